This design comes from an exercise in tuning for small area, a short achievable clock period and few clock cycles on the open sky130 flow, not from production work.
RTL that was checked went through simulation tests only; none was proved equivalent to the original.
Runs are listed by start time; runs that overlapped did not see each other's results, and the first one shown may already differ from the original design.
Some runs may be left out. An edit can pass the tests and still lose a function that they never use.
No functional check of the RTL was part of runs 5 to 13, 16, 17, 20 and 21.

==> design.v <==
`default_nettype none
module otpc_decode (
  input  wire logic          clk_i,
  input  wire logic          rst_ni,
  input  wire logic [35:0]   pt_i,
  input  wire logic          consume_i,
  output logic [304:0]       batch_o
);
  localparam logic [1:0] KIND_CONIC = 2'd0;
  localparam logic [1:0] KIND_ON    = 2'd1;
  localparam logic [1:0] KIND_CUBIC = 2'd2;
  localparam logic [2:0] CMD_MOVE  = 3'd0;
  localparam logic [2:0] CMD_LINE  = 3'd1;
  localparam logic [2:0] CMD_QUAD  = 3'd2;
  localparam logic [2:0] CMD_CUBIC = 3'd3;
  localparam logic [2:0] CMD_CLOSE = 3'd4;
  localparam logic [2:0] CMD_ERROR = 3'd5;
  localparam logic [1:0] ERR_NONE  = 2'd0;
  localparam logic [1:0] ERR_QUAD  = 2'd1;
  localparam logic [1:0] ERR_CUBIC = 2'd2;
  logic [15:0] px;
  logic [15:0] py;
  logic        p_on;
  logic        p_cubic;
  logic        p_cend;
  logic        p_oend;
  assign px      = pt_i[35:20];
  assign py      = pt_i[19:4];
  assign p_on    = pt_i[3];
  assign p_cubic = pt_i[2];
  assign p_cend  = pt_i[1];
  assign p_oend  = pt_i[0];
  logic [15:0] sx_q;
  logic [15:0] sy_q;
  logic [15:0] px0_q;
  logic [15:0] py0_q;
  logic [15:0] px1_q;
  logic [15:0] py1_q;
  logic [15:0] sx_d;
  logic [15:0] sy_d;
  logic [15:0] px0_d;
  logic [15:0] py0_d;
  logic [15:0] px1_d;
  logic [15:0] py1_d;
  logic [1:0]  rk0_q;
  logic [1:0]  rk1_q;
  logic [1:0]  rk2_q;
  logic [1:0]  rk0_d;
  logic [1:0]  rk1_d;
  logic [1:0]  rk2_d;
  logic        inc_q;
  logic        inc_d;
  logic        drop_q;
  logic        drop_d;
  logic [1:0]   kind;
  logic [1:0]   errk;
  logic         end_o;
  logic         end_c;
  logic [1:0]   n;
  logic [100:0] tmp;
  logic [100:0] r0;
  logic [100:0] r1;
  logic [100:0] r2;
  logic [16:0]  sum_x;
  logic [16:0]  sum_y;
  logic [16:0]  rnd_x;
  logic [16:0]  rnd_y;
  logic [15:0]  mx;
  logic [15:0]  my;
  always_comb begin
    sum_x = {px0_q[15], px0_q} + {px[15], px};
    sum_y = {py0_q[15], py0_q} + {py[15], py};
    rnd_x = sum_x + {16'd0, sum_x[16]};
    rnd_y = sum_y + {16'd0, sum_y[16]};
    mx    = rnd_x[16:1];
    my    = rnd_y[16:1];
  end
  always_comb begin
    sx_d   = sx_q;
    sy_d   = sy_q;
    px0_d  = px0_q;
    py0_d  = py0_q;
    px1_d  = px1_q;
    py1_d  = py1_q;
    rk0_d  = rk0_q;
    rk1_d  = rk1_q;
    rk2_d  = rk2_q;
    inc_d  = inc_q;
    drop_d = drop_q;
    r0     = '0;
    r1     = '0;
    r2     = '0;
    tmp    = '0;
    n      = 2'd0;
    errk   = ERR_NONE;
    end_o  = p_oend;
    end_c  = p_cend | p_oend;
    if (p_on) begin
      kind = KIND_ON;
    end else if (p_cubic) begin
      kind = KIND_CUBIC;
    end else begin
      kind = KIND_CONIC;
    end
    if (drop_q) begin
      if (end_o) begin
        drop_d = 1'b0;
      end
    end else begin
      if (!inc_q) begin
        tmp = {CMD_MOVE, ERR_NONE, px, py, 16'd0, 16'd0, 16'd0, 16'd0};
        r0 = tmp;
        n      = n + 2'd1;
        sx_d   = px;
        sy_d   = py;
        rk0_d  = kind;
        rk1_d  = KIND_ON;
        rk2_d  = KIND_ON;
        px0_d  = px;
        py0_d  = py;
        px1_d  = '0;
        py1_d  = '0;
        inc_d  = 1'b1;
      end else begin
        case (rk0_q)
          KIND_CONIC: begin
            if (kind == KIND_ON) begin
              tmp = {CMD_QUAD, ERR_NONE, px0_q, py0_q, px, py, 16'd0, 16'd0};
              r0 = tmp;
              n = n + 2'd1;
            end else if (kind == KIND_CONIC) begin
              tmp = {CMD_QUAD, ERR_NONE, px0_q, py0_q, mx, my, 16'd0, 16'd0};
              r0 = tmp;
              n      = n + 2'd1;
              px0_d  = mx;
              py0_d  = my;
              rk0_d  = KIND_ON;
            end else begin
              errk = ERR_QUAD;
            end
          end
          KIND_CUBIC: begin
            if (kind == KIND_ON) begin
              if (rk1_q == KIND_CUBIC && rk2_q == KIND_ON) begin
                tmp = {CMD_CUBIC, ERR_NONE, px1_q, py1_q, px0_q, py0_q, px, py};
                r0 = tmp;
                n = n + 2'd1;
              end else begin
                errk = ERR_CUBIC;
              end
            end else if (kind == KIND_CONIC || rk1_q != KIND_ON) begin
              errk = ERR_CUBIC;
            end
          end
          default: begin
            if (kind == KIND_ON) begin
              tmp = {CMD_LINE, ERR_NONE, px, py, 16'd0, 16'd0, 16'd0, 16'd0};
              r0 = tmp;
              n = n + 2'd1;
            end
          end
        endcase
        if (errk == ERR_NONE) begin
          rk2_d = rk1_d;
          rk1_d = rk0_d;
          rk0_d = kind;
          px1_d = px0_d;
          py1_d = py0_d;
          px0_d = px;
          py0_d = py;
        end
      end
      if (errk == ERR_NONE && end_c) begin
        case (rk0_d)
          KIND_CONIC: begin
            tmp = {CMD_QUAD, ERR_NONE, px0_d, py0_d, sx_d, sy_d, 16'd0, 16'd0};
            if (n == 2'd0) r0 = tmp;
            else r1 = tmp;
            n = n + 2'd1;
          end
          KIND_CUBIC: begin
            if (rk1_d == KIND_CUBIC && rk2_d == KIND_ON) begin
              tmp = {CMD_CUBIC, ERR_NONE, px1_d, py1_d, px0_d, py0_d, sx_d, sy_d};
              if (n == 2'd0) r0 = tmp;
              else r1 = tmp;
              n = n + 2'd1;
            end else begin
              errk = ERR_CUBIC;
            end
          end
          default: begin
            tmp = {CMD_LINE, ERR_NONE, sx_d, sy_d, 16'd0, 16'd0, 16'd0, 16'd0};
            if (n == 2'd0) r0 = tmp;
            else r1 = tmp;
            n = n + 2'd1;
          end
        endcase
        if (errk == ERR_NONE) begin
          tmp = {CMD_CLOSE, ERR_NONE, 16'd0, 16'd0, 16'd0, 16'd0, 16'd0, 16'd0};
          if (n == 2'd1) r1 = tmp;
          else r2 = tmp;
          n = n + 2'd1;
        end
        inc_d = 1'b0;
      end
      if (errk != ERR_NONE) begin
        tmp = {CMD_ERROR, errk, 16'd0, 16'd0, 16'd0, 16'd0, 16'd0, 16'd0};
        if (n == 2'd0) r0 = tmp;
        else r1 = tmp;
        n      = n + 2'd1;
        inc_d  = 1'b0;
        drop_d = ~end_o;
      end
    end
    batch_o = {r2, r1, r0, n};
  end
  always_ff @(posedge clk_i or negedge rst_ni) begin
    if (!rst_ni) begin
      sx_q   <= '0;
      sy_q   <= '0;
      px0_q  <= '0;
      py0_q  <= '0;
      px1_q  <= '0;
      py1_q  <= '0;
      rk0_q  <= KIND_ON;
      rk1_q  <= KIND_ON;
      rk2_q  <= KIND_ON;
      inc_q  <= 1'b0;
      drop_q <= 1'b0;
    end else if (consume_i) begin
      sx_q   <= sx_d;
      sy_q   <= sy_d;
      px0_q  <= px0_d;
      py0_q  <= py0_d;
      px1_q  <= px1_d;
      py1_q  <= py1_d;
      rk0_q  <= rk0_d;
      rk1_q  <= rk1_d;
      rk2_q  <= rk2_d;
      inc_q  <= inc_d;
      drop_q <= drop_d;
    end
  end
endmodule
`default_nettype wire
`default_nettype none
module otpc_outbuf (
  input  wire logic          clk_i,
  input  wire logic          rst_ni,
  input  wire logic [304:0]  batch_i,
  input  wire logic          consume_i,
  output logic               space_o,
  output logic               out_valid_o,
  input  wire logic          out_stall_i,
  output logic [100:0]       head_o,
  output logic               last_o
);
  logic [100:0] s0_q;
  logic [100:0] s1_q;
  logic [100:0] s2_q;
  logic [100:0] s0_d;
  logic [100:0] s1_d;
  logic [100:0] s2_d;
  logic [1:0]   cnt_q;
  logic [1:0]   cnt_d;
  logic         take;
  logic         push;
  assign take    = (cnt_q != 2'd0) && !out_stall_i;
  assign space_o = (cnt_q == 2'd0) || (cnt_q == 2'd1 && take);
  assign push    = consume_i && (batch_i[1:0] != 2'd0);
  always_comb begin
    s0_d  = s0_q;
    s1_d  = s1_q;
    s2_d  = s2_q;
    cnt_d = cnt_q;
    if (push) begin
      s0_d  = batch_i[102:2];
      s1_d  = batch_i[203:103];
      s2_d  = batch_i[304:204];
      cnt_d = batch_i[1:0];
    end else if (take) begin
      s0_d  = s1_q;
      s1_d  = s2_q;
      s2_d  = '0;
      cnt_d = cnt_q - 2'd1;
    end
  end
  always_ff @(posedge clk_i or negedge rst_ni) begin
    if (!rst_ni) begin
      cnt_q <= 2'd0;
    end else begin
      cnt_q <= cnt_d;
    end
  end
  always_ff @(posedge clk_i) begin
    s0_q <= s0_d;
    s1_q <= s1_d;
    s2_q <= s2_d;
  end
  assign out_valid_o = (cnt_q != 2'd0);
  assign head_o      = s0_q;
  assign last_o      = (cnt_q == 2'd1);
endmodule
`default_nettype wire
`default_nettype none
module outline_to_path_commands (
  input  wire logic                 clk_i,
  input  wire logic                 rst_ni,
  input  wire logic                 in_valid_i,
  output logic                      in_stall_o,
  input  wire logic signed [15:0]   point_x_i,
  input  wire logic signed [15:0]   point_y_i,
  input  wire logic                 on_curve_i,
  input  wire logic                 cubic_control_i,
  input  wire logic                 contour_end_i,
  input  wire logic                 outline_end_i,
  output logic                      out_valid_o,
  input  wire logic                 out_stall_i,
  output logic [2:0]                command_o,
  output logic [1:0]                error_kind_o,
  output logic signed [15:0]        ax_o,
  output logic signed [15:0]        ay_o,
  output logic signed [15:0]        bx_o,
  output logic signed [15:0]        by_o,
  output logic signed [15:0]        cx_o,
  output logic signed [15:0]        cy_o,
  output logic                      run_last_o
);
  logic [35:0]  pt_q;
  logic         vld_q;
  logic         accept;
  logic         consume;
  logic         space;
  logic [304:0] batch;
  logic [100:0] head;
  assign consume    = vld_q && space;
  assign in_stall_o = vld_q && !space;
  assign accept     = in_valid_i && !in_stall_o;
  always_ff @(posedge clk_i or negedge rst_ni) begin
    if (!rst_ni) begin
      vld_q <= 1'b0;
    end else if (accept) begin
      vld_q <= 1'b1;
    end else if (consume) begin
      vld_q <= 1'b0;
    end
  end
  always_ff @(posedge clk_i) begin
    if (accept) begin
      pt_q <= {point_x_i, point_y_i, on_curve_i, cubic_control_i, contour_end_i,
               outline_end_i};
    end
  end
  otpc_decode u_decode (
    .clk_i     (clk_i),
    .rst_ni    (rst_ni),
    .pt_i      (pt_q),
    .consume_i (consume),
    .batch_o   (batch)
  );
  otpc_outbuf u_outbuf (
    .clk_i       (clk_i),
    .rst_ni      (rst_ni),
    .batch_i     (batch),
    .consume_i   (consume),
    .space_o     (space),
    .out_valid_o (out_valid_o),
    .out_stall_i (out_stall_i),
    .head_o      (head),
    .last_o      (run_last_o)
  );
  assign command_o    = head[100:98];
  assign error_kind_o = head[97:96];
  assign ax_o         = head[95:80];
  assign ay_o         = head[79:64];
  assign bx_o         = head[63:48];
  assign by_o         = head[47:32];
  assign cx_o         = head[31:16];
  assign cy_o         = head[15:0];
endmodule
`default_nettype wire
==> run.sh <==
#!/bin/bash
# synth_recipe.tcl (not shown) runs the flow's synth.tcl, then flattens the netlist and writes it again
# the make line also repeats each setting of config.mk as NAME=value (left out here)
make -C /OpenROAD-flow-scripts/flow DESIGN_CONFIG=/design/flow/config.mk WORK_HOME=/design/flow/orfs CLKGATE_MAP_FILE= SYNTH_SCRIPT=/design/flow/synth_recipe.tcl finish
==> config.mk <==
export PLATFORM = sky130hd
export DESIGN_NAME = outline_to_path_commands
export DESIGN_NICKNAME = outline_to_path_commands
export VERILOG_FILES = /design/flow/design.v
export SDC_FILE = /design/flow/constraint.sdc
export NUM_CORES = 4
export LEC_CHECK = 0
export CAP_MARGIN = 20
export CORE_MARGIN = 2
export CORE_UTILIZATION = 40
export SLEW_MARGIN = 20
==> constraint.sdc <==
create_clock -name core_clock -period 5.5 [get_ports {clk_i}]
set_input_delay 1.1000 -clock core_clock [delete_from_list [all_inputs] [get_ports {clk_i}]]
set_output_delay 1.1000 -clock core_clock [all_outputs]
set_load 0.01 [all_outputs]
==> results.toml, run 1 <==
[setup_path]
startpoint_type = "register"
cp_cell_sequence = "nand4b_1 -> o211ai_2 -> a211oi_1 -> or2_4 -> or2_1 -> inv_4 -> ha_4 -> nand2_4 -> nand2_2 -> ha_4 -> a221oi_4 -> inv_1 -> ha_1 -> nor3_1 -> a21oi_2 -> o21ai_4 -> nor3b_1 -> nand2_1 -> buf_4 -> nor2_1"
crit_start = "u_decode.rk2_q[0]"
crit_arrival_ns = 5.57
path_max_fanout = 27
crit_path_end = "u_outbuf.s1_q[84]"
crit_slowest_cell = "dfstp_2"
reg2reg_from = "u_decode.rk2_q[0]"
reg2reg_to = "u_outbuf.s1_q[84]"
critPathCaptureType = "register"
cp.required_ns = 5.83
reg2reg_depth = 20
reg2reg_setup_slack_ns = 0.26
max_stage_delay_ns = 0.54
path_class = "register to register"
crit_top_cell = "ha_4"

[sta]
setup_ws_ns = 0.265
finalHoldViolCount = 0
rsz0062_at_grt = "false"
setup_tns_ns = 0
relSlewSlack = 0.151
timing.hold.ws_ns = 0.484
fin_crit_sh = 0.952
fin_crit_ns = 5.24
fin_skew_ns = 0.0200
tightest_slew_ns = 1.27
slew_violations = 0
fmax_mhz = 191
setup-violations-final = 0

[drt]
detail_route.wl_per_cell_um = 27.8
vias = 17700
postRouteAntennaNets = 0
routed_wl_mm = 78.7
vias_per_cell = 6.24
dr.pass1.iters = 9
drc = 0
drt_iter0_markers = 1912

[yosys]
avgSynthCellArea_um2 = 9.91
synth.area.top_cells = "edfxtp_1 (36%), dfrtp_1 (13%), o21ai_0 (5.1%), nand2_1 (5.1%), nor2_1 (3.3%)"
synth.distinct_cells = 87
ys.flop_type = "edfxtp_1"
yosys-top-cells-count = "nand2_1 (267), edfxtp_1 (239), o21ai_0 (202), nor2_1 (173), a21oi_1 (113)"
synth-seq-cells = 346
yosysTopAreaCell = "edfxtp_1"
syn_area_um2 = 19700
synth.top_cell.area_share = 0.364
yosysMostFrequentCell = "nand2_1"
ys_warn_count = 3
postSynthCellCount = 1989
yosysSeqAreaShare = 0.500
async_flop_share = 0.309
synth_edf_count = 239

[clocking]
post_cts_resized = 0
clock-sinks = 346
cts_tree = "built"
htree_levels = 2
holdBufCountCts = 0
clk_pin_slew_ns = 0.06
post_cts_buffers = 0
clk_latency_ns = 0.59
cts_buffer_depth = 3
numCtsBuffers = 42
cts_root_buf = "clkbuf_16"

[place]
dp_cells = 2754
dp_slack_ns = 0.340
dp_hpwl_mm = 55.3
gp_congestion = 0.990
numPortBuffers = 143

[floorplanning]
die_w_um = 226
start_util = 0.404
ios = 144
core_area_um2 = 48800
die_area_um2 = 51100
placement_rows = 81
die_h_um = 226

[global_routing]
grt-ovfl-total = 0
grt_pass1_wl_mm = 115
antenna_found_initial = 2
grt_max_degree = 95
gr-usage-all-layers = 0.309
grt_pass1_vias = 17300

[layout]
drive_above_1_share = 0.0982
fillers = 4580
seqCellArea_um2 = 9860
finalNonFillerCells = 2832
syn2layout_area_growth_pct = 19.9
layout.nets = 2215
multi_input_area_um2 = 9290
diodes = 0

[min_path]
hold_path_class = "register to register"

[job]
cap_viol_max_count = 0

[outcome]
run_status = "timing/DRC/antenna clean"
[layout by cell type (no fill, tap or decap), types with 12 or more instances in the layout]
| master | n |
|---|---|
| inv_1 | 34 |
| ha_1 | 37 |
| a32oi_1 | 39 |
| a21oi_1 | 113 |
| o22a_1 | 19 |
| buf_4 | 75 |
| xnor2_1 | 42 |
| nand2_1 | 265 |
| o21ai_0 | 197 |
| a211oi_1 | 12 |
| a22oi_1 | 36 |
| conb_1 | 32 |
| nor2_1 | 172 |
| xor2_1 | 13 |
| a221oi_1 | 28 |
| o211ai_1 | 18 |
| o22ai_1 | 14 |
| mux2_2 | 26 |
| clkdlybuf4s50_1 | 142 |
| a22o_1 | 47 |
| o31ai_1 | 16 |
| nor2b_1 | 14 |
| nand3_1 | 28 |
| dfrtp_1 | 103 |
| mux2i_1 | 46 |
| nor3_1 | 20 |
| o221ai_1 | 13 |
| a21o_1 | 22 |
| edfxtp_1 | 239 |
| and2_1 | 19 |
| clkbuf_16 | 43 |
[worst min path at each step]
stage                                  start                 end  slack, ns  cells after the start
final                     u_decode.px1_q[13]  u_decode.px1_q[13]       0.48                      2
after global routing       u_decode.py1_q[2]   u_decode.py1_q[2]       0.51                      1
after CTS                  u_decode.px1_q[4]   u_decode.px1_q[4]       0.49                      2
after detailed placement   u_decode.px1_q[4]   u_decode.px1_q[4]       0.48                      2
after global placement     u_decode.py1_q[2]   u_decode.py1_q[2]       0.46                      1
after floorplan                      pt_q[0]     u_decode.drop_q       0.42                      1
[sequential cells by signal (all words and copies together), names as in the netlist]
register / cells
u_decode.drop_q: 1
u_decode.rk2_q: 2
pt_q: 36
u_decode.py0_q: 16
u_decode.sy_q: 16
u_outbuf.s1_q: 101
u_decode.sx_q: 16
u_decode.py1_q: 16
u_decode.px0_q: 16
u_outbuf.s2_q: 1
u_outbuf.cnt_q: 2
u_outbuf.s0_q: 101
u_decode.px1_q: 16
vld_q: 1
u_decode.rk1_q: 2
u_decode.inc_q: 1
u_decode.rk0_q: 2
[kinds of logic (layout without fill, tap and decap cells)]
kind of cell	Yosys count	after routing	synth area share
DFF	346	346	0.500
other	1	32	0.000190
adders and majority gates	41	41	0.0268
muxes	72	72	0.0382
and+or+nand+nor	604	604	0.136
AOI/OAI and AO/OA	680	680	0.234
buffers and inverters	190	338	0.0401
xor gates and xnor gates	55	55	0.0244
[layout make-up]
cell class,count,area share
clock buffer,52,0.0482
tap,664,0.0351
multi-input combinational,1484,0.393
clock inverter,26,0.0102
sequential,346,0.417
inverter,35,0.00566
timing repair buffer,225,0.0910
[critical path: cells and delay by family (launching register included)]
| kind | cells | cell delay (ns) |
|---|---|---|
| compound gates | 5 | 1.42 |
| fa+ha+maj | 3 | 0.76 |
| buf+inv | 3 | 0.45 |
| flops | 1 | 0.54 |
| simple gates | 9 | 1.79 |
[metrics by stage]
step	cell area [um2]	util
4_1_cts	23700	0.484
3_3_place_gp	22200	0.455
2_1_floorplan	19900	-
3_5_place_dp	22300	0.456
6_report	23700	0.484
5_1_grt	23700	0.484
[layer usage]
layer | GRT usage | wire length (um) | vias to the layer above
met4 | 0.205 | 5910 | 2
met1 | 0.387 | 30900 | 8654
met3 | 0.0518 | 5690 | 285
met2 | 0.495 | 36200 | 979
met5 | 0 | 11 | -
li1 | - | - | 7762
Testbench counts, summed over its fixed seeds: cycles 16,813.
Power of run 1 is not shown: the default activity estimate is doubtful for this run.
==> run 2: changes to the inputs <==
==> design.v (replaced) <==
`default_nettype none
module otpc_decode (
  input  wire logic         clk_i,
  input  wire logic         rst_ni,
  input  wire logic         acc_i,
  input  wire logic [15:0]  px_i,
  input  wire logic [15:0]  py_i,
  input  wire logic         on_i,
  input  wire logic         cubic_i,
  input  wire logic         cend_i,
  input  wire logic         oend_i,
  output logic              d_vld_o,    
  output logic [13:0]       d_desc_o,   
  output logic [1:0]        d_rem_o,    
  output logic              k0_conic_o,
  output logic              k0_cubic_o,
  output logic [31:0]       s_o,
  output logic [31:0]       p0_o,
  output logic [31:0]       p1_o,
  output logic [31:0]       x_o
);
  localparam logic [1:0] REM_NONE  = 2'd0;
  localparam logic [1:0] REM_CURVE = 2'd1;   
  localparam logic [1:0] REM_CLOSE = 2'd2;   
  localparam logic [1:0] REM_ERR   = 2'd3;   
  localparam logic [13:0] D_MOVE   = {3'd0, 2'd0, 4'b1000, 3'b000, 2'b00};
  localparam logic [13:0] D_LINE   = {3'd1, 2'd0, 4'b1000, 3'b000, 2'b00};
  localparam logic [13:0] D_QUADON = {3'd2, 2'd0, 4'b0010, 3'b100, 2'b00};
  localparam logic [13:0] D_QUADCC = {3'd2, 2'd0, 4'b0010, 3'b010, 2'b00};
  localparam logic [13:0] D_CUBIC  = {3'd3, 2'd0, 4'b0010, 3'b010, 2'b10};
  localparam logic [13:0] D_CLQUAD = {3'd2, 2'd0, 4'b1000, 3'b001, 2'b00};
  localparam logic [13:0] D_CLLINE = {3'd1, 2'd0, 4'b0001, 3'b000, 2'b00};
  localparam logic [13:0] D_ERRQ   = {3'd5, 2'd1, 4'b0000, 3'b000, 2'b00};
  localparam logic [13:0] D_ERRC   = {3'd5, 2'd2, 4'b0000, 3'b000, 2'b00};
  logic [15:0] sx_q, sy_q, p0x_q, p0y_q, p1x_q, p1y_q, xx_q, xy_q;
  logic k0n_q, k0c_q, k1c_q, k1o_q, k2o_q;
  logic open_q, drop_q;
  logic p_on, p_cub, p_con, endc;
  assign p_on  = on_i;
  assign p_cub = !on_i && cubic_i;
  assign p_con = !on_i && !cubic_i;
  assign endc  = cend_i | oend_i;
  logic [16:0] sum_x, sum_y, rnd_x, rnd_y;
  always_comb begin
    sum_x = {p0x_q[15], p0x_q} + {px_i[15], px_i};
    sum_y = {p0y_q[15], p0y_q} + {py_i[15], py_i};
    rnd_x = sum_x + {16'd0, sum_x[16]};
    rnd_y = sum_y + {16'd0, sum_y[16]};
  end
  logic        k0on;
  logic        err3q, err3c, err3;
  logic        cl_err;
  logic [13:0] cmd3;
  logic        has3;
  logic [13:0] clk_desc;
  assign k0on = !k0n_q && !k0c_q;
  always_comb begin
    err3q = k0n_q && p_cub;
    err3c = k0c_q && ((p_on && !(k1c_q && k2o_q)) || p_con || (p_cub && !k1o_q));
    err3  = err3q | err3c;
    has3  = 1'b1;
    cmd3  = D_LINE;
    if (k0n_q && p_on)                       cmd3 = D_QUADON;
    else if (k0n_q && p_con)                 cmd3 = D_QUADCC;
    else if (k0c_q && p_on)                  cmd3 = D_CUBIC;
    else if (k0on && p_on)                   cmd3 = D_LINE;
    else                                     has3 = 1'b0;
    cl_err = p_cub && !(open_q && k0c_q);
    if (p_con)      clk_desc = D_CLQUAD;
    else if (p_cub) clk_desc = D_ERRC;    
    else            clk_desc = D_CLLINE;
    d_vld_o  = 1'b0;
    d_desc_o = D_MOVE;
    d_rem_o  = REM_NONE;
    if (drop_q) begin
      d_vld_o = 1'b0;
    end else if (!open_q) begin
      d_vld_o  = 1'b1;
      d_desc_o = D_MOVE;
      if (endc) d_rem_o = cl_err ? REM_ERR : REM_CURVE;
    end else if (err3) begin
      d_vld_o  = 1'b1;
      d_desc_o = err3q ? D_ERRQ : D_ERRC;
    end else if (has3) begin
      d_vld_o  = 1'b1;
      d_desc_o = cmd3;
      if (endc) d_rem_o = cl_err ? REM_ERR : REM_CURVE;
    end else if (endc) begin
      d_vld_o = 1'b1;
      if (cl_err) begin
        d_desc_o = D_ERRC;
      end else begin
        d_desc_o = p_con ? D_CLQUAD : {3'd3, 2'd0, 4'b0100, 3'b100, 2'b01};
        d_rem_o  = REM_CLOSE;
      end
    end
  end
  always_ff @(posedge clk_i or negedge rst_ni) begin
    if (!rst_ni) begin
      open_q <= 1'b0;
      drop_q <= 1'b0;
    end else if (acc_i) begin
      if (drop_q) begin
        drop_q <= !oend_i;
      end else if (!open_q) begin
        open_q <= !endc;
        drop_q <= endc && cl_err && !oend_i;
      end else begin
        open_q <= !(err3 || endc);
        drop_q <= (err3 || (endc && cl_err)) && !oend_i;
      end
    end
  end
  always_ff @(posedge clk_i) begin
    if (acc_i) begin
      p0x_q <= px_i;
      p0y_q <= py_i;
      p1x_q <= k0n_q ? rnd_x[16:1] : p0x_q;
      p1y_q <= k0n_q ? rnd_y[16:1] : p0y_q;
      xx_q  <= k0n_q ? p0x_q : p1x_q;
      xy_q  <= k0n_q ? p0y_q : p1y_q;
      if (!open_q) begin
        sx_q  <= px_i;
        sy_q  <= py_i;
      end
      k0n_q <= p_con;
      k0c_q <= p_cub;
      k1c_q <= open_q && k0c_q;
      k1o_q <= !open_q || k0on || (k0n_q && p_con);
      k2o_q <= !open_q || k1o_q;
    end
  end
  assign k0_conic_o = k0n_q;
  assign k0_cubic_o = k0c_q;
  assign s_o  = {sx_q, sy_q};
  assign p0_o = {p0x_q, p0y_q};
  assign p1_o = {p1x_q, p1y_q};
  assign x_o  = {xx_q, xy_q};
endmodule
`default_nettype wire
`default_nettype none
module otpc_outbuf (
  input  wire logic         clk_i,
  input  wire logic         rst_ni,
  input  wire logic         acc_i,
  input  wire logic         d_vld_i,
  input  wire logic [13:0]  d_desc_i,
  input  wire logic [1:0]   d_rem_i,
  input  wire logic         k0_conic_i,
  input  wire logic         k0_cubic_i,
  input  wire logic [31:0]  s_i,
  input  wire logic [31:0]  p0_i,
  input  wire logic [31:0]  p1_i,
  input  wire logic [31:0]  x_i,
  output logic              more_o,     
  output logic              out_valid_o,
  input  wire logic         out_stall_i,
  output logic [2:0]        cmd_o,
  output logic [1:0]        err_o,
  output logic [31:0]       a_o,
  output logic [31:0]       b_o,
  output logic [31:0]       c_o,
  output logic              last_o
);
  localparam logic [1:0] REM_NONE  = 2'd0;
  localparam logic [1:0] REM_CURVE = 2'd1;
  localparam logic [1:0] REM_CLOSE = 2'd2;
  localparam logic [1:0] REM_ERR   = 2'd3;
  localparam logic [13:0] D_CLQUAD = {3'd2, 2'd0, 4'b1000, 3'b001, 2'b00};
  localparam logic [13:0] D_CLCUB  = {3'd3, 2'd0, 4'b0100, 3'b100, 2'b01};
  localparam logic [13:0] D_CLLINE = {3'd1, 2'd0, 4'b0001, 3'b000, 2'b00};
  localparam logic [13:0] D_CLOSE  = {3'd4, 2'd0, 4'b0000, 3'b000, 2'b00};
  localparam logic [13:0] D_ERRC   = {3'd5, 2'd2, 4'b0000, 3'b000, 2'b00};
  logic        vld_q;
  logic [1:0]  rem_q;
  logic [13:0] desc_q;
  logic        take;
  assign take = vld_q && !out_stall_i;
  always_ff @(posedge clk_i or negedge rst_ni) begin
    if (!rst_ni) begin
      vld_q <= 1'b0;
      rem_q <= REM_NONE;
    end else if (acc_i) begin
      vld_q <= d_vld_i;
      rem_q <= d_vld_i ? d_rem_i : REM_NONE;
    end else if (take) begin
      vld_q <= (rem_q != REM_NONE);
      case (rem_q)
        REM_CURVE: rem_q <= REM_CLOSE;
        default:   rem_q <= REM_NONE;
      endcase
    end
  end
  always_ff @(posedge clk_i) begin
    if (acc_i) begin
      desc_q <= d_desc_i;
    end else if (take) begin
      case (rem_q)
        REM_CURVE: desc_q <= k0_conic_i ? D_CLQUAD : (k0_cubic_i ? D_CLCUB : D_CLLINE);
        REM_CLOSE: desc_q <= D_CLOSE;
        default:   desc_q <= D_ERRC;
      endcase
    end
  end
  assign more_o      = (rem_q != REM_NONE);
  assign out_valid_o = vld_q;
  assign last_o      = (rem_q == REM_NONE);
  assign cmd_o       = desc_q[13:11];
  assign err_o       = desc_q[10:9];
  assign a_o = ({32{desc_q[8]}} & p0_i) | ({32{desc_q[7]}} & p1_i) |
               ({32{desc_q[6]}} & x_i)  | ({32{desc_q[5]}} & s_i);
  assign b_o = ({32{desc_q[4]}} & p0_i) | ({32{desc_q[3]}} & p1_i) |
               ({32{desc_q[2]}} & s_i);
  assign c_o = ({32{desc_q[1]}} & p0_i) | ({32{desc_q[0]}} & s_i);
endmodule
`default_nettype wire
`default_nettype none
module outline_to_path_commands (
  input  wire logic                 clk_i,
  input  wire logic                 rst_ni,
  input  wire logic                 in_valid_i,
  output logic                      in_stall_o,
  input  wire logic signed [15:0]   point_x_i,
  input  wire logic signed [15:0]   point_y_i,
  input  wire logic                 on_curve_i,
  input  wire logic                 cubic_control_i,
  input  wire logic                 contour_end_i,
  input  wire logic                 outline_end_i,
  output logic                      out_valid_o,
  input  wire logic                 out_stall_i,
  output logic [2:0]                command_o,
  output logic [1:0]                error_kind_o,
  output logic signed [15:0]        ax_o,
  output logic signed [15:0]        ay_o,
  output logic signed [15:0]        bx_o,
  output logic signed [15:0]        by_o,
  output logic signed [15:0]        cx_o,
  output logic signed [15:0]        cy_o,
  output logic                      run_last_o
);
  logic        acc;
  logic        more;
  logic        d_vld;
  logic [13:0] d_desc;
  logic [1:0]  d_rem;
  logic        k0_conic, k0_cubic;
  logic [31:0] s, p0, p1, x;
  logic [31:0] a, b, c;
  assign in_stall_o = more || (out_valid_o && out_stall_i);
  assign acc        = in_valid_i && !in_stall_o;
  otpc_decode u_decode (
    .clk_i      (clk_i),
    .rst_ni     (rst_ni),
    .acc_i      (acc),
    .px_i       (point_x_i),
    .py_i       (point_y_i),
    .on_i       (on_curve_i),
    .cubic_i    (cubic_control_i),
    .cend_i     (contour_end_i),
    .oend_i     (outline_end_i),
    .d_vld_o    (d_vld),
    .d_desc_o   (d_desc),
    .d_rem_o    (d_rem),
    .k0_conic_o (k0_conic),
    .k0_cubic_o (k0_cubic),
    .s_o        (s),
    .p0_o       (p0),
    .p1_o       (p1),
    .x_o        (x)
  );
  otpc_outbuf u_outbuf (
    .clk_i       (clk_i),
    .rst_ni      (rst_ni),
    .acc_i       (acc),
    .d_vld_i     (d_vld),
    .d_desc_i    (d_desc),
    .d_rem_i     (d_rem),
    .k0_conic_i  (k0_conic),
    .k0_cubic_i  (k0_cubic),
    .s_i         (s),
    .p0_i        (p0),
    .p1_i        (p1),
    .x_i         (x),
    .more_o      (more),
    .out_valid_o (out_valid_o),
    .out_stall_i (out_stall_i),
    .cmd_o       (command_o),
    .err_o       (error_kind_o),
    .a_o         (a),
    .b_o         (b),
    .c_o         (c),
    .last_o      (run_last_o)
  );
  assign ax_o = a[31:16];
  assign ay_o = a[15:0];
  assign bx_o = b[31:16];
  assign by_o = b[15:0];
  assign cx_o = c[31:16];
  assign cy_o = c[15:0];
endmodule
`default_nettype wire
==> results.toml, run 2 <==
[outcome]
run_status = "timing/DRC/antenna clean"

[job]
cap_viol_max_count = 0

[yosys]
yosysTopAreaCell = "edfxtp_1"
async_flop_share = 0.0331
ys_warn_count = 2
synth.distinct_cells = 86
avgSynthCellArea_um2 = 10.5
syn_area_um2 = 9790
synth.area.top_cells = "edfxtp_1 (45%), a22oi_1 (4.9%), ha_1 (4.9%), mux2_2 (4.4%), a222oi_1 (3.3%)"
ys.flop_type = "edfxtp_1"
yosys-top-cells-count = "edfxtp_1 (146), nand2_1 (75), a22oi_1 (64), nor2_1 (61), inv_1 (60)"
postSynthCellCount = 929
synth_edf_count = 146
synth-seq-cells = 151
yosysSeqAreaShare = 0.461
synth.top_cell.area_share = 0.448
yosysMostFrequentCell = "edfxtp_1"

[layout]
final_cell_area_um2 = 12100
syn2layout_area_growth_pct = 23.4
drive_above_1_share = 0.110
final_common_cell = "edfxtp_1"
seqCellArea_um2 = 4510
diodes = 0
most-common-layout-cells = "edfxtp_1 (146), clkdlybuf4s50_1 (143), nand2_1 (75), a22oi_1 (64), nor2_1 (60)"
fillers = 2219
multi_input_area_um2 = 4800
layout.nets = 1130

[setup_path]
path_max_fanout = 6
crit_arrival_ns = 4.67
startpoint_type = "input pin"
critPathCaptureType = "register"
cp.required_ns = 5.69
path_class = "input pin to register"

[sta]
slew_violations = 0
fmax_mhz = 223
fin_crit_sh = 0.815
setup-violations-final = 0
rsz0062_at_grt = "false"
tightest_slew_ns = 1.15
setup_tns_ns = 0
relSlewSlack = 0.230
finalHoldViolCount = 0
fin_crit_ns = 4.48
fin_skew_ns = 0.00870

[min_path]
hold_path_class = "register to register"

[drt]
dr.pass1.iters = 7
drc = 0
vias = 8141
drt_iter0_markers = 913
routed_wl_mm = 27.7
detail_route.wl_per_cell_um = 20.0
vias_per_cell = 5.87
postRouteAntennaNets = 0

[place]
numPortBuffers = 143
dp_hpwl_mm = 18.7
gp_congestion = 0.942
placed_area_um2 = 11500

[global_routing]
gr-usage-all-layers = 0.218
grt_pass1_wl_mm = 44.2
grt_max_degree = 65
antenna_found_initial = 0
grt-ovfl-total = 0
grt_pass1_vias = 7984

[clocking]
cts_root_buf = "clkbuf_16"
holdBufCountCts = 0
htree_levels = 4
clock-sinks = 151
clk_pin_slew_ns = 0.07
clk_latency_ns = 0.44
post_cts_buffers = 0
post_cts_resized = 0
cts_buffer_depth = 2
numCtsBuffers = 17
cts_tree = "built"

[floorplanning]
placement_rows = 57
die_w_um = 160
ios = 144
start_util = 0.405
core_area_um2 = 24200
die_area_um2 = 25700
die_h_um = 160
==> run 2: cell types whose count changed in the layout (fill, tap and decap cells not counted), moves of 32 or more <==
cell / before / now
a21oi_1: 113 / 59
a32oi_1: 39 / 1
buf_4: 75 / 14
conb_1: 32 / 0
dfrtp_1: 103 / 5
edfxtp_1: 239 / 146
mux2i_1: 46 / 1
nand2_1: 265 / 75
nor2_1: 172 / 60
o21ai_0: 197 / 19
==> run 2: cell type report <==
| class | count | share of cell area |
|---|---|---|
| multi-input cells | 663 | 0.397 |
| flip-flops and latches | 151 | 0.373 |
| repair buffers | 157 | 0.127 |
| clock buffers | 18 | 0.0355 |
| well taps | 324 | 0.0335 |
| inverters | 60 | 0.0188 |
| clock inverters | 14 | 0.0143 |
==> run 2: cell families after synthesis <==
family | count (synthesis) | share of synthesized area
muxes | 39 | 0.0447
AOI/OAI and AO/OA | 294 | 0.225
xor gates and xnor gates | 43 | 0.0385
buffers and inverters | 115 | 0.0495
and+or+nand+nor | 247 | 0.129
DFF | 151 | 0.461
adders and majority gates | 40 | 0.0527
==> run 2: path summary, 6_finish.rpt <==
check | start | slack, ns | endpoint | depth (start not counted)
worst max register to register | u_decode.p0y_q[0] | 1.64 | u_decode.p1y_q[7] | 14
worst min register to register | u_decode.drop_q | 0.49 | u_outbuf.vld_q | 1
worst min-delay path | u_decode.drop_q | 0.49 | u_outbuf.vld_q | 1
min in group asynchronous | rst_ni | 0.89 | u_outbuf.rem_q[0] | 1
worst max-delay path | point_y_i[0] | 1.02 | u_decode.p1y_q[7] | 15
max in group asynchronous | rst_ni | 4.41 | u_decode.open_q | 1
==> run 2: layer usage <==
layer  vias up  GRT usage  wire (um)
li1       3849          -          -
met1      3940      0.290      12100
met2       317      0.359      13200
met4         0     0.0684        470
met5         -          0          0
met3        35     0.0436       1910
==> run 2: stage by stage <==
| step | hold slack (ns) | cells | setup slack (ns) | util |
|---|---|---|---|---|
| global route | 0.513 | 1387 | 0.729 | 0.500 |
| global placement | 0.482 | 1355 | 0.674 | 0.475 |
| finish | 0.494 | 1387 | 1.02 | 0.500 |
| CTS | 0.491 | 1387 | 1.03 | 0.500 |
| floorplan | 0.461 | 929 | 1.10 | - |
| detailed placement | 0.481 | 1355 | 0.568 | 0.475 |
==> run 2: worst max-delay path: stages <==
cell	delay (ns)
clkdlybuf4s50_1	0.46
ha_1	0.25
inv_1	0.08
fa_1	0.21
nor2b_1	0.07
o31a_1	0.31
o2111a_2	0.33
o221a_2	0.28
nor2b_1	0.12
ha_1	0.21
and2_1	0.16
nand3_1	0.12
o311ai_1	0.36
mux2_2	0.37
a221o_1	0.26
Testbench counts for the RTL of run 2, summed over its fixed seeds: cycles 16,807.
Power of run 2 is not shown: the default activity estimate is doubtful for this run.
==> run 3: changes to the inputs <==
--- a/config.mk
+++ b/config.mk
@@ -5,7 +5,9 @@
 export SDC_FILE = /design/flow/constraint.sdc
 export NUM_CORES = 4
 export LEC_CHECK = 0
+export ABC_CLOCK_PERIOD_IN_PS = 2500
 export CAP_MARGIN = 20
 export CORE_MARGIN = 2
 export CORE_UTILIZATION = 40
+export SETUP_SLACK_MARGIN = 2.9
 export SLEW_MARGIN = 20
==> results.toml, run 3 <==
[drt]
routed_wl_mm = 34.3
vias_per_cell = 5.94
drt_iter0_markers = 942
drc = 0
dr.pass1.iters = 8
vias = 9029
postRouteAntennaNets = 0
detail_route.wl_per_cell_um = 22.6

[floorplanning]
die_area_um2 = 25700
die_w_um = 160
core_area_um2 = 24200
start_util = 0.405
placement_rows = 57
die_h_um = 160
ios = 144

[yosys]
yosysSeqAreaShare = 0.461
synth-seq-cells = 151
synth_edf_count = 146
syn_area_um2 = 9790
ys_warn_count = 2
yosysMostFrequentCell = "edfxtp_1"
yosysTopAreaCell = "edfxtp_1"
postSynthCellCount = 929
synth.distinct_cells = 86
avgSynthCellArea_um2 = 10.5
synth.area.top_cells = "edfxtp_1 (45%), a22oi_1 (4.9%), ha_1 (4.9%), mux2_2 (4.4%), a222oi_1 (3.3%)"
synth.top_cell.area_share = 0.448
yosys-top-cells-count = "edfxtp_1 (146), nand2_1 (75), a22oi_1 (64), nor2_1 (61), inv_1 (60)"
async_flop_share = 0.0331
ys.flop_type = "edfxtp_1"

[layout]
final_cell_area_um2 = 14600
fin_util = 0.605
finalNonFillerCells = 1521
most-common-layout-cells = "edfxtp_1 (146), buf_2 (86), buf_4 (64), nand2_1 (63), buf_6 (54)"
syn2layout_area_growth_pct = 49.5
final_common_cell = "edfxtp_1"
diodes = 0
drive_above_1_share = 0.439
layout.nets = 1266

[sta]
slew_violations = 0
setup_tns_ns = 0
rsz0062_at_grt = "true"
setup-violations-final = 0
relSlewSlack = 0.259
fin_crit_ns = 3.75
finalHoldViolCount = 0
fmax_mhz = 267
fin_skew_ns = 0.00735
fin_crit_sh = 0.682
tightest_slew_ns = 1.11

[global_routing]
grt_pass1_wl_mm = 51.4
grt_max_degree = 89
grt-ovfl-total = 0
gr-usage-all-layers = 0.260
antenna_found_initial = 0
grt_pass1_vias = 8615

[min_path]
worstHoldStart = "u_decode.drop_q"
min_to = "u_outbuf.vld_q"
hold_path_class = "register to register"
min_path_cells = 1

[clocking]
numCtsBuffers = 17
cts_tree = "built"
clk_latency_ns = 0.43
clock-sinks = 151
cts_buffer_depth = 2
htree_levels = 4
clk_pin_slew_ns = 0.07
cts_root_buf = "clkbuf_16"

[place]
numPortBuffers = 143
placed_area_um2 = 11700
dp_hpwl_mm = 19.4
gp_congestion = 0.915
dp_cells = 1354

[setup_path]
cp.required_ns = 5.68
startpoint_type = "input pin"
reg2reg_depth = 13
reg2reg_to = "u_decode.p1y_q[7]"
critPathCaptureType = "register"
reg2reg_from = "u_decode.p0y_q[0]"
crit_arrival_ns = 3.93
path_max_fanout = 4
path_class = "input pin to register"
reg2reg_setup_slack_ns = 1.95

[job]
cap_viol_max_count = 0

[outcome]
run_status = "timing/DRC/antenna clean"
-- run 3: cell types whose count changed in the layout (fill, tap and decap cells not counted), sizes merged, moves of 3 or more --
cell           delta
clkdlybuf4s50   -133
clkinvlp          +5
buf             +240
clkbuf            +3
dlygate4sd2      +19
clkdlybuf4s15     +4
inv               -3
-- run 3: how the worst max path moves through the flow --
stage,startpoint,end,slack [ns]
floorplan,point_y_i[0],u_decode.p1y_q[7],1.47
global placement,point_y_i[0],u_decode.p1y_q[7],0.77
detailed placement,point_y_i[0],u_decode.p1y_q[7],0.67
CTS,point_y_i[0],u_decode.p1y_q[7],1.75
global route,point_y_i[0],u_decode.p1y_q[7],1.66
finish,point_y_i[0],u_decode.p1y_q[7],1.75
-- run 3: layout make-up --
class,count,area [um2]
clock inverters,12,131
repair buffers,292,2910
repair inverters,1,5.00
clock buffers,18,429
well taps,324,405
inverters,60,229
flip-flops and latches,151,4510
fillers,1925,9540
multi-input cells,663,6020
-- run 3: metrics by stage --
step / hold WS, ns / setup WS [ns]
3_5_place_dp: 0.489 / 0.669
3_3_place_gp: 0.482 / 0.773
5_1_grt: 0.528 / 1.66
4_1_cts: 0.494 / 1.75
6_report: 0.504 / 1.75
2_1_floorplan: 0.461 / 1.47
-- run 3: worst max-delay path, cell delays in order --
cell,delay [ns]
buf_8,0.08
ha_4,0.13
inv_2,0.04
fa_2,0.40
nor2b_2,0.14
o31a_1,0.21
buf_4,0.14
buf_4,0.13
nor2_1,0.09
xnor2_1,0.46
nand3_4,0.16
o311ai_4,0.28
mux2_4,0.32
a221o_1,0.25
-- run 3: cells by family after synthesis --
group / Yosys count / share of synthesized area
AO/OA/AOI/OAI: 294 / 0.225
AND/OR/NAND/NOR: 247 / 0.129
flip-flops: 151 / 0.461
buffers and inverters: 115 / 0.0495
XOR/XNOR: 43 / 0.0385
adder cells (fa/ha/maj): 40 / 0.0527
multiplexers: 39 / 0.0447
-- run 3: what timing repair did --
item	in CTS	in global routing
endpoints found under the setup margin	256	130
pin swaps	93	84
setup buffers	92	32
hold buffers	0	0
gates resized for setup	679	106
gates cloned	13	0
-- run 3: layer usage --
layer / vias up / wire length [um] / global-route usage
met5: - / 0 / 0
met4: 0 / 872 / 0.0770
met3: 61 / 2440 / 0.0504
met2: 414 / 17000 / 0.434
met1: 4427 / 14000 / 0.346
li1: 4127 / - / -
Power of run 3 is not shown: the default activity estimate is doubtful for this run.
==> run 4: changes to the inputs <==
--- a/config.mk
+++ b/config.mk
@@ -9,5 +9,4 @@
 export CAP_MARGIN = 20
 export CORE_MARGIN = 2
 export CORE_UTILIZATION = 40
-export SETUP_SLACK_MARGIN = 2.9
 export SLEW_MARGIN = 20
==> results.toml, run 4 <==
[clocking]
numCtsBuffers = 17
cts_buffer_depth = 2
post_cts_buffers = 0
post_cts_resized = 0
clock-sinks = 151
cts_tree = "built"
clk_pin_slew_ns = 0.07
htree_levels = 4
cts_root_buf = "clkbuf_16"
clk_latency_ns = 0.44
holdBufCountCts = 0

[yosys]
synth.distinct_cells = 86
synth_edf_count = 146
yosys-top-cells-count = "edfxtp_1 (146), nand2_1 (75), a22oi_1 (64), nor2_1 (61), inv_1 (60)"
synth-seq-cells = 151
syn_area_um2 = 9790
yosysTopAreaCell = "edfxtp_1"
yosysSeqAreaShare = 0.461
async_flop_share = 0.0331
synth.area.top_cells = "edfxtp_1 (45%), a22oi_1 (4.9%), ha_1 (4.9%), mux2_2 (4.4%), a222oi_1 (3.3%)"
yosysMostFrequentCell = "edfxtp_1"
avgSynthCellArea_um2 = 10.5
ys.flop_type = "edfxtp_1"
synth.top_cell.area_share = 0.448
ys_warn_count = 2
postSynthCellCount = 929

[drt]
routed_wl_mm = 27.7
vias = 8141
drc = 0
drt_iter0_markers = 913
vias_per_cell = 5.87
dr.pass1.iters = 7
postRouteAntennaNets = 0
detail_route.wl_per_cell_um = 20.0

[layout]
final_cell_area_um2 = 12100
layout.nets = 1130
fillers = 2219
fin_util = 0.500
drive_above_1_share = 0.110
most-common-layout-cells = "edfxtp_1 (146), clkdlybuf4s50_1 (143), nand2_1 (75), a22oi_1 (64), nor2_1 (60)"
final_common_cell = "edfxtp_1"
syn2layout_area_growth_pct = 23.4
diodes = 0

[sta]
setup_ws_ns = 1.02
setup_tns_ns = 0
finalHoldViolCount = 0
fin_skew_ns = 0.00870
fmax_mhz = 223
fin_crit_ns = 4.48
setup-violations-final = 0
rsz0062_at_grt = "false"
tightest_slew_ns = 1.15
fin_crit_sh = 0.815
slew_violations = 0
relSlewSlack = 0.230

[place]
gp_congestion = 0.942
numPortBuffers = 143
placed_area_um2 = 11500
dp_slack_ns = 0.568
dp_hpwl_mm = 18.7

[global_routing]
grt-ovfl-total = 0
grt_max_degree = 65
grt_pass1_vias = 7984
antenna_found_initial = 0
gr-usage-all-layers = 0.218
grt_pass1_wl_mm = 44.2

[setup_path]
path_max_fanout = 6
path_class = "input pin to register"
critPathCaptureType = "register"
startpoint_type = "input pin"
cp.required_ns = 5.69
crit_arrival_ns = 4.67

[min_path]
hold_path_class = "register to register"

[floorplanning]
die_w_um = 160
die_area_um2 = 25700
start_util = 0.405
die_h_um = 160
core_area_um2 = 24200
placement_rows = 57
ios = 144

[outcome]
run_status = "timing/DRC/antenna clean"

[job]
cap_viol_max_count = 0
## run 4: cell counts after synthesis
Identical to the previous run, type by type.
## run 4: worst paths after layout
| kind | start | to | slack [ns] | cells after the start |
|---|---|---|---|---|
| max | point_y_i[0] | u_decode.p1y_q[7] | 1.02 | 15 |
| min | u_decode.drop_q | u_outbuf.vld_q | 0.49 | 1 |
| max reg2reg | u_decode.p0y_q[0] | u_decode.p1y_q[7] | 1.64 | 14 |
| min reg2reg | u_decode.drop_q | u_outbuf.vld_q | 0.49 | 1 |
| max in group asynchronous | rst_ni | u_decode.open_q | 4.41 | 1 |
| min in group asynchronous | rst_ni | u_outbuf.rem_q[0] | 0.89 | 1 |
## run 4: worst max-delay path: stages
cell             delay, ns
clkdlybuf4s50_1       0.46
ha_1                  0.25
inv_1                 0.08
fa_1                  0.21
nor2b_1               0.07
o31a_1                0.31
o2111a_2              0.33
o221a_2               0.28
nor2b_1               0.12
ha_1                  0.21
and2_1                0.16
nand3_1               0.12
o311ai_1              0.36
mux2_2                0.37
a221o_1               0.26
## run 4: logic make-up after synthesis
| logic type | share of synthesized area |
|---|---|
| AOI/OAI and AO/OA | 0.225 |
| adders and majority gates | 0.0527 |
| and+or+nand+nor | 0.129 |
| DFF | 0.461 |
| muxes | 0.0447 |
| buffers and inverters | 0.0495 |
| xor gates and xnor gates | 0.0385 |
## run 4: per-stage QoR
stage	hold slack [ns]	instances
3_5_place_dp	0.481	1355
6_report	0.494	1387
5_1_grt	0.513	1387
3_3_place_gp	0.482	1355
4_1_cts	0.491	1387
2_1_floorplan	0.461	929
## run 4: area by class of cell
cell class | count | area [um2] | area share
clock inverter | 14 | 173 | 0.0143
inverter | 60 | 228 | 0.0188
tap | 324 | 405 | 0.0335
clock buffer | 18 | 429 | 0.0355
sequential | 151 | 4510 | 0.373
timing repair buffer | 157 | 1540 | 0.127
multi-input combinational | 663 | 4800 | 0.397
## run 4: per-layer routing
| layer | GRT usage | share of wire | vias to the layer above |
|---|---|---|---|
| li1 | - | - | 3849 |
| met4 | 0.0684 | 0.017 | 0 |
| met3 | 0.0436 | 0.069 | 35 |
| met1 | 0.290 | 0.44 | 3940 |
| met2 | 0.359 | 0.48 | 317 |
| met5 | 0 | 0 | - |
Power of run 4 is not shown: the default activity estimate is doubtful for this run.
==> run 5: changes to the inputs <==
--- a/design.v
+++ b/design.v
@@ -40,13 +40,31 @@
   assign p_cub = !on_i && cubic_i;
   assign p_con = !on_i && !cubic_i;
   assign endc  = cend_i | oend_i;
-  logic [16:0] sum_x, sum_y, rnd_x, rnd_y;
-  always_comb begin
-    sum_x = {p0x_q[15], p0x_q} + {px_i[15], px_i};
-    sum_y = {p0y_q[15], p0y_q} + {py_i[15], py_i};
-    rnd_x = sum_x + {16'd0, sum_x[16]};
-    rnd_y = sum_y + {16'd0, sum_y[16]};
-  end
+  function automatic logic [15:0] midpoint(input logic [15:0] a, input logic [15:0] b);
+    logic [15:0] t, g, pp, gn, pn;
+    logic        t16, neg;
+    t   = a ^ b;
+    g   = a & b;
+    pp  = t;
+    t16 = a[15] ^ b[15];
+    for (int d = 1; d < 16; d = d * 2) begin
+      gn = g;
+      pn = pp;
+      for (int i = d; i < 16; i++) begin
+        gn[i] = g[i] | (pp[i] & g[i-d]);
+        pn[i] = pp[i] & pp[i-d];
+      end
+      g  = gn;
+      pp = pn;
+    end
+    neg = t16 ^ g[15];
+    for (int j = 0; j < 16; j++) begin
+      midpoint[j] = ((j == 15) ? t16 : t[j+1]) ^ (g[j] | (pp[j] & neg));
+    end
+  endfunction
+  logic [15:0] mx, my;
+  assign mx = midpoint(p0x_q, px_i);
+  assign my = midpoint(p0y_q, py_i);
   logic        k0on;
   logic        err3q, err3c, err3;
   logic        cl_err;
@@ -115,8 +133,8 @@
     if (acc_i) begin
       p0x_q <= px_i;
       p0y_q <= py_i;
-      p1x_q <= k0n_q ? rnd_x[16:1] : p0x_q;
-      p1y_q <= k0n_q ? rnd_y[16:1] : p0y_q;
+      p1x_q <= k0n_q ? mx : p0x_q;
+      p1y_q <= k0n_q ? my : p0y_q;
       xx_q  <= k0n_q ? p0x_q : p1x_q;
       xy_q  <= k0n_q ? p0y_q : p1y_q;
       if (!open_q) begin
@@ -174,6 +192,8 @@
   logic        vld_q;
   logic [1:0]  rem_q;
   logic [13:0] desc_q;
+  logic [13:0] desc_d;
+  logic [8:0]  sely_n_q;   
   logic        take;
   assign take = vld_q && !out_stall_i;
   always_ff @(posedge clk_i or negedge rst_ni) begin
@@ -191,27 +211,39 @@
       endcase
     end
   end
-  always_ff @(posedge clk_i) begin
+  always_comb begin
+    desc_d = desc_q;
     if (acc_i) begin
-      desc_q <= d_desc_i;
+      desc_d = d_desc_i;
     end else if (take) begin
       case (rem_q)
-        REM_CURVE: desc_q <= k0_conic_i ? D_CLQUAD : (k0_cubic_i ? D_CLCUB : D_CLLINE);
-        REM_CLOSE: desc_q <= D_CLOSE;
-        default:   desc_q <= D_ERRC;
+        REM_CURVE: desc_d = k0_conic_i ? D_CLQUAD : (k0_cubic_i ? D_CLCUB : D_CLLINE);
+        REM_CLOSE: desc_d = D_CLOSE;
+        default:   desc_d = D_ERRC;
       endcase
     end
   end
+  always_ff @(posedge clk_i) begin
+    desc_q   <= desc_d;
+    sely_n_q <= ~desc_d[8:0];
+  end
   assign more_o      = (rem_q != REM_NONE);
   assign out_valid_o = vld_q;
   assign last_o      = (rem_q == REM_NONE);
   assign cmd_o       = desc_q[13:11];
   assign err_o       = desc_q[10:9];
-  assign a_o = ({32{desc_q[8]}} & p0_i) | ({32{desc_q[7]}} & p1_i) |
-               ({32{desc_q[6]}} & x_i)  | ({32{desc_q[5]}} & s_i);
-  assign b_o = ({32{desc_q[4]}} & p0_i) | ({32{desc_q[3]}} & p1_i) |
-               ({32{desc_q[2]}} & s_i);
-  assign c_o = ({32{desc_q[1]}} & p0_i) | ({32{desc_q[0]}} & s_i);
+  logic [8:0] sy;
+  assign sy = ~sely_n_q;
+  assign a_o[31:16] = ({16{desc_q[8]}} & p0_i[31:16]) | ({16{desc_q[7]}} & p1_i[31:16]) |
+                      ({16{desc_q[6]}} & x_i[31:16])  | ({16{desc_q[5]}} & s_i[31:16]);
+  assign b_o[31:16] = ({16{desc_q[4]}} & p0_i[31:16]) | ({16{desc_q[3]}} & p1_i[31:16]) |
+                      ({16{desc_q[2]}} & s_i[31:16]);
+  assign c_o[31:16] = ({16{desc_q[1]}} & p0_i[31:16]) | ({16{desc_q[0]}} & s_i[31:16]);
+  assign a_o[15:0]  = ({16{sy[8]}} & p0_i[15:0]) | ({16{sy[7]}} & p1_i[15:0]) |
+                      ({16{sy[6]}} & x_i[15:0])  | ({16{sy[5]}} & s_i[15:0]);
+  assign b_o[15:0]  = ({16{sy[4]}} & p0_i[15:0]) | ({16{sy[3]}} & p1_i[15:0]) |
+                      ({16{sy[2]}} & s_i[15:0]);
+  assign c_o[15:0]  = ({16{sy[1]}} & p0_i[15:0]) | ({16{sy[0]}} & s_i[15:0]);
 endmodule
 `default_nettype wire
 `default_nettype none
--- a/config.mk
+++ b/config.mk
@@ -5,8 +5,8 @@
 export SDC_FILE = /design/flow/constraint.sdc
 export NUM_CORES = 4
 export LEC_CHECK = 0
-export ABC_CLOCK_PERIOD_IN_PS = 2500
 export CAP_MARGIN = 20
 export CORE_MARGIN = 2
 export CORE_UTILIZATION = 40
+export SETUP_SLACK_MARGIN = 2.9
 export SLEW_MARGIN = 20
==> results.toml, run 5 <==
[outcome]
run_status = "timing/DRC/antenna clean"

[clocking]
htree_levels = 4
clock-sinks = 161
cts_tree = "built"
cts_buffer_depth = 2
numCtsBuffers = 17
clk_latency_ns = 0.43
clk_pin_slew_ns = 0.07
cts_root_buf = "clkbuf_16"
holdBufCountCts = 0

[floorplanning]
ios = 144
die_w_um = 156
placement_rows = 55
start_util = 0.410
die_h_um = 156
die_area_um2 = 24500
core_area_um2 = 22700

[drt]
vias_per_cell = 5.84
drt_iter0_markers = 688
vias = 8657
routed_wl_mm = 31.7
dr.pass1.iters = 6
detail_route.wl_per_cell_um = 21.4
drc = 0
postRouteAntennaNets = 0

[sta]
fin_skew_ns = 0.00945
relSlewSlack = 0.445
fin_crit_ns = 2.86
rsz0062_at_grt = "true"
fmax_mhz = 349
tightest_slew_ns = 0.833
setup-violations-final = 0
fin_crit_sh = 0.521
slew_violations = 0
finalHoldViolCount = 0
setup_tns_ns = 0

[yosys]
syn_area_um2 = 9300
yosys-top-cells-count = "edfxtp_1 (138), inv_1 (109), nand2_1 (67), a22oi_1 (50), clkbuf_1 (45)"
synth.top_cell.area_share = 0.446
yosysSeqAreaShare = 0.498
synth.area.top_cells = "edfxtp_1 (45%), ha_1 (4.7%), inv_1 (4.4%), a22oi_1 (4.0%), dfxtp_1 (3.9%)"
ys_warn_count = 2
yosysTopAreaCell = "edfxtp_1"
postSynthCellCount = 890
yosysMostFrequentCell = "edfxtp_1"
avgSynthCellArea_um2 = 10.4
synth.distinct_cells = 80
ys.flop_type = "edfxtp_1"
synth-seq-cells = 161
async_flop_share = 0.0311
synth_edf_count = 138

[setup_path]
crit_arrival_ns = 3.05
path_class = "input pin to register"
critPathCaptureType = "register"
reg2reg_setup_slack_ns = 2.77
cp.required_ns = 5.69
startpoint_type = "input pin"
path_max_fanout = 6

[global_routing]
grt-ovfl-total = 0
gr-usage-all-layers = 0.256
grt_pass1_vias = 8538
grt_max_degree = 62
antenna_found_initial = 0
grt_pass1_wl_mm = 47.7

[layout]
drive_above_1_share = 0.461
final_common_cell = "buf_4"
most-common-layout-cells = "buf_4 (144), edfxtp_1 (138), inv_1 (99), buf_2 (66), nand2_1 (61)"
syn2layout_area_growth_pct = 51.4
layout.nets = 1260
diodes = 0

[place]
numPortBuffers = 143
gp_congestion = 0.909
dp_hpwl_mm = 17.9

[min_path]
hold_path_class = "register to register"

[job]
cap_viol_max_count = 0
-- run 5: worst paths after layout --
kind                                      to               start  cells past startpoint
min in group asynchronous  u_outbuf.rem_q[0]              rst_ni                      1
min reg2reg                u_outbuf.rem_q[1]   u_outbuf.rem_q[1]                      2
max in group asynchronous    u_decode.drop_q              rst_ni                      1
max                        u_decode.p1x_q[7]       point_x_i[15]                      9
min                        u_outbuf.rem_q[1]   u_outbuf.rem_q[1]                      2
max reg2reg                u_decode.p1x_q[7]  u_decode.p0x_q[15]                      9
-- run 5: cell type report --
type	count	area, um2
Clock buffer	18	429
Tap cell	285	357
Fill cell	1814	8630
Multi-Input combinational cell	562	5240
Clock inverter	14	131
Timing Repair inverter	1	5.00
Sequential cell	161	4690
Inverter	109	429
Timing Repair Buffer	333	2800
-- run 5: critical path, stage by stage --
cell,delay (ns)
buf_8,0.10
ha_4,0.26
or3b_4,0.38
a221oi_4,0.24
o22ai_2,0.15
o21bai_4,0.23
o211ai_1,0.22
xor2_1,0.10
mux2_4,0.26
-- run 5: layer usage --
metal	vias to the layer above	wire length (um)	track usage
li1	3982	-	-
met1	4224	13000	0.319
met2	375	15500	0.439
met3	76	2030	0.0449
met4	0	1180	0.104
met5	-	0	0
-- run 5: logic make-up after synthesis --
| logic type | after synthesis | share of synthesized area |
|---|---|---|
| flip-flops | 161 | 0.498 |
| buffers and inverters | 167 | 0.0704 |
| multiplexers | 29 | 0.0346 |
| adder cells (fa/ha/maj) | 35 | 0.0471 |
| XOR/XNOR | 13 | 0.0122 |
| AND/OR/NAND/NOR | 169 | 0.0884 |
| AO/OA/AOI/OAI | 316 | 0.250 |
-- run 5: timing repair --
| action | in CTS | in global routing |
|---|---|---|
| setup endpoints to repair | 236 | 109 |
| gates cloned | 0 | 1 |
| pin swaps | 99 | 73 |
| resized for setup | 540 | 142 |
| setup buffers | 168 | 17 |
-- run 5: metrics by stage --
step                      hold slack [ns]  instances  area [um2]  setup WS (ns)  utilization
after floorplan                     0.501        890        9760           1.49            -
after global placement              0.527       1265       11300           1.71        0.499
after detailed placement            0.542       1265       11300           1.66        0.499
after CTS                           0.557       1465       13600           2.69        0.599
after global routing                0.576       1483       14100           2.59        0.620
final                               0.551       1483       14100           2.64        0.620
Power of run 5 is not shown: the default activity estimate is doubtful for this run.
==> run 6: changes to the inputs <==
--- a/config.mk
+++ b/config.mk
@@ -8,5 +8,5 @@
 export CAP_MARGIN = 20
 export CORE_MARGIN = 2
 export CORE_UTILIZATION = 40
-export SETUP_SLACK_MARGIN = 2.9
+export SETUP_SLACK_MARGIN = 2.4
 export SLEW_MARGIN = 20
==> results.toml, run 6 <==
[global_routing]
grt_max_degree = 97
grt_pass1_wl_mm = 42.6
antenna_found_initial = 0
grt_pass1_vias = 7666
grt-ovfl-total = 0
gr-usage-all-layers = 0.225

[floorplanning]
start_util = 0.410
die_area_um2 = 24500
ios = 144
placement_rows = 55
core_area_um2 = 22700
die_w_um = 156
die_h_um = 156

[sta]
finalHoldViolCount = 0
fin_skew_ns = 0.00977
rsz0062_at_grt = "true"
timing.hold.ws_ns = 0.539
setup_ws_ns = 2.46
fin_crit_ns = 3.04
fmax_mhz = 329
fin_crit_sh = 0.553
relSlewSlack = 0.245
setup-violations-final = 0
setup_tns_ns = 0
slew_violations = 0
tightest_slew_ns = 1.13

[drt]
drt_iter0_markers = 671
detail_route.wl_per_cell_um = 20.5
vias = 7789
drc = 0
vias_per_cell = 5.85
dr.pass1.iters = 7
routed_wl_mm = 27.2
postRouteAntennaNets = 0

[yosys]
synth_adder_area_share = 0.0471
yosysMostFrequentCell = "edfxtp_1"
synthSimpleGateAreaFrac = 0.0884
postSynthCellCount = 890
synth-compound-area-share = 0.250
synth_edf_count = 138
synth.area.top_cells = "edfxtp_1 (45%), ha_1 (4.7%), inv_1 (4.4%), a22oi_1 (4.0%), dfxtp_1 (3.9%)"
synth_comb_area_leader = "compound AO/OA/AOI/OAI gates"
ys_warn_count = 2
yosys-top-cells-count = "edfxtp_1 (138), inv_1 (109), nand2_1 (67), a22oi_1 (50), clkbuf_1 (45)"
async_flop_share = 0.0311
synth-seq-cells = 161
muxShareOfSynthArea = 0.0346
syn_area_um2 = 9300
synth.distinct_cells = 80
yosysSeqAreaShare = 0.498
yosys.area_share.xor_xnor = 0.0122
synth.top_cell.area_share = 0.446
ys.flop_type = "edfxtp_1"
avgSynthCellArea_um2 = 10.4
yosysTopAreaCell = "edfxtp_1"

[job]
cap_viol_max_count = 0

[clocking]
cts_root_buf = "clkbuf_16"
clk_latency_ns = 0.42
clock-sinks = 161
holdBufCountCts = 0
htree_levels = 4
numCtsBuffers = 17
clk_pin_slew_ns = 0.07
cts_buffer_depth = 2
cts_tree = "built"

[setup_path]
path_max_fanout = 9
cp_cell_sequence = "clkinvlp_4 -> buf_12 -> a22oi_1 -> o221ai_1 -> clkdlybuf4s50_1"
reg2reg_setup_slack_ns = 2.82
reg2reg_depth = 8
critPathCaptureType = "primary output"
crit_slowest_cell = "clkdlybuf4s50_1"
crit_arrival_ns = 1.94
max_stage_delay_ns = 0.55
cp.required_ns = 4.40
path_buf_inv = 3
startpoint_type = "register"
path_class = "register to primary output"
reg2reg_from = "u_decode.p0x_q[15]"
reg2reg_to = "u_decode.p1x_q[7]"
crit_family = "buffers and inverters"

[min_path]
worstHoldStart = "u_decode.k1o_q"
min_path_cells = 1
min_to = "u_decode.k2o_q"
hold_path_class = "register to register"

[layout]
most-common-layout-cells = "edfxtp_1 (138), inv_1 (105), clkdlybuf4s50_1 (101), nand2_1 (65), a22oi_1 (49)"
drive_above_1_share = 0.192
syn2layout_area_growth_pct = 33.6
layout.nets = 1108
diodes = 0
final_common_cell = "edfxtp_1"
final_cell_area_um2 = 12400
fillers = 1998

[outcome]
run_status = "timing/DRC/antenna clean"

[place]
dp_hpwl_mm = 17.5
gp_congestion = 0.870
placed_area_um2 = 11000
dp_slack_ns = 1.58
numPortBuffers = 143
-- run 6: cell counts after synthesis --
No cell type changed its count.
-- run 6: worst register-to-register path: stages, from the launching register on --
cell and delay, ns:
edfxtp_1 0.51, ha_4 0.31, or3b_4 0.38, a221oi_4 0.26
o22ai_2 0.16, o21bai_4 0.22, o211ai_1 0.22, xor2_1 0.10
mux2_2 0.27
-- run 6: layer usage --
layer,track usage,share of wire
met1,0.308,0.44
met2,0.369,0.48
met3,0.0352,0.061
met4,0.0712,0.024
met5,0,0
-- run 6: timing repair --
item / CTS / global route
resized for setup: 105 / 40
setup endpoints to repair: 140 / 46
setup buffers: 22 / 12
pin swaps: 24 / 20
-- run 6: cell families after synthesis --
logic type                 Yosys count
AOI/OAI and AO/OA                  316
adders and majority gates           35
DFF                                161
xor gates and xnor gates            13
and+or+nand+nor                    169
muxes                               29
buffers and inverters              167
-- run 6: cell type report --
cell class | instances | area (um2) | share of cell area
clock buffer | 18 | 429 | 0.0345
multi-input combinational | 562 | 4620 | 0.372
tap | 285 | 357 | 0.0287
sequential | 161 | 4660 | 0.375
timing repair buffer | 182 | 1760 | 0.142
inverter | 109 | 425 | 0.0342
clock inverter | 14 | 165 | 0.0133
-- run 6: worst max-delay path by stage --
stage	depth (start not counted)	from	slack, ns	end
floorplan	9	out_stall_i	1.49	u_outbuf.desc_q[4]
global placement	9	point_y_i[9]	1.57	u_decode.p1y_q[13]
detailed placement	9	point_y_i[11]	1.58	u_decode.p1y_q[3]
CTS	9	point_y_i[11]	2.31	u_decode.p1y_q[3]
global route	10	point_y_i[0]	2.37	u_decode.p1y_q[13]
finish	5	u_outbuf.sely_n_q[8]	2.46	ay_o[13]
-- run 6: through the flow --
step | utilization | std cells
global placement | 0.485 | 1264
CTS | 0.536 | 1318
finish | 0.547 | 1331
floorplan | - | 890
detailed placement | 0.485 | 1264
global route | 0.547 | 1331
Power of run 6 is not shown: the default activity estimate is doubtful for this run.
==> run 7: changes to the inputs <==
--- a/design.v
+++ b/design.v
@@ -40,13 +40,14 @@
   assign p_cub = !on_i && cubic_i;
   assign p_con = !on_i && !cubic_i;
   assign endc  = cend_i | oend_i;
-  function automatic logic [15:0] midpoint(input logic [15:0] a, input logic [15:0] b);
+  function automatic logic [15:0] next_p1(input logic [15:0] a, input logic [15:0] p,
+                                          input logic conic);
     logic [15:0] t, g, pp, gn, pn;
     logic        t16, neg;
-    t   = a ^ b;
-    g   = a & b;
+    t   = conic ? (a ^ p) : 16'd0;
+    g   = conic ? (a & p) : a;
     pp  = t;
-    t16 = a[15] ^ b[15];
+    t16 = t[15];
     for (int d = 1; d < 16; d = d * 2) begin
       gn = g;
       pn = pp;
@@ -59,12 +60,12 @@
     end
     neg = t16 ^ g[15];
     for (int j = 0; j < 16; j++) begin
-      midpoint[j] = ((j == 15) ? t16 : t[j+1]) ^ (g[j] | (pp[j] & neg));
+      next_p1[j] = ((j == 15) ? t16 : t[j+1]) ^ (g[j] | (pp[j] & neg));
     end
   endfunction
-  logic [15:0] mx, my;
-  assign mx = midpoint(p0x_q, px_i);
-  assign my = midpoint(p0y_q, py_i);
+  logic [15:0] p1x_d, p1y_d;
+  assign p1x_d = next_p1(p0x_q, px_i, k0n_q);
+  assign p1y_d = next_p1(p0y_q, py_i, k0n_q);
   logic        k0on;
   logic        err3q, err3c, err3;
   logic        cl_err;
@@ -133,8 +134,8 @@
     if (acc_i) begin
       p0x_q <= px_i;
       p0y_q <= py_i;
-      p1x_q <= k0n_q ? mx : p0x_q;
-      p1y_q <= k0n_q ? my : p0y_q;
+      p1x_q <= p1x_d;
+      p1y_q <= p1y_d;
       xx_q  <= k0n_q ? p0x_q : p1x_q;
       xy_q  <= k0n_q ? p0y_q : p1y_q;
       if (!open_q) begin
@@ -193,7 +194,7 @@
   logic [1:0]  rem_q;
   logic [13:0] desc_q;
   logic [13:0] desc_d;
-  logic [8:0]  sely_n_q;   
+  logic [8:0]  sely_q;   
   logic        take;
   assign take = vld_q && !out_stall_i;
   always_ff @(posedge clk_i or negedge rst_ni) begin
@@ -224,8 +225,14 @@
     end
   end
   always_ff @(posedge clk_i) begin
-    desc_q   <= desc_d;
-    sely_n_q <= ~desc_d[8:0];
+    desc_q <= desc_d;
+  end
+  always_ff @(posedge clk_i or negedge rst_ni) begin
+    if (!rst_ni) begin
+      sely_q <= '0;
+    end else begin
+      sely_q <= desc_d[8:0];
+    end
   end
   assign more_o      = (rem_q != REM_NONE);
   assign out_valid_o = vld_q;
@@ -233,7 +240,7 @@
   assign cmd_o       = desc_q[13:11];
   assign err_o       = desc_q[10:9];
   logic [8:0] sy;
-  assign sy = ~sely_n_q;
+  assign sy = sely_q;
   assign a_o[31:16] = ({16{desc_q[8]}} & p0_i[31:16]) | ({16{desc_q[7]}} & p1_i[31:16]) |
                       ({16{desc_q[6]}} & x_i[31:16])  | ({16{desc_q[5]}} & s_i[31:16]);
   assign b_o[31:16] = ({16{desc_q[4]}} & p0_i[31:16]) | ({16{desc_q[3]}} & p1_i[31:16]) |
--- a/config.mk
+++ b/config.mk
@@ -7,6 +7,7 @@
 export LEC_CHECK = 0
 export CAP_MARGIN = 20
 export CORE_MARGIN = 2
-export CORE_UTILIZATION = 40
+export CORE_UTILIZATION = 60
+export CTS_BUF_LIST = sky130_fd_sc_hd__clkbuf_4 sky130_fd_sc_hd__clkbuf_8
 export SETUP_SLACK_MARGIN = 2.4
 export SLEW_MARGIN = 20
==> results.toml, run 7 <==
[min_path]
min_path_cells = 2
worstHoldStart = "u_outbuf.rem_q[1]"
min_to = "u_outbuf.rem_q[1]"
hold_path_class = "register to register"

[sta]
fin_skew_ns = 0.0139
setup_ws_ns = 2.29
setup_tns_ns = 0
tightest_slew_ns = 0.968
fin_crit_ns = 3.21
rsz0062_at_grt = "true"
relSlewSlack = 0.351
setup-violations-final = 0
slew_violations = 0
fmax_mhz = 311
timing.hold.ws_ns = 0.543
finalHoldViolCount = 0
fin_crit_sh = 0.584

[layout]
final_common_cell = "edfxtp_1"
syn2layout_area_growth_pct = 32.7
finalNonFillerCells = 1256
most-common-layout-cells = "edfxtp_1 (138), clkdlybuf4s50_1 (92), nand2_1 (83), a22oi_1 (67), buf_4 (67)"
diodes = 0
drive_above_1_share = 0.265
layout.nets = 1107
seqCellArea_um2 = 4710
fillers = 888
multi_input_area_um2 = 4900

[drt]
vias_per_cell = 6.89
detail_route.wl_per_cell_um = 23.5
vias = 8648
postRouteAntennaNets = 0
routed_wl_mm = 29.5
drc = 0
dr.pass1.iters = 7
drt_iter0_markers = 1134

[setup_path]
path_max_fanout = 4
path_class = "input pin to register"
reg2reg_setup_slack_ns = 2.57
critPathCaptureType = "register"
reg2reg_depth = 11
cp.required_ns = 5.72
crit_arrival_ns = 3.44
reg2reg_to = "u_decode.p1x_q[2]"
startpoint_type = "input pin"
reg2reg_from = "u_decode.p0x_q[13]"

[yosys]
yosys.area_share.xor_xnor = 0.0158
synth-compound-area-share = 0.236
yosysMostFrequentCell = "edfxtp_1"
postSynthCellCount = 856
async_flop_share = 0.0870
synth_edf_count = 138
yosysSeqAreaShare = 0.498
synth.distinct_cells = 82
ys_warn_count = 2
synth-seq-cells = 161
yosysTopAreaCell = "edfxtp_1"
synth.top_cell.area_share = 0.441
synth_comb_area_leader = "compound AO/OA/AOI/OAI gates"
syn_area_um2 = 9400
synth_adder_area_share = 0.0466
yosys-top-cells-count = "edfxtp_1 (138), nand2_1 (87), a22oi_1 (67), inv_1 (49), a21oi_1 (44)"
ys.flop_type = "edfxtp_1"
synth.area.top_cells = "edfxtp_1 (44%), a22oi_1 (5.4%), mux2_2 (5.0%), ha_1 (4.7%), dfrtp_1 (3.7%)"
muxShareOfSynthArea = 0.0537
avgSynthCellArea_um2 = 11.0
synthSimpleGateAreaFrac = 0.101

[place]
dp_cells = 1161
dp_hpwl_mm = 17.9
gp_congestion = 0.970
dp_slack_ns = 1.52
numPortBuffers = 143

[global_routing]
grt_pass1_wl_mm = 43.0
grt-ovfl-total = 0
gr-usage-all-layers = 0.336
grt_max_degree = 39
grt_pass1_vias = 8234
antenna_found_initial = 0

[floorplanning]
placement_rows = 45
die_h_um = 129
die_w_um = 129
start_util = 0.616
ios = 144
core_area_um2 = 15300
die_area_um2 = 16700

[clocking]
cts_buffer_depth = 2
htree_levels = 4
clk_pin_slew_ns = 0.08
cts_root_buf = "clkbuf_8"
numCtsBuffers = 17
clock-sinks = 161
cts_tree = "built"
clk_latency_ns = 0.47
holdBufCountCts = 0

[outcome]
run_status = "timing/DRC/antenna clean"

[job]
cap_viol_max_count = 0
## run 7: how the worst max path moves through the flow
stage | from | cells after the start | slack (ns) | to
2_1_floorplan | out_stall_i | 5 | 1.75 | u_outbuf.desc_q[10]
3_3_place_gp | point_y_i[7] | 10 | 1.57 | u_decode.p1y_q[14]
3_5_place_dp | point_y_i[7] | 10 | 1.52 | u_decode.p1y_q[14]
4_1_cts | u_outbuf.sely_q[4] | 4 | 2.33 | by_o[8]
5_1_grt | point_x_i[15] | 11 | 2.21 | u_decode.p1x_q[2]
6_report | point_x_i[7] | 11 | 2.29 | u_decode.p1x_q[2]
## run 7: critical path, stage by stage
cell	delay, ns
clkdlybuf4s15_1	0.24
ha_4	0.32
a21oi_1	0.08
o221a_1	0.30
o32ai_4	0.33
o21ai_2	0.12
buf_4	0.16
a31oi_4	0.16
o21bai_1	0.13
or2_1	0.26
a31o_1	0.21
## run 7: routing by layer
metal,global-route usage,up-vias,wire length [um]
met5,0,-,0
met1,0.414,4165,10700
met3,0.0590,120,2910
li1,-,3701,-
met2,0.574,662,14700
met4,0.162,0,1190
## run 7: layout make-up
class,count,share of cell area
multi-input cells,585,0.393
flip-flops and latches,161,0.378
repair buffers,216,0.158
clock buffers,21,0.0222
well taps,211,0.0212
inverters,50,0.0154
clock inverters,11,0.0121
repair inverters,1,0.000401
## run 7: timing repair
item                       4_1_cts  5_1_grt
setup endpoints to repair      147       53
pin swaps                       33       35
setup buffers                   29       33
gates cloned                     0        1
hold endpoints to repair         0        0
gates resized for setup        128       45
## run 7: cell families after synthesis
kind of cell,Yosys count
muxes,45
and+or+nand+nor,201
adders and majority gates,35
xor gates and xnor gates,17
AOI/OAI and AO/OA,287
buffers and inverters,110
DFF,161
## run 7: through the flow
stage	area, um2	util
final	12500	0.817
after global routing	12500	0.817
after detailed placement	11200	0.736
after floorplan	9690	-
after global placement	11200	0.732
after CTS	12100	0.795
Power of run 7 is not shown: the default activity estimate is doubtful for this run.
==> run 8: changes to the inputs <==
--- a/config.mk
+++ b/config.mk
@@ -7,7 +7,6 @@
 export LEC_CHECK = 0
 export CAP_MARGIN = 20
 export CORE_MARGIN = 2
-export CORE_UTILIZATION = 60
-export CTS_BUF_LIST = sky130_fd_sc_hd__clkbuf_4 sky130_fd_sc_hd__clkbuf_8
+export CORE_UTILIZATION = 40
 export SETUP_SLACK_MARGIN = 2.4
 export SLEW_MARGIN = 20
==> results.toml, run 8 <==
[place]
dp_cells = 1266
dp_hpwl_mm = 17.9
dp_slack_ns = 1.52
gp_congestion = 0.848
numPortBuffers = 143

[drt]
drc = 0
drt_iter0_markers = 653
detail_route.wl_per_cell_um = 20.4
routed_wl_mm = 27.4
vias = 7890
vias_per_cell = 5.86
postRouteAntennaNets = 0
dr.pass1.iters = 8

[clocking]
clk_pin_slew_ns = 0.07
htree_levels = 4
clock-sinks = 161
cts_tree = "built"
clk_latency_ns = 0.43
numCtsBuffers = 17
cts_buffer_depth = 2
cts_root_buf = "clkbuf_16"

[sta]
fmax_mhz = 318
setup_tns_ns = 0
rsz0062_at_grt = "true"
fin_crit_sh = 0.571
tightest_slew_ns = 0.674
setup_ws_ns = 2.36
fin_crit_ns = 3.14
finalHoldViolCount = 0
fin_skew_ns = 0.0114
slew_violations = 0
relSlewSlack = 0.549
setup-violations-final = 0

[setup_path]
crit_slowest_cell = "or3_4"
reg2reg_depth = 10
critPathCaptureType = "register"
cp.required_ns = 5.74
path_class = "input pin to register"
cp_cell_sequence = "dlygate4sd2_1 -> ha_4 -> and3_1 -> o2111a_2 -> or3_4 -> o2111ai_4 -> nand3_2 -> o21a_1 -> o311ai_2"
path_max_fanout = 5
crit_arrival_ns = 3.38
startpoint_type = "input pin"
max_stage_delay_ns = 0.44

[min_path]
min_path_cells = 2
hold_path_class = "register to register"

[yosys]
postSynthCellCount = 856
synth-seq-cells = 161
yosys-top-cells-count = "edfxtp_1 (138), nand2_1 (87), a22oi_1 (67), inv_1 (49), a21oi_1 (44)"
yosysSeqAreaShare = 0.498
synth.top_cell.area_share = 0.441
synth.distinct_cells = 82
syn_area_um2 = 9400
ys.flop_type = "edfxtp_1"
yosysMostFrequentCell = "edfxtp_1"
synth.area.top_cells = "edfxtp_1 (44%), a22oi_1 (5.4%), mux2_2 (5.0%), ha_1 (4.7%), dfrtp_1 (3.7%)"
avgSynthCellArea_um2 = 11.0
synth_edf_count = 138
ys_warn_count = 2
yosysTopAreaCell = "edfxtp_1"
async_flop_share = 0.0870

[floorplanning]
die_w_um = 157
die_h_um = 157
start_util = 0.404
core_area_um2 = 23300
die_area_um2 = 24700
placement_rows = 56
ios = 144

[layout]
fillers = 2029
layout.nets = 1090
syn2layout_area_growth_pct = 35.1
diodes = 0
drive_above_1_share = 0.257
fin_util = 0.546
finalNonFillerCells = 1347
final_common_cell = "edfxtp_1"
most-common-layout-cells = "edfxtp_1 (138), clkdlybuf4s50_1 (93), nand2_1 (83), a22oi_1 (67), buf_4 (51)"

[global_routing]
antenna_found_initial = 0
gr-usage-all-layers = 0.220
grt_max_degree = 49
grt_pass1_vias = 7823
grt-ovfl-total = 0
grt_pass1_wl_mm = 41.9

[job]
cap_viol_max_count = 0

[outcome]
run_status = "timing/DRC/antenna clean"
==> run 8: cell counts after synthesis <==
No cell type changed its count.
==> run 8: layout make-up <==
cell class                      count  area, um2  share of cell area
Sequential cell                   161       4720               0.372
Clock buffer                       19        454              0.0358
Timing Repair Buffer              200       1880               0.148
Clock inverter                     13        111             0.00877
Inverter                           50        191              0.0151
Tap cell                          319        399              0.0314
Multi-Input combinational cell    585       4940               0.389
==> run 8: path summary, 6_finish.rpt <==
path | from | endpoint | slack, ns
max | point_y_i[10] | u_decode.p1y_q[14] | 2.36
min | u_outbuf.rem_q[1] | u_outbuf.rem_q[1] | 0.55
max reg2reg | u_decode.p0y_q[7] | u_decode.p1y_q[4] | 2.61
min reg2reg | u_outbuf.rem_q[1] | u_outbuf.rem_q[1] | 0.55
max in group asynchronous | rst_ni | u_outbuf.sely_q[3] | 3.91
min in group asynchronous | rst_ni | u_outbuf.vld_q | 1.08
==> run 8: timing repair <==
action	CTS	global route
cloned	0	0
endpoints found under the setup margin	125	54
setup buffers	22	27
pin swaps	36	54
endpoints found under the hold margin	0	0
hold buffers	0	0
gates resized for setup	110	80
==> run 8: metal layers <==
metal	track usage	wire length (um)
met1	0.283	11500
met2	0.366	13300
met5	0	0
met3	0.0322	1890
met4	0.105	752
==> run 8: kinds of logic (layout without fill, tap and decap cells) <==
group | Yosys count | count (layout) | synth area share
buffers and inverters | 110 | 282 | 0.0493
muxes | 45 | 45 | 0.0537
AOI/OAI and AO/OA | 287 | 287 | 0.236
and+or+nand+nor | 201 | 201 | 0.101
xor gates and xnor gates | 17 | 17 | 0.0158
adders and majority gates | 35 | 35 | 0.0466
DFF | 161 | 161 | 0.498
==> run 8: critical path: cells and delay by family <==
| kind | cells | cell delay, ns |
|---|---|---|
| buf+inv | 1 | 0.28 |
| fa+ha+maj | 1 | 0.27 |
| simple gates | 3 | 0.81 |
| compound gates | 4 | 0.91 |
==> run 8: metrics by stage <==
step | hold WS (ns) | area, um2
floorplan | 0.488 | 9690
global placement | 0.515 | 11300
detailed placement | 0.531 | 11300
CTS | 0.552 | 12300
global route | 0.577 | 12700
finish | 0.548 | 12700
Power of run 8 is not shown: the default activity estimate is doubtful for this run.
==> run 9: changes to the inputs <==
==> flow/run.sh (new file) <==
#!/bin/bash
# The standard layout, with the ports buffered by plain buf_2 cells rather
# than the delay cells buffer_ports picks on its own.
set -euo pipefail
bash standard.sh "BUFFER_PORTS_ARGS=-buffer_cell sky130_fd_sc_hd__buf_2" finish > make_finish.log 2>&1
==> standard.sh (new file) <==
#!/bin/bash
# synth_recipe.tcl (not shown) runs the flow's synth.tcl, then flattens the netlist and writes it again
# the make line also repeats each setting of config.mk as NAME=value (left out here)
make -C /OpenROAD-flow-scripts/flow DESIGN_CONFIG=/design/flow/config.mk WORK_HOME=/design/flow/orfs CLKGATE_MAP_FILE= SYNTH_SCRIPT=/design/flow/synth_recipe.tcl "${@:-finish}"
removed: run.sh
==> results.toml, run 9 <==
[place]
dp_cells = 1265
numPortBuffers = 143
dp_hpwl_mm = 17.4
gp_congestion = 0.859

[floorplanning]
die_h_um = 157
die_area_um2 = 24700
core_area_um2 = 23300
placement_rows = 56
ios = 144
start_util = 0.404
die_w_um = 157

[setup_path]
reg2reg_depth = 10
cp.required_ns = 5.67
crit_arrival_ns = 3.25
crit_start = "point_y_i[7]"
cp_cell_sequence = "buf_2 -> ha_4 -> a21oi_4 -> o211ai_1 -> and2_4 -> or4_4 -> buf_4 -> o211ai_1 -> a31oi_1 -> o2111ai_1 -> nand3_1"
max_stage_delay_ns = 0.55
path_class = "input pin to register"
startpoint_type = "input pin"
crit_slowest_cell = "or4_4"
crit_top_cell = "o211ai_1"
reg2reg_setup_slack_ns = 2.61
path_max_fanout = 4
critPathCaptureType = "register"
reg2reg_to = "u_decode.p1y_q[7]"
crit_path_end = "u_decode.p1y_q[7]"
reg2reg_from = "u_decode.p0y_q[9]"

[yosys]
synth.area.top_cells = "edfxtp_1 (44%), a22oi_1 (5.4%), mux2_2 (5.0%), ha_1 (4.7%), dfrtp_1 (3.7%)"
yosysTopAreaCell = "edfxtp_1"
synth.distinct_cells = 82
postSynthCellCount = 856
yosysSeqAreaShare = 0.498
yosysMostFrequentCell = "edfxtp_1"
ys.flop_type = "edfxtp_1"
yosys-top-cells-count = "edfxtp_1 (138), nand2_1 (87), a22oi_1 (67), inv_1 (49), a21oi_1 (44)"
syn_area_um2 = 9400
synth-seq-cells = 161
avgSynthCellArea_um2 = 11.0
synth.top_cell.area_share = 0.441
synth_edf_count = 138
ys_warn_count = 2
async_flop_share = 0.0870

[sta]
fin_crit_sh = 0.559
setup_tns_ns = 0
fin_skew_ns = 0.0113
rsz0062_at_grt = "true"
relSlewSlack = 0.216
fin_crit_ns = 3.07
setup-violations-final = 0
fmax_mhz = 325
slew_violations = 0
finalHoldViolCount = 0
tightest_slew_ns = 1.17

[layout]
layout.nets = 1050
drive_above_1_share = 0.304
final_common_cell = "buf_2"
most-common-layout-cells = "buf_2 (142), edfxtp_1 (138), nand2_1 (85), a22oi_1 (67), inv_1 (47)"
syn2layout_area_growth_pct = 21.0
diodes = 0
finalNonFillerCells = 1307

[job]
cap_viol_max_count = 0

[drt]
dr.pass1.iters = 6
vias = 7649
routed_wl_mm = 26.4
vias_per_cell = 5.85
drc = 0
drt_iter0_markers = 861
postRouteAntennaNets = 0
detail_route.wl_per_cell_um = 20.2

[global_routing]
grt-ovfl-total = 0
gr-usage-all-layers = 0.212
grt_pass1_vias = 7297
antenna_found_initial = 1
grt_pass1_wl_mm = 40.2
grt_max_degree = 46

[clocking]
numCtsBuffers = 17
clk_latency_ns = 0.44
cts_buffer_depth = 2
clk_pin_slew_ns = 0.07
htree_levels = 4
clock-sinks = 161
cts_tree = "built"
cts_root_buf = "clkbuf_16"

[min_path]
worstHoldStart = "u_decode.k1o_q"
hold_path_class = "register to register"

[outcome]
run_status = "timing/DRC/antenna clean"
run 9: cell count changes in the layout (fill, tap and decap cells not counted), moves of 4 or more:
cell	change
buf_4	-36
dlymetal6s2s_1	-14
clkbuf_2	-11
dlygate4sd2_1	-15
dfrtp_1	+9
dfxtp_1	+8
buf_2	+139
dfxtp_4	-6
ha_1	+14
buf_12	-4
clkinv_8	+5
clkdlybuf4s50_1	-93
dfrtp_2	-6
ha_4	-14
run 9: what timing repair did:
item | CTS | global route
endpoints found under the setup margin | 0 | 37
setup buffers | 0 | 9
resized for setup | 0 | 19
hold buffers | 0 | 0
run 9: per-layer routing:
layer / vias up / GRT usage / wire (um)
li1: 3599 / - / -
met1: 3693 / 0.278 / 11100
met2: 314 / 0.355 / 12900
met3: 41 / 0.0328 / 1870
met4: 2 / 0.0797 / 546
met5: - / 0 / 18
run 9: through the flow:
step / cell area, um2 / utilization / setup slack, ns / hold slack [ns]
after floorplan: 9690 / - / 1.75 / 0.488
after global placement: 10600 / 0.455 / 1.96 / 0.524
after detailed placement: 10600 / 0.455 / 1.96 / 0.534
after CTS: 11200 / 0.481 / 2.40 / 0.550
after global routing: 11400 / 0.489 / 2.32 / 0.574
final: 11400 / 0.489 / 2.43 / 0.542
run 9: final cells by class:
type	instances	area, um2
clock buffers	17	425
clock inverters	15	181
fillers	2168	11900
inverters	50	191
multi-input cells	585	4630
flip-flops and latches	161	4680
well taps	319	399
repair buffers	159	858
repair inverters	1	5.00
run 9: cell families (layout without fill, tap and decap cells):
logic type                 Yosys count  in the layout  synth area share
and+or+nand+nor                    201            201             0.101
adders and majority gates           35             35            0.0466
AOI/OAI and AO/OA                  287            287             0.236
muxes                               45             45            0.0537
DFF                                161            161             0.498
xor gates and xnor gates            17             17            0.0158
buffers and inverters              110            242            0.0493
run 9: how the worst min path moves through the flow:
stage / end / slack (ns) / depth (start not counted)
final: u_decode.k2o_q / 0.54 / 1
after global routing: u_outbuf.rem_q[1] / 0.57 / 2
after CTS: u_outbuf.sely_q[3] / 0.55 / 1
after detailed placement: u_decode.k2o_q / 0.53 / 1
after global placement: u_decode.k2o_q / 0.52 / 1
after floorplan: u_outbuf.rem_q[1] / 0.49 / 2
run 9: worst max-delay path, delay by kind of cell:
kind | cells | cell delay [ns]
AOI/OAI and AO/OA | 5 | 0.77
adders and majority gates | 1 | 0.24
buffers and inverters | 2 | 0.30
and+or+nand+nor | 3 | 0.84
Power of run 9 is not shown: the default activity estimate is doubtful for this run.
==> run 10: changes to the inputs <==
--- a/config.mk
+++ b/config.mk
@@ -8,5 +8,5 @@
 export CAP_MARGIN = 20
 export CORE_MARGIN = 2
 export CORE_UTILIZATION = 40
-export SETUP_SLACK_MARGIN = 2.4
+export SETUP_SLACK_MARGIN = 3.0
 export SLEW_MARGIN = 20
==> results.toml, run 10 <==
[sta]
tightest_slew_ns = 0.667
fin_skew_ns = 0.0154
slew_violations = 0
setup_tns_ns = 0
setup-violations-final = 0
fin_crit_ns = 2.98
finalHoldViolCount = 0
fmax_mhz = 336
fin_crit_sh = 0.542
rsz0062_at_grt = "true"
relSlewSlack = 0.553

[yosys]
yosysTopAreaCell = "edfxtp_1"
ys_warn_count = 2
yosysMostFrequentCell = "edfxtp_1"
async_flop_share = 0.0870
synth.top_cell.area_share = 0.441
yosysSeqAreaShare = 0.498
postSynthCellCount = 856
synth_edf_count = 138
yosys-top-cells-count = "edfxtp_1 (138), nand2_1 (87), a22oi_1 (67), inv_1 (49), a21oi_1 (44)"
synth.area.top_cells = "edfxtp_1 (44%), a22oi_1 (5.4%), mux2_2 (5.0%), ha_1 (4.7%), dfrtp_1 (3.7%)"
synth-seq-cells = 161
synth.distinct_cells = 82
syn_area_um2 = 9400
avgSynthCellArea_um2 = 11.0
ys.flop_type = "edfxtp_1"

[layout]
most-common-layout-cells = "edfxtp_1 (138), buf_2 (132), nand2_1 (78), buf_4 (57)"
drive_above_1_share = 0.474
layout.nets = 1140
fillers = 1992
final_common_cell = "edfxtp_1"
final_cell_area_um2 = 13100
diodes = 0
syn2layout_area_growth_pct = 39.8

[min_path]
hold_path_class = "input pin to asynchronous set/reset pin"

[clocking]
htree_levels = 4
clk_pin_slew_ns = 0.07
cts_buffer_depth = 2
holdBufCountCts = 0
numCtsBuffers = 17
cts_tree = "built"
clock-sinks = 161
clk_latency_ns = 0.45
cts_root_buf = "clkbuf_16"

[place]
placed_area_um2 = 10600
dp_hpwl_mm = 17.4
numPortBuffers = 143
gp_congestion = 0.822

[floorplanning]
die_area_um2 = 24700
die_h_um = 157
core_area_um2 = 23300
start_util = 0.404
die_w_um = 157
placement_rows = 56
ios = 144

[drt]
vias = 8231
drc = 0
vias_per_cell = 5.89
drt_iter0_markers = 961
detail_route.wl_per_cell_um = 21.7
dr.pass1.iters = 7
postRouteAntennaNets = 0
routed_wl_mm = 30.2

[setup_path]
critPathCaptureType = "register"
crit_path_end = "u_decode.p1y_q[14]"
reg2reg_from = "u_decode.p0y_q[9]"
path_class = "input pin to register"
path_max_fanout = 6
crit_start = "point_y_i[9]"
reg2reg_depth = 9
cp.required_ns = 5.68
startpoint_type = "input pin"
crit_arrival_ns = 3.16
reg2reg_setup_slack_ns = 2.67
reg2reg_to = "u_decode.p1y_q[14]"

[global_routing]
grt_pass1_vias = 7864
grt_pass1_wl_mm = 44.6
gr-usage-all-layers = 0.239
grt_max_degree = 125
antenna_found_initial = 2
grt-ovfl-total = 0

[job]
cap_viol_max_count = 0

[outcome]
run_status = "timing/DRC/antenna clean"
## run 10: cell types whose count changed in the layout (fill, tap and decap cells not counted), sizes merged
cell	change
buf	+89
bufinv	+1
clkbuf	+1
clkinv	-1
clkinvlp	+3
inv	-3
## run 10: how the worst min path moves through the flow
stage / depth (start not counted) / from / to
2_1_floorplan: 2 / u_outbuf.rem_q[1] / u_outbuf.rem_q[1]
3_3_place_gp: 2 / u_outbuf.rem_q[1] / u_outbuf.rem_q[1]
3_5_place_dp: 2 / u_outbuf.rem_q[1] / u_outbuf.rem_q[1]
4_1_cts: 2 / u_outbuf.rem_q[1] / u_outbuf.rem_q[1]
5_1_grt: 1 / rst_ni / u_outbuf.vld_q
6_report: 1 / rst_ni / u_outbuf.vld_q
## run 10: worst max-delay path, cell delays in order
cell	delay, ns
buf_6	0.10
ha_4	0.24
a21oi_2	0.15
o211ai_1	0.14
and2_4	0.20
or4_4	0.48
o2111ai_4	0.25
nand3_2	0.16
o211ai_1	0.22
o311ai_2	0.12
## run 10: layout make-up
cell class                 instances  area [um2]  area share
clock buffer                      17         425      0.0324
sequential                       161        4730       0.360
tap                              319         399      0.0304
clock inverter                    15         148      0.0112
timing repair inverter             1        5.00    0.000381
inverter                          50         194      0.0148
multi-input combinational        585        5330       0.406
timing repair buffer             249        1900       0.145
## run 10: cells by family after synthesis
logic type	synth area share
AND/OR/NAND/NOR	0.101
multiplexers	0.0537
buffers and inverters	0.0493
AO/OA/AOI/OAI	0.236
flip-flops	0.498
adder cells (fa/ha/maj)	0.0466
XOR/XNOR	0.0158
## run 10: repair_timing
item / CTS / global route
setup buffers: 73 / 27
cloned: 0 / 2
endpoints found under the setup margin: 195 / 220
pin swaps: 79 / 66
gates resized for setup: 147 / 104
## run 10: through the flow
step,std cells,worst slack (ns),hold slack [ns],util
4_1_cts,1368,2.56,0.543,0.533
2_1_floorplan,856,1.75,0.488,-
3_5_place_dp,1263,1.98,0.526,0.458
3_3_place_gp,1263,2.02,0.516,0.458
6_report,1397,2.52,0.555,0.565
5_1_grt,1397,2.40,0.580,0.565
## run 10: routing by layer
metal  share of wire  GRT usage  vias to the layer above
met2            0.48      0.393                      383
met4           0.027     0.0844                        2
li1                -          -                     3771
met3           0.078     0.0498                       66
met1            0.42      0.313                     4009
met5         0.00036          0                        -
Power of run 10 is not shown: the default activity estimate is doubtful for this run.
==> run 11: changes to the inputs <==
--- a/config.mk
+++ b/config.mk
@@ -8,5 +8,5 @@
 export CAP_MARGIN = 20
 export CORE_MARGIN = 2
 export CORE_UTILIZATION = 40
-export SETUP_SLACK_MARGIN = 3.0
+export SETUP_SLACK_MARGIN = 2.7
 export SLEW_MARGIN = 20
==> results.toml, run 11 <==
[drt]
vias_per_cell = 5.85
vias = 7956
drc = 0
routed_wl_mm = 28.4
drt_iter0_markers = 761
detail_route.wl_per_cell_um = 20.9
postRouteAntennaNets = 0
dr.pass1.iters = 8

[place]
placed_area_um2 = 10600
gp_congestion = 0.849
numPortBuffers = 143
dp_hpwl_mm = 17.1
dp_cells = 1262

[global_routing]
grt_max_degree = 125
gr-usage-all-layers = 0.223
met1_usage = 0.301
grt_pass1_vias = 7539
antenna_found_initial = 1
top_usage_layer = "met2"
use_met3 = 0.0438
grt-ovfl-total = 0
grtUsageMet2 = 0.369
grt_pass1_wl_mm = 42.0

[yosys]
synth.top_cell.area_share = 0.441
synth-seq-cells = 161
ys.flop_type = "edfxtp_1"
async_flop_share = 0.0870
synth.area.top_cells = "edfxtp_1 (44%), a22oi_1 (5.4%), mux2_2 (5.0%), ha_1 (4.7%), dfrtp_1 (3.7%)"
postSynthCellCount = 856
synth.distinct_cells = 82
avgSynthCellArea_um2 = 11.0
yosysMostFrequentCell = "edfxtp_1"
yosysTopAreaCell = "edfxtp_1"
ys_warn_count = 2
yosysSeqAreaShare = 0.498
synth_edf_count = 138
syn_area_um2 = 9400
yosys-top-cells-count = "edfxtp_1 (138), nand2_1 (87), a22oi_1 (67), inv_1 (49), a21oi_1 (44)"

[outcome]
run_status = "timing/DRC/antenna clean"

[layout]
layout.nets = 1104
final_cell_area_um2 = 12300
final_common_cell = "edfxtp_1"
drive_above_1_share = 0.396
fillers = 2083
most-common-layout-cells = "edfxtp_1 (138), buf_2 (133), nand2_1 (81), a22oi_1 (67), buf_4 (57)"
diodes = 0
syn2layout_area_growth_pct = 30.7
finalNonFillerCells = 1361

[floorplanning]
die_h_um = 157
die_w_um = 157
core_area_um2 = 23300
placement_rows = 56
ios = 144
die_area_um2 = 24700
start_util = 0.404

[sta]
timing.hold.ws_ns = 0.546
relSlewSlack = 0.495
fin_skew_ns = 0.0109
slew_violations = 0
tightest_slew_ns = 0.758
fin_crit_ns = 3.05
rsz0062_at_grt = "true"
setup-violations-final = 0
finalHoldViolCount = 0
fmax_mhz = 328
fin_crit_sh = 0.554
setup_tns_ns = 0

[min_path]
hold_path_class = "register to register"
worstHoldStart = "u_outbuf.rem_q[1]"

[setup_path]
path_max_fanout = 4
cp.required_ns = 5.69
reg2reg_setup_slack_ns = 2.64
reg2reg_to = "u_decode.p1x_q[9]"
critPathCaptureType = "register"
reg2reg_depth = 13
crit_path_end = "u_decode.p1x_q[9]"
crit_arrival_ns = 3.24
crit_start = "point_x_i[7]"
path_class = "input pin to register"
startpoint_type = "input pin"
reg2reg_from = "u_decode.k0n_q"

[clocking]
holdBufCountCts = 0
clk_latency_ns = 0.44
cts_tree = "built"
cts_root_buf = "clkbuf_16"
htree_levels = 4
cts_buffer_depth = 2
numCtsBuffers = 17
clock-sinks = 161
clk_pin_slew_ns = 0.07

[job]
cap_viol_max_count = 0
## run 11: changes by cell type in the layout (fill, tap and decap cells not counted), sizes merged
cell	before	now
inv	55	58
clkinv	5	3
clkinvlp	5	3
buf	248	213
## run 11: worst max-delay path, stage by stage
cell and delay (ns):
buf_8 0.10, ha_4 0.30, nand3_4 0.09, buf_4 0.16, buf_4 0.12, buf_4 0.12
buf_4 0.12, buf_4 0.12, buf_4 0.12, o21bai_1 0.22, o21ai_2 0.12, o21bai_1 0.20
xor2_1 0.09, mux2_4 0.25
## run 11: area by class of cell
cell class / count / area, um2 / area share
multi-input combinational: 585 / 4980 / 0.405
sequential: 161 / 4710 / 0.383
timing repair buffer: 214 / 1410 / 0.115
clock buffer: 17 / 425 / 0.0346
tap: 319 / 399 / 0.0325
inverter: 50 / 194 / 0.0158
clock inverter: 15 / 165 / 0.0134
## run 11: worst min path at each step
| stage | endpoint | slack (ns) | depth (start not counted) |
|---|---|---|---|
| global route | u_outbuf.sely_q[4] | 0.57 | 1 |
| finish | u_outbuf.rem_q[1] | 0.55 | 2 |
| detailed placement | u_outbuf.rem_q[1] | 0.53 | 2 |
| CTS | u_outbuf.rem_q[1] | 0.55 | 2 |
| global placement | u_outbuf.rem_q[1] | 0.52 | 2 |
| floorplan | u_outbuf.rem_q[1] | 0.49 | 2 |
## run 11: routing by layer
| layer | part of all wire | vias to the layer above | wire length (um) |
|---|---|---|---|
| li1 | - | 3703 | - |
| met1 | 0.43 | 3871 | 12200 |
| met2 | 0.48 | 338 | 13700 |
| met3 | 0.072 | 42 | 2060 |
| met4 | 0.015 | 2 | 427 |
| met5 | 0.00046 | - | 13 |
## run 11: kinds of logic (layout without fill, tap and decap cells)
logic type | Yosys count | in the layout | share of synthesized area
compound gates | 287 | 287 | 0.236
xor+xnor | 17 | 17 | 0.0158
fa+ha+maj | 35 | 35 | 0.0466
buf+inv | 110 | 296 | 0.0493
flops | 161 | 161 | 0.498
mux | 45 | 45 | 0.0537
simple gates | 201 | 201 | 0.101
## run 11: per-stage QoR
| stage | util | worst slack [ns] |
|---|---|---|
| after floorplan | - | 1.75 |
| after global placement | 0.457 | 2.02 |
| after detailed placement | 0.457 | 1.97 |
| after CTS | 0.509 | 2.53 |
| after global routing | 0.528 | 2.43 |
| final | 0.528 | 2.45 |
## run 11: timing repair
item | in CTS | in global routing
setup endpoints to repair | 104 | 41
setup buffers | 43 | 23
pin swaps | 53 | 26
resized for setup | 73 | 49
gates cloned | 0 | 1
Power of run 11 is not shown: the default activity estimate is doubtful for this run.
==> run 12: changes to the inputs <==
--- a/design.v
+++ b/design.v
@@ -285,18 +285,37 @@
   logic        k0_conic, k0_cubic;
   logic [31:0] s, p0, p1, x;
   logic [31:0] a, b, c;
-  assign in_stall_o = more || (out_valid_o && out_stall_i);
-  assign acc        = in_valid_i && !in_stall_o;
+  logic [35:0] pt_q;
+  logic        vld_q;
+  logic        take_in;
+  assign acc        = vld_q && !more && !(out_valid_o && out_stall_i);
+  assign in_stall_o = vld_q && !acc;
+  assign take_in    = in_valid_i && !in_stall_o;
+  always_ff @(posedge clk_i or negedge rst_ni) begin
+    if (!rst_ni) begin
+      vld_q <= 1'b0;
+    end else if (take_in) begin
+      vld_q <= 1'b1;
+    end else if (acc) begin
+      vld_q <= 1'b0;
+    end
+  end
+  always_ff @(posedge clk_i) begin
+    if (take_in) begin
+      pt_q <= {point_x_i, point_y_i, on_curve_i, cubic_control_i, contour_end_i,
+               outline_end_i};
+    end
+  end
   otpc_decode u_decode (
     .clk_i      (clk_i),
     .rst_ni     (rst_ni),
     .acc_i      (acc),
-    .px_i       (point_x_i),
-    .py_i       (point_y_i),
-    .on_i       (on_curve_i),
-    .cubic_i    (cubic_control_i),
-    .cend_i     (contour_end_i),
-    .oend_i     (outline_end_i),
+    .px_i       (pt_q[35:20]),
+    .py_i       (pt_q[19:4]),
+    .on_i       (pt_q[3]),
+    .cubic_i    (pt_q[2]),
+    .cend_i     (pt_q[1]),
+    .oend_i     (pt_q[0]),
     .d_vld_o    (d_vld),
     .d_desc_o   (d_desc),
     .d_rem_o    (d_rem),
--- a/config.mk
+++ b/config.mk
@@ -8,5 +8,5 @@
 export CAP_MARGIN = 20
 export CORE_MARGIN = 2
 export CORE_UTILIZATION = 40
-export SETUP_SLACK_MARGIN = 2.7
+export SETUP_SLACK_MARGIN = 2.4
 export SLEW_MARGIN = 20
==> results.toml, run 12 <==
[outcome]
run_status = "timing/DRC/antenna clean"

[layout]
fin_util = 0.467
drive_above_1_share = 0.260
syn2layout_area_growth_pct = 15.6
final_common_cell = "edfxtp_1"
layout.nets = 1068
most-common-layout-cells = "edfxtp_1 (174), buf_2 (143), nand2_1 (75), a22oi_1 (67), mux2_2 (53)"
largest_reg_flops = 36
largest-register = "pt_q"
diodes = 0

[yosys]
ys_warn_count = 3
synth.area.top_cells = "edfxtp_1 (50%), mux2_2 (5.7%), a22oi_1 (4.8%), ha_1 (4.2%), dfrtp_1 (3.6%)"
synth-compound-area-share = 0.201
avgSynthCellArea_um2 = 11.9
yosys-top-cells-count = "edfxtp_1 (174), nand2_1 (76), a22oi_1 (67), mux2_2 (53)"
yosysTopAreaCell = "edfxtp_1"
synth-seq-cells = 198
syn_area_um2 = 10400
synth_adder_area_share = 0.0420
yosysSeqAreaShare = 0.554
postSynthCellCount = 873
yosys.area_share.xor_xnor = 0.0202
synth_comb_area_leader = "compound AO/OA/AOI/OAI gates"
synth_edf_count = 174
muxShareOfSynthArea = 0.0582
synthSimpleGateAreaFrac = 0.0824
synth.distinct_cells = 69
synth.top_cell.area_share = 0.501
async_flop_share = 0.0758
yosysMostFrequentCell = "edfxtp_1"
ys.flop_type = "edfxtp_1"

[floorplanning]
core_area_um2 = 25800
die_area_um2 = 27400
start_util = 0.404
die_w_um = 165
die_h_um = 165
ios = 144
placement_rows = 59

[drt]
dr.pass1.iters = 6
detail_route.wl_per_cell_um = 20.9
routed_wl_mm = 28.0
drc = 0
vias = 7817
vias_per_cell = 5.83
drt_iter0_markers = 672
postRouteAntennaNets = 0

[global_routing]
antenna_found_initial = 0
grt_max_degree = 64
gr-usage-all-layers = 0.204
grt_pass1_vias = 7469
grt_pass1_wl_mm = 42.1
grt-ovfl-total = 0

[sta]
fin_crit_sh = 0.561
timing.hold.ws_ns = 0.483
setup-violations-final = 0
finalHoldViolCount = 0
fin_skew_ns = 0.0154
tightest_slew_ns = 0.943
rsz0062_at_grt = "true"
slew_violations = 0
setup_ws_ns = 2.42
relSlewSlack = 0.370
fin_crit_ns = 3.08
setup_tns_ns = 0
fmax_mhz = 324

[setup_path]
crit_family = "compound AO/OA/AOI/OAI gates"
max_stage_delay_ns = 0.71
cp.required_ns = 4.40
startpoint_type = "register"
path_max_fanout = 17
path_class = "register to primary output"
crit_arrival_ns = 1.98
critPathCaptureType = "primary output"
crit_slowest_cell = "a222oi_1"
path_buf_inv = 2
cp_cell_sequence = "a222oi_1 -> inv_1 -> buf_2"

[clocking]
clk_pin_slew_ns = 0.06
clk_latency_ns = 0.44
holdBufCountCts = 0
cts_tree = "built"
cts_root_buf = "clkbuf_16"
htree_levels = 4
cts_buffer_depth = 2
clock-sinks = 198
numCtsBuffers = 17

[min_path]
hold_path_class = "register to register"

[place]
gp_congestion = 0.885
dp_hpwl_mm = 18.0
dp_slack_ns = 2.30
numPortBuffers = 143

[job]
cap_viol_max_count = 0
==> run 12: cell count changes after synthesis, sizes merged, moves of 6 or more <==
cell and delta:
a21o -6, nand2 -11, mux2 +10, edfxtp +36, o21ai +7, nor2 -6, xnor2 +10, or2 -6
buf -11, clkbuf +8
==> run 12: metal layers <==
metal,up-vias,GRT usage,wire length [um]
met4,0,0.0748,667
met2,280,0.349,14000
met3,42,0.0350,1690
met5,-,0,0
li1,3667,-,-
met1,3828,0.260,11600
==> run 12: cell families after synthesis <==
logic type | Yosys count
compound gates | 275
xor+xnor | 24
simple gates | 181
fa+ha+maj | 35
mux | 54
flops | 198
buf+inv | 106
==> run 12: area by class of cell <==
| cell class | instances | area (um2) |
|---|---|---|
| Clock buffer | 21 | 440 |
| Fill cell | 2384 | 13800 |
| Multi-Input combinational cell | 569 | 4280 |
| Timing Repair Buffer | 158 | 848 |
| Tap cell | 335 | 419 |
| Inverter | 49 | 188 |
| Sequential cell | 198 | 5780 |
| Clock inverter | 11 | 101 |
==> run 12: worst paths after layout <==
kind                       depth (start not counted)                 end               start  slack [ns]
max in group asynchronous                          1  u_outbuf.sely_q[2]              rst_ni        4.68
min in group asynchronous                          1   u_outbuf.rem_q[1]              rst_ni        0.56
min reg2reg                                        0    u_decode.sx_q[5]            pt_q[25]        0.48
max                                                3             bx_o[5]  u_outbuf.desc_q[4]        2.42
min                                                0    u_decode.sx_q[5]            pt_q[25]        0.48
max reg2reg                                        9  u_decode.p1y_q[12]  u_decode.p0y_q[13]        2.48
==> run 12: metrics by stage <==
stage / cell area [um2] / std cells
6_report: 12100 / 1341
5_1_grt: 12100 / 1341
4_1_cts: 12000 / 1334
3_5_place_dp: 11400 / 1301
3_3_place_gp: 11400 / 1301
2_1_floorplan: 10500 / 873
==> run 12: timing repair <==
item / CTS / global route
setup buffers: 1 / 7
resized for setup: 0 / 9
endpoints found under the setup margin: 2 / 18
pin swaps: 1 / 1
==> run 12: worst register-to-register path, delay by kind of cell, from the launching register on <==
family                   cells  cell delay [ns]
AO/OA/AOI/OAI                5             1.24
XOR/XNOR                     1             0.15
adder cells (fa/ha/maj)      1             0.31
flip-flops                   1             0.50
multiplexers                 1             0.26
AND/OR/NAND/NOR              1             0.31
Power of run 12 is not shown: the default activity estimate is doubtful for this run.
==> run 13: changes to the inputs <==
--- a/config.mk
+++ b/config.mk
@@ -8,5 +8,5 @@
 export CAP_MARGIN = 20
 export CORE_MARGIN = 2
 export CORE_UTILIZATION = 40
-export SETUP_SLACK_MARGIN = 2.4
+export SETUP_SLACK_MARGIN = 2.9
 export SLEW_MARGIN = 20
==> results.toml, run 13 <==
[outcome]
run_status = "timing/DRC/antenna clean"

[floorplanning]
placement_rows = 59
die_w_um = 165
die_area_um2 = 27400
die_h_um = 165
start_util = 0.404
ios = 144
core_area_um2 = 25800

[min_path]
hold_path_class = "register to register"
min_path_cells = 1
min_to = "u_decode.drop_q"
worstHoldStart = "pt_q[0]"

[global_routing]
grt_pass1_wl_mm = 44.6
antenna_found_initial = 0
grt_max_degree = 67
grt_pass1_vias = 8007
gr-usage-all-layers = 0.215
grt-ovfl-total = 0

[clocking]
clock-sinks = 198
cts_tree = "built"
clk_latency_ns = 0.43
clk_pin_slew_ns = 0.08
cts_buffer_depth = 2
numCtsBuffers = 17
htree_levels = 4
cts_root_buf = "clkbuf_16"
holdBufCountCts = 0

[place]
numPortBuffers = 143
dp_hpwl_mm = 18.2
gp_congestion = 0.855

[drt]
vias_per_cell = 5.78
drc = 0
dr.pass1.iters = 7
postRouteAntennaNets = 0
vias = 8387
detail_route.wl_per_cell_um = 21.4
drt_iter0_markers = 842
routed_wl_mm = 31.1

[yosys]
ys_warn_count = 3
yosys-top-cells-count = "edfxtp_1 (174), nand2_1 (76), a22oi_1 (67), mux2_2 (53)"
syn_area_um2 = 10400
synth_edf_count = 174
yosysTopAreaCell = "edfxtp_1"
yosysSeqAreaShare = 0.554
ys.flop_type = "edfxtp_1"
synth-seq-cells = 198
async_flop_share = 0.0758
synth.top_cell.area_share = 0.501
postSynthCellCount = 873
avgSynthCellArea_um2 = 11.9
synth.distinct_cells = 69
yosysMostFrequentCell = "edfxtp_1"
synth.area.top_cells = "edfxtp_1 (50%), mux2_2 (5.7%), a22oi_1 (4.8%), ha_1 (4.2%), dfrtp_1 (3.6%)"

[sta]
setup_tns_ns = 0
slew_violations = 0
relSlewSlack = 0.311
fin_crit_sh = 0.514
fin_crit_ns = 2.83
tightest_slew_ns = 1.03
rsz0062_at_grt = "true"
finalHoldViolCount = 0
setup-violations-final = 0
fmax_mhz = 354
fin_skew_ns = 0.0135

[setup_path]
cp.required_ns = 5.68
path_class = "register to register"
crit_start = "pt_q[19]"
reg2reg_setup_slack_ns = 2.67
startpoint_type = "register"
path_max_fanout = 4
reg2reg_depth = 10
critPathCaptureType = "register"
reg2reg_to = "u_decode.p1y_q[11]"
crit_arrival_ns = 3.01
reg2reg_from = "pt_q[19]"

[layout]
drive_above_1_share = 0.461
fillers = 2197
largest_reg_flops = 36
most-common-layout-cells = "edfxtp_1 (174), buf_2 (139), buf_4 (79), nand2_1 (70)"
syn2layout_area_growth_pct = 36.2
final_common_cell = "edfxtp_1"
largest-register = "pt_q"
layout.nets = 1178
diodes = 0

[job]
cap_viol_max_count = 0
## run 13: cell type report
cell class	count	area [um2]	area share
Clock buffer	22	485	0.0342
Multi-Input combinational cell	569	5230	0.368
Clock inverter	10	72.6	0.00511
Timing Repair inverter	1	5.00	0.000352
Timing Repair Buffer	267	1960	0.138
Sequential cell	198	5840	0.412
Tap cell	335	419	0.0295
Inverter	49	188	0.0132
## run 13: metal layers
layer	vias up	global-route usage	share of wire
met2	289	0.367	0.51
met3	37	0.0400	0.058
met5	-	0	0
li1	3876	-	-
met1	4185	0.279	0.41
met4	0	0.0619	0.020
## run 13: cells by family after synthesis
family,count (synthesis),share of synthesized area
AOI/OAI and AO/OA,275,0.201
buffers and inverters,106,0.0418
xor gates and xnor gates,24,0.0202
muxes,54,0.0582
and+or+nand+nor,181,0.0824
adders and majority gates,35,0.0420
DFF,198,0.554
## run 13: worst max-delay path, cell delays in order (launching register included)
cell and delay [ns]:
edfxtp_1 0.50, ha_4 0.34, nand2_4 0.05, a2111oi_4 0.36
buf_4 0.17, a221o_1 0.22, o21ai_1 0.08, o211ai_1 0.23
a311oi_2 0.20, xnor2_1 0.17, mux2_4 0.26
## run 13: per-stage QoR
step | instances | hold WS, ns | utilization | area (um2) | worst slack, ns
after global routing | 1451 | 0.524 | 0.550 | 14200 | 2.60
after CTS | 1409 | 0.499 | 0.513 | 13200 | 2.64
final | 1451 | 0.495 | 0.550 | 14200 | 2.67
after global placement | 1301 | 0.480 | 0.445 | 11500 | 2.00
after detailed placement | 1301 | 0.486 | 0.445 | 11500 | 1.99
after floorplan | 873 | 0.439 | - | 10600 | 1.75
## run 13: worst max path at each step
stage,cells after the start,slack [ns],end
after floorplan,5,1.75,u_outbuf.desc_q[10]
after global placement,6,2.00,u_outbuf.desc_q[10]
after detailed placement,7,1.99,u_outbuf.rem_q[0]
after CTS,10,2.64,u_decode.p1y_q[12]
after global routing,10,2.60,u_decode.p1y_q[14]
final,10,2.67,u_decode.p1y_q[11]
## run 13: timing repair
item / CTS / global route
cloned: 1 / 0
setup buffers: 75 / 42
pin swaps: 60 / 87
gates resized for setup: 126 / 124
setup endpoints to repair: 217 / 92
Power of run 13 is not shown: the default activity estimate is doubtful for this run.
==> run 14: changes to the inputs <==
--- a/design.v
+++ b/design.v
@@ -10,7 +10,7 @@
   input  wire logic         cend_i,
   input  wire logic         oend_i,
   output logic              d_vld_o,    
-  output logic [13:0]       d_desc_o,   
+  output logic [12:0]       d_desc_o,   
   output logic [1:0]        d_rem_o,    
   output logic              k0_conic_o,
   output logic              k0_cubic_o,
@@ -23,15 +23,16 @@
   localparam logic [1:0] REM_CURVE = 2'd1;   
   localparam logic [1:0] REM_CLOSE = 2'd2;   
   localparam logic [1:0] REM_ERR   = 2'd3;   
-  localparam logic [13:0] D_MOVE   = {3'd0, 2'd0, 4'b1000, 3'b000, 2'b00};
-  localparam logic [13:0] D_LINE   = {3'd1, 2'd0, 4'b1000, 3'b000, 2'b00};
-  localparam logic [13:0] D_QUADON = {3'd2, 2'd0, 4'b0010, 3'b100, 2'b00};
-  localparam logic [13:0] D_QUADCC = {3'd2, 2'd0, 4'b0010, 3'b010, 2'b00};
-  localparam logic [13:0] D_CUBIC  = {3'd3, 2'd0, 4'b0010, 3'b010, 2'b10};
-  localparam logic [13:0] D_CLQUAD = {3'd2, 2'd0, 4'b1000, 3'b001, 2'b00};
-  localparam logic [13:0] D_CLLINE = {3'd1, 2'd0, 4'b0001, 3'b000, 2'b00};
-  localparam logic [13:0] D_ERRQ   = {3'd5, 2'd1, 4'b0000, 3'b000, 2'b00};
-  localparam logic [13:0] D_ERRC   = {3'd5, 2'd2, 4'b0000, 3'b000, 2'b00};
+  localparam logic [12:0] D_MOVE   = {3'd0, 2'd0, 3'b100, 3'b000, 2'b00};
+  localparam logic [12:0] D_LINE   = {3'd1, 2'd0, 3'b100, 3'b000, 2'b00};
+  localparam logic [12:0] D_QUADON = {3'd2, 2'd0, 3'b010, 3'b100, 2'b00};
+  localparam logic [12:0] D_QUADCC = {3'd2, 2'd0, 3'b010, 3'b010, 2'b00};
+  localparam logic [12:0] D_CUBIC  = {3'd3, 2'd0, 3'b010, 3'b010, 2'b10};
+  localparam logic [12:0] D_CLQUAD = {3'd2, 2'd0, 3'b100, 3'b001, 2'b00};
+  localparam logic [12:0] D_CLCUB  = {3'd3, 2'd0, 3'b010, 3'b100, 2'b01};
+  localparam logic [12:0] D_CLLINE = {3'd1, 2'd0, 3'b001, 3'b000, 2'b00};
+  localparam logic [12:0] D_ERRQ   = {3'd5, 2'd1, 3'b000, 3'b000, 2'b00};
+  localparam logic [12:0] D_ERRC   = {3'd5, 2'd2, 3'b000, 3'b000, 2'b00};
   logic [15:0] sx_q, sy_q, p0x_q, p0y_q, p1x_q, p1y_q, xx_q, xy_q;
   logic k0n_q, k0c_q, k1c_q, k1o_q, k2o_q;
   logic open_q, drop_q;
@@ -40,7 +41,7 @@
   assign p_cub = !on_i && cubic_i;
   assign p_con = !on_i && !cubic_i;
   assign endc  = cend_i | oend_i;
-  function automatic logic [15:0] next_p1(input logic [15:0] a, input logic [15:0] p,
+  function automatic logic [15:0] next_x(input logic [15:0] a, input logic [15:0] p,
                                           input logic conic);
     logic [15:0] t, g, pp, gn, pn;
     logic        t16, neg;
@@ -60,18 +61,18 @@
     end
     neg = t16 ^ g[15];
     for (int j = 0; j < 16; j++) begin
-      next_p1[j] = ((j == 15) ? t16 : t[j+1]) ^ (g[j] | (pp[j] & neg));
+      next_x[j] = ((j == 15) ? t16 : t[j+1]) ^ (g[j] | (pp[j] & neg));
     end
   endfunction
-  logic [15:0] p1x_d, p1y_d;
-  assign p1x_d = next_p1(p0x_q, px_i, k0n_q);
-  assign p1y_d = next_p1(p0y_q, py_i, k0n_q);
+  logic [15:0] xx_d, xy_d;
+  assign xx_d = next_x(p0x_q, px_i, k0n_q);
+  assign xy_d = next_x(p0y_q, py_i, k0n_q);
   logic        k0on;
   logic        err3q, err3c, err3;
   logic        cl_err;
-  logic [13:0] cmd3;
+  logic [12:0] cmd3;
   logic        has3;
-  logic [13:0] clk_desc;
+  logic [12:0] clk_desc;
   assign k0on = !k0n_q && !k0c_q;
   always_comb begin
     err3q = k0n_q && p_cub;
@@ -109,7 +110,7 @@
       if (cl_err) begin
         d_desc_o = D_ERRC;
       end else begin
-        d_desc_o = p_con ? D_CLQUAD : {3'd3, 2'd0, 4'b0100, 3'b100, 2'b01};
+        d_desc_o = p_con ? D_CLQUAD : D_CLCUB;
         d_rem_o  = REM_CLOSE;
       end
     end
@@ -134,10 +135,12 @@
     if (acc_i) begin
       p0x_q <= px_i;
       p0y_q <= py_i;
-      p1x_q <= p1x_d;
-      p1y_q <= p1y_d;
-      xx_q  <= k0n_q ? p0x_q : p1x_q;
-      xy_q  <= k0n_q ? p0y_q : p1y_q;
+      xx_q  <= xx_d;
+      xy_q  <= xy_d;
+      if (!(k0c_q && p_on)) begin
+        p1x_q <= p0x_q;
+        p1y_q <= p0y_q;
+      end
       if (!open_q) begin
         sx_q  <= px_i;
         sy_q  <= py_i;
@@ -163,7 +166,7 @@
   input  wire logic         rst_ni,
   input  wire logic         acc_i,
   input  wire logic         d_vld_i,
-  input  wire logic [13:0]  d_desc_i,
+  input  wire logic [12:0]  d_desc_i,
   input  wire logic [1:0]   d_rem_i,
   input  wire logic         k0_conic_i,
   input  wire logic         k0_cubic_i,
@@ -185,16 +188,16 @@
   localparam logic [1:0] REM_CURVE = 2'd1;
   localparam logic [1:0] REM_CLOSE = 2'd2;
   localparam logic [1:0] REM_ERR   = 2'd3;
-  localparam logic [13:0] D_CLQUAD = {3'd2, 2'd0, 4'b1000, 3'b001, 2'b00};
-  localparam logic [13:0] D_CLCUB  = {3'd3, 2'd0, 4'b0100, 3'b100, 2'b01};
-  localparam logic [13:0] D_CLLINE = {3'd1, 2'd0, 4'b0001, 3'b000, 2'b00};
-  localparam logic [13:0] D_CLOSE  = {3'd4, 2'd0, 4'b0000, 3'b000, 2'b00};
-  localparam logic [13:0] D_ERRC   = {3'd5, 2'd2, 4'b0000, 3'b000, 2'b00};
+  localparam logic [12:0] D_CLQUAD = {3'd2, 2'd0, 3'b100, 3'b001, 2'b00};
+  localparam logic [12:0] D_CLCUB  = {3'd3, 2'd0, 3'b010, 3'b100, 2'b01};
+  localparam logic [12:0] D_CLLINE = {3'd1, 2'd0, 3'b001, 3'b000, 2'b00};
+  localparam logic [12:0] D_CLOSE  = {3'd4, 2'd0, 3'b000, 3'b000, 2'b00};
+  localparam logic [12:0] D_ERRC   = {3'd5, 2'd2, 3'b000, 3'b000, 2'b00};
   logic        vld_q;
   logic [1:0]  rem_q;
-  logic [13:0] desc_q;
-  logic [13:0] desc_d;
-  logic [8:0]  sely_q;   
+  logic [12:0] desc_q;
+  logic [12:0] desc_d;
+  logic [7:0]  sely_q;   
   logic        take;
   assign take = vld_q && !out_stall_i;
   always_ff @(posedge clk_i or negedge rst_ni) begin
@@ -231,24 +234,24 @@
     if (!rst_ni) begin
       sely_q <= '0;
     end else begin
-      sely_q <= desc_d[8:0];
+      sely_q <= desc_d[7:0];
     end
   end
   assign more_o      = (rem_q != REM_NONE);
   assign out_valid_o = vld_q;
   assign last_o      = (rem_q == REM_NONE);
-  assign cmd_o       = desc_q[13:11];
-  assign err_o       = desc_q[10:9];
-  logic [8:0] sy;
+  assign cmd_o       = desc_q[12:10];
+  assign err_o       = desc_q[9:8];
+  logic [7:0] sy;
   assign sy = sely_q;
-  assign a_o[31:16] = ({16{desc_q[8]}} & p0_i[31:16]) | ({16{desc_q[7]}} & p1_i[31:16]) |
-                      ({16{desc_q[6]}} & x_i[31:16])  | ({16{desc_q[5]}} & s_i[31:16]);
-  assign b_o[31:16] = ({16{desc_q[4]}} & p0_i[31:16]) | ({16{desc_q[3]}} & p1_i[31:16]) |
+  assign a_o[31:16] = ({16{desc_q[7]}} & p0_i[31:16]) | ({16{desc_q[6]}} & p1_i[31:16]) |
+                      ({16{desc_q[5]}} & s_i[31:16]);
+  assign b_o[31:16] = ({16{desc_q[4]}} & p0_i[31:16]) | ({16{desc_q[3]}} & x_i[31:16]) |
                       ({16{desc_q[2]}} & s_i[31:16]);
   assign c_o[31:16] = ({16{desc_q[1]}} & p0_i[31:16]) | ({16{desc_q[0]}} & s_i[31:16]);
-  assign a_o[15:0]  = ({16{sy[8]}} & p0_i[15:0]) | ({16{sy[7]}} & p1_i[15:0]) |
-                      ({16{sy[6]}} & x_i[15:0])  | ({16{sy[5]}} & s_i[15:0]);
-  assign b_o[15:0]  = ({16{sy[4]}} & p0_i[15:0]) | ({16{sy[3]}} & p1_i[15:0]) |
+  assign a_o[15:0]  = ({16{sy[7]}} & p0_i[15:0]) | ({16{sy[6]}} & p1_i[15:0]) |
+                      ({16{sy[5]}} & s_i[15:0]);
+  assign b_o[15:0]  = ({16{sy[4]}} & p0_i[15:0]) | ({16{sy[3]}} & x_i[15:0]) |
                       ({16{sy[2]}} & s_i[15:0]);
   assign c_o[15:0]  = ({16{sy[1]}} & p0_i[15:0]) | ({16{sy[0]}} & s_i[15:0]);
 endmodule
@@ -280,42 +283,23 @@
   logic        acc;
   logic        more;
   logic        d_vld;
-  logic [13:0] d_desc;
+  logic [12:0] d_desc;
   logic [1:0]  d_rem;
   logic        k0_conic, k0_cubic;
   logic [31:0] s, p0, p1, x;
   logic [31:0] a, b, c;
-  logic [35:0] pt_q;
-  logic        vld_q;
-  logic        take_in;
-  assign acc        = vld_q && !more && !(out_valid_o && out_stall_i);
-  assign in_stall_o = vld_q && !acc;
-  assign take_in    = in_valid_i && !in_stall_o;
-  always_ff @(posedge clk_i or negedge rst_ni) begin
-    if (!rst_ni) begin
-      vld_q <= 1'b0;
-    end else if (take_in) begin
-      vld_q <= 1'b1;
-    end else if (acc) begin
-      vld_q <= 1'b0;
-    end
-  end
-  always_ff @(posedge clk_i) begin
-    if (take_in) begin
-      pt_q <= {point_x_i, point_y_i, on_curve_i, cubic_control_i, contour_end_i,
-               outline_end_i};
-    end
-  end
+  assign in_stall_o = more || (out_valid_o && out_stall_i);
+  assign acc        = in_valid_i && !in_stall_o;
   otpc_decode u_decode (
     .clk_i      (clk_i),
     .rst_ni     (rst_ni),
     .acc_i      (acc),
-    .px_i       (pt_q[35:20]),
-    .py_i       (pt_q[19:4]),
-    .on_i       (pt_q[3]),
-    .cubic_i    (pt_q[2]),
-    .cend_i     (pt_q[1]),
-    .oend_i     (pt_q[0]),
+    .px_i       (point_x_i),
+    .py_i       (point_y_i),
+    .on_i       (on_curve_i),
+    .cubic_i    (cubic_control_i),
+    .cend_i     (contour_end_i),
+    .oend_i     (outline_end_i),
     .d_vld_o    (d_vld),
     .d_desc_o   (d_desc),
     .d_rem_o    (d_rem),
--- a/config.mk
+++ b/config.mk
@@ -8,5 +8,5 @@
 export CAP_MARGIN = 20
 export CORE_MARGIN = 2
 export CORE_UTILIZATION = 40
-export SETUP_SLACK_MARGIN = 2.9
+export SETUP_SLACK_MARGIN = 2.6
 export SLEW_MARGIN = 20
==> results.toml, run 14 <==
[outcome]
run_status = "timing/DRC/antenna clean"

[floorplanning]
placement_rows = 53
die_w_um = 151
die_h_um = 151
core_area_um2 = 21200
die_area_um2 = 22800
ios = 144
start_util = 0.409

[sta]
relSlewSlack = 0.515
slew_violations = 0
setup_tns_ns = 0
finalHoldViolCount = 0
fin_skew_ns = 0.00977
tightest_slew_ns = 0.727
rsz0062_at_grt = "true"
fmax_mhz = 328
fin_crit_ns = 3.05
fin_crit_sh = 0.555
setup-violations-final = 0

[min_path]
min_path_cells = 2
hold_path_class = "register to register"

[yosys]
avgSynthCellArea_um2 = 11.2
postSynthCellCount = 772
synth.area.top_cells = "edfxtp_1 (48%), a222oi_1 (7.4%), ha_1 (5.1%), dfrtp_1 (3.8%), inv_1 (3.5%)"
synth-seq-cells = 159
syn_area_um2 = 8660
synth.distinct_cells = 62
yosysTopAreaCell = "edfxtp_1"
synth.top_cell.area_share = 0.479
synth_edf_count = 138
ys_warn_count = 2
yosys-top-cells-count = "edfxtp_1 (138), inv_1 (81), a222oi_1 (64), nand2_1 (50), a21oi_1 (38)"
ys.flop_type = "edfxtp_1"
yosysSeqAreaShare = 0.535
async_flop_share = 0.0818
yosysMostFrequentCell = "edfxtp_1"

[drt]
drc = 0
detail_route.wl_per_cell_um = 20.6
dr.pass1.iters = 7
vias = 7309
drt_iter0_markers = 731
postRouteAntennaNets = 0
vias_per_cell = 5.99
routed_wl_mm = 25.1

[global_routing]
grtUsageMet2 = 0.356
grt_max_degree = 60
grt-ovfl-total = 0
use_met3 = 0.0325
gr-usage-all-layers = 0.218
top_usage_layer = "met2"
antenna_found_initial = 1
met1_usage = 0.290
grt_pass1_vias = 7037
grt_pass1_wl_mm = 38.0

[setup_path]
crit_start = "point_x_i[1]"
reg2reg_to = "u_decode.xx_q[13]"
crit_family = "simple AND/OR/NAND/NOR gates"
crit_slowest_cell = "or4_4"
critPathCaptureType = "register"
startpoint_type = "input pin"
worst-path-stages = 9
reg2reg_from = "u_decode.p0x_q[3]"
crit_arrival_ns = 3.21
path_buf_inv = 1
max_stage_delay_ns = 0.44
crit_path_end = "u_decode.xx_q[13]"
reg2reg_setup_slack_ns = 2.64
reg2reg_depth = 8
cp_cell_sequence = "buf_8 -> ha_4 -> nand2_4 -> or3_4 -> or2_4 -> or4_4 -> a211o_1 -> a31oi_1 -> o221ai_1"
path_class = "input pin to register"
cp.required_ns = 5.66
path_max_fanout = 3

[layout]
most-common-layout-cells = "edfxtp_1 (138), buf_2 (134), inv_1 (76), a222oi_1 (64), nand2_1 (47)"
fillers = 1820
diodes = 0
drive_above_1_share = 0.360
syn2layout_area_growth_pct = 30.5
final_common_cell = "edfxtp_1"
layout.nets = 1007

[clocking]
cts_tree = "built"
cts_root_buf = "clkbuf_16"
htree_levels = 4
clock-sinks = 159
clk_latency_ns = 0.43
numCtsBuffers = 17
clk_pin_slew_ns = 0.06
cts_buffer_depth = 2
holdBufCountCts = 0

[place]
dp_hpwl_mm = 16.2
gp_congestion = 0.909
numPortBuffers = 143

[job]
cap_viol_max_count = 0
[run 14: kinds of logic after synthesis]
logic type      Yosys count  share of synthesized area
buf+inv                 127                     0.0581
xor+xnor                 15                     0.0152
mux                      14                     0.0176
flops                   159                      0.535
simple gates            173                     0.0974
fa+ha+maj                35                     0.0506
compound gates          249                      0.226
[run 14: how the worst min path moves through the flow]
| stage | startpoint | end | slack (ns) |
|---|---|---|---|
| floorplan | u_outbuf.rem_q[1] | u_outbuf.rem_q[1] | 0.49 |
| global placement | u_outbuf.rem_q[1] | u_outbuf.rem_q[1] | 0.51 |
| detailed placement | u_outbuf.rem_q[1] | u_outbuf.rem_q[1] | 0.51 |
| CTS | u_outbuf.rem_q[1] | u_outbuf.rem_q[1] | 0.53 |
| global route | rst_ni | u_outbuf.sely_q[6] | 0.57 |
| finish | u_outbuf.rem_q[1] | u_outbuf.rem_q[1] | 0.52 |
[run 14: worst register-to-register path, delay by kind of cell, from the launching register on]
family          cells  cell delay, ns
simple gates        4            1.11
compound gates      3            0.59
flops               1            0.53
fa+ha+maj           1            0.36
[run 14: timing repair]
item,in CTS,in global routing
pin swaps,31,37
setup buffers,20,18
hold endpoints to repair,0,0
setup endpoints to repair,64,37
cloned,0,0
gates resized for setup,46,79
[run 14: layer usage]
metal / vias up / routed length [um]
met2: 337 / 12200
met1: 3568 / 10600
li1: 3370 / -
met4: 2 / 548
met5: - / 13
met3: 32 / 1700
[run 14: per-stage QoR]
stage	hold slack [ns]	instance area, um2	instances	setup slack [ns]	utilization
after floorplan	0.488	8970	772	2.18	-
after global placement	0.515	9890	1150	1.86	0.467
after detailed placement	0.511	9890	1150	1.86	0.467
after CTS	0.526	10800	1202	2.43	0.510
after global routing	0.566	11300	1220	2.40	0.534
final	0.525	11300	1220	2.45	0.534
[run 14: layout make-up]
class | count | area [um2] | share of cell area
Sequential cell | 159 | 4650 | 0.411
Multi-Input combinational cell | 486 | 4270 | 0.378
Timing Repair Buffer | 187 | 1140 | 0.101
Clock buffer | 21 | 493 | 0.0436
Tap cell | 275 | 344 | 0.0305
Inverter | 81 | 314 | 0.0278
Clock inverter | 11 | 90.1 | 0.00797
Testbench counts for the RTL of run 14, summed over its fixed seeds: cycles 16,807.
Power of run 14 is not shown: the default activity estimate is doubtful for this run.
==> run 15: changes to the inputs <==
--- a/config.mk
+++ b/config.mk
@@ -8,5 +8,5 @@
 export CAP_MARGIN = 20
 export CORE_MARGIN = 2
 export CORE_UTILIZATION = 40
-export SETUP_SLACK_MARGIN = 2.6
+export SETUP_SLACK_MARGIN = 2.4
 export SLEW_MARGIN = 20
==> results.toml, run 15 <==
[sta]
setup_tns_ns = 0
fin_crit_sh = 0.562
fmax_mhz = 323
fin_crit_ns = 3.09
tightest_slew_ns = 1.01
rsz0062_at_grt = "true"
finalHoldViolCount = 0
setup-violations-final = 0
fin_skew_ns = 0.0173
relSlewSlack = 0.327
slew_violations = 0

[setup_path]
reg2reg_setup_slack_ns = 2.41
critPathCaptureType = "register"
path_max_fanout = 51
reg2reg_depth = 8
reg2reg_to = "u_decode.xy_q[14]"
reg2reg_from = "u_decode.k0n_q"
path_class = "register to register"
max_stage_delay_ns = 0.54
crit_slowest_cell = "buf_4"
startpoint_type = "register"
cp.required_ns = 5.75
cp_cell_sequence = "buf_4 -> and3_1 -> nand3_2 -> or4_4 -> o21ba_4 -> o211a_4 -> or2_1 -> o311ai_2"
path_buf_inv = 1
crit_arrival_ns = 3.34
crit_family = "simple AND/OR/NAND/NOR gates"

[layout]
diodes = 0
most-common-layout-cells = "buf_2 (143), edfxtp_1 (138), inv_1 (79), a222oi_1 (64), nand2_1 (49)"
fillers = 1954
drive_above_1_share = 0.272
layout.nets = 977
final_common_cell = "buf_2"
syn2layout_area_growth_pct = 21.8

[floorplanning]
ios = 144
core_area_um2 = 21200
placement_rows = 53
die_w_um = 151
die_area_um2 = 22800
die_h_um = 151
start_util = 0.409

[yosys]
yosysMostFrequentCell = "edfxtp_1"
synth.area.top_cells = "edfxtp_1 (48%), a222oi_1 (7.4%), ha_1 (5.1%), dfrtp_1 (3.8%), inv_1 (3.5%)"
yosysSeqAreaShare = 0.535
ys.flop_type = "edfxtp_1"
synth.distinct_cells = 62
ys_warn_count = 2
synth_edf_count = 138
yosysTopAreaCell = "edfxtp_1"
avgSynthCellArea_um2 = 11.2
yosys-top-cells-count = "edfxtp_1 (138), inv_1 (81), a222oi_1 (64), nand2_1 (50), a21oi_1 (38)"
postSynthCellCount = 772
async_flop_share = 0.0818
synth-seq-cells = 159
synth.top_cell.area_share = 0.479
syn_area_um2 = 8660

[global_routing]
antenna_found_initial = 0
grt-ovfl-total = 0
grt_pass1_vias = 6666
gr-usage-all-layers = 0.221
grt_pass1_wl_mm = 38.1
grt_max_degree = 52

[outcome]
run_status = "timing/DRC/antenna clean"

[clocking]
clk_latency_ns = 0.43
numCtsBuffers = 17
htree_levels = 4
clock-sinks = 159
clk_pin_slew_ns = 0.06
cts_buffer_depth = 2
cts_root_buf = "clkbuf_16"
cts_tree = "built"

[drt]
drt_iter0_markers = 1090
postRouteAntennaNets = 0
drc = 0
dr.pass1.iters = 7
vias = 7068
routed_wl_mm = 25.3
vias_per_cell = 5.94
detail_route.wl_per_cell_um = 21.3

[place]
dp_hpwl_mm = 17.0
numPortBuffers = 143
gp_congestion = 0.895

[job]
cap_viol_max_count = 0

[min_path]
min_to = "u_outbuf.rem_q[1]"
min_path_cells = 2
hold_path_class = "register to register"
worstHoldStart = "u_outbuf.rem_q[1]"
run 15: cell counts after synthesis:
No cell type changed its count.
run 15: final cells by class:
type / count / area, um2 / area share
inverters: 81 / 308 / 0.0292
clock buffers: 20 / 437 / 0.0414
repair buffers: 157 / 833 / 0.0790
multi-input cells: 486 / 3830 / 0.364
well taps: 275 / 344 / 0.0326
flip-flops and latches: 159 / 4630 / 0.439
clock inverters: 12 / 160 / 0.0152
run 15: per-layer routing:
layer | vias to the layer above | global-route usage | routed length (um)
li1 | 3305 | - | -
met1 | 3443 | 0.331 | 11700
met2 | 301 | 0.330 | 11300
met3 | 19 | 0.0413 | 2110
met4 | 0 | 0.0556 | 268
met5 | - | 0 | 0
run 15: kinds of logic after synthesis:
| kind of cell | synth area share |
|---|---|
| AO/OA/AOI/OAI | 0.226 |
| AND/OR/NAND/NOR | 0.0974 |
| flip-flops | 0.535 |
| buffers and inverters | 0.0581 |
| adder cells (fa/ha/maj) | 0.0506 |
| XOR/XNOR | 0.0152 |
| multiplexers | 0.0176 |
run 15: what timing repair did:
action	CTS	global route
hold buffers	0	0
setup buffers	5	2
pin swaps	14	12
setup endpoints to repair	12	17
gates resized for setup	15	14
run 15: per-stage QoR:
| step | cell area (um2) | utilization | worst slack (ns) | hold slack [ns] | instances |
|---|---|---|---|---|---|
| 3_3_place_gp | 9760 | 0.461 | 1.75 | 0.522 | 1150 |
| 2_1_floorplan | 8840 | - | 2.18 | 0.488 | 772 |
| 5_1_grt | 10500 | 0.499 | 2.34 | 0.564 | 1190 |
| 6_report | 10500 | 0.499 | 2.41 | 0.540 | 1190 |
| 4_1_cts | 10500 | 0.496 | 2.41 | 0.533 | 1188 |
| 3_5_place_dp | 9780 | 0.462 | 1.75 | 0.517 | 1151 |
run 15: worst max path at each step:
| stage | endpoint | slack (ns) | depth (start not counted) | startpoint |
|---|---|---|---|---|
| 2_1_floorplan | u_decode.xx_q[13] | 2.18 | 8 | point_x_i[2] |
| 3_3_place_gp | u_decode.xx_q[14] | 1.75 | 9 | point_x_i[9] |
| 3_5_place_dp | u_decode.xx_q[14] | 1.75 | 9 | point_x_i[9] |
| 4_1_cts | u_decode.xy_q[14] | 2.41 | 10 | point_y_i[13] |
| 5_1_grt | u_decode.xx_q[13] | 2.34 | 10 | point_x_i[9] |
| 6_report | u_decode.xy_q[14] | 2.41 | 8 | u_decode.k0n_q |
run 15: tightest hold or removal path, delay by kind of cell (launching register included):
| family | cells | cell delay, ns |
|---|---|---|
| and+or+nand+nor | 1 | 0.07 |
| AOI/OAI and AO/OA | 1 | 0.07 |
| DFF | 1 | 0.37 |
Power of run 15 is not shown: the default activity estimate is doubtful for this run.
==> run 16: changes to the inputs <==
--- a/design.v
+++ b/design.v
@@ -35,6 +35,7 @@
   localparam logic [12:0] D_ERRC   = {3'd5, 2'd2, 3'b000, 3'b000, 2'b00};
   logic [15:0] sx_q, sy_q, p0x_q, p0y_q, p1x_q, p1y_q, xx_q, xy_q;
   logic k0n_q, k0c_q, k1c_q, k1o_q, k2o_q;
+  logic k0ny_q;   
   logic open_q, drop_q;
   logic p_on, p_cub, p_con, endc;
   assign p_on  = on_i;
@@ -66,7 +67,7 @@
   endfunction
   logic [15:0] xx_d, xy_d;
   assign xx_d = next_x(p0x_q, px_i, k0n_q);
-  assign xy_d = next_x(p0y_q, py_i, k0n_q);
+  assign xy_d = next_x(p0y_q, py_i, k0ny_q);
   logic        k0on;
   logic        err3q, err3c, err3;
   logic        cl_err;
@@ -116,6 +117,13 @@
     end
   end
   always_ff @(posedge clk_i or negedge rst_ni) begin
+    if (!rst_ni) begin
+      k0ny_q <= 1'b0;
+    end else if (acc_i) begin
+      k0ny_q <= p_con;
+    end
+  end
+  always_ff @(posedge clk_i or negedge rst_ni) begin
     if (!rst_ni) begin
       open_q <= 1'b0;
       drop_q <= 1'b0;
==> flow/run.sh (replaced) <==
#!/bin/bash
# The standard layout, with the ports buffered by plain buf_1 cells rather
# than the delay cells buffer_ports picks on its own.
set -euo pipefail
bash standard.sh "BUFFER_PORTS_ARGS=-buffer_cell sky130_fd_sc_hd__buf_1" finish > make_finish.log 2>&1
--- a/config.mk
+++ b/config.mk
@@ -7,6 +7,8 @@
 export LEC_CHECK = 0
 export CAP_MARGIN = 20
 export CORE_MARGIN = 2
-export CORE_UTILIZATION = 40
+export CORE_UTILIZATION = 60
+export CTS_BUF_LIST = sky130_fd_sc_hd__clkbuf_8
+export CTS_CLUSTER_SIZE = 40
 export SETUP_SLACK_MARGIN = 2.4
 export SLEW_MARGIN = 20
==> results.toml, run 16 <==
[global_routing]
grt_pass1_wl_mm = 37.2
antenna_found_initial = 0
grt-ovfl-total = 0
gr-usage-all-layers = 0.303
grt_pass1_vias = 6980
grt_max_degree = 42

[clocking]
cts_tree = "built"
numCtsBuffers = 17
cts_root_buf = "clkbuf_8"
clk_pin_slew_ns = 0.08
htree_levels = 4
clock-sinks = 160
cts_buffer_depth = 2
clk_latency_ns = 0.46

[sta]
fin_crit_ns = 3.08
finalHoldViolCount = 0
relSlewSlack = 0.386
setup_tns_ns = 0
fin_skew_ns = 0.0109
setup-violations-final = 0
fmax_mhz = 325
rsz0062_at_grt = "true"
timing.hold.ws_ns = 0.546
tightest_slew_ns = 0.920
fin_crit_sh = 0.559
slew_violations = 0

[drt]
drt_iter0_markers = 1031
drc = 0
vias = 7298
routed_wl_mm = 23.9
dr.pass1.iters = 6
postRouteAntennaNets = 0
detail_route.wl_per_cell_um = 21.7
vias_per_cell = 6.62

[yosys]
synth_edf_count = 138
ys.flop_type = "edfxtp_1"
yosysSeqAreaShare = 0.532
synth.top_cell.area_share = 0.474
syn_area_um2 = 8740
synth.area.top_cells = "edfxtp_1 (47%), a222oi_1 (7.3%), ha_1 (5.0%), dfrtp_1 (4.0%), inv_1 (3.5%)"
yosysMostFrequentCell = "edfxtp_1"
yosysTopAreaCell = "edfxtp_1"
async_flop_share = 0.0875
yosys-top-cells-count = "edfxtp_1 (138), inv_1 (81), a222oi_1 (64), nand2_1 (58), nor2_1 (49)"
synth.distinct_cells = 74
ys_warn_count = 2
avgSynthCellArea_um2 = 11.2
postSynthCellCount = 784
synth-seq-cells = 160

[setup_path]
startpoint_type = "input pin"
critPathCaptureType = "register"
cp.required_ns = 5.70
path_max_fanout = 7
cp_cell_sequence = "buf_1 -> ha_1 -> nand2_1 -> o21ai_4 -> nor2b_2 -> o21ai_1 -> a31o_4 -> a311o_4 -> o311ai_2 -> o221ai_1"
path_class = "input pin to register"
crit_arrival_ns = 3.28
crit_family = "compound AO/OA/AOI/OAI gates"
crit_slowest_cell = "a311o_4"
path_buf_inv = 1
max_stage_delay_ns = 0.38
reg2reg_setup_slack_ns = 2.62

[floorplanning]
core_area_um2 = 14400
die_area_um2 = 15600
start_util = 0.608
ios = 144
placement_rows = 44
die_w_um = 125
die_h_um = 125

[layout]
final_common_cell = "buf_1"
syn2layout_area_growth_pct = 16.2
multi_input_area_um2 = 3960
most-common-layout-cells = "buf_1 (140), edfxtp_1 (138), inv_1 (82), a222oi_1 (64), nand2_1 (56)"
layout.nets = 982
drive_above_1_share = 0.122
diodes = 0
final_cell_area_um2 = 10200
fillers = 1065
seqCellArea_um2 = 4660

[place]
placed_area_um2 = 9670
dp_hpwl_mm = 15.8
numPortBuffers = 143
gp_congestion = 0.918

[job]
cap_viol_max_count = 0

[min_path]
hold_path_class = "register to register"

[outcome]
run_status = "timing/DRC/antenna clean"
run 16: worst paths after layout:
kind,startpoint,to,depth (start not counted)
min reg2reg,u_outbuf.rem_q[1],u_outbuf.rem_q[1],2
max reg2reg,u_decode.p0x_q[13],u_decode.xx_q[10],9
min in group asynchronous,rst_ni,u_decode.drop_q,1
max in group asynchronous,rst_ni,u_outbuf.sely_q[6],1
min,u_outbuf.rem_q[1],u_outbuf.rem_q[1],2
max,point_x_i[2],u_decode.xx_q[10],10
run 16: metrics by stage:
step | instances | utilization | setup slack, ns
5_1_grt | 1103 | 0.707 | 2.37
2_1_floorplan | 784 | - | 2.30
3_3_place_gp | 1069 | 0.672 | 1.98
3_5_place_dp | 1070 | 0.673 | 1.94
4_1_cts | 1101 | 0.700 | 2.40
6_report | 1103 | 0.707 | 2.42
run 16: layer usage:
layer  vias to the layer above  part of all wire  track usage
met1                      3527              0.39        0.404
met3                        51             0.093       0.0636
met5                         -                 0            0
met2                       425              0.49        0.485
li1                       3295                 -            -
met4                         0             0.027        0.126
run 16: timing repair:
action / in CTS / in global routing
pin swaps: 0 / 1
gates resized for setup: 1 / 15
setup buffers: 0 / 2
setup endpoints to repair: 2 / 14
hold buffers: 0 / 0
run 16: cell type report:
cell class                      count  area share
Sequential cell                   160       0.458
Multi-Input combinational cell    495       0.390
Timing Repair Buffer              151      0.0607
Inverter                           82      0.0307
Clock buffer                       17      0.0230
Tap cell                          184      0.0227
Clock inverter                     14      0.0150
run 16: tightest hold or removal path: stages (launching register included):
cell	delay [ns]
dfrtp_1	0.38
a21oi_1	0.07
o21ai_0	0.07
run 16: logic make-up (layout without fill, tap and decap cells):
group	count (synthesis)	after routing	synth area share
xor+xnor	22	22	0.0220
compound gates	246	246	0.221
fa+ha+maj	35	35	0.0501
flops	160	160	0.532
mux	17	17	0.0216
buf+inv	129	264	0.0584
simple gates	175	175	0.0942
Power of run 16 is not shown: the default activity estimate is doubtful for this run.
==> run 17: changes to the inputs <==
--- a/config.mk
+++ b/config.mk
@@ -10,5 +10,5 @@
 export CORE_UTILIZATION = 60
 export CTS_BUF_LIST = sky130_fd_sc_hd__clkbuf_8
 export CTS_CLUSTER_SIZE = 40
-export SETUP_SLACK_MARGIN = 2.4
+export SETUP_SLACK_MARGIN = 2.7
 export SLEW_MARGIN = 20
==> results.toml, run 17 <==
[outcome]
run_status = "timing/DRC/antenna clean"

[place]
numPortBuffers = 143
dp_hpwl_mm = 15.9
gp_congestion = 0.939

[drt]
drc = 0
drt_iter0_markers = 1220
vias_per_cell = 6.69
routed_wl_mm = 26.9
postRouteAntennaNets = 0
detail_route.wl_per_cell_um = 23.2
vias = 7763
dr.pass1.iters = 9

[yosys]
postSynthCellCount = 784
synth.distinct_cells = 74
synth.area.top_cells = "edfxtp_1 (47%), a222oi_1 (7.3%), ha_1 (5.0%), dfrtp_1 (4.0%), inv_1 (3.5%)"
synth.top_cell.area_share = 0.474
synth_edf_count = 138
yosys-top-cells-count = "edfxtp_1 (138), inv_1 (81), a222oi_1 (64), nand2_1 (58), nor2_1 (49)"
synth-seq-cells = 160
syn_area_um2 = 8740
async_flop_share = 0.0875
yosysSeqAreaShare = 0.532
ys_warn_count = 2
yosysMostFrequentCell = "edfxtp_1"
ys.flop_type = "edfxtp_1"
avgSynthCellArea_um2 = 11.2
yosysTopAreaCell = "edfxtp_1"

[sta]
fin_crit_sh = 0.551
fin_crit_ns = 3.03
slew_violations = 0
setup-violations-final = 0
setup_tns_ns = 0
relSlewSlack = 0.443
rsz0062_at_grt = "true"
fmax_mhz = 330
fin_skew_ns = 0.0143
finalHoldViolCount = 0
tightest_slew_ns = 0.835

[floorplanning]
core_area_um2 = 14400
placement_rows = 44
die_h_um = 125
die_area_um2 = 15600
die_w_um = 125
ios = 144
start_util = 0.608

[clocking]
clk_pin_slew_ns = 0.08
holdBufCountCts = 0
cts_buffer_depth = 2
cts_tree = "built"
cts_root_buf = "clkbuf_8"
clock-sinks = 160
htree_levels = 4
numCtsBuffers = 17
clk_latency_ns = 0.47

[setup_path]
crit_top_cell = "a41oi_2"
max_stage_delay_ns = 0.37
startpoint_type = "input pin"
cp_cell_sequence = "buf_8 -> ha_4 -> a21o_1 -> a2111o_1 -> a41oi_2 -> or2_4 -> a41oi_2 -> o21bai_1 -> xor2_1 -> mux2_4"
path_buf_inv = 1
path_class = "input pin to register"
crit_arrival_ns = 3.24
path_max_fanout = 7
cp.required_ns = 5.71
critPathCaptureType = "register"
crit_slowest_cell = "a2111o_1"
crit_family = "compound AO/OA/AOI/OAI gates"

[layout]
diodes = 0
syn2layout_area_growth_pct = 29.1
fillers = 878
most-common-layout-cells = "edfxtp_1 (138), buf_1 (115), inv_1 (82), a222oi_1 (64), nand2_1 (52)"
final_common_cell = "edfxtp_1"
layout.nets = 1039
fin_util = 0.785
drive_above_1_share = 0.263

[global_routing]
grt_pass1_wl_mm = 39.2
grt-ovfl-total = 0
grt_max_degree = 53
grtUsageMet2 = 0.529
top_usage_layer = "met2"
grt_pass1_vias = 7351
gr-usage-all-layers = 0.319
use_met3 = 0.0515
met1_usage = 0.422
antenna_found_initial = 0

[min_path]
hold_path_class = "register to register"

[job]
cap_viol_max_count = 0
-- run 17: changes by cell type in the layout (fill, tap and decap cells not counted), moves of 9 or more --
cell	delta
buf_1	-25
ha_4	+13
buf_6	+13
ha_1	-13
buf_4	+42
buf_2	+9
-- run 17: final cells by class --
cell class	count	area, um2	area share
clock buffers	19	262	0.0232
clock inverters	13	149	0.0132
inverters	82	312	0.0276
multi-input cells	495	4400	0.390
flip-flops and latches	160	4690	0.416
well taps	184	230	0.0204
repair buffers	208	1240	0.110
-- run 17: metrics by stage --
step	cell area, um2	setup slack, ns	hold WS [ns]	std cells
after floorplan	9130	2.30	0.494	784
after global placement	9740	1.99	0.509	1069
after detailed placement	9760	1.88	0.532	1070
after CTS	10700	2.50	0.553	1125
after global routing	11300	2.41	0.559	1161
final	11300	2.47	0.552	1161
-- run 17: worst paths after layout --
| kind | start | endpoint | slack [ns] | cells past startpoint |
|---|---|---|---|---|
| min | u_outbuf.rem_q[1] | u_outbuf.rem_q[1] | 0.55 | 2 |
| max | point_y_i[13] | u_decode.xy_q[2] | 2.47 | 10 |
| max in group asynchronous | rst_ni | u_outbuf.sely_q[6] | 4.18 | 1 |
| max reg2reg | u_decode.p0y_q[3] | u_decode.xy_q[14] | 2.62 | 10 |
| min in group asynchronous | rst_ni | u_outbuf.sely_q[3] | 0.71 | 1 |
| min reg2reg | u_outbuf.rem_q[1] | u_outbuf.rem_q[1] | 0.55 | 2 |
-- run 17: kinds of logic (layout without fill, tap and decap cells) --
group / count (synthesis) / after routing / synth area share
flops: 160 / 160 / 0.532
simple gates: 175 / 175 / 0.0942
compound gates: 246 / 246 / 0.221
xor+xnor: 22 / 22 / 0.0220
mux: 17 / 17 / 0.0216
fa+ha+maj: 35 / 35 / 0.0501
buf+inv: 129 / 322 / 0.0584
-- run 17: repair_timing --
item | in CTS | in global routing
resized for setup | 72 | 84
endpoints found under the setup margin | 105 | 53
setup buffers | 23 | 36
pin swaps | 33 | 68
-- run 17: worst reg2reg max path, stage by stage, from the launching register on --
cell and delay, ns:
edfxtp_1 0.53, ha_4 0.38, a21oi_2 0.07, a21o_1 0.25, buf_4 0.17, a21o_1 0.19, a21oi_1 0.35, a21oi_1 0.17
and2_4 0.20, mux2i_1 0.14, nor4_2 0.27
-- run 17: routing by layer --
layer / vias up / share of wire
met5: - / 0
met4: 0 / 0.036
met3: 97 / 0.090
met2: 509 / 0.49
met1: 3744 / 0.38
li1: 3413 / -
Power of run 17 is not shown: the default activity estimate is doubtful for this run.
==> run 18: changes to the inputs <==
--- a/design.v
+++ b/design.v
@@ -35,7 +35,6 @@
   localparam logic [12:0] D_ERRC   = {3'd5, 2'd2, 3'b000, 3'b000, 2'b00};
   logic [15:0] sx_q, sy_q, p0x_q, p0y_q, p1x_q, p1y_q, xx_q, xy_q;
   logic k0n_q, k0c_q, k1c_q, k1o_q, k2o_q;
-  logic k0ny_q;   
   logic open_q, drop_q;
   logic p_on, p_cub, p_con, endc;
   assign p_on  = on_i;
@@ -67,7 +66,7 @@
   endfunction
   logic [15:0] xx_d, xy_d;
   assign xx_d = next_x(p0x_q, px_i, k0n_q);
-  assign xy_d = next_x(p0y_q, py_i, k0ny_q);
+  assign xy_d = next_x(p0y_q, py_i, k0n_q);
   logic        k0on;
   logic        err3q, err3c, err3;
   logic        cl_err;
@@ -117,13 +116,6 @@
     end
   end
   always_ff @(posedge clk_i or negedge rst_ni) begin
-    if (!rst_ni) begin
-      k0ny_q <= 1'b0;
-    end else if (acc_i) begin
-      k0ny_q <= p_con;
-    end
-  end
-  always_ff @(posedge clk_i or negedge rst_ni) begin
     if (!rst_ni) begin
       open_q <= 1'b0;
       drop_q <= 1'b0;
--- a/config.mk
+++ b/config.mk
@@ -10,5 +10,5 @@
 export CORE_UTILIZATION = 60
 export CTS_BUF_LIST = sky130_fd_sc_hd__clkbuf_8
 export CTS_CLUSTER_SIZE = 40
-export SETUP_SLACK_MARGIN = 2.7
+export SETUP_SLACK_MARGIN = 2.4
 export SLEW_MARGIN = 20
==> results.toml, run 18 <==
[sta]
tightest_slew_ns = 0.917
fin_crit_ns = 3.09
fin_crit_sh = 0.561
fin_skew_ns = 0.00937
setup_tns_ns = 0
timing.hold.ws_ns = 0.548
relSlewSlack = 0.388
rsz0062_at_grt = "true"
setup-violations-final = 0
fmax_mhz = 324
finalHoldViolCount = 0
slew_violations = 0

[global_routing]
grtUsageMet2 = 0.511
grt_pass1_vias = 6736
grt_max_degree = 62
top_usage_layer = "met2"
met1_usage = 0.390
gr-usage-all-layers = 0.302
use_met3 = 0.0664
grt_pass1_wl_mm = 35.1
antenna_found_initial = 0
grt-ovfl-total = 0

[yosys]
synth-compound-area-share = 0.226
yosysTopAreaCell = "edfxtp_1"
yosysMostFrequentCell = "edfxtp_1"
synth.top_cell.area_share = 0.479
avgSynthCellArea_um2 = 11.2
synth.distinct_cells = 62
synthSimpleGateAreaFrac = 0.0974
synth_edf_count = 138
synth.area.top_cells = "edfxtp_1 (48%), a222oi_1 (7.4%), ha_1 (5.1%), dfrtp_1 (3.8%), inv_1 (3.5%)"
ys_warn_count = 2
async_flop_share = 0.0818
synth_adder_area_share = 0.0506
yosys.area_share.xor_xnor = 0.0152
synth-seq-cells = 159
muxShareOfSynthArea = 0.0176
yosysSeqAreaShare = 0.535
yosys-top-cells-count = "edfxtp_1 (138), inv_1 (81), a222oi_1 (64), nand2_1 (50), a21oi_1 (38)"
ys.flop_type = "edfxtp_1"
synth_comb_area_leader = "compound AO/OA/AOI/OAI gates"
postSynthCellCount = 772
syn_area_um2 = 8660

[setup_path]
path_class = "input pin to register"
cp.required_ns = 5.69
path_max_fanout = 3
startpoint_type = "input pin"
crit_arrival_ns = 3.28
critPathCaptureType = "register"

[clocking]
cts_tree = "built"
numCtsBuffers = 17
htree_levels = 4
cts_root_buf = "clkbuf_8"
cts_buffer_depth = 2
clk_pin_slew_ns = 0.08
clock-sinks = 159
holdBufCountCts = 0
clk_latency_ns = 0.45

[drt]
detail_route.wl_per_cell_um = 21.3
routed_wl_mm = 23.4
drc = 0
vias_per_cell = 6.60
drt_iter0_markers = 1040
dr.pass1.iters = 8
postRouteAntennaNets = 0
vias = 7232

[layout]
syn2layout_area_growth_pct = 16.1
layout.nets = 978
diodes = 0
multi_input_area_um2 = 3810
seqCellArea_um2 = 4630
final_common_cell = "edfxtp_1"
most-common-layout-cells = "edfxtp_1 (138), buf_1 (136), inv_1 (80), a222oi_1 (64), nand2_1 (48)"
fillers = 1061
drive_above_1_share = 0.122
fin_util = 0.718

[job]
cap_viol_max_count = 0

[place]
gp_congestion = 0.995
dp_hpwl_mm = 15.4
numPortBuffers = 143

[floorplanning]
die_area_um2 = 15400
core_area_um2 = 14000
die_h_um = 124
die_w_um = 124
start_util = 0.619
ios = 144
placement_rows = 43

[min_path]
hold_path_class = "register to register"

[outcome]
run_status = "timing/DRC/antenna clean"
## run 18: changes by cell type after synthesis, moves of 4 or more
cell,change
nand3_1,+9
mux2_2,-5
a21o_1,+5
o21ai_0,-8
nor2_1,-14
nand2b_1,+12
and2_1,-4
a21oi_1,-6
a211o_1,+5
xor2_1,-7
o311ai_0,+4
nand2_1,-8
or2_2,+4
## run 18: cell type report
| cell class | instances | area share |
|---|---|---|
| Multi-Input combinational cell | 486 | 0.379 |
| Timing Repair Buffer | 158 | 0.0687 |
| Clock buffer | 17 | 0.0233 |
| Sequential cell | 159 | 0.461 |
| Inverter | 81 | 0.0306 |
| Clock inverter | 15 | 0.0144 |
| Tap cell | 180 | 0.0224 |
## run 18: stage by stage
step                      instances  cell area [um2]  setup WS [ns]
final                          1096            10000           2.41
after global routing           1096            10000           2.38
after CTS                      1091             9890           2.38
after detailed placement       1053             9460           1.83
after global placement         1053             9460           1.90
after floorplan                 772             8840           2.18
## run 18: repair_timing
| item | in CTS | in global routing |
|---|---|---|
| setup buffers | 6 | 4 |
| resized for setup | 4 | 32 |
| pin swaps | 3 | 14 |
| endpoints found under the setup margin | 9 | 17 |
## run 18: final timing paths
| path | start | end | slack, ns | cells after the start |
|---|---|---|---|---|
| max | point_x_i[3] | u_decode.xx_q[13] | 2.41 | 9 |
| min | u_outbuf.rem_q[1] | u_outbuf.rem_q[1] | 0.55 | 2 |
| max reg2reg | u_decode.p0x_q[3] | u_decode.xx_q[13] | 2.61 | 8 |
| min reg2reg | u_outbuf.rem_q[1] | u_outbuf.rem_q[1] | 0.55 | 2 |
| max in group asynchronous | rst_ni | u_outbuf.sely_q[1] | 4.38 | 1 |
| min in group asynchronous | rst_ni | u_outbuf.vld_q | 0.67 | 1 |
## run 18: cell families (layout without fill, tap and decap cells)
| family | count (synthesis) | in the layout |
|---|---|---|
| compound gates | 249 | 249 |
| simple gates | 173 | 173 |
| flops | 159 | 159 |
| buf+inv | 127 | 271 |
| fa+ha+maj | 35 | 35 |
| xor+xnor | 15 | 15 |
| mux | 14 | 14 |
## run 18: critical path: stages
cell	delay [ns]
buf_2	0.13
ha_4	0.27
nand2_2	0.05
or3_4	0.41
or2_4	0.28
or4_4	0.42
a211o_1	0.32
a31oi_1	0.17
o221ai_1	0.12
## run 18: routing by layer
layer / share of wire / vias up
li1: - / 3310
met1: 0.40 / 3502
met4: 0.020 / 0
met2: 0.50 / 380
met5: 0 / -
met3: 0.082 / 40
Testbench counts for the RTL of run 18, summed over its fixed seeds: cycles 16,807.
Power of run 18 is not shown: the default activity estimate is doubtful for this run.
==> run 19: changes to the inputs <==
--- a/config.mk
+++ b/config.mk
@@ -7,8 +7,8 @@
 export LEC_CHECK = 0
 export CAP_MARGIN = 20
 export CORE_MARGIN = 2
-export CORE_UTILIZATION = 60
+export CORE_UTILIZATION = 70
 export CTS_BUF_LIST = sky130_fd_sc_hd__clkbuf_8
 export CTS_CLUSTER_SIZE = 40
-export SETUP_SLACK_MARGIN = 2.4
+export SETUP_SLACK_MARGIN = 2.2
 export SLEW_MARGIN = 20
==> results.toml, run 19 <==
[yosys]
yosysMostFrequentCell = "edfxtp_1"
yosysSeqAreaShare = 0.535
ys.flop_type = "edfxtp_1"
yosysTopAreaCell = "edfxtp_1"
synth_edf_count = 138
synth.top_cell.area_share = 0.479
yosys-top-cells-count = "edfxtp_1 (138), inv_1 (81), a222oi_1 (64), nand2_1 (50), a21oi_1 (38)"
synth.distinct_cells = 62
avgSynthCellArea_um2 = 11.2
syn_area_um2 = 8660
ys_warn_count = 2
synth-seq-cells = 159
postSynthCellCount = 772
async_flop_share = 0.0818
synth.area.top_cells = "edfxtp_1 (48%), a222oi_1 (7.4%), ha_1 (5.1%), dfrtp_1 (3.8%), inv_1 (3.5%)"

[setup_path]
cp.required_ns = 5.80
crit_family = "compound AO/OA/AOI/OAI gates"
path_buf_inv = 1
crit_slowest_cell = "or4_1"
cp_cell_sequence = "clkbuf_2 -> ha_4 -> a21o_1 -> a21oi_1 -> a31oi_2 -> or4_1 -> o21ba_4 -> o211a_1 -> or2_1 -> o311ai_1"
reg2reg_from = "u_decode.p0y_q[13]"
critPathCaptureType = "register"
crit_arrival_ns = 3.55
reg2reg_setup_slack_ns = 2.48
reg2reg_depth = 9
startpoint_type = "input pin"
reg2reg_to = "u_decode.xy_q[14]"
max_stage_delay_ns = 0.46
path_class = "input pin to register"
path_max_fanout = 7

[floorplanning]
core_area_um2 = 12100
start_util = 0.718
die_area_um2 = 13300
die_w_um = 115
ios = 144
placement_rows = 40
die_h_um = 115

[global_routing]
grt_pass1_wl_mm = 36.1
met1_usage = 0.443
top_usage_layer = "met2"
use_met3 = 0.0738
grt_max_degree = 63
antenna_found_initial = 0
grtUsageMet2 = 0.601
gr-usage-all-layers = 0.356
grt-ovfl-total = 0
grt_pass1_vias = 7163

[outcome]
run_status = "timing/DRC/antenna clean"

[clocking]
clk_pin_slew_ns = 0.09
clk_latency_ns = 0.48
htree_levels = 4
numCtsBuffers = 17
clock-sinks = 159
cts_tree = "built"
cts_buffer_depth = 2
cts_root_buf = "clkbuf_8"

[sta]
slew_violations = 0
fin_skew_ns = 0.0106
setup-violations-final = 0
fin_crit_sh = 0.591
rsz0062_at_grt = "false"
relSlewSlack = 0.367
fin_crit_ns = 3.25
fmax_mhz = 308
setup_tns_ns = 0
finalHoldViolCount = 0
tightest_slew_ns = 0.948

[drt]
vias_per_cell = 6.81
drt_iter0_markers = 1227
drc = 0
dr.pass1.iters = 9
vias = 7338
detail_route.wl_per_cell_um = 21.8
postRouteAntennaNets = 0
routed_wl_mm = 23.5

[min_path]
hold_path_class = "register to register"
min_to = "u_outbuf.vld_q"
min_path_cells = 1
worstHoldStart = "u_outbuf.vld_q"

[place]
placed_area_um2 = 9370
numPortBuffers = 143
dp_hpwl_mm = 15.2
gp_congestion = 1.09

[layout]
final_cell_area_um2 = 9900
most-common-layout-cells = "buf_1 (141), edfxtp_1 (138), inv_1 (80), a222oi_1 (64), nand2_1 (50)"
fin_util = 0.820
syn2layout_area_growth_pct = 14.3
drive_above_1_share = 0.0880
diodes = 0
final_common_cell = "buf_1"
layout.nets = 971

[job]
cap_viol_max_count = 0
-- run 19: cell types whose count changed in the layout (fill, tap and decap cells not counted), sizes merged --
| cell | previous run | this run |
|---|---|---|
| buf | 152 | 149 |
| bufinv | 2 | 3 |
| clkbuf | 23 | 19 |
| clkinv | 5 | 3 |
| clkinvlp | 5 | 1 |
| inv | 84 | 89 |
-- run 19: layout make-up --
type                            instances  area [um2]
Clock buffer                           17         234
Clock inverter                         15         196
Fill cell                             724        2170
Inverter                               81         308
Multi-Input combinational cell        486        3690
Sequential cell                       159        4630
Tap cell                              168         210
Timing Repair Buffer                  151         632
-- run 19: worst max path at each step --
stage                       start                end  slack [ns]  depth (start not counted)
finish              point_y_i[13]  u_decode.xy_q[14]        2.25                         10
CTS                  point_x_i[1]   u_decode.xx_q[3]        2.22                         10
global route        point_y_i[13]  u_decode.xy_q[14]        2.19                         10
floorplan            point_x_i[2]  u_decode.xx_q[13]        2.18                          8
global placement    point_y_i[13]  u_decode.xy_q[14]        1.82                         10
detailed placement   point_x_i[1]   u_decode.xx_q[3]        1.71                         10
-- run 19: logic make-up (layout without fill, tap and decap cells) --
| logic type | after synthesis | in the layout | share of synthesized area |
|---|---|---|---|
| AO/OA/AOI/OAI | 249 | 249 | 0.226 |
| AND/OR/NAND/NOR | 173 | 173 | 0.0974 |
| flip-flops | 159 | 159 | 0.535 |
| buffers and inverters | 127 | 264 | 0.0581 |
| adder cells (fa/ha/maj) | 35 | 35 | 0.0506 |
| XOR/XNOR | 15 | 15 | 0.0152 |
| multiplexers | 14 | 14 | 0.0176 |
-- run 19: what timing repair did --
action / CTS / global route
hold endpoints to repair: 0 / 0
resized for setup: 1 / 14
setup buffers: 0 / 3
endpoints found under the setup margin: 1 / 16
pin swaps: 0 / 0
hold buffers: 0 / 0
-- run 19: per-layer routing --
metal	vias to the layer above	routed length, um
met5	-	0
met4	0	744
met3	77	2450
met2	514	11800
met1	3456	8480
li1	3291	-
-- run 19: through the flow --
stage          setup WS [ns]  hold slack, ns  instances
6_report                2.25           0.553       1077
5_1_grt                 2.19           0.573       1077
4_1_cts                 2.22           0.556       1073
3_5_place_dp            1.71           0.536       1041
3_3_place_gp            1.82           0.508       1041
2_1_floorplan           2.18           0.488        772
Power of run 19 is not shown: the default activity estimate is doubtful for this run.
==> run 20: changes to the inputs <==
--- a/design.v
+++ b/design.v
@@ -35,6 +35,7 @@
   localparam logic [12:0] D_ERRC   = {3'd5, 2'd2, 3'b000, 3'b000, 2'b00};
   logic [15:0] sx_q, sy_q, p0x_q, p0y_q, p1x_q, p1y_q, xx_q, xy_q;
   logic k0n_q, k0c_q, k1c_q, k1o_q, k2o_q;
+  logic k0ny_q;   
   logic open_q, drop_q;
   logic p_on, p_cub, p_con, endc;
   assign p_on  = on_i;
@@ -42,31 +43,41 @@
   assign p_con = !on_i && !cubic_i;
   assign endc  = cend_i | oend_i;
   function automatic logic [15:0] next_x(input logic [15:0] a, input logic [15:0] p,
-                                          input logic conic);
+                                         input logic conic);
     logic [15:0] t, g, pp, gn, pn;
     logic        t16, neg;
-    t   = conic ? (a ^ p) : 16'd0;
-    g   = conic ? (a & p) : a;
+    t   = a ^ p;
+    g   = a & p;
     pp  = t;
-    t16 = t[15];
-    for (int d = 1; d < 16; d = d * 2) begin
-      gn = g;
-      pn = pp;
-      for (int i = d; i < 16; i++) begin
+    t16 = a[15] ^ p[15];
+    gn = g; pn = pp;
+    for (int i = 1; i < 16; i += 2) begin
+      gn[i] = g[i] | (pp[i] & g[i-1]);
+      pn[i] = pp[i] & pp[i-1];
+    end
+    g = gn; pp = pn;
+    for (int d = 2; d < 16; d = d * 2) begin
+      gn = g; pn = pp;
+      for (int i = d + 1; i < 16; i += 2) begin
         gn[i] = g[i] | (pp[i] & g[i-d]);
         pn[i] = pp[i] & pp[i-d];
       end
-      g  = gn;
-      pp = pn;
+      g = gn; pp = pn;
+    end
+    gn = g; pn = pp;
+    for (int i = 2; i < 16; i += 2) begin
+      gn[i] = g[i] | (pp[i] & g[i-1]);
+      pn[i] = pp[i] & pp[i-1];
     end
+    g = gn; pp = pn;
     neg = t16 ^ g[15];
     for (int j = 0; j < 16; j++) begin
-      next_x[j] = ((j == 15) ? t16 : t[j+1]) ^ (g[j] | (pp[j] & neg));
+      next_x[j] = conic ? (((j == 15) ? t16 : t[j+1]) ^ (g[j] | (pp[j] & neg))) : a[j];
     end
   endfunction
   logic [15:0] xx_d, xy_d;
   assign xx_d = next_x(p0x_q, px_i, k0n_q);
-  assign xy_d = next_x(p0y_q, py_i, k0n_q);
+  assign xy_d = next_x(p0y_q, py_i, k0ny_q);
   logic        k0on;
   logic        err3q, err3c, err3;
   logic        cl_err;
@@ -116,6 +127,13 @@
     end
   end
   always_ff @(posedge clk_i or negedge rst_ni) begin
+    if (!rst_ni) begin
+      k0ny_q <= 1'b0;
+    end else if (acc_i) begin
+      k0ny_q <= p_con;
+    end
+  end
+  always_ff @(posedge clk_i or negedge rst_ni) begin
     if (!rst_ni) begin
       open_q <= 1'b0;
       drop_q <= 1'b0;
--- a/config.mk
+++ b/config.mk
@@ -7,8 +7,8 @@
 export LEC_CHECK = 0
 export CAP_MARGIN = 20
 export CORE_MARGIN = 2
-export CORE_UTILIZATION = 70
+export CORE_UTILIZATION = 60
 export CTS_BUF_LIST = sky130_fd_sc_hd__clkbuf_8
 export CTS_CLUSTER_SIZE = 40
-export SETUP_SLACK_MARGIN = 2.2
+export SETUP_SLACK_MARGIN = 2.4
 export SLEW_MARGIN = 20
==> results.toml, run 20 <==
[setup_path]
crit_arrival_ns = 3.30
max_stage_delay_ns = 0.32
crit_top_cell = "a21o_1"
crit_path_end = "u_decode.xx_q[10]"
crit_slowest_cell = "a221oi_2"
crit_family = "compound AO/OA/AOI/OAI gates"
cp_cell_sequence = "clkbuf_2 -> ha_4 -> a21o_1 -> a21o_1 -> a21o_1 -> a31oi_1 -> o221ai_4 -> a221oi_2 -> xnor2_1 -> mux2_2"
reg2reg_setup_slack_ns = 2.64
worst-path-stages = 10
critPathCaptureType = "register"
reg2reg_from = "u_decode.p0y_q[7]"
startpoint_type = "input pin"
path_buf_inv = 1
reg2reg_depth = 9
path_class = "input pin to register"
crit_start = "point_x_i[1]"
cp.required_ns = 5.72
path_max_fanout = 4
reg2reg_to = "u_decode.xy_q[4]"

[min_path]
hold_path_class = "register to register"

[drt]
drc = 0
dr.pass1.iters = 9
postRouteAntennaNets = 0
drt_iter0_markers = 775
detail_route.wl_per_cell_um = 21.5
routed_wl_mm = 22.3
vias = 6728
vias_per_cell = 6.51

[clocking]
htree_levels = 4
clk_pin_slew_ns = 0.09
numCtsBuffers = 17
cts_buffer_depth = 2
cts_root_buf = "clkbuf_8"
clock-sinks = 160
clk_latency_ns = 0.46
holdBufCountCts = 0
cts_tree = "built"

[global_routing]
grt_max_degree = 42
grt-ovfl-total = 0
antenna_found_initial = 0
grt_pass1_wl_mm = 33.1
gr-usage-all-layers = 0.291
grt_pass1_vias = 6383

[yosys]
synth.area.top_cells = "edfxtp_1 (49%), a222oi_1 (7.6%), ha_1 (5.2%), dfrtp_1 (4.1%), inv_1 (3.8%)"
postSynthCellCount = 708
ys.flop_type = "edfxtp_1"
async_flop_share = 0.0875
yosysTopAreaCell = "edfxtp_1"
yosys-top-cells-count = "edfxtp_1 (138), inv_1 (85), a222oi_1 (64), clkbuf_1 (35), ha_1 (35)"
ys_warn_count = 2
synth.top_cell.area_share = 0.489
yosysMostFrequentCell = "edfxtp_1"
syn_area_um2 = 8470
avgSynthCellArea_um2 = 12.0
synth.distinct_cells = 68
synth-seq-cells = 160
yosysSeqAreaShare = 0.549
synth_edf_count = 138

[layout]
final_common_cell = "edfxtp_1"
syn2layout_area_growth_pct = 17.9
layout.nets = 917
drive_above_1_share = 0.153
diodes = 0
most-common-layout-cells = "edfxtp_1 (138), buf_1 (136), inv_1 (86), a222oi_1 (64), a22o_1 (34)"

[floorplanning]
ios = 144
die_w_um = 123
placement_rows = 43
start_util = 0.613
core_area_um2 = 13800
die_area_um2 = 15100
die_h_um = 123

[sta]
fin_crit_sh = 0.560
setup_tns_ns = 0
finalHoldViolCount = 0
fmax_mhz = 325
slew_violations = 0
fin_crit_ns = 3.08
fin_skew_ns = 0.0129
setup-violations-final = 0
relSlewSlack = 0.392
tightest_slew_ns = 0.910
rsz0062_at_grt = "true"

[place]
dp_hpwl_mm = 14.4
gp_congestion = 0.957
numPortBuffers = 143

[outcome]
run_status = "timing/DRC/antenna clean"

[job]
cap_viol_max_count = 0
==> run 20: cell types whose count changed after synthesis, moves of 5 or more <==
cell and change:
nand2_1 -17, nor2_1 -14, mux2_2 +13, nand3_1 -10, a21oi_1 -8, nand2b_1 -8, and3_1 -7, o21ai_0 -7
o211ai_1 +5, o221ai_1 -5
==> run 20: cell type report <==
cell class                      count  area (um2)
Sequential cell                   160        4660
Inverter                           86         327
Clock buffer                       17         234
Fill cell                         957        3840
Clock inverter                     14         151
Multi-Input combinational cell    419        3710
Tap cell                          180         225
Timing Repair Buffer              158         683
==> run 20: worst min path at each step <==
stage,startpoint,endpoint,cells past startpoint
floorplan,u_decode.k1o_q,u_decode.k2o_q,1
global placement,u_outbuf.vld_q,u_outbuf.vld_q,1
detailed placement,u_decode.k1o_q,u_decode.k2o_q,1
CTS,u_outbuf.vld_q,u_outbuf.vld_q,1
global route,u_outbuf.rem_q[1],u_outbuf.rem_q[1],1
finish,u_outbuf.vld_q,u_outbuf.vld_q,1
==> run 20: kinds of logic after synthesis <==
family,after synthesis,share of synthesized area
adder cells (fa/ha/maj),35,0.0517
XOR/XNOR,23,0.0238
multiplexers,23,0.0306
AO/OA/AOI/OAI,215,0.206
flip-flops,160,0.549
AND/OR/NAND/NOR,123,0.0793
buffers and inverters,129,0.0599
==> run 20: metal layers <==
| layer | GRT usage | wire, um | vias up |
|---|---|---|---|
| met5 | 0 | 0 | - |
| met4 | 0.102 | 448 | 0 |
| met3 | 0.0572 | 1780 | 39 |
| met2 | 0.499 | 11400 | 352 |
| met1 | 0.367 | 8690 | 3273 |
| li1 | - | - | 3064 |
==> run 20: through the flow <==
step / hold WS [ns] / std cells / util / setup slack (ns) / cell area (um2)
6_report: 0.570 / 1034 / 0.722 / 2.42 / 9990
4_1_cts: 0.568 / 1024 / 0.706 / 2.41 / 9770
3_3_place_gp: 0.526 / 991 / 0.675 / 1.94 / 9330
3_5_place_dp: 0.546 / 993 / 0.678 / 1.83 / 9380
5_1_grt: 0.581 / 1034 / 0.722 / 2.35 / 9990
2_1_floorplan: 0.505 / 708 / - / 2.28 / 8730
==> run 20: repair_timing <==
action	in CTS	in global routing
setup endpoints to repair	1	15
gates resized for setup	1	28
pin swaps	0	18
setup buffers	0	10
==> run 20: worst register-to-register path: stages (launching register included) <==
cell and delay (ns):
edfxtp_1 0.52, ha_4 0.35, nand4_4 0.13, nor3_4 0.22, a21oi_2 0.08, a32o_2 0.33
a211o_4 0.37, a21oi_4 0.17, nor4b_2 0.08, or3_1 0.34
Power of run 20 is not shown: the default activity estimate is doubtful for this run.
==> run 21: changes to the inputs <==
--- a/config.mk
+++ b/config.mk
@@ -10,5 +10,5 @@
 export CORE_UTILIZATION = 60
 export CTS_BUF_LIST = sky130_fd_sc_hd__clkbuf_8
 export CTS_CLUSTER_SIZE = 40
-export SETUP_SLACK_MARGIN = 2.4
+export SETUP_SLACK_MARGIN = 2.6
 export SLEW_MARGIN = 20
==> results.toml, run 21 <==
[sta]
setup-violations-final = 0
setup_ws_ns = 2.41
fmax_mhz = 324
fin_skew_ns = 0.0102
setup_tns_ns = 0
fin_crit_ns = 3.09
relSlewSlack = 0.365
slew_violations = 0
tightest_slew_ns = 0.947
fin_crit_sh = 0.561
rsz0062_at_grt = "true"
finalHoldViolCount = 0

[place]
dp_cells = 992
numPortBuffers = 143
placed_area_um2 = 9540
dp_hpwl_mm = 14.8
dp_slack_ns = 1.95
gp_congestion = 0.919

[drt]
drt_iter0_markers = 889
dr.pass1.iters = 8
drc = 0
detail_route.wl_per_cell_um = 22.7
routed_wl_mm = 24.3
postRouteAntennaNets = 0
vias = 7079
vias_per_cell = 6.63

[layout]
diodes = 0
syn2layout_area_growth_pct = 27.0
final_common_cell = "edfxtp_1"
drive_above_1_share = 0.259
most-common-layout-cells = "edfxtp_1 (138), buf_1 (122), inv_1 (86), a222oi_1 (64), buf_4 (38)"
finalNonFillerCells = 1067
final_cell_area_um2 = 10800
layout.nets = 949

[yosys]
synth.distinct_cells = 68
postSynthCellCount = 708
avgSynthCellArea_um2 = 12.0
ys_warn_count = 2
synth.top_cell.area_share = 0.489
yosys-top-cells-count = "edfxtp_1 (138), inv_1 (85), a222oi_1 (64), clkbuf_1 (35), ha_1 (35)"
ys.flop_type = "edfxtp_1"
yosysTopAreaCell = "edfxtp_1"
async_flop_share = 0.0875
yosysSeqAreaShare = 0.549
syn_area_um2 = 8470
synth.area.top_cells = "edfxtp_1 (49%), a222oi_1 (7.6%), ha_1 (5.2%), dfrtp_1 (4.1%), inv_1 (3.8%)"
synth-seq-cells = 160
yosysMostFrequentCell = "edfxtp_1"
synth_edf_count = 138

[min_path]
hold_path_class = "register to register"

[floorplanning]
die_h_um = 123
die_w_um = 123
start_util = 0.613
placement_rows = 43
ios = 144
die_area_um2 = 15100
core_area_um2 = 13800

[setup_path]
critPathCaptureType = "register"
max_stage_delay_ns = 0.38
path_max_fanout = 6
crit_slowest_cell = "a211o_4"
path_class = "input pin to register"
cp_cell_sequence = "buf_4 -> ha_4 -> nand4_1 -> o211ai_2 -> a21oi_2 -> a32o_2 -> a211o_4 -> a21oi_4 -> nor4b_2 -> or3_1"
cp.required_ns = 5.70
startpoint_type = "input pin"
crit_arrival_ns = 3.29

[outcome]
run_status = "timing/DRC/antenna clean"

[global_routing]
grt_pass1_wl_mm = 34.8
grt-ovfl-total = 0
antenna_found_initial = 0
grt_pass1_vias = 6526
gr-usage-all-layers = 0.307
grt_max_degree = 42

[job]
cap_viol_max_count = 0

[clocking]
htree_levels = 4
clk_pin_slew_ns = 0.08
clock-sinks = 160
cts_buffer_depth = 2
numCtsBuffers = 17
cts_tree = "built"
cts_root_buf = "clkbuf_8"
holdBufCountCts = 0
clk_latency_ns = 0.46
-- run 21: changes by cell type in the layout (fill, tap and decap cells not counted), moves of 10 or more --
cell | previous run | this run
buf_6 | 0 | 11
buf_4 | 12 | 38
mux2_4 | 0 | 10
mux2_2 | 23 | 13
a21oi_1 | 25 | 15
buf_1 | 136 | 122
-- run 21: worst paths after layout --
kind	start	to	slack [ns]	cells after the start
min in group asynchronous	rst_ni	u_outbuf.vld_q	0.68	1
worst max register to register	u_decode.p0y_q[5]	u_decode.xy_q[4]	2.57	9
worst min register to register	u_decode.k1o_q	u_decode.k2o_q	0.56	1
worst min-delay path	u_decode.k1o_q	u_decode.k2o_q	0.56	1
max in group asynchronous	rst_ni	u_outbuf.sely_q[4]	4.27	1
worst max-delay path	point_y_i[2]	u_decode.xy_q[4]	2.41	10
-- run 21: final cells by class --
cell class / instances / area (um2)
multi-input combinational: 419 / 4090
timing repair buffer: 189 / 1000
fill: 862 / 3060
tap: 180 / 225
sequential: 160 / 4680
timing repair inverter: 1 / 5.00
inverter: 86 / 327
clock buffer: 18 / 248
clock inverter: 14 / 196
-- run 21: per-layer routing --
| metal | track usage | vias to the layer above | wire length (um) |
|---|---|---|---|
| met3 | 0.0530 | 47 | 1980 |
| met1 | 0.398 | 3481 | 9120 |
| li1 | - | 3132 | - |
| met4 | 0.113 | 0 | 569 |
| met5 | 0 | - | 0 |
| met2 | 0.520 | 419 | 12600 |
-- run 21: worst max-delay path: cells and delay by family --
kind | cells | cell delay [ns]
AOI/OAI and AO/OA | 5 | 1.25
and+or+nand+nor | 3 | 0.54
adders and majority gates | 1 | 0.27
buffers and inverters | 1 | 0.13
-- run 21: per-stage QoR --
step | hold WS [ns] | util
6_report | 0.559 | 0.779
5_1_grt | 0.591 | 0.779
4_1_cts | 0.564 | 0.749
3_5_place_dp | 0.546 | 0.690
3_3_place_gp | 0.524 | 0.689
2_1_floorplan | 0.505 | -
-- run 21: what timing repair did --
action                                  in CTS  in global routing
endpoints found under the setup margin      48                113
resized for setup                           47                 66
pin swaps                                   45                 56
cloned                                       0                  1
setup buffers                               20                 22
-- run 21: logic make-up after synthesis --
group | count (synthesis) | share of synthesized area
fa+ha+maj | 35 | 0.0517
mux | 23 | 0.0306
buf+inv | 129 | 0.0599
compound gates | 215 | 0.206
flops | 160 | 0.549
xor+xnor | 23 | 0.0238
simple gates | 123 | 0.0793
Power of run 21 is not shown: the default activity estimate is doubtful for this run.
==> run 22: changes to the inputs <==
--- a/design.v
+++ b/design.v
@@ -1,4 +1,47 @@
 `default_nettype none
+module otpc_mid (
+  input  wire logic [15:0] a_i,
+  input  wire logic [15:0] p_i,
+  input  wire logic        conic_i,
+  output logic [15:0]      x_o
+);
+  function automatic logic [15:0] next_x(input logic [15:0] a, input logic [15:0] p,
+                                         input logic conic);
+    logic [15:0] t, g, pp, gn, pn;
+    logic        t16, neg;
+    t   = a ^ p;
+    g   = a & p;
+    pp  = t;
+    t16 = a[15] ^ p[15];
+    gn = g; pn = pp;
+    for (int i = 1; i < 16; i += 2) begin
+      gn[i] = g[i] | (pp[i] & g[i-1]);
+      pn[i] = pp[i] & pp[i-1];
+    end
+    g = gn; pp = pn;
+    for (int d = 2; d < 16; d = d * 2) begin
+      gn = g; pn = pp;
+      for (int i = d + 1; i < 16; i += 2) begin
+        gn[i] = g[i] | (pp[i] & g[i-d]);
+        pn[i] = pp[i] & pp[i-d];
+      end
+      g = gn; pp = pn;
+    end
+    gn = g; pn = pp;
+    for (int i = 2; i < 16; i += 2) begin
+      gn[i] = g[i] | (pp[i] & g[i-1]);
+      pn[i] = pp[i] & pp[i-1];
+    end
+    g = gn; pp = pn;
+    neg = t16 ^ g[15];
+    for (int j = 0; j < 16; j++) begin
+      next_x[j] = conic ? (((j == 15) ? t16 : t[j+1]) ^ (g[j] | (pp[j] & neg))) : a[j];
+    end
+  endfunction
+  assign x_o = next_x(a_i, p_i, conic_i);
+endmodule
+`default_nettype wire
+`default_nettype none
 module otpc_decode (
   input  wire logic         clk_i,
   input  wire logic         rst_ni,
@@ -42,42 +85,9 @@
   assign p_cub = !on_i && cubic_i;
   assign p_con = !on_i && !cubic_i;
   assign endc  = cend_i | oend_i;
-  function automatic logic [15:0] next_x(input logic [15:0] a, input logic [15:0] p,
-                                         input logic conic);
-    logic [15:0] t, g, pp, gn, pn;
-    logic        t16, neg;
-    t   = a ^ p;
-    g   = a & p;
-    pp  = t;
-    t16 = a[15] ^ p[15];
-    gn = g; pn = pp;
-    for (int i = 1; i < 16; i += 2) begin
-      gn[i] = g[i] | (pp[i] & g[i-1]);
-      pn[i] = pp[i] & pp[i-1];
-    end
-    g = gn; pp = pn;
-    for (int d = 2; d < 16; d = d * 2) begin
-      gn = g; pn = pp;
-      for (int i = d + 1; i < 16; i += 2) begin
-        gn[i] = g[i] | (pp[i] & g[i-d]);
-        pn[i] = pp[i] & pp[i-d];
-      end
-      g = gn; pp = pn;
-    end
-    gn = g; pn = pp;
-    for (int i = 2; i < 16; i += 2) begin
-      gn[i] = g[i] | (pp[i] & g[i-1]);
-      pn[i] = pp[i] & pp[i-1];
-    end
-    g = gn; pp = pn;
-    neg = t16 ^ g[15];
-    for (int j = 0; j < 16; j++) begin
-      next_x[j] = conic ? (((j == 15) ? t16 : t[j+1]) ^ (g[j] | (pp[j] & neg))) : a[j];
-    end
-  endfunction
   logic [15:0] xx_d, xy_d;
-  assign xx_d = next_x(p0x_q, px_i, k0n_q);
-  assign xy_d = next_x(p0y_q, py_i, k0ny_q);
+  otpc_mid u_mid_x (.a_i(p0x_q), .p_i(px_i), .conic_i(k0n_q),  .x_o(xx_d));
+  otpc_mid u_mid_y (.a_i(p0y_q), .p_i(py_i), .conic_i(k0ny_q), .x_o(xy_d));
   logic        k0on;
   logic        err3q, err3c, err3;
   logic        cl_err;
--- a/config.mk
+++ b/config.mk
@@ -10,5 +10,6 @@
 export CORE_UTILIZATION = 60
 export CTS_BUF_LIST = sky130_fd_sc_hd__clkbuf_8
 export CTS_CLUSTER_SIZE = 40
-export SETUP_SLACK_MARGIN = 2.6
+export SETUP_SLACK_MARGIN = 2.4
 export SLEW_MARGIN = 20
+export SYNTH_HIERARCHICAL = 1
==> results.toml, run 22 <==
[place]
dp_cells = 1028
gp_congestion = 0.889
numPortBuffers = 143
dp_hpwl_mm = 14.6

[floorplanning]
die_w_um = 125
core_area_um2 = 14400
die_h_um = 125
placement_rows = 44
start_util = 0.608
ios = 144
die_area_um2 = 15600

[min_path]
hold_path_class = "register to register"
worstHoldStart = "u_decode.k1o_q"
min_path_cells = 1
min_to = "u_decode.k2o_q"

[drt]
drc = 0
vias_per_cell = 6.37
drt_iter0_markers = 756
postRouteAntennaNets = 0
detail_route.wl_per_cell_um = 20.6
dr.pass1.iters = 6
routed_wl_mm = 22.0
vias = 6786

[yosys]
synth.area.top_cells = "edfxtp_1 (47%), a222oi_1 (7.3%), ha_1 (5.1%), dfrtp_1 (4.0%), a22o_1 (3.8%)"
yosysSeqAreaShare = 0.531
yosys.area_share.xor_xnor = 0.0180
syn_area_um2 = 8770
ys.flop_type = "edfxtp_1"
yosys-top-cells-count = "edfxtp_1 (138), inv_1 (81), a222oi_1 (64), nand2_1 (58), a22o_1 (38)"
postSynthCellCount = 745
synth_comb_area_leader = "compound AO/OA/AOI/OAI gates"
synth-seq-cells = 160
avgSynthCellArea_um2 = 11.8
muxShareOfSynthArea = 0.0264
synthSimpleGateAreaFrac = 0.0802
yosysMostFrequentCell = "edfxtp_1"
synth-compound-area-share = 0.219
synth_adder_area_share = 0.0514
async_flop_share = 0.0875
synth.top_cell.area_share = 0.473
yosysTopAreaCell = "edfxtp_1"
synth_edf_count = 138
ys_warn_count = 9
synth.distinct_cells = 65

[setup_path]
max_stage_delay_ns = 0.38
path_class = "input pin to register"
crit_arrival_ns = 3.21
cp.required_ns = 5.70
critPathCaptureType = "register"
startpoint_type = "input pin"
reg2reg_depth = 9
crit_slowest_cell = "a2111oi_4"
path_max_fanout = 6
reg2reg_to = "u_outbuf.desc_q[11]"
reg2reg_setup_slack_ns = 2.62
reg2reg_from = "u_outbuf.rem_q[0]"
cp_cell_sequence = "buf_1 -> ha_1 -> a21o_1 -> a2111oi_4 -> o22ai_1 -> a21oi_2 -> a21oi_1 -> xnor2_1 -> mux2_2"

[global_routing]
grt_pass1_vias = 6770
antenna_found_initial = 0
grt_max_degree = 68
grt-ovfl-total = 0
grt_pass1_wl_mm = 34.5
gr-usage-all-layers = 0.281

[clocking]
clk_latency_ns = 0.45
clk_pin_slew_ns = 0.08
htree_levels = 4
cts_root_buf = "clkbuf_8"
clock-sinks = 160
holdBufCountCts = 0
cts_tree = "built"
cts_buffer_depth = 2
numCtsBuffers = 17

[layout]
final_common_cell = "buf_1"
finalNonFillerCells = 1066
syn2layout_area_growth_pct = 12.2
most-common-layout-cells = "buf_1 (143), edfxtp_1 (138), inv_1 (84), a222oi_1 (64), nand2_1 (58)"
layout.nets = 945
diodes = 0
drive_above_1_share = 0.115

[sta]
finalHoldViolCount = 0
setup-violations-final = 0
fin_crit_ns = 3.01
setup_tns_ns = 0
tightest_slew_ns = 0.908
slew_violations = 0
fin_skew_ns = 0.0135
fin_crit_sh = 0.547
fmax_mhz = 333
relSlewSlack = 0.394
rsz0062_at_grt = "false"

[outcome]
run_status = "timing/DRC/antenna clean"

[job]
cap_viol_max_count = 0
run 22: cell types whose count changed in the layout (fill, tap and decap cells not counted), sizes merged, moves of 5 or more:
cell    change
nand3       -5
buf        -25
nor2       +11
o21ai       +7
and3        -6
nand2      +27
o21a        +5
xor2        -5
mux2        -6
a21oi       +6
clkbuf      -8
run 22: how the worst max path moves through the flow:
stage / startpoint / endpoint / slack (ns) / depth (start not counted)
finish: point_x_i[13] / u_decode.xx_q[3] / 2.49 / 9
global route: point_x_i[13] / u_decode.xx_q[3] / 2.40 / 9
CTS: out_stall_i / u_decode.p1y_q[4] / 2.49 / 7
detailed placement: out_stall_i / u_decode.p1x_q[11] / 2.04 / 7
global placement: out_stall_i / u_decode.sx_q[10] / 1.99 / 6
floorplan: out_stall_i / u_decode.p1x_q[0] / 1.64 / 4
run 22: cell families after synthesis:
group                    Yosys count
AND/OR/NAND/NOR                  147
XOR/XNOR                          18
flip-flops                       160
multiplexers                      21
adder cells (fa/ha/maj)           36
buffers and inverters            130
other                              1
AO/OA/AOI/OAI                    232
run 22: what timing repair did:
item                       in CTS  in global routing
resized for setup               0                  3
setup endpoints to repair       0                 24
setup buffers                   0                  6
run 22: metrics by stage:
stage | setup slack, ns | util | hold WS, ns | cell area (um2)
floorplan | 1.64 | - | 0.479 | 8870
global route | 2.40 | 0.682 | 0.587 | 9840
global placement | 1.99 | 0.647 | 0.545 | 9330
detailed placement | 2.04 | 0.648 | 0.547 | 9350
CTS | 2.49 | 0.678 | 0.570 | 9790
finish | 2.49 | 0.682 | 0.559 | 9840
run 22: modules after synthesis (local to each module, per instance):
module | copies in the design | cell area (um2) | cells
otpc_decode | 1 | 4490 | 209
otpc_mid | 2 | 953 | 128
otpc_outbuf | 1 | 2350 | 277
outline_to_path_commands | 1 | 17.5 | 3
run 22: area by class of cell:
class                      instances  area (um2)
tap                              184         230
inverter                          81         304
clock inverter                    12         165
clock buffer                      20         275
timing repair buffer             154         632
multi-input combinational        455        3570
sequential                       160        4660
fill                            1088        4590
run 22: critical path: cells and delay by family:
family	cells	cell delay, ns
adder cells (fa/ha/maj)	1	0.35
AO/OA/AOI/OAI	5	1.24
buffers and inverters	1	0.11
XOR/XNOR	1	0.15
multiplexers	1	0.27
run 22: routing by layer:
| metal | track usage | routed length [um] | up-vias | share of wire |
|---|---|---|---|---|
| met4 | 0.118 | 575 | 0 | 0.026 |
| met5 | 0 | 0 | - | 0 |
| met2 | 0.484 | 11100 | 319 | 0.50 |
| li1 | - | - | 3146 | - |
| met3 | 0.0442 | 1610 | 44 | 0.073 |
| met1 | 0.355 | 8720 | 3277 | 0.40 |
Testbench counts for the RTL of run 22, summed over its fixed seeds: cycles 16,807.
Power of run 22 is not shown: the default activity estimate is doubtful for this run.
==> run 23: changes to the inputs <==
--- a/config.mk
+++ b/config.mk
@@ -7,9 +7,9 @@
 export LEC_CHECK = 0
 export CAP_MARGIN = 20
 export CORE_MARGIN = 2
-export CORE_UTILIZATION = 60
+export CORE_UTILIZATION = 70
 export CTS_BUF_LIST = sky130_fd_sc_hd__clkbuf_8
-export CTS_CLUSTER_SIZE = 40
+export CTS_CLUSTER_SIZE = 80
 export SETUP_SLACK_MARGIN = 2.4
 export SLEW_MARGIN = 20
 export SYNTH_HIERARCHICAL = 1
==> results.toml, run 23 <==
[drt]
postRouteAntennaNets = 0
vias = 6934
drt_iter0_markers = 1067
detail_route.wl_per_cell_um = 21.0
drc = 0
dr.pass1.iters = 6
routed_wl_mm = 21.9
vias_per_cell = 6.64

[sta]
relSlewSlack = 0.333
tightest_slew_ns = 0.999
finalHoldViolCount = 0
setup_tns_ns = 0
setup-violations-final = 0
rsz0062_at_grt = "false"
fin_skew_ns = 0.0122
setup_ws_ns = 2.41
fin_crit_sh = 0.562
fin_crit_ns = 3.09
fmax_mhz = 324
slew_violations = 0

[place]
dp_slack_ns = 1.82
dp_cells = 1010
dp_hpwl_mm = 14.2
placed_area_um2 = 9300
numPortBuffers = 143
gp_congestion = 0.895

[yosys]
yosys-top-cells-count = "edfxtp_1 (138), inv_1 (81), a222oi_1 (64), nand2_1 (58), a22o_1 (38)"
yosysMostFrequentCell = "edfxtp_1"
synth_edf_count = 138
ys.flop_type = "edfxtp_1"
async_flop_share = 0.0875
yosysSeqAreaShare = 0.531
synth.top_cell.area_share = 0.473
ys_warn_count = 9
synth.area.top_cells = "edfxtp_1 (47%), a222oi_1 (7.3%), ha_1 (5.1%), dfrtp_1 (4.0%), a22o_1 (3.8%)"
synth.distinct_cells = 65
yosysTopAreaCell = "edfxtp_1"
syn_area_um2 = 8770
synth-seq-cells = 160
postSynthCellCount = 745
avgSynthCellArea_um2 = 11.8

[setup_path]
path_class = "register to primary output"
cp.required_ns = 4.40
path_max_fanout = 17
reg2reg_to = "u_decode.p1x_q[9]"
crit_arrival_ns = 1.99
reg2reg_setup_slack_ns = 2.71
reg2reg_from = "u_outbuf.rem_q[0]"
startpoint_type = "register"
critPathCaptureType = "primary output"
reg2reg_depth = 8

[layout]
final_cell_area_um2 = 9700
drive_above_1_share = 0.108
diodes = 0
layout.nets = 939
finalNonFillerCells = 1044
syn2layout_area_growth_pct = 10.6
final_common_cell = "buf_1"
most-common-layout-cells = "buf_1 (143), edfxtp_1 (138), inv_1 (83), a222oi_1 (64), nand2_1 (58)"

[clocking]
htree_levels = 4
clk_pin_slew_ns = 0.08
post_cts_buffers = 0
clk_latency_ns = 0.45
clock-sinks = 160
holdBufCountCts = 0
cts_buffer_depth = 2
cts_root_buf = "clkbuf_8"
cts_tree = "built"
numCtsBuffers = 17

[min_path]
min_to = "u_decode.k2o_q"
worstHoldStart = "u_decode.k1o_q"
min_path_cells = 1
hold_path_class = "register to register"

[floorplanning]
start_util = 0.724
die_h_um = 116
placement_rows = 40
core_area_um2 = 12100
ios = 144
die_area_um2 = 13400
die_w_um = 116

[global_routing]
grt_pass1_vias = 6596
grt_pass1_wl_mm = 33.4
antenna_found_initial = 0
gr-usage-all-layers = 0.329
grt-ovfl-total = 0
grt_max_degree = 85

[job]
cap_viol_max_count = 0

[outcome]
run_status = "timing/DRC/antenna clean"
==> run 23: cell types whose count changed in the layout (fill, tap and decap cells not counted), sizes merged <==
cell      previous run  this run
buf                154       146
bufinv               4         1
clkinv               3         5
clkinvlp             0         3
inv                 86        84
nor2                32        34
==> run 23: layer usage <==
metal | part of all wire | up-vias | GRT usage
li1 | - | 3136 | -
met2 | 0.50 | 422 | 0.552
met1 | 0.38 | 3311 | 0.416
met5 | 0 | - | 0
met3 | 0.086 | 65 | 0.0591
met4 | 0.032 | 0 | 0.164
==> run 23: worst max path at each step <==
stage                        from                   to  slack (ns)  cells past startpoint
4_1_cts               out_stall_i  u_outbuf.desc_q[11]        2.40                      6
6_report       u_outbuf.desc_q[5]              ax_o[6]        2.41                      3
3_5_place_dp          out_stall_i     u_decode.sy_q[1]        1.82                      5
2_1_floorplan         out_stall_i    u_decode.p1x_q[0]        1.64                      4
3_3_place_gp          out_stall_i     u_decode.sy_q[3]        1.92                      5
5_1_grt             point_x_i[13]     u_decode.xx_q[3]        2.40                      9
==> run 23: cell type report <==
type | count | area [um2]
fillers | 786 | 2410
well taps | 168 | 210
clock inverters | 12 | 93.8
clock buffers | 20 | 275
flip-flops and latches | 160 | 4650
multi-input cells | 457 | 3600
repair buffers | 146 | 563
inverters | 81 | 304
==> run 23: per-module statistics from Yosys, one instance, submodules excluded <==
| module | cells inside | copies in the design | flip-flops and latches |
|---|---|---|---|
| otpc_outbuf | 277 | 1 | 24 |
| outline_to_path_commands | 3 | 1 | 0 |
| otpc_mid | 128 | 2 | 0 |
| otpc_decode | 209 | 1 | 136 |
==> run 23: per-stage QoR <==
step	hold WS, ns	util
floorplan	0.479	-
global placement	0.532	0.768
detailed placement	0.542	0.768
CTS	0.564	0.799
global route	0.606	0.801
finish	0.564	0.801
==> run 23: critical path, cell delays in order, from the launching register on <==
cell and delay, ns:
dfxtp_1 0.98, a222oi_1 0.28, inv_1 0.10, buf_1 0.17
==> run 23: timing repair <==
action,4_1_cts,5_1_grt
gates resized for setup,1,3
cloned,1,1
pin swaps,0,1
endpoints found under the hold margin,0,0
setup endpoints to repair,33,45
==> run 23: kinds of logic (layout without fill, tap and decap cells) <==
family / Yosys count / in the layout / share of synthesized area
AO/OA/AOI/OAI: 232 / 232 / 0.219
XOR/XNOR: 18 / 18 / 0.0180
multiplexers: 21 / 21 / 0.0264
AND/OR/NAND/NOR: 147 / 149 / 0.0802
other: 1 / 1 / 0.000428
buffers and inverters: 130 / 259 / 0.0732
flip-flops: 160 / 160 / 0.531
adder cells (fa/ha/maj): 36 / 36 / 0.0514
Power of run 23 is not shown: the default activity estimate is doubtful for this run.
==> run 24: changes to the inputs <==
--- a/config.mk
+++ b/config.mk
@@ -7,7 +7,7 @@
 export LEC_CHECK = 0
 export CAP_MARGIN = 20
 export CORE_MARGIN = 2
-export CORE_UTILIZATION = 70
+export CORE_UTILIZATION = 60
 export CTS_BUF_LIST = sky130_fd_sc_hd__clkbuf_8
 export CTS_CLUSTER_SIZE = 80
 export SETUP_SLACK_MARGIN = 2.4
==> results.toml, run 24 <==
[outcome]
run_status = "timing/DRC/antenna clean"

[clocking]
numCtsBuffers = 17
clk_pin_slew_ns = 0.08
clock-sinks = 160
clk_latency_ns = 0.45
htree_levels = 4
cts_buffer_depth = 2
cts_root_buf = "clkbuf_8"
cts_tree = "built"

[setup_path]
critPathCaptureType = "register"
max_stage_delay_ns = 0.38
crit_arrival_ns = 3.21
path_class = "input pin to register"
cp.required_ns = 5.70
cp_cell_sequence = "buf_1 -> ha_1 -> a21o_1 -> a2111oi_4 -> o22ai_1 -> a21oi_2 -> a21oi_1 -> xnor2_1 -> mux2_2"
path_max_fanout = 6
crit_slowest_cell = "a2111oi_4"
startpoint_type = "input pin"

[floorplanning]
die_area_um2 = 15600
start_util = 0.608
ios = 144
placement_rows = 44
die_w_um = 125
core_area_um2 = 14400
die_h_um = 125

[global_routing]
grt_max_degree = 68
grt_pass1_wl_mm = 34.5
gr-usage-all-layers = 0.281
grt-ovfl-total = 0
antenna_found_initial = 0
grt_pass1_vias = 6770

[sta]
fin_skew_ns = 0.0135
fin_crit_ns = 3.01
setup_ws_ns = 2.49
fmax_mhz = 333
fin_crit_sh = 0.547
slew_violations = 0
setup-violations-final = 0
tightest_slew_ns = 0.908
relSlewSlack = 0.394
timing.hold.ws_ns = 0.559
finalHoldViolCount = 0
rsz0062_at_grt = "false"
setup_tns_ns = 0

[layout]
drive_above_1_share = 0.115
diodes = 0
syn2layout_area_growth_pct = 12.2
layout.nets = 945
final_common_cell = "buf_1"
most-common-layout-cells = "buf_1 (143), edfxtp_1 (138), inv_1 (84), a222oi_1 (64), nand2_1 (58)"

[yosys]
avgSynthCellArea_um2 = 11.8
synth_edf_count = 138
async_flop_share = 0.0875
yosysMostFrequentCell = "edfxtp_1"
syn_area_um2 = 8770
ys.flop_type = "edfxtp_1"
postSynthCellCount = 745
synth.distinct_cells = 65
ys_warn_count = 9
yosysTopAreaCell = "edfxtp_1"
synth.top_cell.area_share = 0.473
synth.area.top_cells = "edfxtp_1 (47%), a222oi_1 (7.3%), ha_1 (5.1%), dfrtp_1 (4.0%), a22o_1 (3.8%)"
yosysSeqAreaShare = 0.531
synth-seq-cells = 160
yosys-top-cells-count = "edfxtp_1 (138), inv_1 (81), a222oi_1 (64), nand2_1 (58), a22o_1 (38)"

[place]
dp_hpwl_mm = 14.6
gp_congestion = 0.889
dp_slack_ns = 2.04
numPortBuffers = 143

[drt]
drt_iter0_markers = 756
detail_route.wl_per_cell_um = 20.6
routed_wl_mm = 22.0
vias = 6786
dr.pass1.iters = 6
vias_per_cell = 6.37
drc = 0
postRouteAntennaNets = 0

[job]
cap_viol_max_count = 0

[min_path]
hold_path_class = "register to register"
run 24: cell counts after synthesis:
No cell type changed its count.
run 24: layout make-up:
cell class | instances | area (um2)
clock buffers | 20 | 275
clock inverters | 12 | 165
fillers | 1088 | 4590
inverters | 81 | 304
multi-input cells | 455 | 3570
flip-flops and latches | 160 | 4660
well taps | 184 | 230
repair buffers | 154 | 632
run 24: worst max-delay path, delay by kind of cell:
| kind | cells | cell delay [ns] |
|---|---|---|
| buf+inv | 1 | 0.11 |
| xor+xnor | 1 | 0.15 |
| fa+ha+maj | 1 | 0.35 |
| mux | 1 | 0.27 |
| compound gates | 5 | 1.24 |
run 24: kinds of logic (layout without fill, tap and decap cells):
logic type      count (synthesis)  in the layout  share of synthesized area
simple gates                  147            147                     0.0802
other cells                     1              1                   0.000428
mux                            21             21                     0.0264
flops                         160            160                      0.531
fa+ha+maj                      36             36                     0.0514
compound gates                232            232                      0.219
buf+inv                       130            267                     0.0732
xor+xnor                       18             18                     0.0180
run 24: metal layers:
metal	wire length, um	track usage
met5	0	0
met3	1610	0.0442
met1	8720	0.355
met2	11100	0.484
met4	575	0.118
run 24: path summary, 6_finish.rpt:
check	slack [ns]	depth (start not counted)	from	endpoint
max	2.49	9	point_x_i[13]	u_decode.xx_q[3]
min	0.56	1	u_decode.k1o_q	u_decode.k2o_q
max reg2reg	2.62	9	u_outbuf.rem_q[0]	u_outbuf.desc_q[11]
min reg2reg	0.56	1	u_decode.k1o_q	u_decode.k2o_q
max in group asynchronous	4.27	1	rst_ni	u_outbuf.sely_q[7]
min in group asynchronous	0.69	1	rst_ni	u_outbuf.rem_q[0]
run 24: metrics by stage:
stage	instances	utilization	instance area, um2
3_3_place_gp	1027	0.647	9330
2_1_floorplan	745	-	8870
6_report	1066	0.682	9840
4_1_cts	1060	0.678	9790
3_5_place_dp	1028	0.648	9350
5_1_grt	1066	0.682	9840
run 24: per-module statistics from Yosys, one instance, submodules excluded:
module	times used	cell area (um2)	flip-flops and latches	cells inside
otpc_outbuf	1	2350	24	277
otpc_mid	2	953	0	128
outline_to_path_commands	1	17.5	0	3
otpc_decode	1	4490	136	209
run 24: timing repair:
item                       in CTS  in global routing
setup endpoints to repair       0                 24
hold buffers                    0                  0
setup buffers                   0                  6
resized for setup               0                  3
Power of run 24 is not shown: the default activity estimate is doubtful for this run.
==> run 25: changes to the inputs <==
--- a/design.v
+++ b/design.v
@@ -78,7 +78,6 @@
   localparam logic [12:0] D_ERRC   = {3'd5, 2'd2, 3'b000, 3'b000, 2'b00};
   logic [15:0] sx_q, sy_q, p0x_q, p0y_q, p1x_q, p1y_q, xx_q, xy_q;
   logic k0n_q, k0c_q, k1c_q, k1o_q, k2o_q;
-  logic k0ny_q;   
   logic open_q, drop_q;
   logic p_on, p_cub, p_con, endc;
   assign p_on  = on_i;
@@ -87,7 +86,7 @@
   assign endc  = cend_i | oend_i;
   logic [15:0] xx_d, xy_d;
   otpc_mid u_mid_x (.a_i(p0x_q), .p_i(px_i), .conic_i(k0n_q),  .x_o(xx_d));
-  otpc_mid u_mid_y (.a_i(p0y_q), .p_i(py_i), .conic_i(k0ny_q), .x_o(xy_d));
+  otpc_mid u_mid_y (.a_i(p0y_q), .p_i(py_i), .conic_i(k0n_q),  .x_o(xy_d));
   logic        k0on;
   logic        err3q, err3c, err3;
   logic        cl_err;
@@ -137,13 +136,6 @@
     end
   end
   always_ff @(posedge clk_i or negedge rst_ni) begin
-    if (!rst_ni) begin
-      k0ny_q <= 1'b0;
-    end else if (acc_i) begin
-      k0ny_q <= p_con;
-    end
-  end
-  always_ff @(posedge clk_i or negedge rst_ni) begin
     if (!rst_ni) begin
       open_q <= 1'b0;
       drop_q <= 1'b0;
--- a/config.mk
+++ b/config.mk
@@ -9,7 +9,7 @@
 export CORE_MARGIN = 2
 export CORE_UTILIZATION = 60
 export CTS_BUF_LIST = sky130_fd_sc_hd__clkbuf_8
-export CTS_CLUSTER_SIZE = 80
+export CTS_CLUSTER_SIZE = 40
 export SETUP_SLACK_MARGIN = 2.4
 export SLEW_MARGIN = 20
 export SYNTH_HIERARCHICAL = 1
==> results.toml, run 25 <==
[clocking]
htree_levels = 4
clock-sinks = 159
clk_pin_slew_ns = 0.09
cts_buffer_depth = 2
cts_tree = "built"
clk_latency_ns = 0.46
post_cts_buffers = 0
numCtsBuffers = 17
cts_root_buf = "clkbuf_8"

[layout]
diodes = 0
layout.nets = 940
fillers = 1127
most-common-layout-cells = "buf_1 (143), edfxtp_1 (138), inv_1 (81), a222oi_1 (64), nand2_1 (58)"
syn2layout_area_growth_pct = 11.3
finalNonFillerCells = 1061
final_common_cell = "buf_1"
drive_above_1_share = 0.119

[outcome]
run_status = "timing/DRC/antenna clean"

[drt]
dr.pass1.iters = 9
drt_iter0_markers = 795
drc = 0
vias_per_cell = 6.37
vias = 6758
detail_route.wl_per_cell_um = 20.7
routed_wl_mm = 21.9
postRouteAntennaNets = 0

[yosys]
yosys-top-cells-count = "edfxtp_1 (138), inv_1 (79), a222oi_1 (64), nand2_1 (58), a22o_1 (38)"
yosysSeqAreaShare = 0.528
synth.top_cell.area_share = 0.472
ys_warn_count = 9
ys.flop_type = "edfxtp_1"
yosysMostFrequentCell = "edfxtp_1"
synth-seq-cells = 159
yosysTopAreaCell = "edfxtp_1"
synth.distinct_cells = 66
synth.area.top_cells = "edfxtp_1 (47%), a222oi_1 (7.3%), ha_1 (5.1%), a22o_1 (3.8%), dfrtp_1 (3.7%)"
syn_area_um2 = 8770
async_flop_share = 0.0818
avgSynthCellArea_um2 = 11.7
synth_edf_count = 138
postSynthCellCount = 747

[setup_path]
path_max_fanout = 17
reg2reg_depth = 6
crit_path_end = "ax_o[15]"
startpoint_type = "register"
cp.required_ns = 4.40
path_class = "register to primary output"
reg2reg_setup_slack_ns = 2.61
critPathCaptureType = "primary output"
crit_arrival_ns = 1.92
crit_start = "u_outbuf.desc_q[6]"
reg2reg_to = "u_decode.p1x_q[5]"
reg2reg_from = "u_outbuf.rem_q[0]"

[sta]
timing.hold.ws_ns = 0.566
fin_crit_sh = 0.549
fmax_mhz = 331
rsz0062_at_grt = "false"
setup_tns_ns = 0
fin_skew_ns = 0.0116
fin_crit_ns = 3.02
tightest_slew_ns = 1.01
finalHoldViolCount = 0
slew_violations = 0
relSlewSlack = 0.324
setup-violations-final = 0

[floorplanning]
start_util = 0.608
die_h_um = 125
die_area_um2 = 15600
placement_rows = 44
ios = 144
core_area_um2 = 14400
die_w_um = 125

[global_routing]
grt_max_degree = 56
gr-usage-all-layers = 0.283
grt-ovfl-total = 0
grt_pass1_wl_mm = 34.7
antenna_found_initial = 0
grt_pass1_vias = 6712

[job]
cap_viol_max_count = 0

[min_path]
hold_path_class = "register to register"

[place]
numPortBuffers = 143
dp_cells = 1029
gp_congestion = 0.942
dp_hpwl_mm = 14.4
[run 25: changes by cell type after synthesis, sizes merged, moves of 2 or more]
| cell | before | now |
|---|---|---|
| clkbuf | 9 | 7 |
| a31oi | 8 | 6 |
| nor4 | 0 | 3 |
| o41ai | 0 | 2 |
| a21boi | 4 | 2 |
| buf | 40 | 42 |
| a21oi | 38 | 42 |
[run 25: critical path, stage by stage (launching register included)]
cell,delay (ns)
dfxtp_1,0.95
a222oi_1,0.20
inv_1,0.15
buf_1,0.16
[run 25: worst min path at each step]
stage,to,slack [ns],start,cells past startpoint
detailed placement,u_decode.p1y_q[14],0.56,u_decode.p0y_q[14],0
finish,u_decode.k2o_q,0.57,u_decode.k1o_q,1
CTS,u_decode.k2o_q,0.57,u_decode.k1o_q,1
global route,u_decode.k2o_q,0.60,u_decode.k1o_q,1
global placement,u_decode.p1y_q[14],0.55,u_decode.p0y_q[14],0
floorplan,u_decode.p1y_q[14],0.52,u_decode.p0y_q[14],0
[run 25: layout make-up]
cell class,instances,area [um2],area share
well taps,184,230,0.0236
flip-flops and latches,159,4640,0.475
multi-input cells,458,3600,0.369
repair buffers,147,571,0.0585
clock buffers,18,248,0.0254
inverters,81,304,0.0312
clock inverters,14,166,0.0171
[run 25: timing repair]
action | 4_1_cts | 5_1_grt
endpoints found under the setup margin | 0 | 41
resized for setup | 0 | 9
hold buffers | 0 | 0
[run 25: through the flow]
step	util	instance area, um2	setup slack (ns)
after global placement	0.646	9320	2.11
after global routing	0.677	9760	2.42
final	0.677	9760	2.48
after floorplan	-	8850	1.57
after detailed placement	0.646	9320	2.06
after CTS	0.675	9730	2.45
[run 25: cells by family (layout without fill, tap and decap cells)]
logic type      count (synthesis)  count (layout)  share of synthesized area
compound gates                232             232                      0.221
xor+xnor                       18              18                     0.0180
fa+ha+maj                      36              36                     0.0514
buf+inv                       130             260                     0.0733
flops                         159             159                      0.528
mux                            21              21                     0.0262
other cells                     1               1                   0.000428
simple gates                  150             150                     0.0820
[run 25: modules after synthesis (local to each module, per instance)]
module | area (um2) | copies in the design
otpc_outbuf | 2350 | 1
otpc_decode | 4490 | 1
otpc_mid | 953 | 2
outline_to_path_commands | 17.5 | 1
[run 25: metal layers]
metal / global-route usage / share of wire
met2: 0.474 / 0.50
met1: 0.355 / 0.39
met3: 0.0571 / 0.083
met5: 0 / 0
met4: 0.134 / 0.028
Testbench counts for the RTL of run 25, summed over its fixed seeds: cycles 16,807.
Power of run 25 is not shown: the default activity estimate is doubtful for this run.
==> run 26: changes to the inputs <==
--- a/config.mk
+++ b/config.mk
@@ -10,6 +10,6 @@
 export CORE_UTILIZATION = 60
 export CTS_BUF_LIST = sky130_fd_sc_hd__clkbuf_8
 export CTS_CLUSTER_SIZE = 40
-export SETUP_SLACK_MARGIN = 2.4
+export SETUP_SLACK_MARGIN = 2.55
 export SLEW_MARGIN = 20
 export SYNTH_HIERARCHICAL = 1
==> results.toml, run 26 <==
[outcome]
run_status = "timing/DRC/antenna clean"

[yosys]
synth.distinct_cells = 66
async_flop_share = 0.0818
yosysMostFrequentCell = "edfxtp_1"
muxShareOfSynthArea = 0.0262
yosys.area_share.xor_xnor = 0.0180
syn_area_um2 = 8770
synth.area.top_cells = "edfxtp_1 (47%), a222oi_1 (7.3%), ha_1 (5.1%), a22o_1 (3.8%), dfrtp_1 (3.7%)"
ys_warn_count = 9
synth_edf_count = 138
yosysSeqAreaShare = 0.528
avgSynthCellArea_um2 = 11.7
synth-seq-cells = 159
synth.top_cell.area_share = 0.472
postSynthCellCount = 747
synth_comb_area_leader = "compound AO/OA/AOI/OAI gates"
ys.flop_type = "edfxtp_1"
yosysTopAreaCell = "edfxtp_1"
synthSimpleGateAreaFrac = 0.0820
synth-compound-area-share = 0.221
yosys-top-cells-count = "edfxtp_1 (138), inv_1 (79), a222oi_1 (64), nand2_1 (58), a22o_1 (38)"
synth_adder_area_share = 0.0514

[layout]
final_common_cell = "buf_1"
fillers = 1098
diodes = 0
multi_input_area_um2 = 3850
syn2layout_area_growth_pct = 14.5
most-common-layout-cells = "buf_1 (141), edfxtp_1 (138), inv_1 (80), a222oi_1 (64), nand2_1 (58)"
layout.nets = 940
drive_above_1_share = 0.153
seqCellArea_um2 = 4640

[place]
dp_hpwl_mm = 15.0
gp_congestion = 0.905
numPortBuffers = 143

[global_routing]
antenna_found_initial = 0
grt_max_degree = 75
gr-usage-all-layers = 0.285
grt-ovfl-total = 0
grt_pass1_wl_mm = 34.8
grt_pass1_vias = 6636

[sta]
fin_crit_ns = 2.87
tightest_slew_ns = 0.819
fmax_mhz = 348
relSlewSlack = 0.453
fin_crit_sh = 0.522
fin_skew_ns = 0.0128
slew_violations = 0
finalHoldViolCount = 0
setup_tns_ns = 0
rsz0062_at_grt = "false"
setup-violations-final = 0

[clocking]
clk_latency_ns = 0.46
clk_pin_slew_ns = 0.08
clock-sinks = 159
htree_levels = 4
post_cts_buffers = 0
numCtsBuffers = 17
cts_buffer_depth = 2
cts_tree = "built"
cts_root_buf = "clkbuf_8"
holdBufCountCts = 0

[setup_path]
max_stage_delay_ns = 0.66
startpoint_type = "register"
crit_family = "flip-flops"
crit_arrival_ns = 1.77
cp_cell_sequence = "a222oi_1 -> inv_1 -> buf_1"
path_buf_inv = 2
crit_slowest_cell = "dfrtp_1"
critPathCaptureType = "primary output"
cp.required_ns = 4.40
path_class = "register to primary output"
path_max_fanout = 16

[floorplanning]
placement_rows = 44
die_h_um = 125
die_area_um2 = 15600
start_util = 0.608
die_w_um = 125
ios = 144
core_area_um2 = 14400

[drt]
postRouteAntennaNets = 0
drc = 0
detail_route.wl_per_cell_um = 20.9
vias_per_cell = 6.45
routed_wl_mm = 22.2
vias = 6840
drt_iter0_markers = 713
dr.pass1.iters = 8

[job]
cap_viol_max_count = 0

[min_path]
hold_path_class = "register to register"
run 26: final cells by class:
| class | instances | area share |
|---|---|---|
| Tap cell | 184 | 0.0229 |
| Multi-Input combinational cell | 458 | 0.383 |
| Inverter | 81 | 0.0303 |
| Sequential cell | 159 | 0.462 |
| Clock inverter | 15 | 0.0192 |
| Timing Repair Buffer | 147 | 0.0590 |
| Clock buffer | 17 | 0.0233 |
run 26: path summary, 6_finish.rpt:
check	from	end	slack (ns)	cells after the start
max in group asynchronous	rst_ni	u_outbuf.sely_q[6]	4.28	1
hold reg to reg	u_decode.k1o_q	u_decode.k2o_q	0.57	1
hold / removal	u_decode.k1o_q	u_decode.k2o_q	0.57	1
setup / recovery	u_outbuf.sely_q[5]	ay_o[15]	2.63	3
setup reg to reg	u_outbuf.rem_q[0]	u_decode.p1x_q[13]	2.80	7
min in group asynchronous	rst_ni	u_decode.drop_q	0.69	1
run 26: layer usage:
metal  vias up  global-route usage  share of wire  wire length [um]
li1       3142                   -              -                 -
met1      3288               0.363           0.40              8920
met2       351               0.475           0.49             10900
met3        59              0.0567          0.074              1640
met4         0               0.128          0.033               728
met5         -                   0              0                 0
run 26: through the flow:
stage                     utilization  instance area [um2]  std cells  hold slack (ns)  setup slack [ns]
after floorplan                     -                 9090        747            0.518              1.58
after global placement          0.662                 9550       1028            0.540              1.97
after detailed placement        0.664                 9580       1029            0.548              1.90
after CTS                       0.694                10000       1061            0.569              2.56
after global routing            0.696                10000       1061            0.602              2.55
final                           0.696                10000       1061            0.565              2.63
run 26: cell families (layout without fill, tap and decap cells):
group	count (synthesis)	after routing
XOR/XNOR	18	18
other	1	1
AND/OR/NAND/NOR	150	150
buffers and inverters	130	260
multiplexers	21	21
adder cells (fa/ha/maj)	36	36
AO/OA/AOI/OAI	232	232
flip-flops	159	159
run 26: repair_timing:
item,in CTS,in global routing
endpoints found under the setup margin,36,66
gates resized for setup,5,15
cloned,0,0
run 26: Yosys stat by module, one instance, submodules excluded:
module	cells	copies in the design	flip-flops and latches	area, um2
otpc_decode	211	1	135	4490
otpc_outbuf	277	1	24	2350
outline_to_path_commands	3	1	0	17.5
otpc_mid	128	2	0	953
Power of run 26 is not shown: the default activity estimate is doubtful for this run.
==> run 27: changes to the inputs <==
--- a/config.mk
+++ b/config.mk
@@ -10,6 +10,6 @@
 export CORE_UTILIZATION = 60
 export CTS_BUF_LIST = sky130_fd_sc_hd__clkbuf_8
 export CTS_CLUSTER_SIZE = 40
-export SETUP_SLACK_MARGIN = 2.55
+export SETUP_SLACK_MARGIN = 2.7
 export SLEW_MARGIN = 20
 export SYNTH_HIERARCHICAL = 1
==> results.toml, run 27 <==
[outcome]
run_status = "timing/DRC/antenna clean"

[yosys]
async_flop_share = 0.0818
yosysTopAreaCell = "edfxtp_1"
synth-seq-cells = 159
ys_warn_count = 9
yosys-top-cells-count = "edfxtp_1 (138), inv_1 (79), a222oi_1 (64), nand2_1 (58), a22o_1 (38)"
synth.top_cell.area_share = 0.472
ys.flop_type = "edfxtp_1"
yosysSeqAreaShare = 0.528
synth.distinct_cells = 66
yosysMostFrequentCell = "edfxtp_1"
avgSynthCellArea_um2 = 11.7
synth_edf_count = 138
postSynthCellCount = 747
synth.area.top_cells = "edfxtp_1 (47%), a222oi_1 (7.3%), ha_1 (5.1%), a22o_1 (3.8%), dfrtp_1 (3.7%)"
syn_area_um2 = 8770

[sta]
fin_crit_sh = 0.512
slew_violations = 0
fin_skew_ns = 0.00944
relSlewSlack = 0.309
fin_crit_ns = 2.82
fmax_mhz = 355
setup-violations-final = 0
finalHoldViolCount = 0
tightest_slew_ns = 1.04
rsz0062_at_grt = "true"
setup_ws_ns = 2.68
setup_tns_ns = 0

[floorplanning]
ios = 144
die_h_um = 125
die_w_um = 125
core_area_um2 = 14400
die_area_um2 = 15600
start_util = 0.608
placement_rows = 44

[clocking]
clk_pin_slew_ns = 0.08
clock-sinks = 159
cts_tree = "built"
cts_root_buf = "clkbuf_8"
cts_buffer_depth = 2
htree_levels = 4
numCtsBuffers = 17
clk_latency_ns = 0.46

[setup_path]
reg2reg_from = "u_decode.p0y_q[2]"
path_max_fanout = 16
reg2reg_setup_slack_ns = 2.85
critPathCaptureType = "primary output"
crit_arrival_ns = 1.72
reg2reg_depth = 9
path_class = "register to primary output"
cp.required_ns = 4.40
reg2reg_to = "u_decode.xy_q[13]"
startpoint_type = "register"

[place]
dp_slack_ns = 2.13
gp_congestion = 0.866
numPortBuffers = 143
dp_hpwl_mm = 15.0
placed_area_um2 = 9620

[layout]
fin_util = 0.711
drive_above_1_share = 0.207
diodes = 0
fillers = 1039
final_common_cell = "edfxtp_1"
most-common-layout-cells = "edfxtp_1 (138), buf_1 (127), inv_1 (80), a222oi_1 (64), nand2_1 (58)"
final_cell_area_um2 = 10300
seqCellArea_um2 = 4650
multi_input_area_um2 = 3940
layout.nets = 959
syn2layout_area_growth_pct = 16.9

[global_routing]
grt-ovfl-total = 0
grt_pass1_vias = 6773
antenna_found_initial = 0
gr-usage-all-layers = 0.287
grt_max_degree = 69
grt_pass1_wl_mm = 35.3

[drt]
detail_route.wl_per_cell_um = 21.1
routed_wl_mm = 22.8
postRouteAntennaNets = 0
drt_iter0_markers = 815
dr.pass1.iters = 8
vias_per_cell = 6.42
vias = 6924
drc = 0

[min_path]
min_path_cells = 1
worstHoldStart = "u_decode.k1o_q"
min_to = "u_decode.k2o_q"
hold_path_class = "register to register"

[job]
cap_viol_max_count = 0
==> run 27: worst max path at each step <==
stage	from	to	cells after the start
final	u_outbuf.sely_q[3]	by_o[15]	3
after global routing	point_x_i[5]	u_decode.xx_q[1]	9
after CTS	u_outbuf.sely_q[1]	cy_o[0]	2
after detailed placement	point_y_i[13]	u_decode.xy_q[11]	9
after global placement	point_y_i[1]	u_decode.xy_q[13]	9
after floorplan	out_stall_i	u_decode.sx_q[0]	3
==> run 27: Yosys stat by module, one instance, submodules excluded <==
module	copies in the design	flops+latches
otpc_decode	1	135
outline_to_path_commands	1	0
otpc_outbuf	1	24
otpc_mid	2	0
==> run 27: worst max-delay path, cell delays in order, from the launching register on <==
cell and delay, ns:
dfrtp_2 0.56, a222oi_1 0.49, inv_1 0.08, buf_1 0.14
==> run 27: layout make-up <==
type,count,share of cell area
flip-flops and latches,159,0.454
well taps,184,0.0225
clock buffers,17,0.0228
multi-input cells,458,0.385
inverters,81,0.0297
repair buffers,166,0.0743
clock inverters,14,0.0124
==> run 27: repair_timing <==
| item | CTS | global route |
|---|---|---|
| resized for setup | 16 | 30 |
| hold buffers | 0 | 0 |
| setup endpoints to repair | 87 | 59 |
| setup buffers | 4 | 15 |
| pin swaps | 1 | 15 |
==> run 27: cell families (layout without fill, tap and decap cells) <==
group	Yosys count	after routing	share of synthesized area
mux	21	21	0.0262
simple gates	150	150	0.0820
fa+ha+maj	36	36	0.0514
flops	159	159	0.528
compound gates	232	232	0.221
xor+xnor	18	18	0.0180
other cells	1	1	0.000428
buf+inv	130	278	0.0733
==> run 27: layer usage <==
layer | wire length [um] | GRT usage | vias up
met4 | 360 | 0.0856 | 0
met5 | 0 | 0 | -
met3 | 1960 | 0.0576 | 34
li1 | - | - | 3177
met1 | 8890 | 0.371 | 3349
met2 | 11600 | 0.495 | 364
==> run 27: metrics by stage <==
| step | instances | hold slack (ns) |
|---|---|---|
| 6_report | 1079 | 0.569 |
| 3_5_place_dp | 1029 | 0.547 |
| 3_3_place_gp | 1029 | 0.540 |
| 5_1_grt | 1079 | 0.587 |
| 2_1_floorplan | 747 | 0.518 |
| 4_1_cts | 1064 | 0.568 |
Power of run 27 is not shown: the default activity estimate is doubtful for this run.

what the ideal ports hide:
The flow's constraints put no driver on any port. The routed layouts listed below were extracted and timed again, unchanged, in two steps.
Step 1 sets driving cells, clkbuf_16 on the clock port and buf_2 on the other inputs (assumed; they add their load-dependent delay and slew).
Step 2 times the ports against the registers' clock, not the clock port: input delays grow and output delays shrink by t, the midpoint of the rising clock arrivals with the driver on.
a / b / c = ideal / step 1 / step 2; a / b = the first two.
run | t (ns) | setup slack, ns | hold slack, ns | worst setup path after step 2 | worst data-port slew with drivers (ns)
run 1 | 0.639 | 0.265 / 0.265 / 0.265 | 0.484 / 0.484 / 0.484 | register to register | 0.04
run 2 | 0.475 | 1.017 / 1.035 / 0.560 | 0.494 / 0.494 / 0.494 | input to register | 0.06
run 3 | 0.475 | 1.751 / 1.749 / 1.274 | 0.504 / 0.504 / 0.504 | input to register | 0.06
run 4 | 0.475 | 1.017 / 1.035 / 0.560 | 0.494 / 0.494 / 0.494 | input to register | 0.06
run 5 | 0.476 | 2.637 / 2.645 / 2.168 | 0.551 / 0.551 / 0.551 | input to register | 0.06
run 6 | 0.467 | 2.456 / 2.410 / 2.021 | 0.539 / 0.539 / 0.539 | input to register | 0.07
run 7 | 0.501 | 2.287 / 2.302 / 1.801 | 0.543 / 0.543 / 0.543 | input to register | 0.04
run 8 | 0.468 | 2.360 / 2.387 / 1.919 | 0.548 / 0.548 / 0.548 | input to register | 0.06
run 9 | 0.480 | 2.428 / 2.410 / 1.967 | 0.542 / 0.528 / 0.542 | input to register | 0.05
run 10 | 0.488 | 2.520 / 2.522 / 2.033 | 0.555 / 0.532 / 0.561 | input to register | 0.07
run 11 | 0.478 | 2.453 / 2.462 / 1.984 | 0.546 / 0.533 / 0.546 | input to register | 0.07
run 12 | 0.483 | 2.416 / 2.367 / 2.480 | 0.483 / 0.483 / 0.483 | register to register | 0.04
run 13 | 0.474 | 2.672 / 2.637 / 2.489 | 0.495 / 0.495 / 0.495 | input to register | 0.05
run 14 | 0.470 | 2.447 / 2.452 / 1.982 | 0.525 / 0.525 / 0.525 | input to register | 0.06
run 15 | 0.460 | 2.407 / 2.407 / 1.976 | 0.540 / 0.540 / 0.540 | input to register | 0.04
run 16 | 0.495 | 2.424 / 2.433 / 1.938 | 0.546 / 0.546 / 0.546 | input to register | 0.05
run 17 | 0.499 | 2.471 / 2.467 / 1.968 | 0.552 / 0.552 / 0.552 | input to register | 0.05
run 18 | 0.487 | 2.414 / 2.429 / 1.942 | 0.548 / 0.548 / 0.548 | input to register | 0.05
run 19 | 0.508 | 2.250 / 2.261 / 1.752 | 0.553 / 0.553 / 0.553 | input to register | 0.06
run 20 | 0.490 | 2.419 / 2.434 / 1.943 | 0.570 / 0.570 / 0.570 | input to register | 0.06
run 21 | 0.490 | 2.412 / 2.410 / 1.920 | 0.559 / 0.559 / 0.559 | input to register | 0.06
run 22 | 0.482 | 2.493 / 2.490 / 2.027 | 0.559 / 0.559 / 0.559 | input to register | 0.06
run 23 | 0.482 | 2.410 / 2.372 / 2.050 | 0.564 / 0.564 / 0.564 | input to register | 0.06
run 24 | 0.482 | 2.493 / 2.490 / 2.027 | 0.559 / 0.559 / 0.559 | input to register | 0.06
run 25 | 0.496 | 2.481 / 2.443 / 2.037 | 0.566 / 0.566 / 0.566 | input to register | 0.05
run 26 | 0.494 | 2.627 / 2.586 / 2.162 | 0.565 / 0.565 / 0.565 | input to register | 0.06
run 27 | 0.494 | 2.682 / 2.640 / 2.274 | 0.569 / 0.569 / 0.569 | input to register | 0.04
After both steps every run listed still meets setup and hold. For run 17, which loses most, drivers alone change the setup slack by -0.004 ns; drivers and shift together by -0.503 ns.
